What follows belongs to an exercise in optimizing a design on an open flow for small area; a production flow would make more cautious choices. Where RTL was checked, it was by simulation tests only, not by an equivalence proof against the original. The runs stand in the order in which they began. Some may have run side by side, so a run need not build on the results above it, and the first need not be the original design. Some runs may be left out. An edit can pass the tests and still lose a function that they never use. Only the layout flow was run in runs 3 to 8; the RTL was not checked for function there. Power figures rest on the tool's default switching activity, not on a simulated workload.

**flow/config.mk**
```make
export PLATFORM = sky130hd
export DESIGN_NAME = l1_dcache_ctrl
export DESIGN_NICKNAME = l1_dcache_ctrl
export VERILOG_FILES = /design/flow/design.v
export SDC_FILE = /design/flow/constraint.sdc
export NUM_CORES = 4
export LEC_CHECK = 0
export CAP_MARGIN = 20
export CORE_MARGIN = 2
export CORE_UTILIZATION = 40
export SLEW_MARGIN = 20
```
**flow/constraint.sdc**
```tcl
create_clock -name core_clock -period 10.0 [get_ports {clk}]
set_input_delay 2.0000 -clock core_clock [delete_from_list [all_inputs] [get_ports {clk}]]
set_output_delay 2.0000 -clock core_clock [all_outputs]
set_load 0.01 [all_outputs]
```
**flow/design.v**
```verilog
module l1_dcache_ctrl #(
  parameter int ADDR_WIDTH = 32,
  parameter int DATA_WIDTH = 32,
  parameter int LINE_WORDS = 4,
  parameter int NUM_LINES  = 16
) (
  input  logic                             clk,
  input  logic                             rst,
  input  logic                             cpu_req,
  input  logic                             cpu_we,
  input  logic [ADDR_WIDTH-1:0]            cpu_addr,
  input  logic [DATA_WIDTH-1:0]            cpu_wdata,
  input  logic [DATA_WIDTH/8-1:0]          cpu_wstrb,
  output logic [DATA_WIDTH-1:0]            cpu_rdata,
  output logic                             mem_stall,
  output logic                             mem_req,
  output logic                             mem_we,
  output logic [ADDR_WIDTH-1:0]            mem_addr,
  output logic [DATA_WIDTH*LINE_WORDS-1:0] mem_wdata,
  input  logic [DATA_WIDTH*LINE_WORDS-1:0] mem_rdata,
  input  logic                             mem_ack
);
  localparam int NB     = DATA_WIDTH / 8;
  localparam int BOFF_W = $clog2(NB);
  localparam int OFF_W  = $clog2(LINE_WORDS);
  localparam int IDX_W  = $clog2(NUM_LINES);
  localparam int LO_W   = BOFF_W + OFF_W;
  localparam int TAG_W  = ADDR_WIDTH - LO_W - IDX_W;
  localparam int LINE_W = DATA_WIDTH * LINE_WORDS;
  typedef enum logic [1:0] {
    IDLE,
    WRITEBACK,
    ALLOCATE
  } state_t;
  state_t state;
  logic [NUM_LINES-1:0] valid;
  logic [NUM_LINES-1:0] dirty;
  logic [TAG_W-1:0]     tag_arr  [NUM_LINES];
  logic [LINE_W-1:0]    data_arr [NUM_LINES];
  logic [OFF_W-1:0]  word_sel;
  logic [IDX_W-1:0]  idx;
  logic [TAG_W-1:0]  addr_tag;
  logic [LINE_W-1:0] cur_line;
  logic [LINE_W-1:0] merged_line;
  logic              hit;
  logic              unused;
  assign word_sel = cpu_addr[BOFF_W +: OFF_W];
  assign idx      = cpu_addr[LO_W +: IDX_W];
  assign addr_tag = cpu_addr[ADDR_WIDTH-1 -: TAG_W];
  assign unused   = ^cpu_addr[BOFF_W-1:0];
  assign cur_line = data_arr[idx];
  assign hit      = cpu_req & valid[idx] & (tag_arr[idx] == addr_tag);
  assign cpu_rdata = (state == IDLE && hit)
                   ? cur_line[word_sel*DATA_WIDTH +: DATA_WIDTH]
                   : '0;
  assign mem_stall = ~rst & ((state != IDLE) | (cpu_req & ~hit));
  always_comb begin
    merged_line = cur_line;
    for (int b = 0; b < NB; b++) begin
      if (cpu_wstrb[b])
        merged_line[word_sel*DATA_WIDTH + b*8 +: 8] = cpu_wdata[b*8 +: 8];
    end
  end
  always_ff @(posedge clk) begin
    if (state == ALLOCATE && mem_ack) begin
      data_arr[idx] <= mem_rdata;
      tag_arr[idx]  <= addr_tag;
    end else if (state == IDLE && hit && cpu_we) begin
      data_arr[idx] <= merged_line;
    end
  end
  always_ff @(posedge clk or posedge rst) begin
    if (rst) begin
      state     <= IDLE;
      valid     <= '0;
      dirty     <= '0;
      mem_req   <= 1'b0;
      mem_we    <= 1'b0;
      mem_addr  <= '0;
      mem_wdata <= '0;
    end else begin
      unique case (state)
        IDLE: begin
          if (cpu_req && !hit) begin
            mem_req <= 1'b1;
            if (valid[idx] && dirty[idx]) begin
              state     <= WRITEBACK;
              mem_we    <= 1'b1;
              mem_addr  <= {tag_arr[idx], idx, {LO_W{1'b0}}};
              mem_wdata <= cur_line;
            end else begin
              state    <= ALLOCATE;
              mem_we   <= 1'b0;
              mem_addr <= {addr_tag, idx, {LO_W{1'b0}}};
            end
          end else if (hit && cpu_we) begin
            dirty[idx] <= 1'b1;
          end
        end
        WRITEBACK: begin
          if (mem_ack) begin
            state      <= ALLOCATE;
            dirty[idx] <= 1'b0;
            mem_we     <= 1'b0;
            mem_addr   <= {addr_tag, idx, {LO_W{1'b0}}};
          end
        end
        ALLOCATE: begin
          if (mem_ack) begin
            state      <= IDLE;
            valid[idx] <= 1'b1;
            dirty[idx] <= 1'b0;
            mem_req    <= 1'b0;
          end
        end
        default: state <= IDLE;
      endcase
    end
  end
endmodule
```
**flow/run.sh**
```bash
#!/bin/bash
# synth_recipe.tcl (not shown) runs the flow's synth.tcl, then flattens the netlist and writes it again
# the make line also repeats each setting of config.mk as NAME=value (left out here)
make -C /OpenROAD-flow-scripts/flow DESIGN_CONFIG=/design/flow/config.mk WORK_HOME=/design/flow/orfs CLKGATE_MAP_FILE= SYNTH_SCRIPT=/design/flow/synth_recipe.tcl finish
```
==> reports/summary.log, run 1 <==
qor: run_status.outcome complete, no violations
qor: worst_setup_path.ff2ff_path_depth 11
qor: sta.max_freq 0.1134 GHz
qor: routing.wirelength 317.5 mm
qor: power.fin_total_pwr 26.25 mW
qor: sta.min_period_over_period 0.8819
qor: yosys.yosysUniqueCellTypes 74
qor: worst_setup_path.crit_top_cell buf_4
qor: worst_setup_path.cp-start-kind input port
qor: yosys.netlist_instances 4,734
qor: clock_network.clock_path_buffers 4
qor: sta.worstMarginPinSlew 1.196 ns
qor: floorplanning.floorplan.io_pins 396
qor: yosys.netlist.area_leader.share 0.6972
qor: global_routing.pin_count_of_the_biggest_net_entering_global_routing 136
qor: clock_network.clk_pin_slew_worst_paths 0.05 ns
qor: power.worst_ir_drop_vdd 0.1544 mV
qor: worst_setup_path.timing.critical_path.to_type primary output
qor: yosys.synth_enable_flop_cells 2,432
qor: sta.slew-limit-headroom 0.1999
qor: yosys.async_reset_ff_frac 0.07317
qor: final_layout.utilization 0.4736
qor: place.routability_driven_placement_congestion_ratio 0.8324
qor: floorplanning.die_width 515.7 um
qor: worst_setup_path.critical_path.endpoint cpu_rdata[31]
qor: sta.setup_viol 0
qor: worst_setup_path.timing.critical_path.required 8.00 ns
qor: final_layout.final_common_cell edfxtp_1
qor: worst_setup_path.reg2reg_setup_slack 4.51 ns
qor: hold_path.min_path_type flop to flop
qor: worst_setup_path.path_buf_inv 5
qor: place.place_hpwl 190.7 mm
qor: global_routing.initial_antenna_violation_count 29
qor: worst_setup_path.rr_startpoint tag_arr[14][18]$_DFFE_PP_
qor: sta.unrepaired_setup_endpoints_after_global_routing false
qor: sta.timing_hold_violations_final 0
qor: final_layout.finish.instance_area 123,100 um^2
qor: clock_network.cts_inserted_buffers 286
qor: sta.slew_viol_final 0
qor: routing.routed-via-count 53,840
qor: run.max_capacitance_violation_count 0
qor: sta.setup_tns 0 ns
qor: worst_setup_path.critPathTopFamily buffers and inverters
qor: worst_setup_path.critPathLaunch cpu_addr[5]
qor: yosys.seq_area_frac_synth 0.7430
qor: clock_network.tritoncts done
qor: power.power_density 213.3 nW/um^2
qor: clock_network.cts.root.buffer_cell clkbuf_16
qor: place.place_inst 8,525
qor: clock_network.post_cts.repair.setup_buffers 0
qor: worst_setup_path.crit_chain buf_8 -> buf_4 -> mux2i_1 -> mux2_2 -> o32ai_1 -> a2111oi_0 -> buf_4 -> a41o_1 -> nand4b_1 -> or4b_4 -> nor2b_1 -> buf_4 -> clkdlybuf4s50_1
qor: power.cellLeakagePower 39.52 nW
qor: final_layout.final_layout_net_count 5,531
qor: yosys.top_area_cells_in_the_synthesized_netlist edfxtp_1 (70%), mux4_2 (16%), dfrtp_1 (4.6%)
qor: routing.drt_pre_antenna_iters 5
qor: worst_setup_path.critical_path.max_stage_delay 0.92 ns
qor: place.dpl_cell_area 114,000 um^2
qor: clock_network.cts.repair.resized 0
qor: worst_setup_path.timing.critical_path.arrival 6.82 ns
qor: routing.wl_per_cell 35.02 um
qor: yosys.synth_area 104,800 um^2
qor: routing.violation_count_after_the_first_detailed_routing_iteration 6,566
qor: floorplanning.core_area 259,900 um^2
qor: yosys.netlist.top_cell.by_area edfxtp_1
qor: sta.final_period_minus_worst_setup_slack 8.819 ns
qor: clock_network.postCtsHoldBufs 0
qor: worst_setup_path.cp_slowest_cell or4b_4
qor: global_routing.grt_pass1_wl 437.6 mm
qor: clock_network.clock-sinks 2,624
qor: final_layout.finalNonFillerCells 9,066
qor: worst_setup_path.crit_cells 13
qor: global_routing.groute.usage.overall 0.2371
qor: final_layout.commonest_non_fill_non_tap_cells_in_the_layout edfxtp_1 (2,432), mux4_2 (743), clkdlybuf4s50_1 (383)
qor: final_layout.syn_to_final_growth 17.53%
qor: global_routing.globalRouteOverflowTotal 0
qor: worst_setup_path.critical_path.max_fanout 80
qor: yosys.syn_avg_cell_area 22.13 um^2
qor: clock_network.ctsHtreeMaxLevel 5
qor: place.port_buffers 389
qor: routing.route.antenna.remaining_nets 0
qor: routing.post-route-drc-count 0
qor: global_routing.grt_pass1_vias 53,542
qor: worst_setup_path.r2r-end data_arr[8][32]$_DFFE_PP_
qor: clock_network.worstSkewPairLatency 0.86 ns
qor: final_layout.drive_gt1_frac 0.2957
qor: routing.viasPerCell 5.939
qor: floorplanning.rows 187
qor: floorplanning.die_area 266,000 um^2
qor: yosys.yosysWarningCount 1
qor: floorplanning.die_height 515.7 um
qor: sta.clock_skew 0.09578 ns
qor: floorplanning.starting_utilization_of_the_core_area 0.4030
qor: yosys.number_of_synthesized_register_bits 2,624
qor: yosys.ys_dominant_reg_cell edfxtp_1
qor: worst_setup_path.crit_path_kind input port to primary output
==> layer usage <==
metal  share of wire  global-route usage
met5         0.00034                   0
met4           0.052              0.1154
met3           0.080             0.04417
met2            0.48              0.3763
met1            0.39              0.3156
==> through the flow <==
stage	hold slack [ns]	setup slack, ns
3_5_place_dp	0.4571	1.175
5_1_grt	0.4862	0.8963
4_1_cts	0.4729	1.170
6_report	0.4715	1.181
2_1_floorplan	0.4367	1.270
3_3_place_gp	0.4534	1.180
==> worst min-delay path by stage <==
stage / from / endpoint / slack (ns) / cells past startpoint
global placement: valid[14]$_DFFE_PP0P_ / valid[14]$_DFFE_PP0P_ / 0.45 / 1
finish: valid[2]$_DFFE_PP0P_ / valid[2]$_DFFE_PP0P_ / 0.47 / 1
floorplan: valid[12]$_DFFE_PP0P_ / valid[12]$_DFFE_PP0P_ / 0.44 / 1
global route: valid[2]$_DFFE_PP0P_ / valid[2]$_DFFE_PP0P_ / 0.49 / 1
CTS: valid[2]$_DFFE_PP0P_ / valid[2]$_DFFE_PP0P_ / 0.47 / 1
detailed placement: valid[2]$_DFFE_PP0P_ / valid[2]$_DFFE_PP0P_ / 0.46 / 1
==> Yosys cell counts, types with 18 or more instances <==
cell	n
buf_2	41
and3_1	18
inv_1	24
a22oi_1	52
mux2_2	278
o21ai_0	77
a22o_1	122
edfxtp_1	2432
nand2_1	95
nor2_1	53
mux2i_1	107
clkbuf_1	140
mux4_2	743
dfrtp_1	192
nor2b_1	42
buf_1	53
==> cells by family (layout without fill, tap and decap cells) <==
family | count (synthesis) | after routing | share of synthesized area
DFF | 2624 | 2624 | 0.7430
muxes | 1143 | 1143 | 0.2020
AOI/OAI and AO/OA | 363 | 363 | 0.02565
buffers and inverters | 286 | 1092 | 0.01224
and+or+nand+nor | 278 | 278 | 0.01333
xor gates and xnor gates | 26 | 26 | 0.002174
adders and majority gates | 13 | 13 | 0.001553
other | 1 | 31 | 0.00003580
==> where the power goes <==
group	leakage [nW]	switching (mW)	total, mW	internal, mW
Clock	4.39	4.32	10.3	5.94
Sequential	24.2	0.296	12.8	12.5
Combinational	10.9	1.71	3.19	1.48
Total	39.5	6.32	26.3	19.9
==> registers in the layout, summed over array words and instances, names as in the netlist, named ones only <==
register	flops
mem_we	1
mem_wdata	128
mem_addr	28
mem_req	1
data_arr	2048
valid	16
state	2
tag_arr	384
==> final cells by class <==
class                      instances  area [um^2]
inverter                          27        108.9
sequential                      2624        77830
clock inverter                   135         1267
tap                             3496         4374
clock buffer                     379         7752
multi-input combinational       1827        25840
timing repair buffer             551         5871
antenna                           27        67.56
fill                           21279       136800
==> inputs of run 2 (changes only) <==
==> flow/design.v (replaced) <==
module l1_dcache_ctrl #(
  parameter int ADDR_WIDTH = 32,
  parameter int DATA_WIDTH = 32,
  parameter int LINE_WORDS = 4,
  parameter int NUM_LINES  = 16
) (
  input  logic                             clk,
  input  logic                             rst,
  input  logic                             cpu_req,
  input  logic                             cpu_we,
  input  logic [ADDR_WIDTH-1:0]            cpu_addr,
  input  logic [DATA_WIDTH-1:0]            cpu_wdata,
  input  logic [DATA_WIDTH/8-1:0]          cpu_wstrb,
  output logic [DATA_WIDTH-1:0]            cpu_rdata,
  output logic                             mem_stall,
  output logic                             mem_req,
  output logic                             mem_we,
  output logic [ADDR_WIDTH-1:0]            mem_addr,
  output logic [DATA_WIDTH*LINE_WORDS-1:0] mem_wdata,
  input  logic [DATA_WIDTH*LINE_WORDS-1:0] mem_rdata,
  input  logic                             mem_ack
);
  localparam int NB     = DATA_WIDTH / 8;
  localparam int BOFF_W = $clog2(NB);
  localparam int OFF_W  = $clog2(LINE_WORDS);
  localparam int IDX_W  = $clog2(NUM_LINES);
  localparam int LO_W   = BOFF_W + OFF_W;
  localparam int TAG_W  = ADDR_WIDTH - LO_W - IDX_W;
  localparam int LINE_W = DATA_WIDTH * LINE_WORDS;
  logic busy;
  logic wb;
  logic [NUM_LINES-1:0] valid;
  logic [NUM_LINES-1:0] dirty;
  logic [TAG_W-1:0]     tag_arr  [NUM_LINES];
  logic [LINE_W-1:0]    data_arr [NUM_LINES];
  logic [OFF_W-1:0]  word_sel;
  logic [IDX_W-1:0]  idx;
  logic [TAG_W-1:0]  addr_tag;
  logic [TAG_W-1:0]  cur_tag;
  logic [LINE_W-1:0] cur_line;
  logic [LINE_W-1:0] wr_data;
  logic              hit;
  logic              fill;
  logic              store;
  assign word_sel = cpu_addr[BOFF_W +: OFF_W];
  assign idx      = cpu_addr[LO_W +: IDX_W];
  assign addr_tag = cpu_addr[ADDR_WIDTH-1 -: TAG_W];
  assign cur_line = data_arr[idx];
  assign cur_tag  = tag_arr[idx];
  assign hit      = cpu_req & valid[idx] & (cur_tag == addr_tag);
  assign cpu_rdata = cur_line[word_sel*DATA_WIDTH +: DATA_WIDTH];
  assign mem_stall = ~rst & (busy | (cpu_req & ~hit));
  assign mem_req   = busy;
  assign mem_we    = wb;
  assign mem_addr  = {(wb ? cur_tag : addr_tag), idx, {LO_W{1'b0}}};
  assign mem_wdata = cur_line;
  assign fill    = busy & ~wb & mem_ack;
  assign store   = ~busy & hit & cpu_we;
  assign wr_data = busy ? mem_rdata : {LINE_WORDS{cpu_wdata}};
  always_ff @(posedge clk) begin
    for (int l = 0; l < NUM_LINES; l++) begin
      if (fill && idx == IDX_W'(l))
        tag_arr[l] <= addr_tag;
      for (int w = 0; w < LINE_WORDS; w++) begin
        for (int b = 0; b < NB; b++) begin
          if (idx == IDX_W'(l) &&
              (fill || (store && word_sel == OFF_W'(w) && cpu_wstrb[b])))
            data_arr[l][w*DATA_WIDTH + b*8 +: 8] <= wr_data[w*DATA_WIDTH + b*8 +: 8];
        end
      end
    end
  end
  always_ff @(posedge clk or posedge rst) begin
    if (rst) begin
      busy  <= 1'b0;
      wb    <= 1'b0;
      valid <= '0;
      dirty <= '0;
    end else begin
      if (busy) begin
        if (mem_ack) begin
          wb <= 1'b0;
          if (!wb) busy <= 1'b0;
        end
      end else begin
        wb <= dirty[idx];
        if (cpu_req && !hit) busy <= 1'b1;
      end
      if (fill) begin
        valid[idx] <= 1'b1;
        dirty[idx] <= 1'b0;
      end else if (store) begin
        dirty[idx] <= 1'b1;
      end
    end
  end
endmodule
==> run 2 against run 1 <==
Effect of this change:
- still clean on timing, DRC and antenna
- register-to-register slack gained 0.34 ns
- routed wire length up 11%
- utilization rose by 0.073 points
- clock-buffer cell count fell by 71
- global-route usage is 5.1 points higher
- largest cell class unchanged
==> reports/summary.log, run 2 <==
qor: clock_network.ctsHtreeMaxLevel 4 [was 5]
qor: clock_network.clock_path_buffers 3 [was 4]
qor: yosys.seq_area_frac_synth 0.7879 [was 0.7430]
qor: routing.wl_per_cell 37.27 um [was 35.02 um]
qor: routing.route.antenna.remaining_nets 0 [unchanged]
qor: place.dpl_cell_area 102,900 um^2 [was 114,000 um^2]
qor: yosys.yosysWarningCount 3 [was 1]
qor: routing.routed-via-count 60,069 [was 53,840]
qor: yosys.netlist.area_leader.share 0.7788 [was 0.6972]
qor: place.pre_cts_ws 0.7451 ns [was 1.175 ns]
qor: final_layout.fillCellCount 19,583 [was 21,279]
qor: floorplanning.die_height 488.2 um [was 515.7 um]
qor: final_layout.final_common_cell edfxtp_1 [unchanged]
qor: run_status.outcome complete, no violations [unchanged]
qor: final_layout.utilization 0.4743 [was 0.4736]
qor: yosys.number_of_synthesized_register_bits 2,466 [was 2,624]
qor: final_layout.largest_register data_arr [unchanged]
qor: routing.top_layer_used_by_detailed_routing met5 [unchanged]
qor: routing.routed-wl-met3 42.13 mm [was 25.41 mm]
qor: global_routing.grt_pass1_vias 55,888 [was 53,542]
qor: global_routing.pin_count_of_the_biggest_net_entering_global_routing 106 [was 136]
qor: yosys.top_area_cells_in_the_synthesized_netlist edfxtp_1 (78%), a22oi_1 (3.6%), a22o_1 (2.0%) [was edfxtp_1 (70%), mux4_2 (16%), dfrtp_1 (4.6%)]
qor: power.cellLeakagePower 34.95 nW [was 39.52 nW]
qor: routing.violation_count_after_the_first_detailed_routing_iteration 10,904 [was 6,566]
qor: clock_network.worstSkewPairLatency 0.91 ns [was 0.86 ns]
qor: yosys.synth_area 93,770 um^2 [was 104,800 um^2]
qor: clock_network.cts.repair.resized 0 [unchanged]
qor: final_layout.syn_to_final_growth 17.74% [was 17.53%]
qor: final_layout.drive_gt1_frac 0.1180 [was 0.2957]
qor: yosys.syn_avg_cell_area 16.79 um^2 [was 22.13 um^2]
qor: sta.worstMarginPinSlew 1.280 ns [was 1.196 ns]
qor: yosys.synth_enable_flop_cells 2,432 [unchanged]
qor: hold_path.holdPathEnd valid[8]$_DFFE_PP0P_ [was valid[2]$_DFFE_PP0P_]
qor: hold_path.min_path_type flop to flop [unchanged]
qor: global_routing.groute.usage.overall 0.2878 [was 0.2371]
qor: worst_setup_path.ff2ff_path_depth 10 [was 11]
qor: sta.setup_tns 0 ns [unchanged]
qor: worst_setup_path.cp-start-kind input port [unchanged]
qor: hold_path.min_path_cells 1 [unchanged]
qor: global_routing.grt_pass1_wl 470.6 mm [was 437.6 mm]
qor: routing.wirelength_met1 127.7 mm [was 123.7 mm]
qor: floorplanning.starting_utilization_of_the_core_area 0.4029 [was 0.4030]
qor: routing.drt_pre_antenna_iters 7 [was 5]
qor: place.place_hpwl 223.2 mm [was 190.7 mm]
qor: yosys.async_reset_ff_frac 0.01379 [was 0.07317]
qor: routing.viasPerCell 6.370 [was 5.939]
qor: floorplanning.die_area 238,300 um^2 [was 266,000 um^2]
qor: final_layout.final_layout_net_count 6,280 [was 5,531]
qor: hold_path.startpoint_of_the_tightest_hold_check_path valid[8]$_DFFE_PP0P_ [was valid[2]$_DFFE_PP0P_]
qor: worst_setup_path.timing.critical_path.to_type primary output [unchanged]
qor: sta.final_worst_hold_slack 0.4592 ns [was 0.4715 ns]
qor: yosys.synth.most_common_cell edfxtp_1 [unchanged]
qor: sta.unrepaired_setup_endpoints_after_global_routing false [unchanged]
qor: sta.slew-limit-headroom 0.1436 [was 0.1999]
qor: sta.setup_viol 0 [unchanged]
qor: place.port_buffers 389 [unchanged]
qor: sta.max_freq 0.1067 GHz [was 0.1134 GHz]
qor: yosys.post_synth_most_frequent_cells edfxtp_1 (2,432), nor2_1 (486), a22oi_1 (455) [was edfxtp_1 (2,432), mux4_2 (743), mux2_2 (278)]
qor: clock_network.postCtsHoldBufs 0 [unchanged]
qor: clock_network.tritoncts done [unchanged]
qor: final_layout.commonest_non_fill_non_tap_cells_in_the_layout edfxtp_1 (2,432), a22oi_1 (455), nor2_1 (433) [was edfxtp_1 (2,432), mux4_2 (743), clkdlybuf4s50_1 (383)]
qor: sta.timing_hold_violations_final 0 [unchanged]
qor: yosys.ys_dominant_reg_cell edfxtp_1 [unchanged]
qor: global_routing.initial_antenna_violation_count 43 [was 29]
qor: yosys.netlist.top_cell.by_area edfxtp_1 [unchanged]
qor: floorplanning.die_width 488.2 um [was 515.7 um]
qor: worst_setup_path.critical_path.max_fanout 41 [was 80]
qor: sta.min_period_over_period 0.9375 [was 0.8819]
qor: clock_network.cts.root.buffer_cell clkbuf_16 [unchanged]
qor: final_layout.largest_register_ffs 2,048 [unchanged]
qor: worst_setup_path.reg2reg_setup_slack 4.85 ns [was 4.51 ns]
qor: sta.clock_skew 0.08606 ns [was 0.09578 ns]
qor: routing.wire_length_on_met2 155.7 mm [was 151.9 mm]
qor: power.power_density 206.0 nW/um^2 [was 213.3 nW/um^2]
qor: routing.post-route-drc-count 0 [unchanged]
qor: worst_setup_path.timing.critical_path.required 8.00 ns [about the same]
qor: floorplanning.core_area 232,800 um^2 [was 259,900 um^2]
qor: power.worst_ir_drop_vdd 0.1781 mV [was 0.1544 mV]
qor: final_layout.finish.instance_area 110,400 um^2 [was 123,100 um^2]
qor: floorplanning.floorplan.io_pins 396 [unchanged]
qor: clock_network.clock-sinks 2,466 [was 2,624]
qor: place.routability_driven_placement_congestion_ratio 0.9144 [was 0.8324]
qor: run.max_capacitance_violation_count 0 [unchanged]
qor: clock_network.clk_pin_slew_worst_paths 0.06 ns [was 0.05 ns]
qor: yosys.yosysUniqueCellTypes 71 [was 74]
qor: sta.fin_ws 0.6251 ns [was 1.181 ns]
qor: global_routing.globalRouteOverflowTotal 0 [unchanged]
qor: worst_setup_path.r2r-end data_arr[10][122]$_DFFE_PP_ [was data_arr[8][32]$_DFFE_PP_]
qor: worst_setup_path.crit_path_kind input port to primary output [unchanged]
qor: routing.wirelength 351.5 mm [was 317.5 mm]
qor: sta.final_period_minus_worst_setup_slack 9.375 ns [was 8.819 ns]
qor: sta.slew_viol_final 0 [unchanged]
qor: clock_network.cts_inserted_buffers 233 [was 286]
qor: clock_network.post_cts.repair.setup_buffers 0 [unchanged]
qor: final_layout.layout_top_registers data_arr: 2048 flops, tag_arr: 384 flops, valid: 16 flops [was data_arr: 2048 flops, tag_arr: 384 flops, mem_wdata: 128 flops]
qor: worst_setup_path.timing.critical_path.arrival 7.37 ns [was 6.82 ns]
qor: yosys.netlist_instances 5,586 [was 4,734]
qor: floorplanning.rows 177 [was 187]
qor: worst_setup_path.rr_startpoint tag_arr[6][19]$_DFFE_PP_ [was tag_arr[14][18]$_DFFE_PP_]
[run 2: stage by stage]
| stage | std cells | total power, mW |
|---|---|---|
| final | 9430 | 22.75 |
| after detailed placement | 8965 | 14.31 |
| after floorplan | 5589 | 12.92 |
| after global routing | 9408 | 23.16 |
| after global placement | 8954 | 14.27 |
| after CTS | 9391 | 22.67 |
[run 2: critical path, cell delays in order]
cell and delay, ns:
clkdlybuf4s50_1 0.82, buf_4 0.28, ha_4 0.56, inv_1 0.31, nor2_4 0.85, buf_12 0.35, a22oi_1 0.14, and3_1 0.20
a41oi_1 0.63, mux4_2 0.54, clkdlybuf4s50_1 0.59
[run 2: logic make-up (layout without fill, tap and decap cells)]
kind of cell | Yosys count | after routing | synth area share
buffers and inverters | 432 | 1108 | 0.01952
other | 1 | 37 | 0.00003999
multiplexers | 125 | 125 | 0.01908
AND/OR/NAND/NOR | 1238 | 1238 | 0.05866
AO/OA/AOI/OAI | 1314 | 1314 | 0.1137
flip-flops | 2466 | 2466 | 0.7879
adder cells (fa/ha/maj) | 5 | 5 | 0.0006672
XOR/XNOR | 5 | 5 | 0.0004671
[run 2: where the power goes]
group	switching [mW]	internal (mW)
logic	1.70	0.649
registers	0.0392	11.8
clock network	3.88	4.69
total	5.63	17.1
[run 2: routing by layer]
metal,up-vias,GRT usage
li1,23814,-
met1,30750,0.3799
met3,808,0.06603
met5,-,0.001633
met4,12,0.1826
met2,4685,0.4300
[run 2: layout make-up]
| cell class | count | area [um^2] | area share |
|---|---|---|---|
| Antenna cell | 33 | 82.58 | 0.0007480 |
| Timing Repair Buffer | 650 | 6613 | 0.05989 |
| Clock buffer | 308 | 6205 | 0.05620 |
| Multi-Input combinational cell | 2691 | 18520 | 0.1677 |
| Inverter | 32 | 120.1 | 0.001088 |
| Sequential cell | 2466 | 73880 | 0.6692 |
| Clock inverter | 118 | 1062 | 0.009622 |
| Tap cell | 3132 | 3919 | 0.03549 |
[run 2: worst max path at each step]
stage / from / to / slack (ns)
6_report: cpu_addr[5] / cpu_rdata[3] / 0.63
4_1_cts: cpu_addr[5] / cpu_rdata[21] / 0.72
3_5_place_dp: cpu_addr[5] / cpu_rdata[21] / 0.75
5_1_grt: cpu_addr[5] / cpu_rdata[3] / 0.67
3_3_place_gp: cpu_addr[5] / cpu_rdata[3] / 0.76
2_1_floorplan: cpu_addr[4] / mem_stall / 2.69
==> inputs of run 3 (changes only) <==
--- a/flow/design.v
+++ b/flow/design.v
@@ -1,2 +1,36 @@
+module dc_aoi222 (
+  input  logic [2:0] d,
+  input  logic [2:0] s,
+  output logic       y
+);
+  assign y = ~|(d & s);
+endmodule
+module dc_nand2 (
+  input  logic d,
+  input  logic s,
+  output logic y
+);
+  assign y = ~(d & s);
+endmodule
+module dc_nand6 (
+  input  logic [5:0] a,
+  output logic       y
+);
+  assign y = ~&a;
+endmodule
+module dc_sel16 (
+  input  logic [15:0] d,
+  input  logic [15:0] s,
+  output logic        y
+);
+  logic [5:0] t;
+  dc_aoi222 u0 (.d(d[2:0]),   .s(s[2:0]),   .y(t[0]));
+  dc_aoi222 u1 (.d(d[5:3]),   .s(s[5:3]),   .y(t[1]));
+  dc_aoi222 u2 (.d(d[8:6]),   .s(s[8:6]),   .y(t[2]));
+  dc_aoi222 u3 (.d(d[11:9]),  .s(s[11:9]),  .y(t[3]));
+  dc_aoi222 u4 (.d(d[14:12]), .s(s[14:12]), .y(t[4]));
+  dc_nand2  u5 (.d(d[15]),    .s(s[15]),    .y(t[5]));
+  dc_nand6  u6 (.a(t), .y(y));
+endmodule
 module l1_dcache_ctrl #(
   parameter int ADDR_WIDTH = 32,
@@ -46,6 +80,23 @@
   assign idx      = cpu_addr[LO_W +: IDX_W];
   assign addr_tag = cpu_addr[ADDR_WIDTH-1 -: TAG_W];
-  assign cur_line = data_arr[idx];
-  assign cur_tag  = tag_arr[idx];
+  logic [NUM_LINES-1:0] sel;
+  always_comb begin
+    sel      = '0;
+    sel[idx] = 1'b1;
+  end
+  for (genvar i = 0; i < LINE_W; i++) begin : g_rd
+    logic [NUM_LINES-1:0] col;
+    for (genvar l = 0; l < NUM_LINES; l++) begin : g_col
+      assign col[l] = data_arr[l][i];
+    end
+    dc_sel16 u_sel (.d(col), .s(sel), .y(cur_line[i]));
+  end
+  for (genvar i = 0; i < TAG_W; i++) begin : g_tg
+    logic [NUM_LINES-1:0] col;
+    for (genvar l = 0; l < NUM_LINES; l++) begin : g_col
+      assign col[l] = tag_arr[l][i];
+    end
+    dc_sel16 u_sel (.d(col), .s(sel), .y(cur_tag[i]));
+  end
   assign hit      = cpu_req & valid[idx] & (cur_tag == addr_tag);
   assign cpu_rdata = cur_line[word_sel*DATA_WIDTH +: DATA_WIDTH];
@@ -60,9 +111,9 @@
   always_ff @(posedge clk) begin
     for (int l = 0; l < NUM_LINES; l++) begin
-      if (fill && idx == IDX_W'(l))
+      if (fill && sel[l])
         tag_arr[l] <= addr_tag;
       for (int w = 0; w < LINE_WORDS; w++) begin
         for (int b = 0; b < NB; b++) begin
-          if (idx == IDX_W'(l) &&
+          if (sel[l] &&
               (fill || (store && word_sel == OFF_W'(w) && cpu_wstrb[b])))
             data_arr[l][w*DATA_WIDTH + b*8 +: 8] <= wr_data[w*DATA_WIDTH + b*8 +: 8];
--- a/flow/config.mk
+++ b/flow/config.mk
@@ -10,2 +10,3 @@
 export CORE_UTILIZATION = 40
 export SLEW_MARGIN = 20
+export SYNTH_HIERARCHICAL = 1
==> run 3 against run 2 <==
Effect of this change:
- final cell count is 11% lower
- combinational power is 22% lower
- critical path depth is 3 higher
- via count is 14% lower
- global-route usage is 6.8 points lower
- sequential power hardly changed
- register-to-register slack better by 0.17 ns
- synthesized cell count is 17% lower
- die area is 4.2% lower
- clock-buffer cell count is 8 lower
- critical endpoint is now mem_stall
==> reports/summary.log, run 3 <==
qor: power.worst_ir_drop_vdd 0.1761 mV [was 0.1781 mV]
qor: worst_setup_path.critical_path.max_fanout 86 [was 41]
qor: power.p_comb_frac 0.083 [was 0.103]
qor: run.max_capacitance_violation_count 0 [unchanged]
qor: sta.slew-limit-headroom 0.1984 [was 0.1436]
qor: final_layout.utilization 0.4737 [was 0.4743]
qor: clock_network.post_cts.repair.setup_buffers 0 [unchanged]
qor: global_routing.grt_use_met2 0.3634 [was 0.4300]
qor: floorplanning.core_area 222,700 um^2 [was 232,800 um^2]
qor: global_routing.pin_count_of_the_biggest_net_entering_global_routing 100 [was 106]
qor: run_status.outcome complete, no violations [unchanged]
qor: yosys.synth_xor_area_frac 0.002340 [was 0.0004670]
qor: final_layout.syn_to_final_growth 17.44% [was 17.74%]
qor: clock_network.ctsHtreeMaxLevel 4 [unchanged]
qor: hold_path.holdPathEnd valid[0]$_DFFE_PP0P_ [was valid[8]$_DFFE_PP0P_]
qor: yosys.seq_area_frac_synth 0.8224 [was 0.7879]
qor: yosys.netlist_instances 4,636 [was 5,586]
qor: yosys.yosysUniqueCellTypes 39 [was 71]
qor: yosys.combinational_family_with_the_most_area_after_synthesis compound AO/OA/AOI/OAI gates [unchanged]
qor: sta.timing_hold_violations_final 0 [unchanged]
qor: global_routing.grt-busiest-layer met2 [unchanged]
qor: sta.min_period_over_period 0.9334 [was 0.9375]
qor: clock_network.clk_pin_slew_worst_paths 0.06 ns [about the same]
qor: final_layout.commonest_non_fill_non_tap_cells_in_the_layout edfxtp_1 (2,432), a222oi_1 (760), nand2_1 (417) [was edfxtp_1 (2,432), a22oi_1 (455), nor2_1 (433)]
qor: sta.setup_viol 0 [unchanged]
qor: floorplanning.die_area 228,400 um^2 [was 238,300 um^2]
qor: place.port_buffers 389 [unchanged]
qor: sta.slew_viol_final 0 [unchanged]
qor: yosys.top_area_cells_in_the_synthesized_netlist edfxtp_1 (81%), a222oi_1 (8.5%), nand2_1 (1.8%) [was edfxtp_1 (78%), a22oi_1 (3.6%), a22o_1 (2.0%)]
qor: power.power_frac_clock 0.389 [was 0.377]
qor: worst_setup_path.timing.critical_path.to_type primary output [unchanged]
qor: clock_network.clock_path_buffers 3 [unchanged]
qor: sta.clock_skew 0.06926 ns [was 0.08606 ns]
qor: floorplanning.die_width 477.9 um [was 488.2 um]
qor: yosys.netlist.area_leader.share 0.8129 [was 0.7788]
qor: floorplanning.floorplan.io_pins 396 [unchanged]
qor: routing.route.antenna.remaining_nets 0 [unchanged]
qor: floorplanning.rows 173 [was 177]
qor: power.power.switching 5.146 mW [was 5.625 mW]
qor: yosys.synth_simple_gate_area_share 0.05192 [was 0.05866]
qor: final_layout.largest_register_ffs 2,048 [unchanged]
qor: sta.max_freq 0.1071 GHz [was 0.1067 GHz]
qor: routing.routed-via-count 51,520 [was 60,069]
qor: sta.final_period_minus_worst_setup_slack 9.334 ns [was 9.375 ns]
qor: yosys.syn_avg_cell_area 19.38 um^2 [was 16.79 um^2]
qor: global_routing.grt_pass1_vias 50,043 [was 55,888]
qor: yosys.ys_dominant_reg_cell edfxtp_1 [unchanged]
qor: global_routing.use_met3 0.04186 [was 0.06603]
qor: final_layout.fillCellCount 18,461 [was 19,583]
qor: final_layout.layout_top_registers data_arr: 2048 flops, tag_arr: 384 flops, valid: 16 flops [unchanged]
qor: worst_setup_path.reg2reg_setup_slack 5.02 ns [was 4.85 ns]
qor: global_routing.groute.usage.overall 0.2201 [was 0.2878]
qor: final_layout.drive_gt1_frac 0.1026 [was 0.1180]
qor: global_routing.initial_antenna_violation_count 12 [was 43]
qor: final_layout.final_layout_net_count 5,439 [was 6,280]
qor: routing.wl_per_cell 30.85 um [was 37.27 um]
qor: yosys.number_of_synthesized_register_bits 2,466 [unchanged]
qor: routing.violation_count_after_the_first_detailed_routing_iteration 8,440 [was 10,904]
qor: power.seqPwrFrac 0.529 [was 0.520]
qor: yosys.synth-adder-area-share 0.0005571 [was 0.0006672]
qor: hold_path.min_path_cells 1 [unchanged]
qor: clock_network.cts_inserted_buffers 236 [was 233]
qor: sta.final_worst_hold_slack 0.4665 ns [was 0.4592 ns]
qor: sta.fin_ws 0.6661 ns [was 0.6251 ns]
qor: floorplanning.starting_utilization_of_the_core_area 0.4033 [was 0.4029]
qor: final_layout.final_common_cell edfxtp_1 [unchanged]
qor: routing.drt_pre_antenna_iters 14 [was 7]
qor: yosys.post_synth_most_frequent_cells edfxtp_1 (2,432), a222oi_1 (760), nand2_1 (431) [was edfxtp_1 (2,432), nor2_1 (486), a22oi_1 (455)]
qor: clock_network.clock-sinks 2,466 [unchanged]
qor: place.place_hpwl 152.8 mm [was 223.2 mm]
qor: hold_path.min_path_type flop to flop [unchanged]
qor: yosys.synth_area 89,840 um^2 [was 93,770 um^2]
qor: worst_setup_path.critPathLaunch cpu_addr[4] [was cpu_addr[5]]
qor: clock_network.tritoncts done [unchanged]
qor: yosys.synth_compound_area_frac 0.1012 [was 0.1137]
qor: final_layout.largest_register data_arr [unchanged]
qor: sta.unrepaired_setup_endpoints_after_global_routing false [unchanged]
qor: clock_network.cts.repair.resized 0 [unchanged]
qor: power.switching_share 0.2304 [was 0.2473]
qor: yosys.synth_enable_flop_cells 2,432 [unchanged]
qor: global_routing.globalRouteOverflowTotal 0 [unchanged]
qor: worst_setup_path.timing.critical_path.arrival 7.33 ns [was 7.37 ns]
qor: worst_setup_path.r2r-end data_arr[15][66]$_DFFE_PP_ [was data_arr[10][122]$_DFFE_PP_]
qor: worst_setup_path.rr_startpoint tag_arr[9][10]$_DFFE_PP_ [was tag_arr[6][19]$_DFFE_PP_]
qor: routing.wirelength 259.6 mm [was 351.5 mm]
qor: global_routing.grt_pass1_wl 363.9 mm [was 470.6 mm]
qor: yosys.netlist.top_cell.by_area edfxtp_1 [unchanged]
qor: place.routability_driven_placement_congestion_ratio 0.8263 [was 0.9144]
qor: yosys.async_reset_ff_frac 0.01379 [unchanged]
qor: routing.post-route-drc-count 0 [unchanged]
qor: clock_network.postCtsHoldBufs 0 [unchanged]
qor: power.internal-power 17.19 mW [was 17.12 mW]
qor: power.power_density 211.7 nW/um^2 [was 206.0 nW/um^2]
qor: sta.worstMarginPinSlew 1.202 ns [was 1.280 ns]
qor: worst_setup_path.crit_path_kind input port to primary output [unchanged]
qor: worst_setup_path.ff2ff_path_depth 9 [was 10]
qor: yosys.synth.most_common_cell edfxtp_1 [unchanged]
qor: power.cellLeakagePower 32.64 nW [was 34.95 nW]
qor: place.pre_cts_ws 0.6070 ns [was 0.7451 ns]
qor: hold_path.startpoint_of_the_tightest_hold_check_path valid[0]$_DFFE_PP0P_ [was valid[8]$_DFFE_PP0P_]
qor: clock_network.worstSkewPairLatency 0.87 ns [was 0.91 ns]
qor: global_routing.grt_util_met1 0.2907 [was 0.3799]
qor: worst_setup_path.timing.critical_path.required 8.00 ns [about the same]
qor: clock_network.cts.root.buffer_cell clkbuf_16 [unchanged]
qor: yosys.post_synth_mux_area_share 0.01389 [was 0.01908]
qor: floorplanning.die_height 477.9 um [was 488.2 um]
qor: yosys.yosysWarningCount 9 [was 3]
qor: sta.setup_tns 0 ns [unchanged]
qor: routing.viasPerCell 6.122 [was 6.370]
qor: worst_setup_path.cp-start-kind input port [unchanged]
## run 3: cell types whose count changed in the layout (fill, tap and decap cells not counted), sizes merged, moves of 107 or more
cell	change
nand3	+107
a22o	-209
a22oi	-455
and4	+150
a221oi	-187
nor2	-476
a21oi	+205
a222oi	+648
buf	-181
## run 3: per-stage QoR
| stage | power [mW] | area, um^2 | cells |
|---|---|---|---|
| global route | 22.94 | 105500 | 8414 |
| finish | 22.34 | 105500 | 8416 |
| detailed placement | 13.86 | 97900 | 7971 |
| floorplan | 12.85 | 89850 | 4639 |
| CTS | 22.43 | 105400 | 8411 |
| global placement | 13.81 | 97870 | 7970 |
## run 3: worst max path at each step
| stage | cells after the start | end |
|---|---|---|
| final | 14 | mem_stall |
| after floorplan | 19 | mem_stall |
| after global placement | 14 | data_arr[15][70]$_DFFE_PP_ |
| after detailed placement | 14 | data_arr[15][70]$_DFFE_PP_ |
| after CTS | 14 | mem_stall |
| after global routing | 16 | mem_stall |
## run 3: cells by family after synthesis
| group | after synthesis |
|---|---|
| DFF | 2466 |
| AOI/OAI and AO/OA | 1042 |
| adders and majority gates | 4 |
| muxes | 68 |
| other | 1 |
| and+or+nand+nor | 876 |
| xor gates and xnor gates | 24 |
| buffers and inverters | 155 |
## run 3: power groups by stage
stage | combinational [mW] | clock [mW] | sequential [mW]
finish | 1.84 | 8.69 | 11.8
global route | 1.94 | 9.18 | 11.8
CTS | 1.84 | 8.78 | 11.8
detailed placement | 1.84 | 0 | 12.0
global placement | 1.79 | 0 | 12.0
floorplan | 0.843 | 0 | 12.0
## run 3: per-module statistics from Yosys, one instance, submodules excluded, a selection
| module | flops+latches | cells |
|---|---|---|
| dc_aoi222 | 0 | 1 |
| dc_nand2 | 0 | 1 |
| dc_nand6 | 0 | 2 |
| l1_dcache_ctrl | 2466 | 3420 |
## run 3: final cells by class
type                       count  area (um^2)  share of cell area
antenna                        5        12.51           0.0001186
clock buffer                 300         6251             0.05925
clock inverter               140         1279             0.01212
inverter                      37        219.0            0.002075
multi-input combinational   2018        15440              0.1464
sequential                  2466        73880              0.7003
tap                         2975         3722             0.03528
timing repair buffer         475         4697             0.04452
## run 3: critical path, stage by stage
cell	delay, ns
clkdlybuf4s50_1	0.77
inv_1	0.13
ha_1	0.29
o32ai_2	0.90
nand2_2	0.19
inv_6	0.76
a222oi_1	0.18
nand3_1	0.26
xnor2_1	0.15
nand4_1	0.28
nor4_4	0.39
and4_1	0.35
nor3_1	0.10
clkdlybuf4s50_1	0.48
## run 3: layer usage
| layer | wire length [um] | vias up |
|---|---|---|
| li1 | - | 21817 |
| met1 | 100200 | 26395 |
| met2 | 125400 | 2910 |
| met3 | 24960 | 390 |
| met4 | 9096 | 8 |
| met5 | 53 | - |
==> inputs of run 4 (changes only) <==
--- a/flow/config.mk
+++ b/flow/config.mk
@@ -9,4 +9,6 @@
 export CORE_MARGIN = 2
 export CORE_UTILIZATION = 40
+export CTS_BUF_LIST = sky130_fd_sc_hd__clkbuf_8
+export CTS_CLUSTER_SIZE = 30
 export SLEW_MARGIN = 20
 export SYNTH_HIERARCHICAL = 1
==> run 4 against run 3 <==
Effect of this change:
- final cell count is 2.6% higher
- flip-flop and latch count did not move
- via count is 1.4% higher
- global-route usage up 0.21 points
- routed wire length up 1.2%
- register-to-register slack worse by 0.05 ns
- still clean on timing, DRC and antenna
==> reports/summary.log, run 4 <==
qor: run_status.outcome complete, no violations [unchanged]
qor: yosys.post_synth_most_frequent_cells edfxtp_1 (2,432), a222oi_1 (760), nand2_1 (431) [unchanged]
qor: yosys.seq_area_frac_synth 0.8224 [unchanged]
qor: global_routing.globalRouteOverflowTotal 0 [unchanged]
qor: routing.wl_per_cell 30.41 um [was 30.85 um]
qor: clock_network.clock-sinks 2,466 [unchanged]
qor: clock_network.cts.repair.resized 0 [unchanged]
qor: routing.drt_pre_antenna_iters 13 [was 14]
qor: final_layout.commonest_non_fill_non_tap_cells_in_the_layout edfxtp_1 (2,432), a222oi_1 (760), nand2_1 (417) [unchanged]
qor: routing.viasPerCell 6.047 [was 6.122]
qor: global_routing.pin_count_of_the_biggest_net_entering_global_routing 100 [unchanged]
qor: sta.setup_tns 0 ns [unchanged]
qor: global_routing.grt_pass1_vias 51,696 [was 50,043]
qor: sta.worstMarginPinSlew 1.196 ns [was 1.202 ns]
qor: worst_setup_path.crit_chain clkdlybuf4s50_1 -> inv_1 -> ha_1 -> o32ai_2 -> nand2_2 -> inv_6 -> a222oi_1 -> nand3_1 -> xnor2_1 -> nand4_1 -> nor4_4 -> and4_1 -> nor3_1 -> clkdlybuf4s50_1 [unchanged]
qor: worst_setup_path.ff2ff_path_depth 9 [unchanged]
qor: sta.setup_viol 0 [unchanged]
qor: global_routing.grt_pass1_wl 368.0 mm [was 363.9 mm]
qor: final_layout.drive_gt1_frac 0.1180 [was 0.1026]
qor: sta.max_freq 0.1069 GHz [was 0.1071 GHz]
qor: hold_path.min_path_cells 1 [unchanged]
qor: place.port_buffers 389 [unchanged]
qor: floorplanning.die_height 477.9 um [unchanged]
qor: sta.slew_viol_final 0 [unchanged]
qor: clock_network.clock_path_buffers 4 [was 3]
qor: global_routing.initial_antenna_violation_count 9 [was 12]
qor: yosys.async_reset_ff_frac 0.01379 [unchanged]
qor: floorplanning.rows 173 [unchanged]
qor: routing.post-route-drc-count 0 [unchanged]
qor: yosys.synth_area 89,840 um^2 [unchanged]
qor: place.place_hpwl 152.8 mm [unchanged]
qor: final_layout.syn_to_final_growth 16.49% [was 17.44%]
qor: floorplanning.die_area 228,400 um^2 [unchanged]
qor: worst_setup_path.critical_path.max_fanout 86 [unchanged]
qor: yosys.synth.most_common_cell edfxtp_1 [unchanged]
qor: yosys.netlist.top_cell.by_area edfxtp_1 [unchanged]
qor: final_layout.final_common_cell edfxtp_1 [unchanged]
qor: clock_network.cts.root.buffer_cell clkbuf_8 [was clkbuf_16]
qor: sta.min_period_over_period 0.9359 [was 0.9334]
qor: yosys.syn_avg_cell_area 19.38 um^2 [unchanged]
qor: yosys.yosysUniqueCellTypes 39 [unchanged]
qor: yosys.synth_enable_flop_cells 2,432 [unchanged]
qor: clock_network.post_cts.repair.setup_buffers 0 [unchanged]
qor: sta.final_worst_hold_slack 0.4663 ns [was 0.4665 ns]
qor: final_layout.largest_register data_arr [unchanged]
qor: sta.clock_skew 0.08324 ns [was 0.06926 ns]
qor: run.max_capacitance_violation_count 0 [unchanged]
qor: floorplanning.die_width 477.9 um [unchanged]
qor: routing.route.antenna.remaining_nets 0 [unchanged]
qor: worst_setup_path.crit_top_cell clkdlybuf4s50_1 [unchanged]
qor: yosys.netlist_instances 4,636 [unchanged]
qor: floorplanning.floorplan.io_pins 396 [unchanged]
qor: final_layout.layout_top_registers data_arr: 2048 flops, tag_arr: 384 flops, valid: 16 flops [unchanged]
qor: yosys.ys_dominant_reg_cell edfxtp_1 [unchanged]
qor: clock_network.cts_inserted_buffers 400 [was 236]
qor: clock_network.worstSkewPairLatency 1.09 ns [was 0.87 ns]
qor: sta.final_period_minus_worst_setup_slack 9.359 ns [was 9.334 ns]
qor: hold_path.min_path_type flop to flop [unchanged]
qor: routing.routed-via-count 52,223 [was 51,520]
qor: final_layout.final_layout_net_count 5,607 [was 5,439]
qor: worst_setup_path.timing.critical_path.to_type primary output [unchanged]
qor: floorplanning.core_area 222,700 um^2 [unchanged]
qor: worst_setup_path.cp-start-kind input port [unchanged]
qor: yosys.number_of_synthesized_register_bits 2,466 [unchanged]
qor: clock_network.ctsHtreeMaxLevel 5 [was 4]
qor: place.routability_driven_placement_congestion_ratio 0.8263 [unchanged]
qor: power.cellLeakagePower 32.88 nW [was 32.64 nW]
qor: final_layout.largest_register_ffs 2,048 [unchanged]
qor: yosys.yosysWarningCount 9 [unchanged]
qor: clock_network.clk_pin_slew_worst_paths 0.05 ns [was 0.06 ns]
qor: worst_setup_path.timing.critical_path.arrival 7.36 ns [was 7.33 ns]
qor: routing.violation_count_after_the_first_detailed_routing_iteration 8,464 [was 8,440]
qor: sta.unrepaired_setup_endpoints_after_global_routing false [unchanged]
qor: yosys.top_area_cells_in_the_synthesized_netlist edfxtp_1 (81%), a222oi_1 (8.5%), nand2_1 (1.8%) [unchanged]
qor: worst_setup_path.crit_path_kind input port to primary output [unchanged]
qor: sta.slew-limit-headroom 0.2026 [was 0.1984]
qor: yosys.netlist.area_leader.share 0.8129 [unchanged]
qor: final_layout.fillCellCount 18,710 [was 18,461]
qor: worst_setup_path.critical_path.max_stage_delay 0.89 ns [was 0.90 ns]
qor: power.power_density 202.7 nW/um^2 [was 211.7 nW/um^2]
qor: worst_setup_path.reg2reg_setup_slack 4.97 ns [was 5.02 ns]
qor: floorplanning.starting_utilization_of_the_core_area 0.4033 [unchanged]
qor: clock_network.postCtsHoldBufs 0 [unchanged]
qor: power.worst_ir_drop_vdd 0.1408 mV [was 0.1761 mV]
qor: routing.wirelength 262.7 mm [was 259.6 mm]
qor: worst_setup_path.timing.critical_path.required 8.00 ns [about the same]
qor: clock_network.tritoncts done [unchanged]
qor: worst_setup_path.cp_slowest_cell o32ai_2 [unchanged]
qor: global_routing.groute.usage.overall 0.2222 [was 0.2201]
qor: sta.timing_hold_violations_final 0 [unchanged]
## run 4: area by class of cell
class / count / area, um^2 / share of cell area
diodes: 10 / 25.02 / 0.0002391
clock buffers: 405 / 5574 / 0.05326
well taps: 2975 / 3722 / 0.03557
clock inverters: 246 / 1065 / 0.01017
flip-flops and latches: 2466 / 73880 / 0.7060
multi-input cells: 2018 / 15430 / 0.1475
inverters: 37 / 219.0 / 0.002092
repair buffers: 479 / 4727 / 0.04517
## run 4: per-stage QoR
step	cells	total power [mW]	setup slack, ns	area (um^2)	util
after floorplan	4639	12.85	0.1232	89850	-
after global placement	7970	13.81	0.7470	97870	0.4394
after detailed placement	7971	13.86	0.6070	97900	0.4395
after CTS	8622	21.33	0.6875	104500	0.4693
after global routing	8635	21.87	0.3855	104600	0.4698
final	8636	21.21	0.6412	104700	0.4698
## run 4: worst max-delay path, delay by kind of cell
kind | cells | cell delay (ns)
buffers and inverters | 4 | 2.14
AND/OR/NAND/NOR | 6 | 1.61
AO/OA/AOI/OAI | 2 | 1.07
adder cells (fa/ha/maj) | 1 | 0.29
XOR/XNOR | 1 | 0.15
## run 4: logic make-up after synthesis
kind of cell,count (synthesis),share of synthesized area
flops,2466,0.8224
compound gates,1042,0.1012
simple gates,876,0.05192
buf+inv,155,0.007716
mux,68,0.01389
xor+xnor,24,0.002340
fa+ha+maj,4,0.0005571
other cells,1,0.00004174
## run 4: power breakdown
group	leakage (nW)	switching [mW]	internal (mW)
sequential	22.4	0.0332	11.8
combinational	6.57	1.29	0.559
clock	3.90	3.77	3.78
## run 4: path summary, 6_finish.rpt
| path | from | end |
|---|---|---|
| max | cpu_addr[4] | mem_stall |
| min | valid[0]$_DFFE_PP0P_ | valid[0]$_DFFE_PP0P_ |
| max reg2reg | tag_arr[12][11]$_DFFE_PP_ | data_arr[15][66]$_DFFE_PP_ |
| min reg2reg | valid[0]$_DFFE_PP0P_ | valid[0]$_DFFE_PP0P_ |
| max in group asynchronous | rst | async pin |
| min in group asynchronous | rst | busy$_DFF_PP0_ |
## run 4: per-layer routing
layer	track usage	up-vias	routed length, um
met4	0.09228	8	9996
met2	0.3624	3050	126100
met5	0	-	123
met1	0.2913	26540	100500
met3	0.04382	475	25930
li1	-	22150	-
## run 4: Yosys stat by module, one instance, submodules excluded, excerpt
module	times used	flops+latches	area, um^2	cells inside
l1_dcache_ctrl	1	2466	79570	3420
dc_nand2	152	0	3.754	1
dc_nand6	152	0	13.76	2
dc_aoi222	760	0	10.01	1
==> inputs of run 5 (changes only) <==
==> flow/flow/run.sh (new file) <==
#!/bin/bash
set -euo pipefail
export BUFFER_PORTS_ARGS="-buffer_cell sky130_fd_sc_hd__buf_1"
export CTS_ARGS="-sink_clustering_enable -repair_clock_nets -buf_list sky130_fd_sc_hd__clkbuf_16 -sink_buffer_max_cap_derate 0.04 -sink_clustering_size 30 -sink_clustering_max_diameter 100"
bash standard.sh > standard_flow.log 2>&1
==> flow/standard.sh (new file) <==
#!/bin/bash
# synth_recipe.tcl (not shown) runs the flow's synth.tcl, then flattens the netlist and writes it again
# the make line also repeats each setting of config.mk as NAME=value (left out here)
make -C /OpenROAD-flow-scripts/flow DESIGN_CONFIG=/design/flow/config.mk WORK_HOME=/design/flow/orfs CLKGATE_MAP_FILE= SYNTH_SCRIPT=/design/flow/synth_recipe.tcl "${@:-finish}"
--- a/flow/config.mk
+++ b/flow/config.mk
@@ -9,6 +9,4 @@
 export CORE_MARGIN = 2
 export CORE_UTILIZATION = 40
-export CTS_BUF_LIST = sky130_fd_sc_hd__clkbuf_8
-export CTS_CLUSTER_SIZE = 30
 export SLEW_MARGIN = 20
 export SYNTH_HIERARCHICAL = 1
removed: flow/run.sh
==> run 5 against run 4 <==
Effect of this change:
- via count shrank 3.1%
- power shrank 14%
- flip-flop and latch count is the same
- non-clock buffer count shrank 15
- final cell count shrank 6.4%
- first-iteration DRC count grew 5.8%
==> reports/summary.log, run 5 <==
qor: global_routing.pin_count_of_the_biggest_net_entering_global_routing 209 [was 100]
qor: worst_setup_path.crit_top_cell buf_4 [was clkdlybuf4s50_1]
qor: floorplanning.rows 173 [unchanged]
qor: worst_setup_path.rr_startpoint tag_arr[9][2]$_DFFE_PP_ [was tag_arr[12][11]$_DFFE_PP_]
qor: worst_setup_path.timing.critical_path.required 8.00 ns [about the same]
qor: floorplanning.starting_utilization_of_the_core_area 0.4033 [unchanged]
qor: routing.wirelength 256.2 mm [was 262.7 mm]
qor: sta.min_period_over_period 0.9242 [was 0.9359]
qor: clock_network.cts_inserted_buffers 93 [was 400]
qor: final_layout.largest_register data_arr [unchanged]
qor: hold_path.startpoint_of_the_tightest_hold_check_path valid[6]$_DFFE_PP0P_ [was valid[0]$_DFFE_PP0P_]
qor: yosys.async_reset_ff_frac 0.01379 [unchanged]
qor: run.max_capacitance_violation_count 0 [unchanged]
qor: final_layout.final_layout_net_count 5,285 [was 5,607]
qor: global_routing.groute.usage.overall 0.2164 [was 0.2222]
qor: floorplanning.die_height 477.9 um [unchanged]
qor: floorplanning.die_width 477.9 um [unchanged]
qor: global_routing.grt_pass1_vias 48,577 [was 51,696]
qor: clock_network.postCtsHoldBufs 0 [unchanged]
qor: clock_network.tritoncts done [unchanged]
qor: yosys.synth_area 89,840 um^2 [unchanged]
qor: routing.post-route-drc-count 0 [unchanged]
qor: sta.setup_tns 0 ns [unchanged]
qor: final_layout.syn_to_final_growth 9.127% [was 16.49%]
qor: floorplanning.die_area 228,400 um^2 [unchanged]
qor: global_routing.globalRouteOverflowTotal 0 [unchanged]
qor: sta.clock_skew 0.05625 ns [was 0.08324 ns]
qor: sta.worstMarginPinSlew 1.189 ns [was 1.196 ns]
qor: place.place_hpwl 150.1 mm [was 152.8 mm]
qor: routing.drt_pre_antenna_iters 14 [was 13]
qor: clock_network.worstSkewPairLatency 0.79 ns [was 1.09 ns]
qor: yosys.synth.most_common_cell edfxtp_1 [unchanged]
qor: yosys.top_area_cells_in_the_synthesized_netlist edfxtp_1 (81%), a222oi_1 (8.5%), nand2_1 (1.8%) [unchanged]
qor: routing.viasPerCell 6.260 [was 6.047]
qor: final_layout.commonest_non_fill_non_tap_cells_in_the_layout edfxtp_1 (2,432), a222oi_1 (760), nand2_1 (417) [unchanged]
qor: yosys.netlist.top_cell.by_area edfxtp_1 [unchanged]
qor: hold_path.min_path_type flop to flop [unchanged]
qor: yosys.number_of_synthesized_register_bits 2,466 [unchanged]
qor: worst_setup_path.critPathLaunch cpu_addr[5] [was cpu_addr[4]]
qor: yosys.seq_area_frac_synth 0.8224 [unchanged]
qor: global_routing.grt_pass1_wl 357.8 mm [was 368.0 mm]
qor: clock_network.ctsHtreeMaxLevel 3 [was 5]
qor: final_layout.drive_gt1_frac 0.06392 [was 0.1180]
qor: worst_setup_path.timing.critical_path.to_type primary output [unchanged]
qor: yosys.yosysUniqueCellTypes 39 [unchanged]
qor: final_layout.layout_top_registers data_arr: 2048 flops, tag_arr: 384 flops, valid: 16 flops [unchanged]
qor: sta.timing_hold_violations_final 0 [unchanged]
qor: floorplanning.core_area 222,700 um^2 [unchanged]
qor: routing.route.antenna.remaining_nets 0 [unchanged]
qor: final_layout.final_common_cell edfxtp_1 [unchanged]
qor: final_layout.fillCellCount 19,191 [was 18,710]
qor: clock_network.cts.root.buffer_cell clkbuf_16 [was clkbuf_8]
qor: sta.max_freq 0.1082 GHz [was 0.1069 GHz]
qor: place.port_buffers 389 [unchanged]
qor: yosys.post_synth_most_frequent_cells edfxtp_1 (2,432), a222oi_1 (760), nand2_1 (431) [unchanged]
qor: yosys.ys_dominant_reg_cell edfxtp_1 [unchanged]
qor: worst_setup_path.crit_chain buf_1 -> inv_1 -> ha_1 -> and2_1 -> a21oi_1 -> o32ai_2 -> buf_4 -> nand2_2 -> buf_4 -> inv_6 -> buf_4 -> buf_4 -> a222oi_1 -> nand3_1 -> mux4_2 -> buf_1 [was clkdlybuf4s50_1 -> inv_1 -> ha_1 -> o32ai_2 -> nand2_2 -> inv_6 -> a222oi_1 -> nand3_1 -> xnor2_1 -> nand4_1 -> nor4_4 -> and4_1 -> nor3_1 -> clkdlybuf4s50_1]
qor: yosys.netlist_instances 4,636 [unchanged]
qor: clock_network.clk_pin_slew_worst_paths 0.11 ns [was 0.05 ns]
qor: clock_network.clock_path_buffers 3 [was 4]
qor: worst_setup_path.cp_slowest_cell buf_4 [was o32ai_2]
qor: worst_setup_path.cp-start-kind input port [unchanged]
qor: sta.final_period_minus_worst_setup_slack 9.242 ns [was 9.359 ns]
qor: floorplanning.floorplan.io_pins 396 [unchanged]
qor: power.worst_ir_drop_vdd 0.1374 mV [was 0.1408 mV]
qor: routing.wl_per_cell 31.70 um [was 30.41 um]
qor: worst_setup_path.critical_path.max_stage_delay 0.59 ns [was 0.89 ns]
qor: yosys.syn_avg_cell_area 19.38 um^2 [unchanged]
qor: routing.violation_count_after_the_first_detailed_routing_iteration 8,951 [was 8,464]
qor: yosys.yosysWarningCount 9 [unchanged]
qor: final_layout.largest_register_ffs 2,048 [unchanged]
qor: final_layout.finalNonFillerCells 8,082 [was 8,636]
qor: place.place_inst 7,958 [was 7,971]
qor: worst_setup_path.critical_path.max_fanout 64 [was 86]
qor: place.routability_driven_placement_congestion_ratio 0.8279 [was 0.8263]
qor: power.power_density 185.5 nW/um^2 [was 202.7 nW/um^2]
qor: clock_network.cts.repair.resized 0 [unchanged]
qor: worst_setup_path.crit_path_kind input port to primary output [unchanged]
qor: global_routing.initial_antenna_violation_count 19 [was 9]
qor: sta.slew-limit-headroom 0.2073 [was 0.2026]
qor: worst_setup_path.timing.critical_path.arrival 7.24 ns [was 7.36 ns]
qor: power.cellLeakagePower 29.17 nW [was 32.88 nW]
qor: yosys.netlist.area_leader.share 0.8129 [unchanged]
qor: sta.slew_viol_final 0 [unchanged]
qor: yosys.synth_enable_flop_cells 2,432 [unchanged]
qor: clock_network.clock-sinks 2,466 [unchanged]
qor: routing.routed-via-count 50,596 [was 52,223]
qor: run_status.outcome complete, no violations [unchanged]
qor: clock_network.post_cts.repair.setup_buffers 0 [unchanged]
qor: sta.unrepaired_setup_endpoints_after_global_routing false [unchanged]
qor: sta.setup_viol 0 [unchanged]
[run 5: cell counts after synthesis]
Identical to the previous run, type by type.
[run 5: Yosys stat by module, one instance, submodules excluded, excerpt]
module / times used / cells / area, um^2 / flip-flops and latches
dc_nand2: 152 / 1 / 3.754 / 0
dc_nand6: 152 / 2 / 13.76 / 0
dc_aoi222: 760 / 1 / 10.01 / 0
l1_dcache_ctrl: 1 / 3420 / 79570 / 2466
[run 5: area by class of cell]
type                       count  area, um^2  share of cell area
inverter                      37       219.0            0.002233
antenna                        7       17.52           0.0001787
multi-input combinational   2018       15470              0.1578
tap                         2975        3722             0.03797
clock inverter                20       190.2            0.001940
timing repair buffer         464        2161             0.02204
sequential                  2466       73880              0.7536
clock buffer                  95        2377             0.02425
[run 5: layer usage]
| metal | global-route usage | wire [um] | share of wire |
|---|---|---|---|
| met5 | 0.003571 | 226 | 0.00088 |
| met4 | 0.07744 | 9361 | 0.037 |
| met3 | 0.04284 | 25630 | 0.10 |
| met2 | 0.3498 | 122800 | 0.48 |
| met1 | 0.2911 | 98200 | 0.38 |
[run 5: power by group]
part	switching, mW	total, mW	internal [mW]
clock	2.98	4.75	1.77
combinational	1.27	1.63	0.362
sequential	0.0436	11.8	11.8
[run 5: kinds of logic (layout without fill, tap and decap cells)]
group / after synthesis / in the layout / share of synthesized area
AND/OR/NAND/NOR: 876 / 876 / 0.05192
AO/OA/AOI/OAI: 1042 / 1042 / 0.1012
adder cells (fa/ha/maj): 4 / 4 / 0.0005571
other: 1 / 11 / 0.00004174
multiplexers: 68 / 68 / 0.01389
flip-flops: 2466 / 2466 / 0.8224
buffers and inverters: 155 / 616 / 0.007716
XOR/XNOR: 24 / 24 / 0.002340
[run 5: worst paths after layout]
check                                               to  slack, ns  cells after the start
setup / recovery                          cpu_rdata[5]       0.76                     16
hold / removal                    valid[6]$_DFFE_PP0P_       0.47                      1
setup reg to reg           data_arr[11][122]$_DFFE_PP_       4.98                      9
hold reg to reg                   valid[6]$_DFFE_PP0P_       0.47                      1
max in group asynchronous         valid[7]$_DFFE_PP0P_       8.24                      3
min in group asynchronous               busy$_DFF_PP0_       1.41                      3
[run 5: per-stage QoR]
| stage | instance area (um^2) | utilization | setup slack, ns | hold slack (ns) | total power [mW] |
|---|---|---|---|---|---|
| floorplan | 89850 | - | 0.1232 | 0.4250 | 12.85 |
| global placement | 95310 | 0.4279 | 0.9264 | 0.4426 | 13.60 |
| detailed placement | 95350 | 0.4281 | 0.9050 | 0.4489 | 13.66 |
| CTS | 97920 | 0.4396 | 0.8999 | 0.4780 | 18.22 |
| global route | 98030 | 0.4401 | 0.5771 | 0.4915 | 18.66 |
| finish | 98040 | 0.4402 | 0.7581 | 0.4741 | 18.19 |
[run 5: critical path, delay by kind of cell]
family / cells / cell delay (ns)
buf+inv: 8 / 2.74
compound gates: 3 / 0.83
simple gates: 3 / 0.64
mux: 1 / 0.56
fa+ha+maj: 1 / 0.30
==> inputs of run 6 (changes only) <==
==> flow/flow/run.sh (replaced) <==
#!/bin/bash
set -euo pipefail
export BUFFER_PORTS_ARGS="-buffer_cell sky130_fd_sc_hd__buf_1"
export CTS_ARGS="-sink_clustering_enable -repair_clock_nets -buf_list sky130_fd_sc_hd__clkbuf_8 -sink_buffer_max_cap_derate 0.04 -sink_clustering_size 18 -sink_clustering_max_diameter 100"
bash standard.sh > standard_flow.log 2>&1
==> run 6 against run 5 <==
Effect of this change:
- utilization is 0.080 points lower
- via count up 0.70%
- first-iteration DRC count fell by 4.2%
- power down 1.4%
- critical path depth up 3
- maximum frequency down 0.14%
- sequential power barely moved
- setup slack got worse by 0.013 ns
- final cell count up 0.97%
- non-clock buffer count stayed put
- die area is the same
- largest cell class unchanged
- largest power group unchanged
==> reports/summary.log, run 6 <==
qor: run_status.outcome complete, no violations [unchanged]
qor: yosys.synth_area 89,840 um^2 [unchanged]
qor: routing.wl_per_cell 31.55 um [was 31.70 um]
qor: floorplanning.die_area 228,400 um^2 [unchanged]
qor: sta.max_freq 0.1081 GHz [was 0.1082 GHz]
qor: clock_network.ctsHtreeMaxLevel 4 [was 3]
qor: floorplanning.core_area 222,700 um^2 [unchanged]
qor: sta.timing_hold_violations_final 0 [unchanged]
qor: clock_network.cts.root.buffer_cell clkbuf_8 [was clkbuf_16]
qor: clock_network.tritoncts done [unchanged]
qor: sta.slew_viol_final 0 [unchanged]
qor: clock_network.cts_inserted_buffers 155 [was 93]
qor: place.routability_driven_placement_congestion_ratio 0.8279 [unchanged]
qor: worst_setup_path.critPathTopFamily buffers and inverters [unchanged]
qor: routing.wirelength 257.5 mm [was 256.2 mm]
qor: floorplanning.rows 173 [unchanged]
qor: yosys.seq_area_frac_synth 0.8224 [unchanged]
qor: worst_setup_path.critical_path.max_fanout 57 [was 64]
qor: floorplanning.die_height 477.9 um [unchanged]
qor: final_layout.final_layout_net_count 5,347 [was 5,285]
qor: worst_setup_path.crit_path_kind input port to primary output [unchanged]
qor: global_routing.initial_antenna_violation_count 19 [unchanged]
qor: sta.slew-limit-headroom 0.2183 [was 0.2073]
qor: final_layout.largest_register_ffs 2,048 [unchanged]
qor: worst_setup_path.crit_chain buf_1 -> inv_1 -> ha_1 -> and2_1 -> a21oi_1 -> o32ai_2 -> buf_4 -> nand2_2 -> buf_4 -> inv_6 -> a222oi_1 -> nand3_1 -> xnor2_1 -> nand4_1 -> nor4_4 -> buf_4 -> and4_1 -> nor3_1 -> buf_1 [was buf_1 -> inv_1 -> ha_1 -> and2_1 -> a21oi_1 -> o32ai_2 -> buf_4 -> nand2_2 -> buf_4 -> inv_6 -> buf_4 -> buf_4 -> a222oi_1 -> nand3_1 -> mux4_2 -> buf_1]
qor: global_routing.grt_pass1_wl 360.4 mm [was 357.8 mm]
qor: sta.setup_viol 0 [unchanged]
qor: routing.viasPerCell 6.244 [was 6.260]
qor: yosys.netlist.area_leader.share 0.8129 [unchanged]
qor: clock_network.postCtsHoldBufs 0 [unchanged]
qor: place.dpl_cell_area 95,350 um^2 [unchanged]
qor: power.worst_ir_drop_vdd 0.1359 mV [was 0.1374 mV]
qor: yosys.synth_compound_area_frac 0.1012 [unchanged]
qor: clock_network.cts.repair.resized 0 [unchanged]
qor: floorplanning.starting_utilization_of_the_core_area 0.4033 [unchanged]
qor: floorplanning.die_width 477.9 um [unchanged]
qor: yosys.synth_simple_gate_area_share 0.05192 [unchanged]
qor: yosys.combinational_family_with_the_most_area_after_synthesis compound AO/OA/AOI/OAI gates [unchanged]
qor: yosys.post_synth_most_frequent_cells edfxtp_1 (2,432), a222oi_1 (760), nand2_1 (431) [unchanged]
qor: clock_network.clock-sinks 2,466 [unchanged]
qor: yosys.yosysWarningCount 9 [unchanged]
qor: yosys.yosysUniqueCellTypes 39 [unchanged]
qor: yosys.netlist.top_cell.by_area edfxtp_1 [unchanged]
qor: routing.routed-via-count 50,949 [was 50,596]
qor: sta.clock_skew 0.04920 ns [was 0.05625 ns]
qor: power.cellLeakagePower 29.15 nW [was 29.17 nW]
qor: yosys.number_of_synthesized_register_bits 2,466 [unchanged]
qor: worst_setup_path.timing.critical_path.required 8.00 ns [about the same]
qor: yosys.synth.most_common_cell edfxtp_1 [unchanged]
qor: worst_setup_path.path_buf_inv 7 [was 8]
qor: global_routing.groute.usage.overall 0.2184 [was 0.2164]
qor: yosys.ys_dominant_reg_cell edfxtp_1 [unchanged]
qor: worst_setup_path.crit_top_cell buf_4 [unchanged]
qor: routing.drt_pre_antenna_iters 12 [was 14]
qor: routing.route.antenna.remaining_nets 0 [unchanged]
qor: sta.final_period_minus_worst_setup_slack 9.255 ns [was 9.242 ns]
qor: final_layout.layout_top_registers data_arr: 2048 flops, tag_arr: 384 flops, valid: 16 flops [unchanged]
qor: clock_network.clock_path_buffers 3 [unchanged]
qor: sta.min_period_over_period 0.9255 [was 0.9242]
qor: yosys.top_area_cells_in_the_synthesized_netlist edfxtp_1 (81%), a222oi_1 (8.5%), nand2_1 (1.8%) [unchanged]
qor: sta.worstMarginPinSlew 1.173 ns [was 1.189 ns]
qor: floorplanning.floorplan.io_pins 396 [unchanged]
qor: yosys.synth_xor_area_frac 0.002340 [unchanged]
qor: yosys.synth-adder-area-share 0.0005571 [unchanged]
qor: global_routing.grt_pass1_vias 49,215 [was 48,577]
qor: clock_network.clk_pin_slew_worst_paths 0.11 ns [about the same]
qor: sta.unrepaired_setup_endpoints_after_global_routing false [unchanged]
qor: yosys.syn_avg_cell_area 19.38 um^2 [unchanged]
qor: sta.setup_tns 0 ns [unchanged]
qor: yosys.netlist_instances 4,636 [unchanged]
qor: hold_path.min_path_type flop to flop [unchanged]
qor: final_layout.commonest_non_fill_non_tap_cells_in_the_layout edfxtp_1 (2,432), a222oi_1 (760), nand2_1 (417) [unchanged]
qor: worst_setup_path.critical_path.max_stage_delay 0.59 ns [about the same]
qor: routing.violation_count_after_the_first_detailed_routing_iteration 8,576 [was 8,951]
qor: yosys.synth_enable_flop_cells 2,432 [unchanged]
qor: run.max_capacitance_violation_count 0 [unchanged]
qor: global_routing.globalRouteOverflowTotal 0 [unchanged]
qor: worst_setup_path.timing.critical_path.arrival 7.25 ns [was 7.24 ns]
qor: final_layout.final_common_cell edfxtp_1 [unchanged]
qor: worst_setup_path.timing.critical_path.to_type primary output [unchanged]
qor: worst_setup_path.cp_slowest_cell buf_4 [unchanged]
qor: routing.post-route-drc-count 0 [unchanged]
qor: yosys.async_reset_ff_frac 0.01379 [unchanged]
qor: clock_network.post_cts.repair.setup_buffers 0 [unchanged]
qor: final_layout.finish.instance_area 97,860 um^2 [was 98,040 um^2]
qor: place.port_buffers 389 [unchanged]
qor: clock_network.worstSkewPairLatency 0.94 ns [was 0.79 ns]
qor: power.power_density 183.2 nW/um^2 [was 185.5 nW/um^2]
qor: final_layout.largest_register data_arr [unchanged]
qor: final_layout.drive_gt1_frac 0.07615 [was 0.06392]
qor: global_routing.pin_count_of_the_biggest_net_entering_global_routing 209 [unchanged]
qor: worst_setup_path.cp-start-kind input port [unchanged]
qor: yosys.post_synth_mux_area_share 0.01389 [unchanged]
qor: place.place_hpwl 150.1 mm [unchanged]
qor: final_layout.syn_to_final_growth 8.929% [was 9.127%]
[run 6: cell counts after synthesis]
No cell type changed its count.
[run 6: cell families (layout without fill, tap and decap cells)]
kind of cell | count (synthesis) | count (layout)
xor+xnor | 24 | 24
simple gates | 876 | 876
other cells | 1 | 15
buf+inv | 155 | 690
flops | 2466 | 2466
fa+ha+maj | 4 | 4
mux | 68 | 68
compound gates | 1042 | 1042
[run 6: cell type report]
| cell class | count | area (um^2) |
|---|---|---|
| antenna | 11 | 27.53 |
| multi-input combinational | 2018 | 15470 |
| sequential | 2466 | 73880 |
| clock inverter | 30 | 191.4 |
| clock buffer | 159 | 2188 |
| timing repair buffer | 464 | 2161 |
| tap | 2975 | 3722 |
| inverter | 37 | 219.0 |
| fill | 19247 | 124900 |
[run 6: worst reg2reg max path, delay by kind of cell (launching register included)]
family	cells	cell delay, ns
AND/OR/NAND/NOR	5	1.96
buffers and inverters	1	0.44
flip-flops	1	0.37
AO/OA/AOI/OAI	2	1.70
XOR/XNOR	1	0.23
[run 6: final timing paths]
check	from	to	slack, ns	cells past startpoint
min in group asynchronous	rst	valid[14]$_DFFE_PP0P_	1.26	3
max reg2reg	tag_arr[9][2]$_DFFE_PP_	data_arr[12][75]$_DFFE_PP_	4.94	9
min reg2reg	valid[6]$_DFFE_PP0P_	valid[6]$_DFFE_PP0P_	0.47	1
max in group asynchronous	rst	busy$_DFF_PP0_	8.39	3
max	cpu_addr[5]	mem_stall	0.75	19
min	valid[6]$_DFFE_PP0P_	valid[6]$_DFFE_PP0P_	0.47	1
[run 6: through the flow]
stage	power, mW	worst slack (ns)	cells	utilization	hold slack [ns]
after floorplan	12.85	0.1232	4639	-	0.4250
after global placement	13.60	0.9264	7956	0.4279	0.4426
after detailed placement	13.66	0.9050	7958	0.4281	0.4489
after CTS	17.99	0.8999	8147	0.4388	0.4787
after global routing	18.46	0.5795	8155	0.4393	0.4919
final	17.93	0.7451	8160	0.4394	0.4740
[run 6: layer usage]
layer  vias to the layer above  GRT usage  share of wire
li1                      21370          -              -
met1                     26310     0.2922           0.39
met2                      2871     0.3512           0.48
met3                       374    0.04680          0.099
met4                        24    0.08074          0.035
met5                         -   0.003571         0.0011
[run 6: per-module statistics from Yosys, one instance, submodules excluded, a selection]
module / cells / copies in the design
l1_dcache_ctrl: 3420 / 1
dc_aoi222: 1 / 760
dc_nand2: 1 / 152
dc_nand6: 2 / 152
[run 6: where the power goes]
| part | switching, mW | internal [mW] | total (mW) | leakage [nW] |
|---|---|---|---|---|
| clock network | 3.03 | 1.47 | 4.50 | 1.28 |
| logic | 1.27 | 0.362 | 1.63 | 5.45 |
| registers | 0.0433 | 11.8 | 11.8 | 22.4 |
==> inputs of run 7 (changes only) <==
--- a/flow/design.v
+++ b/flow/design.v
@@ -13,6 +13,12 @@
   assign y = ~(d & s);
 endmodule
-module dc_nand6 (
-  input  logic [5:0] a,
+module dc_and3 (
+  input  logic [2:0] a,
+  output logic       y
+);
+  assign y = &a;
+endmodule
+module dc_nand4 (
+  input  logic [3:0] a,
   output logic       y
 );
@@ -25,4 +31,5 @@
 );
   logic [5:0] t;
+  logic       u;
   dc_aoi222 u0 (.d(d[2:0]),   .s(s[2:0]),   .y(t[0]));
   dc_aoi222 u1 (.d(d[5:3]),   .s(s[5:3]),   .y(t[1]));
@@ -31,5 +38,6 @@
   dc_aoi222 u4 (.d(d[14:12]), .s(s[14:12]), .y(t[4]));
   dc_nand2  u5 (.d(d[15]),    .s(s[15]),    .y(t[5]));
-  dc_nand6  u6 (.a(t), .y(y));
+  dc_and3   u6 (.a(t[2:0]), .y(u));
+  dc_nand4  u7 (.a({u, t[5:3]}), .y(y));
 endmodule
 module l1_dcache_ctrl #(
@@ -108,5 +116,10 @@
   assign fill    = busy & ~wb & mem_ack;
   assign store   = ~busy & hit & cpu_we;
-  assign wr_data = busy ? mem_rdata : {LINE_WORDS{cpu_wdata}};
+  logic [DATA_WIDTH-1:0] merged;
+  always_comb begin
+    for (int b = 0; b < NB; b++)
+      merged[b*8 +: 8] = cpu_wstrb[b] ? cpu_wdata[b*8 +: 8] : cpu_rdata[b*8 +: 8];
+  end
+  assign wr_data = busy ? mem_rdata : {LINE_WORDS{merged}};
   always_ff @(posedge clk) begin
     for (int l = 0; l < NUM_LINES; l++) begin
@@ -114,9 +127,6 @@
         tag_arr[l] <= addr_tag;
       for (int w = 0; w < LINE_WORDS; w++) begin
-        for (int b = 0; b < NB; b++) begin
-          if (sel[l] &&
-              (fill || (store && word_sel == OFF_W'(w) && cpu_wstrb[b])))
-            data_arr[l][w*DATA_WIDTH + b*8 +: 8] <= wr_data[w*DATA_WIDTH + b*8 +: 8];
-        end
+        if (sel[l] && (fill || (store && word_sel == OFF_W'(w))))
+          data_arr[l][w*DATA_WIDTH +: DATA_WIDTH] <= wr_data[w*DATA_WIDTH +: DATA_WIDTH];
       end
     end
==> flow/flow/run.sh (replaced) <==
#!/bin/bash
set -euo pipefail
export BUFFER_PORTS_ARGS="-buffer_cell sky130_fd_sc_hd__buf_1"
export CTS_ARGS="-sink_clustering_enable -repair_clock_nets -buf_list {sky130_fd_sc_hd__clkbuf_8 sky130_fd_sc_hd__clkbuf_16} -root_buf sky130_fd_sc_hd__clkbuf_16 -sink_clustering_buffer sky130_fd_sc_hd__clkbuf_8 -sink_buffer_max_cap_derate 0.04 -sink_clustering_size 16 -sink_clustering_max_diameter 100"
bash standard.sh > standard_flow.log 2>&1
==> run 7 against run 6 <==
Effect of this change:
- first-iteration DRC count increased by 23%
- critical path depth decreased by 6
- design area increased by 0.56%
- worst hold slack got worse by 0.0056 ns
- sequential share of layout area decreased by 0.42 points
- combinational power increased by 93%
- utilization increased by 0.85 points
- flip-flop and latch count unchanged
- sequential power increased by 7%
- clock skew increased by 0.018 ns
- clock power increased by about 10%
- critical path type unchanged
- largest power group unchanged
==> reports/summary.log, run 7 <==
qor: yosys.synth_xor_area_frac 0.002477 [was 0.002340]
qor: clock_network.tritoncts done [unchanged]
qor: yosys.post_synth_most_frequent_cells edfxtp_1 (2,432), a222oi_1 (760), nand2_1 (161) [was edfxtp_1 (2,432), a222oi_1 (760), nand2_1 (431)]
qor: floorplanning.die_height 474.1 um [was 477.9 um]
qor: yosys.syn_avg_cell_area 20.78 um^2 [was 19.38 um^2]
qor: final_layout.layout_top_registers data_arr: 2048 flops, tag_arr: 384 flops, valid: 16 flops [unchanged]
qor: yosys.synth.most_common_cell edfxtp_1 [unchanged]
qor: routing.wirelength 300.9 mm [was 257.5 mm]
qor: final_layout.utilization 0.4479 [was 0.4394]
qor: global_routing.grt_pass1_vias 47,843 [was 49,215]
qor: yosys.netlist.area_leader.share 0.8260 [was 0.8129]
qor: yosys.async_reset_ff_frac 0.01379 [unchanged]
qor: power.switching_share 0.2780 [was 0.2421]
qor: global_routing.pin_count_of_the_biggest_net_entering_global_routing 111 [was 209]
qor: run_status.outcome complete, no violations [unchanged]
qor: global_routing.grt_pass1_wl 401.5 mm [was 360.4 mm]
qor: power.fin_total_pwr 20.72 mW [was 17.93 mW]
qor: yosys.number_of_synthesized_register_bits 2,466 [unchanged]
qor: power.power_frac_clock 0.240 [was 0.251]
qor: clock_network.ctsHtreeMaxLevel 4 [unchanged]
qor: global_routing.grt_util_met1 0.3427 [was 0.2922]
qor: clock_network.clock_path_buffers 3 [unchanged]
qor: final_layout.area_of_the_multi_input_gates 14,760 um^2 [was 15,470 um^2]
qor: worst_setup_path.critical_path.max_fanout 88 [was 57]
qor: place.place_hpwl 179.3 mm [was 150.1 mm]
qor: yosys.netlist.top_cell.by_area edfxtp_1 [unchanged]
qor: worst_setup_path.timing.critical_path.arrival 7.47 ns [was 7.25 ns]
qor: power.worst_ir_drop_vdd 0.2017 mV [was 0.1359 mV]
qor: clock_network.cts.repair.resized 0 [unchanged]
qor: yosys.post_synth_mux_area_share 0.01691 [was 0.01389]
qor: floorplanning.starting_utilization_of_the_core_area 0.4024 [was 0.4033]
qor: global_routing.groute.usage.overall 0.2610 [was 0.2184]
qor: sta.worstMarginPinSlew 1.247 ns [was 1.173 ns]
qor: yosys.combinational_family_with_the_most_area_after_synthesis compound AO/OA/AOI/OAI gates [unchanged]
qor: worst_setup_path.crit_path_kind input port to primary output [unchanged]
qor: sta.setup_tns 0 ns [unchanged]
qor: routing.viasPerCell 6.485 [was 6.244]
qor: clock_network.post_cts.repair.setup_buffers 0 [unchanged]
qor: clock_network.clk_pin_slew_worst_paths 0.10 ns [was 0.11 ns]
qor: final_layout.final_common_cell edfxtp_1 [unchanged]
qor: floorplanning.core_area 219,700 um^2 [was 222,700 um^2]
qor: floorplanning.floorplan.io_pins 396 [unchanged]
qor: yosys.synth_area 88,410 um^2 [was 89,840 um^2]
qor: final_layout.sequential_cell_area 73,880 um^2 [unchanged]
qor: power.p_comb_frac 0.152 [was 0.091]
qor: final_layout.syn_to_final_growth 11.31% [was 8.929%]
qor: power.power_density 210.5 nW/um^2 [was 183.2 nW/um^2]
qor: clock_network.clock-sinks 2,466 [unchanged]
qor: place.port_buffers 389 [unchanged]
qor: global_routing.use_met3 0.07867 [was 0.04680]
qor: yosys.yosysUniqueCellTypes 53 [was 39]
qor: final_layout.finalNonFillerCells 7,947 [was 8,160]
qor: yosys.synth-adder-area-share 0.0005661 [was 0.0005571]
qor: clock_network.cts.root.buffer_cell clkbuf_16 [was clkbuf_8]
qor: sta.final_period_minus_worst_setup_slack 9.467 ns [was 9.255 ns]
qor: final_layout.drive_gt1_frac 0.1154 [was 0.07615]
qor: hold_path.min_path_type flop to flop [unchanged]
qor: routing.routed-via-count 51,536 [was 50,949]
qor: sta.setup_viol 0 [unchanged]
qor: yosys.synth_enable_flop_cells 2,432 [unchanged]
qor: final_layout.largest_register_ffs 2,048 [unchanged]
qor: sta.slew-limit-headroom 0.1688 [was 0.2183]
qor: worst_setup_path.timing.critical_path.required 8.00 ns [about the same]
qor: routing.drt_pre_antenna_iters 13 [was 12]
qor: global_routing.grt_use_met2 0.3949 [was 0.3512]
qor: power.cellLeakagePower 29.87 nW [was 29.15 nW]
qor: sta.unrepaired_setup_endpoints_after_global_routing false [unchanged]
qor: worst_setup_path.cp-start-kind input port [unchanged]
qor: power.power.switching 5.760 mW [was 4.340 mW]
qor: sta.clock_skew 0.06732 ns [was 0.04920 ns]
qor: yosys.yosysWarningCount 9 [unchanged]
qor: final_layout.largest_register data_arr [unchanged]
qor: yosys.ys_dominant_reg_cell edfxtp_1 [unchanged]
qor: yosys.synth_compound_area_frac 0.1014 [was 0.1012]
qor: yosys.netlist_instances 4,254 [was 4,636]
qor: sta.timing_hold_violations_final 0 [unchanged]
qor: final_layout.commonest_non_fill_non_tap_cells_in_the_layout edfxtp_1 (2,432), a222oi_1 (760), buf_1 (387) [was edfxtp_1 (2,432), a222oi_1 (760), nand2_1 (417)]
qor: routing.route.antenna.remaining_nets 0 [unchanged]
qor: sta.min_period_over_period 0.9467 [was 0.9255]
qor: yosys.synth_simple_gate_area_share 0.03839 [was 0.05192]
qor: final_layout.fillCellCount 18,737 [was 19,247]
qor: power.internal-power 14.96 mW [was 13.59 mW]
qor: power.seqPwrFrac 0.609 [was 0.658]
qor: floorplanning.die_area 224,800 um^2 [was 228,400 um^2]
qor: place.routability_driven_placement_congestion_ratio 0.8231 [was 0.8279]
qor: yosys.seq_area_frac_synth 0.8357 [was 0.8224]
qor: global_routing.initial_antenna_violation_count 49 [was 19]
qor: routing.wl_per_cell 37.87 um [was 31.55 um]
qor: clock_network.cts_inserted_buffers 173 [was 155]
qor: run.max_capacitance_violation_count 0 [unchanged]
qor: sta.max_freq 0.1056 GHz [was 0.1081 GHz]
qor: floorplanning.rows 172 [was 173]
qor: final_layout.final_layout_net_count 5,136 [was 5,347]
qor: sta.slew_viol_final 0 [unchanged]
qor: routing.post-route-drc-count 0 [unchanged]
qor: place.place_inst 7,714 [was 7,958]
qor: worst_setup_path.timing.critical_path.to_type primary output [unchanged]
qor: floorplanning.die_width 474.1 um [was 477.9 um]
qor: global_routing.grt-busiest-layer met2 [unchanged]
qor: yosys.top_area_cells_in_the_synthesized_netlist edfxtp_1 (83%), a222oi_1 (8.6%), nand4_1 (1.1%) [was edfxtp_1 (81%), a222oi_1 (8.5%), nand2_1 (1.8%)]
qor: clock_network.worstSkewPairLatency 0.81 ns [was 0.94 ns]
qor: clock_network.postCtsHoldBufs 0 [unchanged]
qor: global_routing.globalRouteOverflowTotal 0 [unchanged]
qor: routing.violation_count_after_the_first_detailed_routing_iteration 10,565 [was 8,576]
run 7: cell types whose count changed after synthesis, sizes merged, moves of 129 or more:
cell / previous run / this run
a21o: 0 / 129
a21oi: 257 / 4
and3: 0 / 154
and4: 153 / 0
nand2: 431 / 167
nand3: 181 / 6
nand4: 23 / 157
run 7: power groups by stage:
stage	clock network (mW)	logic, mW	registers (mW)
after global routing	5.35	3.24	12.6
final	4.97	3.14	12.6
after floorplan	0	1.43	12.8
after detailed placement	0	3.06	12.8
after global placement	0	2.97	12.8
after CTS	5.00	3.06	12.6
run 7: path summary, 6_finish.rpt:
path / startpoint / end / slack (ns) / cells after the start
worst max-delay path: cpu_addr[7] / mem_stall / 0.53 / 13
worst min-delay path: valid[12]$_DFFE_PP0P_ / valid[12]$_DFFE_PP0P_ / 0.47 / 1
worst max register to register: tag_arr[3][21]$_DFFE_PP_ / data_arr[15][103]$_DFFE_PP_ / 5.27 / 10
worst min register to register: valid[12]$_DFFE_PP0P_ / valid[12]$_DFFE_PP0P_ / 0.47 / 1
max in group asynchronous: rst / busy$_DFF_PP0_ / 8.25 / 3
min in group asynchronous: rst / valid[6]$_DFFE_PP0P_ / 1.39 / 3
run 7: kinds of logic after synthesis:
logic type / count (synthesis)
multiplexers: 96
XOR/XNOR: 25
adder cells (fa/ha/maj): 4
AO/OA/AOI/OAI: 942
buffers and inverters: 84
flip-flops: 2466
other: 1
AND/OR/NAND/NOR: 636
run 7: worst max-delay path, cell delays in order:
cell,delay [ns]
buf_1,0.66
or3_1,0.29
a21oi_1,0.19
o21ai_2,0.94
inv_8,0.54
a222oi_1,0.51
nand4_1,0.28
xnor2_1,0.22
nand4_1,0.23
nor4_4,0.87
and2_1,0.26
a211oi_1,0.17
buf_1,0.18
run 7: metal layers:
metal / vias up / share of wire / routed length, um
met1: 26526 / 0.36 / 107100
met5: - / 0.0013 / 378
li1: 20561 / - / -
met2: 3848 / 0.45 / 135300
met4: 58 / 0.055 / 16670
met3: 543 / 0.14 / 41390
run 7: layout make-up:
cell class | count | area share
sequential | 2466 | 0.7508
multi-input combinational | 1707 | 0.1500
tap | 2958 | 0.03761
timing repair buffer | 557 | 0.02933
clock buffer | 179 | 0.02709
clock inverter | 32 | 0.002352
inverter | 26 | 0.002212
antenna | 22 | 0.0005594
run 7: metrics by stage:
| stage | hold slack (ns) | setup slack, ns | cell area [um^2] |
|---|---|---|---|
| 6_report | 0.4683 | 0.5328 | 98410 |
| 5_1_grt | 0.4857 | 0.3643 | 98360 |
| 4_1_cts | 0.4726 | 0.7735 | 98330 |
| 3_5_place_dp | 0.4473 | 0.7985 | 95430 |
| 3_3_place_gp | 0.4407 | 0.8866 | 95340 |
| 2_1_floorplan | 0.4240 | 1.016 | 88420 |
run 7: Yosys stat by module (local to each module, per instance), excerpt:
module / flip-flops and latches / cells / copies in the design
dc_aoi222: 0 / 1 / 760
l1_dcache_ctrl: 2466 / 3038 / 1
dc_and3: 0 / 1 / 152
dc_nand4: 0 / 1 / 152
dc_nand2: 0 / 1 / 152
==> inputs of run 8 (changes only) <==
--- a/flow/design.v
+++ b/flow/design.v
@@ -24,4 +24,21 @@
 );
   assign y = ~&a;
+endmodule
+module dc_nor2 (
+  input  logic a,
+  input  logic b,
+  output logic y
+);
+  assign y = ~(a | b);
+endmodule
+module dc_sel4 (
+  input  logic [3:0] d,
+  input  logic [3:0] s,
+  output logic       y
+);
+  logic [1:0] t;
+  dc_aoi222 u0 (.d(d[2:0]), .s(s[2:0]), .y(t[0]));
+  dc_nand2  u1 (.d(d[3]),   .s(s[3]),   .y(t[1]));
+  dc_nand2  u2 (.d(t[0]),   .s(t[1]),   .y(y));
 endmodule
 module dc_sel16 (
@@ -85,4 +102,5 @@
   logic              fill;
   logic              store;
+  logic              to_alloc;
   assign word_sel = cpu_addr[BOFF_W +: OFF_W];
   assign idx      = cpu_addr[LO_W +: IDX_W];
@@ -108,11 +126,23 @@
   end
   assign hit      = cpu_req & valid[idx] & (cur_tag == addr_tag);
-  assign cpu_rdata = cur_line[word_sel*DATA_WIDTH +: DATA_WIDTH];
+  logic [LINE_WORDS-1:0] wsel;
+  always_comb begin
+    wsel           = '0;
+    wsel[word_sel] = 1'b1;
+  end
+  for (genvar i = 0; i < DATA_WIDTH; i++) begin : g_wd
+    logic [LINE_WORDS-1:0] col;
+    for (genvar w = 0; w < LINE_WORDS; w++) begin : g_col
+      assign col[w] = cur_line[w*DATA_WIDTH + i];
+    end
+    dc_sel4 u_sel (.d(col), .s(wsel), .y(cpu_rdata[i]));
+  end
   assign mem_stall = ~rst & (busy | (cpu_req & ~hit));
   assign mem_req   = busy;
   assign mem_we    = wb;
-  assign mem_addr  = {(wb ? cur_tag : addr_tag), idx, {LO_W{1'b0}}};
+  assign mem_addr  = {cur_tag, idx, {LO_W{1'b0}}};
   assign mem_wdata = cur_line;
   assign fill    = busy & ~wb & mem_ack;
+  assign to_alloc = busy ? (wb & mem_ack) : (cpu_req & ~hit & ~dirty[idx]);
   assign store   = ~busy & hit & cpu_we;
   logic [DATA_WIDTH-1:0] merged;
@@ -122,10 +152,25 @@
   end
   assign wr_data = busy ? mem_rdata : {LINE_WORDS{merged}};
+  logic [LINE_WORDS-1:0]            wen_n;
+  logic                             ten_n;
+  logic [NUM_LINES-1:0]             tag_we;
+  logic [NUM_LINES*LINE_WORDS-1:0]  data_we;
+  always_comb begin
+    for (int w = 0; w < LINE_WORDS; w++)
+      wen_n[w] = ~(fill | (store & wsel[w]));
+  end
+  assign ten_n = ~to_alloc;
+  for (genvar l = 0; l < NUM_LINES; l++) begin : g_we
+    dc_nor2 u_t (.a(~sel[l]), .b(ten_n), .y(tag_we[l]));
+    for (genvar w = 0; w < LINE_WORDS; w++) begin : g_w
+      dc_nor2 u_d (.a(~sel[l]), .b(wen_n[w]), .y(data_we[l*LINE_WORDS+w]));
+    end
+  end
   always_ff @(posedge clk) begin
     for (int l = 0; l < NUM_LINES; l++) begin
-      if (fill && sel[l])
+      if (tag_we[l])
         tag_arr[l] <= addr_tag;
       for (int w = 0; w < LINE_WORDS; w++) begin
-        if (sel[l] && (fill || (store && word_sel == OFF_W'(w))))
+        if (data_we[l*LINE_WORDS+w])
           data_arr[l][w*DATA_WIDTH +: DATA_WIDTH] <= wr_data[w*DATA_WIDTH +: DATA_WIDTH];
       end
==> flow/flow/run.sh (replaced) <==
#!/bin/bash
set -euo pipefail
export BUFFER_PORTS_ARGS="-buffer_cell sky130_fd_sc_hd__buf_1"
export CTS_ARGS="-sink_clustering_enable -repair_clock_nets -buf_list {sky130_fd_sc_hd__clkbuf_8 sky130_fd_sc_hd__clkbuf_16} -root_buf sky130_fd_sc_hd__clkbuf_16 -sink_clustering_buffer sky130_fd_sc_hd__clkbuf_8 -sink_buffer_max_cap_derate 0.04 -sink_clustering_size 14 -sink_clustering_max_diameter 60"
bash standard.sh > standard_flow.log 2>&1
==> run 8 against run 7 <==
Effect of this change:
- still clean on timing, DRC and antenna
- clock-buffer cell count is 21 higher
- global-route usage is 0.46 points lower
- register-to-register slack worse by 0.35 ns
- routed wire length is 1.9% lower
- die area is 0.44% lower
- critical path type unchanged
- critical endpoint is now cpu_rdata[22]
==> reports/summary.log, run 8 <==
qor: sta.unrepaired_setup_endpoints_after_global_routing false [unchanged]
qor: power.p_comb_frac 0.118 [was 0.152]
qor: sta.final_period_minus_worst_setup_slack 9.356 ns [was 9.467 ns]
qor: yosys.syn_avg_cell_area 20.02 um^2 [was 20.78 um^2]
qor: final_layout.final_common_cell edfxtp_1 [unchanged]
qor: floorplanning.die_area 223,800 um^2 [was 224,800 um^2]
qor: clock_network.clock_path_buffers 3 [unchanged]
qor: yosys.ys_dominant_reg_cell edfxtp_1 [unchanged]
qor: yosys.post_synth_most_frequent_cells edfxtp_1 (2,432), a222oi_1 (792), nand2_1 (230) [was edfxtp_1 (2,432), a222oi_1 (760), nand2_1 (161)]
qor: final_layout.largest_register data_arr [unchanged]
qor: routing.route.antenna.remaining_nets 0 [unchanged]
qor: worst_setup_path.critical_path.max_stage_delay 1.16 ns [was 0.94 ns]
qor: yosys.yosysWarningCount 9 [unchanged]
qor: power.fin_total_pwr 19.76 mW [was 20.72 mW]
qor: routing.wl_per_cell 36.45 um [was 37.87 um]
qor: power.power_frac_clock 0.270 [was 0.240]
qor: routing.routed-via-count 52,034 [was 51,536]
qor: clock_network.worstSkewPairLatency 0.86 ns [was 0.81 ns]
qor: sta.worstMarginPinSlew 1.226 ns [was 1.247 ns]
qor: floorplanning.floorplan.io_pins 396 [unchanged]
qor: yosys.netlist_instances 4,396 [was 4,254]
qor: floorplanning.rows 172 [unchanged]
qor: clock_network.post_cts.repair.setup_buffers 0 [unchanged]
qor: worst_setup_path.crit_path_kind input port to primary output [unchanged]
qor: sta.timing_hold_violations_final 0 [unchanged]
qor: worst_setup_path.crit_chain buf_1 -> buf_4 -> inv_1 -> ha_1 -> inv_1 -> nor2_1 -> o21ai_2 -> inv_8 -> buf_12 -> a222oi_1 -> nand4_1 -> a222oi_1 -> nand2_1 -> buf_1 [was buf_1 -> or3_1 -> a21oi_1 -> o21ai_2 -> inv_8 -> a222oi_1 -> nand4_1 -> xnor2_1 -> nand4_1 -> nor4_4 -> and2_1 -> a211oi_1 -> buf_1]
qor: global_routing.globalRouteOverflowTotal 0 [unchanged]
qor: clock_network.clk_pin_slew_worst_paths 0.09 ns [was 0.10 ns]
qor: sta.setup_viol 0 [unchanged]
qor: place.place_hpwl 177.0 mm [was 179.3 mm]
qor: yosys.synth_enable_flop_cells 2,432 [unchanged]
qor: run.max_capacitance_violation_count 0 [unchanged]
qor: place.routability_driven_placement_congestion_ratio 0.8174 [was 0.8231]
qor: worst_setup_path.ff2ff_path_depth 10 [unchanged]
qor: worst_setup_path.r2r-end data_arr[2][38]$_DFFE_PP_ [was data_arr[15][103]$_DFFE_PP_]
qor: run_status.outcome complete, no violations [unchanged]
qor: floorplanning.die_width 473.1 um [was 474.1 um]
qor: floorplanning.core_area 219,300 um^2 [was 219,700 um^2]
qor: global_routing.grt_pass1_wl 399.3 mm [was 401.5 mm]
qor: hold_path.min_path_type flop to flop [unchanged]
qor: yosys.seq_area_frac_synth 0.8393 [was 0.8357]
qor: worst_setup_path.cp-start-kind input port [unchanged]
qor: global_routing.initial_antenna_violation_count 22 [was 49]
qor: sta.clock_skew 0.05120 ns [was 0.06732 ns]
qor: routing.wirelength 295.2 mm [was 300.9 mm]
qor: yosys.async_reset_ff_frac 0.01379 [unchanged]
qor: yosys.number_of_synthesized_register_bits 2,466 [unchanged]
qor: yosys.synth.most_common_cell edfxtp_1 [unchanged]
qor: hold_path.min_path_cells 1 [unchanged]
qor: final_layout.drive_gt1_frac 0.1279 [was 0.1154]
qor: yosys.synth_area 88,020 um^2 [was 88,410 um^2]
qor: power.power_density 198.7 nW/um^2 [was 210.5 nW/um^2]
qor: routing.violation_count_after_the_first_detailed_routing_iteration 10,923 [was 10,565]
qor: clock_network.ctsHtreeMaxLevel 4 [unchanged]
qor: power.switching_share 0.2596 [was 0.2780]
qor: hold_path.holdPathEnd valid[8]$_DFFE_PP0P_ [was valid[12]$_DFFE_PP0P_]
qor: worst_setup_path.cp_slowest_cell a222oi_1 [was o21ai_2]
qor: sta.fin_ws 0.6445 ns [was 0.5328 ns]
qor: yosys.netlist.top_cell.by_area edfxtp_1 [unchanged]
qor: routing.drt_pre_antenna_iters 15 [was 13]
qor: clock_network.tritoncts done [unchanged]
qor: sta.max_freq 0.1069 GHz [was 0.1056 GHz]
qor: final_layout.final_layout_net_count 5,378 [was 5,136]
qor: worst_setup_path.timing.critical_path.to_type primary output [unchanged]
qor: worst_setup_path.reg2reg_setup_slack 4.92 ns [was 5.27 ns]
qor: power.cellLeakagePower 30.21 nW [was 29.87 nW]
qor: sta.min_period_over_period 0.9356 [was 0.9467]
qor: yosys.top_area_cells_in_the_synthesized_netlist edfxtp_1 (83%), a222oi_1 (9.0%), nand4_1 (1.1%) [was edfxtp_1 (83%), a222oi_1 (8.6%), nand4_1 (1.1%)]
qor: final_layout.fillCellCount 18,597 [was 18,737]
qor: clock_network.cts_inserted_buffers 197 [was 173]
qor: worst_setup_path.timing.critical_path.arrival 7.36 ns [was 7.47 ns]
qor: global_routing.groute.usage.overall 0.2564 [was 0.2610]
qor: hold_path.startpoint_of_the_tightest_hold_check_path valid[8]$_DFFE_PP0P_ [was valid[12]$_DFFE_PP0P_]
qor: power.worst_ir_drop_vdd 0.2016 mV [was 0.2017 mV]
qor: clock_network.postCtsHoldBufs 0 [unchanged]
qor: worst_setup_path.rr_startpoint tag_arr[6][18]$_DFFE_PP_ [was tag_arr[3][21]$_DFFE_PP_]
qor: routing.post-route-drc-count 0 [unchanged]
qor: power.power.switching 5.129 mW [was 5.760 mW]
qor: power.internal-power 14.63 mW [was 14.96 mW]
qor: final_layout.layout_top_registers data_arr: 2048 flops, tag_arr: 384 flops, valid: 16 flops [unchanged]
qor: sta.slew_viol_final 0 [unchanged]
qor: final_layout.commonest_non_fill_non_tap_cells_in_the_layout edfxtp_1 (2,432), a222oi_1 (792), buf_1 (388) [was edfxtp_1 (2,432), a222oi_1 (760), buf_1 (387)]
qor: clock_network.clock-sinks 2,466 [unchanged]
qor: final_layout.syn_to_final_growth 12.96% [was 11.31%]
qor: yosys.netlist.area_leader.share 0.8297 [was 0.8260]
qor: clock_network.cts.repair.resized 0 [unchanged]
qor: final_layout.largest_register_ffs 2,048 [unchanged]
qor: yosys.yosysUniqueCellTypes 50 [was 53]
qor: power.seqPwrFrac 0.612 [was 0.609]
qor: clock_network.cts.root.buffer_cell clkbuf_16 [unchanged]
qor: worst_setup_path.critical_path.max_fanout 71 [was 88]
qor: routing.viasPerCell 6.426 [was 6.485]
qor: sta.slew-limit-headroom 0.1829 [was 0.1688]
qor: worst_setup_path.timing.critical_path.required 8.00 ns [about the same]
qor: global_routing.pin_count_of_the_biggest_net_entering_global_routing 83 [was 111]
qor: floorplanning.starting_utilization_of_the_core_area 0.4014 [was 0.4024]
qor: floorplanning.die_height 473.1 um [was 474.1 um]
qor: place.pre_cts_ws 0.6107 ns [was 0.7985 ns]
qor: global_routing.grt_pass1_vias 49,235 [was 47,843]
qor: place.port_buffers 389 [unchanged]
-- run 8: changes by cell type after synthesis, sizes merged, moves of 32 or more --
cell	change
nor2	-34
nand2	+63
inv	+125
a211oi	+32
nor2b	+34
a21oi	+128
mux4	-32
a222oi	+32
a21o	-127
-- run 8: worst max-delay path: cells and delay by family --
kind | cells | cell delay [ns]
compound gates | 3 | 2.43
buf+inv | 7 | 1.74
simple gates | 3 | 0.74
fa+ha+maj | 1 | 0.33
-- run 8: per-stage QoR --
| stage | setup TNS [ns] | cell area [um^2] | cells | hold slack, ns | util |
|---|---|---|---|---|---|
| 2_1_floorplan | -698.98 | 88050 | 4399 | 0.4199 | - |
| 3_3_place_gp | 0 | 95700 | 7832 | 0.4316 | 0.4364 |
| 3_5_place_dp | 0 | 95740 | 7834 | 0.4407 | 0.4366 |
| 4_1_cts | 0 | 99090 | 8076 | 0.4623 | 0.4518 |
| 5_1_grt | 0 | 99410 | 8089 | 0.4878 | 0.4533 |
| 6_report | 0 | 99430 | 8098 | 0.4608 | 0.4534 |
-- run 8: how the worst max path moves through the flow --
stage	start	endpoint	depth (start not counted)
4_1_cts	cpu_addr[4]	mem_stall	16
3_3_place_gp	cpu_addr[4]	mem_stall	16
3_5_place_dp	cpu_addr[4]	mem_stall	16
2_1_floorplan	cpu_addr[5]	data_arr[1][32]$_DFFE_PP_	15
5_1_grt	cpu_addr[4]	mem_stall	16
6_report	cpu_addr[4]	cpu_rdata[22]	14
-- run 8: power by group through the flow --
stage	Clock [mW]	Sequential [mW]	Combinational (mW)
4_1_cts	5.39	12.1	2.26
5_1_grt	5.73	12.1	2.41
3_5_place_dp	0	12.3	2.26
2_1_floorplan	0	12.3	0.952
3_3_place_gp	0	12.3	2.20
6_report	5.33	12.1	2.34
-- run 8: cell families after synthesis --
kind of cell	after synthesis	share of synthesized area
flops	2466	0.8393
other cells	1	0.00004260
xor+xnor	24	0.002388
compound gates	1007	0.1050
buf+inv	191	0.008770
fa+ha+maj	4	0.0005686
mux	25	0.004606
simple gates	678	0.03932
-- run 8: layer usage --
| metal | part of all wire | routed length [um] | GRT usage |
|---|---|---|---|
| met1 | 0.36 | 107100 | 0.3334 |
| met2 | 0.47 | 137900 | 0.4066 |
| met3 | 0.11 | 33320 | 0.05520 |
| met4 | 0.057 | 16710 | 0.1323 |
| met5 | 0.00033 | 98 | 0 |
-- run 8: layout make-up --
class	count	area, um^2	share of cell area
Clock inverter	42	382.9	0.003851
Antenna cell	11	27.53	0.0002768
Multi-Input combinational cell	1742	14460	0.1454
Inverter	150	668.1	0.006720
Timing Repair Buffer	616	3451	0.03471
Tap cell	2871	3592	0.03613
Sequential cell	2466	73880	0.7431
Clock buffer	200	2967	0.02984
-- run 8: modules after synthesis (local to each module, per instance), a selection --
module          cell area [um^2]  cells inside  times used
dc_and3                    6.256             1         152
dc_aoi222                  10.01             1         792
dc_nand2                   3.754             1         216
dc_nand4                   6.256             1         152
dc_nor2                    3.754             1          80
l1_dcache_ctrl             77080          3004           1
==> inputs of run 9 (changes only) <==
--- a/flow/design.v
+++ b/flow/design.v
@@ -146,23 +146,19 @@
   assign to_alloc = busy ? (wb & mem_ack) : (cpu_req & ~hit & ~dirty[idx]);
   assign store   = ~busy & hit & cpu_we;
-  logic [DATA_WIDTH-1:0] merged;
-  always_comb begin
-    for (int b = 0; b < NB; b++)
-      merged[b*8 +: 8] = cpu_wstrb[b] ? cpu_wdata[b*8 +: 8] : cpu_rdata[b*8 +: 8];
-  end
-  assign wr_data = busy ? mem_rdata : {LINE_WORDS{merged}};
-  logic [LINE_WORDS-1:0]            wen_n;
-  logic                             ten_n;
-  logic [NUM_LINES-1:0]             tag_we;
-  logic [NUM_LINES*LINE_WORDS-1:0]  data_we;
+  assign wr_data = busy ? mem_rdata : {LINE_WORDS{cpu_wdata}};
+  logic [LINE_WORDS*NB-1:0]            ben_n;
+  logic                                ten_n;
+  logic [NUM_LINES-1:0]                tag_we;
+  logic [NUM_LINES*LINE_WORDS*NB-1:0]  data_we;
   always_comb begin
     for (int w = 0; w < LINE_WORDS; w++)
-      wen_n[w] = ~(fill | (store & wsel[w]));
+      for (int b = 0; b < NB; b++)
+        ben_n[w*NB+b] = ~(fill | (store & wsel[w] & cpu_wstrb[b]));
   end
   assign ten_n = ~to_alloc;
   for (genvar l = 0; l < NUM_LINES; l++) begin : g_we
     dc_nor2 u_t (.a(~sel[l]), .b(ten_n), .y(tag_we[l]));
-    for (genvar w = 0; w < LINE_WORDS; w++) begin : g_w
-      dc_nor2 u_d (.a(~sel[l]), .b(wen_n[w]), .y(data_we[l*LINE_WORDS+w]));
+    for (genvar j = 0; j < LINE_WORDS*NB; j++) begin : g_b
+      dc_nor2 u_d (.a(~sel[l]), .b(ben_n[j]), .y(data_we[l*LINE_WORDS*NB+j]));
     end
   end
@@ -171,7 +167,7 @@
       if (tag_we[l])
         tag_arr[l] <= addr_tag;
-      for (int w = 0; w < LINE_WORDS; w++) begin
-        if (data_we[l*LINE_WORDS+w])
-          data_arr[l][w*DATA_WIDTH +: DATA_WIDTH] <= wr_data[w*DATA_WIDTH +: DATA_WIDTH];
+      for (int j = 0; j < LINE_WORDS*NB; j++) begin
+        if (data_we[l*LINE_WORDS*NB+j])
+          data_arr[l][j*8 +: 8] <= wr_data[j*8 +: 8];
       end
     end
==> run 9 against run 8 <==
Effect of this change:
- still clean
- combinational power fell by 23%
- final cell count grew 0.70%
- clock skew is 0.020 ns lower
- clock power up 0.8%
- critical endpoint is now cpu_rdata[2]
- largest cell class unchanged
==> reports/summary.log, run 9 <==
qor: run_status.outcome complete, no violations [unchanged]
qor: power.p_comb_frac 0.094 [was 0.118]
qor: worst_setup_path.crit_chain buf_1 -> inv_1 -> ha_1 -> or2_2 -> o21a_1 -> o22ai_1 -> nand2_2 -> inv_6 -> buf_4 -> buf_4 -> a222oi_1 -> and3_1 -> nand4_1 -> a222oi_1 -> nand2_1 -> buf_1 [was buf_1 -> buf_4 -> inv_1 -> ha_1 -> inv_1 -> nor2_1 -> o21ai_2 -> inv_8 -> buf_12 -> a222oi_1 -> nand4_1 -> a222oi_1 -> nand2_1 -> buf_1]
qor: final_layout.fillCellCount 18,983 [was 18,597]
qor: final_layout.layout_top_registers data_arr: 2048 flops, tag_arr: 384 flops, valid: 16 flops [unchanged]
qor: yosys.synth.most_common_cell edfxtp_1 [unchanged]
qor: sta.final_period_minus_worst_setup_slack 9.024 ns [was 9.356 ns]
qor: sta.clock_skew 0.03149 ns [was 0.05120 ns]
qor: sta.slew-limit-headroom 0.2462 [was 0.1829]
qor: global_routing.pin_count_of_the_biggest_net_entering_global_routing 114 [was 83]
qor: yosys.seq_area_frac_synth 0.8365 [was 0.8393]
qor: power.power_frac_clock 0.281 [was 0.270]
qor: final_layout.area_of_the_multi_input_gates 14,320 um^2 [was 14,460 um^2]
qor: floorplanning.starting_utilization_of_the_core_area 0.4024 [was 0.4014]
qor: worst_setup_path.critical_path.max_fanout 58 [was 71]
qor: global_routing.initial_antenna_violation_count 17 [was 22]
qor: power.internal-power 14.43 mW [was 14.63 mW]
qor: clock_network.clk_pin_slew_worst_paths 0.08 ns [was 0.09 ns]
qor: floorplanning.die_area 224,600 um^2 [was 223,800 um^2]
qor: clock_network.cts_inserted_buffers 198 [was 197]
qor: routing.drt_pre_antenna_iters 15 [unchanged]
qor: clock_network.cts.repair.resized 0 [unchanged]
qor: global_routing.grt_pass1_vias 49,270 [was 49,235]
qor: routing.route.antenna.remaining_nets 0 [unchanged]
qor: final_layout.drive_gt1_frac 0.07063 [was 0.1279]
qor: final_layout.final_layout_net_count 5,438 [was 5,378]
qor: worst_setup_path.cp_slowest_cell buf_4 [was a222oi_1]
qor: yosys.syn_avg_cell_area 19.20 um^2 [was 20.02 um^2]
qor: floorplanning.core_area 219,500 um^2 [was 219,300 um^2]
qor: yosys.yosysUniqueCellTypes 42 [was 50]
qor: final_layout.commonest_non_fill_non_tap_cells_in_the_layout edfxtp_1 (2,432), a222oi_1 (792), nand2_1 (516) [was edfxtp_1 (2,432), a222oi_1 (792), buf_1 (388)]
qor: final_layout.largest_register data_arr [unchanged]
qor: worst_setup_path.cp-start-kind input port [unchanged]
qor: clock_network.clock-sinks 2,466 [unchanged]
qor: yosys.netlist.top_cell.by_area edfxtp_1 [unchanged]
qor: clock_network.clock_path_buffers 3 [unchanged]
qor: routing.post-route-drc-count 0 [unchanged]
qor: clock_network.ctsHtreeMaxLevel 4 [unchanged]
qor: routing.routed-via-count 51,246 [was 52,034]
qor: power.power.switching 4.675 mW [was 5.129 mW]
qor: routing.routed-wl-met3 26.65 mm [was 33.32 mm]
qor: sta.setup_tns 0 ns [unchanged]
qor: clock_network.worstSkewPairLatency 0.82 ns [was 0.86 ns]
qor: worst_setup_path.timing.critical_path.required 8.00 ns [about the same]
qor: sta.min_period_over_period 0.9024 [was 0.9356]
qor: routing.wirelength_met1 99.60 mm [was 107.1 mm]
qor: global_routing.groute.usage.overall 0.2213 [was 0.2564]
qor: floorplanning.die_height 473.9 um [was 473.1 um]
qor: yosys.number_of_synthesized_register_bits 2,466 [unchanged]
qor: floorplanning.die_width 473.9 um [was 473.1 um]
qor: clock_network.cts.root.buffer_cell clkbuf_16 [unchanged]
qor: hold_path.startpoint_of_the_tightest_hold_check_path valid[5]$_DFFE_PP0P_ [was valid[8]$_DFFE_PP0P_]
qor: run.max_capacitance_violation_count 0 [unchanged]
qor: place.port_buffers 389 [unchanged]
qor: place.place_hpwl 155.8 mm [was 177.0 mm]
qor: yosys.ys_dominant_reg_cell edfxtp_1 [unchanged]
qor: floorplanning.rows 172 [unchanged]
qor: routing.wl_per_cell 31.41 um [was 36.45 um]
qor: global_routing.grt_pass1_wl 357.6 mm [was 399.3 mm]
qor: floorplanning.floorplan.io_pins 396 [unchanged]
qor: hold_path.min_path_type flop to flop [unchanged]
qor: clock_network.postCtsHoldBufs 0 [unchanged]
qor: sta.unrepaired_setup_endpoints_after_global_routing false [unchanged]
qor: power.fin_total_pwr 19.10 mW [was 19.76 mW]
qor: yosys.synth_enable_flop_cells 2,432 [unchanged]
qor: final_layout.sequential_cell_area 73,880 um^2 [unchanged]
qor: power.cellLeakagePower 29.69 nW [was 30.21 nW]
qor: routing.viasPerCell 6.284 [was 6.426]
qor: place.routability_driven_placement_congestion_ratio 0.7998 [was 0.8174]
qor: clock_network.post_cts.repair.setup_buffers 0 [unchanged]
qor: sta.setup_viol 0 [unchanged]
qor: sta.max_freq 0.1108 GHz [was 0.1069 GHz]
qor: yosys.post_synth_most_frequent_cells edfxtp_1 (2,432), a222oi_1 (792), nand2_1 (531) [was edfxtp_1 (2,432), a222oi_1 (792), nand2_1 (230)]
qor: clock_network.tritoncts done [unchanged]
qor: final_layout.final_common_cell edfxtp_1 [unchanged]
qor: yosys.synth_area 88,320 um^2 [was 88,020 um^2]
qor: routing.wirelength 256.1 mm [was 295.2 mm]
qor: sta.timing_hold_violations_final 0 [unchanged]
qor: worst_setup_path.crit_path_kind input port to primary output [unchanged]
qor: yosys.top_area_cells_in_the_synthesized_netlist edfxtp_1 (83%), a222oi_1 (9.0%), nand2_1 (2.3%) [was edfxtp_1 (83%), a222oi_1 (9.0%), nand4_1 (1.1%)]
qor: routing.violation_count_after_the_first_detailed_routing_iteration 9,309 [was 10,923]
qor: yosys.async_reset_ff_frac 0.01379 [unchanged]
qor: yosys.netlist_instances 4,599 [was 4,396]
qor: power.seqPwrFrac 0.625 [was 0.612]
qor: global_routing.globalRouteOverflowTotal 0 [unchanged]
qor: routing.top_layer_used_by_detailed_routing met5 [unchanged]
qor: power.switching_share 0.2448 [was 0.2596]
qor: yosys.netlist.area_leader.share 0.8269 [was 0.8297]
qor: power.power_density 195.7 nW/um^2 [was 198.7 nW/um^2]
qor: final_layout.largest_register_ffs 2,048 [unchanged]
qor: worst_setup_path.timing.critical_path.arrival 7.02 ns [was 7.36 ns]
qor: worst_setup_path.timing.critical_path.to_type primary output [unchanged]
qor: sta.worstMarginPinSlew 1.128 ns [was 1.226 ns]
qor: worst_setup_path.critical_path.max_stage_delay 0.74 ns [was 1.16 ns]
qor: final_layout.syn_to_final_growth 10.51% [was 12.96%]
qor: power.worst_ir_drop_vdd 0.1922 mV [was 0.2016 mV]
qor: yosys.yosysWarningCount 9 [unchanged]
qor: worst_setup_path.critPathLaunch cpu_addr[4] [unchanged]
qor: worst_setup_path.rr_startpoint tag_arr[0][19]$_DFFE_PP_ [was tag_arr[6][18]$_DFFE_PP_]
qor: routing.wire_length_on_met2 122.0 mm [was 137.9 mm]
qor: sta.slew_viol_final 0 [unchanged]
-- run 9: cell types whose count changed in the layout (fill, tap and decap cells not counted), sizes merged, moves of 14 or more --
cell    change
mux2       -14
a211oi     -34
nor2      +194
a21oi     -117
a31oi      +14
o21a       -14
buf       -136
nor2b      -30
nand2     +301
inv       -117
a221oi     +15
-- run 9: path summary, 6_finish.rpt --
path,to,slack (ns),cells after the start
max,cpu_rdata[2],0.98,16
min,valid[5]$_DFFE_PP0P_,0.46,1
max reg2reg,data_arr[2][24]$_DFFE_PP_,5.03,11
min reg2reg,valid[5]$_DFFE_PP0P_,0.46,1
max in group asynchronous,busy$_DFF_PP0_,8.23,3
min in group asynchronous,valid[9]$_DFFE_PP0P_,1.40,3
-- run 9: Yosys stat by module (local to each module, per instance), a selection --
module / cells inside / flops+latches / times used / cell area [um^2]
l1_dcache_ctrl: 3015 / 2466 / 1 / 76660
dc_aoi222: 1 / 0 / 792 / 10.01
dc_and3: 1 / 0 / 152 / 6.256
dc_nand4: 1 / 0 / 152 / 6.256
dc_nand2: 1 / 0 / 216 / 3.754
dc_nor2: 1 / 0 / 272 / 3.754
-- run 9: cell type report --
| type | count | area share |
|---|---|---|
| Clock buffer | 205 | 0.03133 |
| Tap cell | 2871 | 0.03680 |
| Clock inverter | 43 | 0.003948 |
| Timing Repair Buffer | 472 | 0.02198 |
| Inverter | 37 | 0.002243 |
| Multi-Input combinational cell | 2058 | 0.1467 |
| Sequential cell | 2466 | 0.7569 |
| Antenna cell | 3 | 0.00007691 |
-- run 9: power groups by stage --
stage               combinational (mW)  sequential, mW  clock [mW]
global placement                  1.73            12.2           0
global route                      1.90            11.9        5.84
CTS                               1.78            11.9        5.48
finish                            1.80            11.9        5.37
floorplan                        0.874            12.1           0
detailed placement                1.78            12.2           0
-- run 9: critical path: cells and delay by family --
family,cells,cell delay [ns]
buffers and inverters,6,2.20
AND/OR/NAND/NOR,5,1.31
AO/OA/AOI/OAI,4,1.08
adder cells (fa/ha/maj),1,0.29
-- run 9: logic make-up (layout without fill, tap and decap cells) --
group	after synthesis	after routing	share of synthesized area
AOI/OAI and AO/OA	869	869	0.09588
xor gates and xnor gates	25	25	0.002479
adders and majority gates	4	4	0.0005667
buffers and inverters	78	757	0.003995
DFF	2466	2466	0.8365
muxes	8	8	0.002295
other	1	7	0.00004246
and+or+nand+nor	1148	1148	0.05825
-- run 9: metrics by stage --
stage	instance area, um^2	utilization	hold slack [ns]	setup slack [ns]	cells
after floorplan	88330	-	0.4196	0.3446	4602
after global placement	94140	0.4289	0.4317	1.023	7904
after detailed placement	94140	0.4289	0.4365	1.021	7904
after CTS	97580	0.4445	0.4555	0.9934	8152
after global routing	97600	0.4446	0.4671	0.7474	8153
final	97610	0.4447	0.4582	0.9759	8155
-- run 9: layer usage --
| metal | up-vias | GRT usage |
|---|---|---|
| met4 | 8 | 0.07396 |
| met3 | 422 | 0.04643 |
| met2 | 2983 | 0.3562 |
| li1 | 21413 | - |
| met1 | 26420 | 0.2997 |
| met5 | - | 0.002812 |
==> inputs of run 10 (changes only) <==
==> flow/flow/run.sh (replaced) <==
#!/bin/bash
set -euo pipefail
export BUFFER_PORTS_ARGS="-buffer_cell sky130_fd_sc_hd__buf_1"
export CTS_ARGS="-sink_clustering_enable -repair_clock_nets -dont_use_dummy_load -buf_list {sky130_fd_sc_hd__clkbuf_8 sky130_fd_sc_hd__clkbuf_16} -root_buf sky130_fd_sc_hd__clkbuf_16 -sink_clustering_buffer sky130_fd_sc_hd__clkbuf_8 -sink_buffer_max_cap_derate 0.04 -sink_clustering_size 14 -sink_clustering_max_diameter 60"
bash standard.sh > standard_flow.log 2>&1
==> run 10 against run 9 <==
Effect of this change:
- still clean
- maximum frequency hardly changed
- sequential power hardly changed
- clock-buffer cell count is 7 lower
- register-to-register slack better by 0.02 ns
- clock skew is 0.042 ns higher
- critical path depth stayed put
- synthesized cell count stayed put
- area after synthesis stayed put
- first-iteration DRC count is 0.13% higher
- routed wire length is 0.14% lower
- critical path type unchanged
- largest power group unchanged
- highest routed layer unchanged
==> reports/summary.log, run 10 <==
qor: run_status.outcome complete, no violations [unchanged]
qor: hold_path.min_path_type flop to flop [unchanged]
qor: final_layout.syn_to_final_growth 9.926% [was 10.51%]
qor: routing.route.antenna.remaining_nets 0 [unchanged]
qor: worst_setup_path.crit_path_kind input port to primary output [unchanged]
qor: final_layout.sequential_cell_area 73,880 um^2 [unchanged]
qor: sta.timing_hold_violations_final 0 [unchanged]
qor: clock_network.ctsHtreeMaxLevel 4 [unchanged]
qor: clock_network.clk_pin_slew_worst_paths 0.06 ns [was 0.08 ns]
qor: yosys.netlist.area_leader.share 0.8269 [unchanged]
qor: yosys.netlist.top_cell.by_area edfxtp_1 [unchanged]
qor: worst_setup_path.reg2reg_setup_slack 5.05 ns [was 5.03 ns]
qor: hold_path.holdPathEnd valid[5]$_DFFE_PP0P_ [unchanged]
qor: worst_setup_path.timing.critical_path.to_type primary output [unchanged]
qor: yosys.yosysWarningCount 9 [unchanged]
qor: sta.max_freq 0.1108 GHz [about the same]
qor: global_routing.grt_pass1_vias 49,232 [was 49,270]
qor: final_layout.largest_register data_arr [unchanged]
qor: worst_setup_path.timing.critical_path.required 8.00 ns [about the same]
qor: sta.worstMarginPinSlew 1.134 ns [was 1.128 ns]
qor: yosys.ys_dominant_reg_cell edfxtp_1 [unchanged]
qor: sta.min_period_over_period 0.9025 [was 0.9024]
qor: yosys.synth_enable_flop_cells 2,432 [unchanged]
qor: global_routing.globalRouteOverflowTotal 0 [unchanged]
qor: worst_setup_path.rr_startpoint tag_arr[0][19]$_DFFE_PP_ [unchanged]
qor: routing.violation_count_after_the_first_detailed_routing_iteration 9,321 [was 9,309]
qor: floorplanning.die_width 473.9 um [unchanged]
qor: clock_network.tritoncts done [unchanged]
qor: yosys.async_reset_ff_frac 0.01379 [unchanged]
qor: final_layout.fillCellCount 19,030 [was 18,983]
qor: sta.final_period_minus_worst_setup_slack 9.025 ns [was 9.024 ns]
qor: yosys.number_of_synthesized_register_bits 2,466 [unchanged]
qor: clock_network.worstSkewPairLatency 0.81 ns [was 0.82 ns]
qor: sta.slew_viol_final 0 [unchanged]
qor: final_layout.layout_top_registers data_arr: 2048 flops, tag_arr: 384 flops, valid: 16 flops [unchanged]
qor: worst_setup_path.timing.critical_path.arrival 7.03 ns [was 7.02 ns]
qor: run.max_capacitance_violation_count 0 [unchanged]
qor: sta.slew-limit-headroom 0.2419 [was 0.2462]
qor: final_layout.final_layout_net_count 5,438 [unchanged]
qor: sta.unrepaired_setup_endpoints_after_global_routing false [unchanged]
qor: floorplanning.core_area 219,500 um^2 [unchanged]
qor: worst_setup_path.critical_path.max_fanout 58 [unchanged]
qor: clock_network.cts_inserted_buffers 198 [unchanged]
qor: power.cellLeakagePower 29.37 nW [was 29.69 nW]
qor: global_routing.groute.usage.overall 0.2209 [was 0.2213]
qor: final_layout.commonest_non_fill_non_tap_cells_in_the_layout edfxtp_1 (2,432), a222oi_1 (792), nand2_1 (516) [unchanged]
qor: routing.wirelength 255.8 mm [was 256.1 mm]
qor: yosys.synth.most_common_cell edfxtp_1 [unchanged]
qor: place.port_buffers 389 [unchanged]
qor: floorplanning.die_area 224,600 um^2 [unchanged]
qor: clock_network.clock-sinks 2,466 [unchanged]
qor: power.worst_ir_drop_vdd 0.1891 mV [was 0.1922 mV]
qor: worst_setup_path.cp-start-kind input port [unchanged]
qor: routing.routed-via-count 51,088 [was 51,246]
qor: floorplanning.floorplan.io_pins 396 [unchanged]
qor: yosys.syn_avg_cell_area 19.20 um^2 [unchanged]
qor: final_layout.area_of_the_multi_input_gates 14,320 um^2 [unchanged]
qor: yosys.top_area_cells_in_the_synthesized_netlist edfxtp_1 (83%), a222oi_1 (9.0%), nand2_1 (2.3%) [unchanged]
qor: floorplanning.die_height 473.9 um [unchanged]
qor: sta.clock_skew 0.07330 ns [was 0.03149 ns]
qor: routing.viasPerCell 6.301 [was 6.284]
qor: yosys.netlist_instances 4,599 [unchanged]
qor: routing.wl_per_cell 31.54 um [was 31.41 um]
qor: place.place_hpwl 155.8 mm [unchanged]
qor: routing.post-route-drc-count 0 [unchanged]
qor: place.routability_driven_placement_congestion_ratio 0.7998 [unchanged]
qor: global_routing.grt_pass1_wl 357.0 mm [was 357.6 mm]
qor: yosys.seq_area_frac_synth 0.8365 [unchanged]
qor: power.power_density 192.6 nW/um^2 [was 195.7 nW/um^2]
qor: hold_path.min_path_cells 1 [unchanged]
qor: sta.setup_viol 0 [unchanged]
qor: clock_network.postCtsHoldBufs 0 [unchanged]
qor: clock_network.cts.root.buffer_cell clkbuf_16 [unchanged]
qor: final_layout.final_common_cell edfxtp_1 [unchanged]
qor: yosys.yosysUniqueCellTypes 42 [unchanged]
qor: hold_path.startpoint_of_the_tightest_hold_check_path valid[5]$_DFFE_PP0P_ [unchanged]
qor: global_routing.initial_antenna_violation_count 17 [unchanged]
qor: routing.drt_pre_antenna_iters 13 [was 15]
qor: yosys.synth_area 88,320 um^2 [unchanged]
qor: final_layout.drive_gt1_frac 0.06614 [was 0.07063]
qor: sta.final_worst_hold_slack 0.4513 ns [was 0.4582 ns]
qor: clock_network.clock_path_buffers 3 [unchanged]
qor: floorplanning.rows 172 [unchanged]
qor: yosys.post_synth_most_frequent_cells edfxtp_1 (2,432), a222oi_1 (792), nand2_1 (531) [unchanged]
qor: clock_network.cts.repair.resized 0 [unchanged]
qor: floorplanning.starting_utilization_of_the_core_area 0.4024 [unchanged]
qor: final_layout.largest_register_ffs 2,048 [unchanged]
qor: sta.setup_tns 0 ns [unchanged]
qor: worst_setup_path.ff2ff_path_depth 11 [unchanged]
qor: worst_setup_path.r2r-end data_arr[2][24]$_DFFE_PP_ [unchanged]
qor: clock_network.post_cts.repair.setup_buffers 0 [unchanged]
qor: global_routing.pin_count_of_the_biggest_net_entering_global_routing 114 [unchanged]
run 10: metrics by stage:
stage	util	cells	cell area [um^2]	power [mW]	worst slack [ns]
after floorplan	-	4602	88330	13.01	0.3446
after global placement	0.4289	7904	94140	13.89	1.023
after detailed placement	0.4289	7904	94140	13.95	1.021
after CTS	0.4421	8102	97060	18.80	0.9801
after global routing	0.4422	8102	97070	19.28	0.7040
final	0.4423	8108	97090	18.70	0.9749
run 10: worst max path at each step:
stage / from / endpoint / depth (start not counted)
floorplan: cpu_addr[5] / mem_stall / 18
global placement: cpu_addr[4] / cpu_rdata[2] / 16
detailed placement: cpu_addr[4] / cpu_rdata[7] / 16
CTS: cpu_addr[4] / cpu_rdata[7] / 16
global route: cpu_addr[4] / cpu_rdata[7] / 16
finish: cpu_addr[4] / cpu_rdata[7] / 16
run 10: layout make-up:
cell class | instances | share of cell area
Multi-Input combinational cell | 2058 | 0.1475
Sequential cell | 2466 | 0.7610
Inverter | 37 | 0.002255
Clock buffer | 198 | 0.03004
Antenna cell | 6 | 0.0001546
Timing Repair Buffer | 472 | 0.02210
Tap cell | 2871 | 0.03700
run 10: logic make-up after synthesis:
family                     Yosys count  share of synthesized area
AOI/OAI and AO/OA                  869                    0.09588
adders and majority gates            4                  0.0005667
DFF                               2466                     0.8365
other                                1                 0.00004246
and+or+nand+nor                   1148                    0.05825
muxes                                8                   0.002295
xor gates and xnor gates            25                   0.002479
buffers and inverters               78                   0.003995
run 10: worst max-delay path, stage by stage:
cell and delay [ns]:
buf_1 0.23, inv_1 0.11, ha_1 0.29, or2_2 0.36, o21a_1 0.19, o22ai_1 0.53, nand2_2 0.18, inv_6 0.27
buf_4 0.74, buf_4 0.69, a222oi_1 0.24, and3_1 0.26, nand4_1 0.39, a222oi_1 0.14, nand2_1 0.13, buf_1 0.15
run 10: modules after synthesis, one instance, submodules excluded, a selection:
module          flops+latches  times used
dc_and3                     0         152
dc_aoi222                   0         792
dc_nand2                    0         216
l1_dcache_ctrl           2466           1
dc_nor2                     0         272
dc_nand4                    0         152
run 10: layer usage:
metal	part of all wire	track usage	vias up	wire [um]
li1	-	-	21346	-
met1	0.39	0.2978	26359	98940
met2	0.48	0.3556	2961	121700
met3	0.11	0.04827	412	27170
met4	0.030	0.07391	10	7796
met5	0.00050	0.002812	-	127
run 10: power by group:
part | switching [mW] | internal [mW] | leakage, nW
clock network | 3.05 | 1.93 | 1.51
registers | 0.0448 | 11.9 | 22.4
logic | 1.45 | 0.342 | 5.44
total | 4.54 | 14.2 | 29.4
==> inputs of run 11 (changes only) <==
--- a/flow/design.v
+++ b/flow/design.v
@@ -31,4 +31,13 @@
 );
   assign y = ~(a | b);
+endmodule
+module dc_hold (
+  input  logic en,
+  input  logic en_n,
+  input  logic d,
+  input  logic q,
+  output logic y
+);
+  assign y = (en & d) | (en_n & q);
 endmodule
 module dc_sel4 (
@@ -147,28 +156,42 @@
   assign store   = ~busy & hit & cpu_we;
   assign wr_data = busy ? mem_rdata : {LINE_WORDS{cpu_wdata}};
+  logic [LINE_WORDS*NB-1:0]            ben;
   logic [LINE_WORDS*NB-1:0]            ben_n;
   logic                                ten_n;
   logic [NUM_LINES-1:0]                tag_we;
+  logic [NUM_LINES-1:0]                tag_we_n;
   logic [NUM_LINES*LINE_WORDS*NB-1:0]  data_we;
+  logic [NUM_LINES*LINE_WORDS*NB-1:0]  data_we_n;
   always_comb begin
     for (int w = 0; w < LINE_WORDS; w++)
       for (int b = 0; b < NB; b++)
-        ben_n[w*NB+b] = ~(fill | (store & wsel[w] & cpu_wstrb[b]));
-  end
+        ben[w*NB+b] = fill | (store & wsel[w] & cpu_wstrb[b]);
+  end
+  assign ben_n = ~ben;
   assign ten_n = ~to_alloc;
   for (genvar l = 0; l < NUM_LINES; l++) begin : g_we
-    dc_nor2 u_t (.a(~sel[l]), .b(ten_n), .y(tag_we[l]));
+    dc_nor2  u_t  (.a(~sel[l]), .b(ten_n), .y(tag_we[l]));
+    dc_nand2 u_tn (.d(sel[l]), .s(to_alloc), .y(tag_we_n[l]));
     for (genvar j = 0; j < LINE_WORDS*NB; j++) begin : g_b
-      dc_nor2 u_d (.a(~sel[l]), .b(ben_n[j]), .y(data_we[l*LINE_WORDS*NB+j]));
+      dc_nor2  u_d  (.a(~sel[l]), .b(ben_n[j]), .y(data_we[l*LINE_WORDS*NB+j]));
+      dc_nand2 u_dn (.d(sel[l]), .s(ben[j]), .y(data_we_n[l*LINE_WORDS*NB+j]));
+    end
+  end
+  logic [TAG_W-1:0]  tag_nx  [NUM_LINES];
+  logic [LINE_W-1:0] data_nx [NUM_LINES];
+  for (genvar l = 0; l < NUM_LINES; l++) begin : g_nx
+    for (genvar i = 0; i < TAG_W; i++) begin : g_t
+      dc_hold u_h (.en(tag_we[l]), .en_n(tag_we_n[l]), .d(addr_tag[i]),
+                   .q(tag_arr[l][i]), .y(tag_nx[l][i]));
+    end
+    for (genvar i = 0; i < LINE_W; i++) begin : g_d
+      dc_hold u_h (.en(data_we[l*LINE_WORDS*NB+i/8]), .en_n(data_we_n[l*LINE_WORDS*NB+i/8]),
+                   .d(wr_data[i]), .q(data_arr[l][i]), .y(data_nx[l][i]));
     end
   end
   always_ff @(posedge clk) begin
     for (int l = 0; l < NUM_LINES; l++) begin
-      if (tag_we[l])
-        tag_arr[l] <= addr_tag;
-      for (int j = 0; j < LINE_WORDS*NB; j++) begin
-        if (data_we[l*LINE_WORDS*NB+j])
-          data_arr[l][j*8 +: 8] <= wr_data[j*8 +: 8];
-      end
+      tag_arr[l]  <= tag_nx[l];
+      data_arr[l] <= data_nx[l];
     end
   end
==> flow/flow/run.sh (replaced) <==
#!/bin/bash
set -euo pipefail
export BUFFER_PORTS_ARGS="-buffer_cell sky130_fd_sc_hd__buf_1"
export CTS_ARGS="-sink_clustering_enable -repair_clock_nets -dont_use_dummy_load -buf_list {sky130_fd_sc_hd__buf_6 sky130_fd_sc_hd__buf_8} -root_buf sky130_fd_sc_hd__buf_8 -sink_clustering_buffer sky130_fd_sc_hd__buf_6 -sink_buffer_max_cap_derate 0.04 -sink_clustering_size 14 -sink_clustering_max_diameter 60"
bash standard.sh > standard_flow.log 2>&1
==> run 11 against run 10 <==
Effect of this change:
- still clean on timing, DRC and antenna
- clock skew is 0.050 ns higher
- sequential share of layout area is 24 points lower
- via count is 46% higher
- register-to-register slack worse by 0.70 ns
- synthesized cell count is 60% higher
- first-iteration DRC count is 33% higher
- routed wire length is 28% higher
- clock-buffer cell count is 4 higher
- critical path type unchanged
- largest power group unchanged
==> reports/summary.log, run 11 <==
qor: yosys.syn_avg_cell_area 11.80 um^2 [was 19.20 um^2]
qor: power.power.switching 7.459 mW [was 4.545 mW]
qor: yosys.yosysUniqueCellTypes 48 [was 42]
qor: yosys.synth.most_common_cell a22o_1 [was edfxtp_1]
qor: floorplanning.die_width 469.4 um [was 473.9 um]
qor: global_routing.grt_pass1_wl 475.7 mm [was 357.0 mm]
qor: clock_network.cts.root.buffer_cell buf_8 [was clkbuf_16]
qor: routing.viasPerCell 6.904 [was 6.301]
qor: power.power_frac_clock 0.201 [was 0.266]
qor: place.port_buffers 389 [unchanged]
qor: power.cellLeakagePower 37.85 nW [was 29.37 nW]
qor: clock_network.worstSkewPairLatency 0.93 ns [was 0.81 ns]
qor: power.worst_ir_drop_vdd 0.1796 mV [was 0.1891 mV]
qor: clock_network.clock-sinks 2,466 [unchanged]
qor: routing.violation_count_after_the_first_detailed_routing_iteration 12,375 [was 9,321]
qor: global_routing.pin_count_of_the_biggest_net_entering_global_routing 145 [was 114]
qor: worst_setup_path.critical_path.max_fanout 69 [was 58]
qor: routing.wirelength 326.9 mm [was 255.8 mm]
qor: final_layout.largest_register_ffs 2,048 [unchanged]
qor: worst_setup_path.timing.critical_path.arrival 7.16 ns [was 7.03 ns]
qor: yosys.netlist_instances 7,343 [was 4,599]
qor: floorplanning.floorplan.io_pins 396 [unchanged]
qor: routing.routed-via-count 74,809 [was 51,088]
qor: final_layout.commonest_non_fill_non_tap_cells_in_the_layout a22o_1 (2,433), dfxtp_1 (2,432), a222oi_1 (792) [was edfxtp_1 (2,432), a222oi_1 (792), nand2_1 (516)]
qor: clock_network.ctsHtreeMaxLevel 4 [unchanged]
qor: yosys.synth_enable_flop_cells 0 [was 2,432]
qor: clock_network.clock_path_buffers 3 [unchanged]
qor: global_routing.grt_pass1_vias 70,953 [was 49,232]
qor: power.fin_total_pwr 24.13 mW [was 18.70 mW]
qor: final_layout.utilization 0.4414 [was 0.4423]
qor: clock_network.postCtsHoldBufs 0 [unchanged]
qor: run.max_capacitance_violation_count 0 [unchanged]
qor: routing.wl_per_cell 30.17 um [was 31.54 um]
qor: yosys.synth_area 86,650 um^2 [was 88,320 um^2]
qor: worst_setup_path.crit_path_kind input port to primary output [unchanged]
qor: power.internal-power 16.67 mW [was 14.16 mW]
qor: sta.slew_viol_final 0 [unchanged]
qor: yosys.top_area_cells_in_the_synthesized_netlist dfxtp_1 (56%), a22o_1 (25%), a222oi_1 (9.1%) [was edfxtp_1 (83%), a222oi_1 (9.0%), nand2_1 (2.3%)]
qor: yosys.number_of_synthesized_register_bits 2,466 [unchanged]
qor: sta.clock_skew 0.1229 ns [was 0.07330 ns]
qor: floorplanning.rows 170 [was 172]
qor: clock_network.post_cts.repair.setup_buffers 0 [unchanged]
qor: power.switching_share 0.3092 [was 0.2430]
qor: final_layout.syn_to_final_growth 9.543% [was 9.926%]
qor: yosys.netlist.top_cell.by_area dfxtp_1 [was edfxtp_1]
qor: clock_network.cts.repair.resized 0 [unchanged]
qor: place.place_hpwl 198.8 mm [was 155.8 mm]
qor: sta.setup_viol 0 [unchanged]
qor: clock_network.cts_inserted_buffers 202 [was 198]
qor: run_status.outcome complete, no violations [unchanged]
qor: final_layout.largest_register data_arr [unchanged]
qor: global_routing.groute.usage.overall 0.2796 [was 0.2209]
qor: sta.max_freq 0.1091 GHz [was 0.1108 GHz]
qor: routing.post-route-drc-count 0 [unchanged]
qor: place.routability_driven_placement_congestion_ratio 0.8877 [was 0.7998]
qor: floorplanning.core_area 215,000 um^2 [was 219,500 um^2]
qor: floorplanning.starting_utilization_of_the_core_area 0.4029 [was 0.4024]
qor: final_layout.fillCellCount 19,886 [was 19,030]
qor: power.p_comb_frac 0.207 [was 0.096]
qor: worst_setup_path.cp-start-kind input port [unchanged]
qor: yosys.async_reset_ff_frac 0.01379 [unchanged]
qor: power.seqPwrFrac 0.592 [was 0.638]
qor: yosys.yosysWarningCount 13 [was 9]
qor: routing.drt_pre_antenna_iters 13 [unchanged]
qor: final_layout.final_layout_net_count 8,198 [was 5,438]
qor: sta.slew-limit-headroom 0.2098 [was 0.2419]
qor: power.power_density 254.2 nW/um^2 [was 192.6 nW/um^2]
qor: sta.min_period_over_period 0.9164 [was 0.9025]
qor: final_layout.layout_top_registers data_arr: 2048 flops, tag_arr: 384 flops, valid: 16 flops [unchanged]
qor: final_layout.drive_gt1_frac 0.04943 [was 0.06614]
qor: yosys.netlist.area_leader.share 0.5619 [was 0.8269]
qor: sta.setup_tns 0 ns [unchanged]
qor: final_layout.final_common_cell a22o_1 [was edfxtp_1]
qor: hold_path.startpoint_of_the_tightest_hold_check_path valid[13]$_DFFE_PP0P_ [was valid[5]$_DFFE_PP0P_]
qor: worst_setup_path.rr_startpoint tag_arr[3][4]$_DFF_P_ [was tag_arr[0][19]$_DFFE_PP_]
qor: sta.timing_hold_violations_final 0 [unchanged]
qor: global_routing.globalRouteOverflowTotal 0 [unchanged]
qor: sta.worstMarginPinSlew 1.185 ns [was 1.134 ns]
qor: yosys.seq_area_frac_synth 0.5717 [was 0.8365]
qor: worst_setup_path.timing.critical_path.required 8.00 ns [about the same]
qor: floorplanning.die_height 469.4 um [was 473.9 um]
qor: sta.final_period_minus_worst_setup_slack 9.164 ns [was 9.025 ns]
qor: sta.unrepaired_setup_endpoints_after_global_routing false [unchanged]
qor: yosys.post_synth_most_frequent_cells a22o_1 (2,433), dfxtp_1 (2,432), a222oi_1 (792) [was edfxtp_1 (2,432), a222oi_1 (792), nand2_1 (531)]
qor: global_routing.initial_antenna_violation_count 11 [was 17]
qor: floorplanning.die_area 220,400 um^2 [was 224,600 um^2]
qor: clock_network.tritoncts done [unchanged]
qor: worst_setup_path.critPathLaunch cpu_addr[4] [unchanged]
qor: worst_setup_path.timing.critical_path.to_type primary output [unchanged]
qor: clock_network.clk_pin_slew_worst_paths 0.10 ns [was 0.06 ns]
qor: yosys.ys_dominant_reg_cell dfxtp_1 [was edfxtp_1]
qor: routing.route.antenna.remaining_nets 0 [unchanged]
qor: hold_path.min_path_type flop to flop [unchanged]
## run 11: cells by family after synthesis
logic type	Yosys count	synth area share
and+or+nand+nor	1434	0.07289
adders and majority gates	4	0.0005776
DFF	2466	0.5717
muxes	15	0.003018
other	1	0.00004328
AOI/OAI and AO/OA	3311	0.3447
xor gates and xnor gates	24	0.002426
buffers and inverters	88	0.004635
## run 11: power by group through the flow
stage                     Sequential (mW)  Clock, mW  Combinational (mW)
after floorplan                      14.0          0                3.37
after global placement               14.3          0                4.75
after detailed placement             14.4          0                4.89
after CTS                            14.2       4.93                4.92
after global routing                 14.6       5.29                5.32
final                                14.3       4.84                5.00
## run 11: through the flow
| stage | cells | setup slack, ns | area (um^2) | hold slack (ns) |
|---|---|---|---|---|
| 2_1_floorplan | 7346 | 0.00007017 | 86660 | 0.4196 |
| 3_3_place_gp | 10625 | 1.004 | 92520 | 0.4301 |
| 3_5_place_dp | 10625 | 0.9800 | 92530 | 0.4361 |
| 4_1_cts | 10827 | 1.084 | 94870 | 0.4591 |
| 5_1_grt | 10833 | 0.7085 | 94920 | 0.4772 |
| 6_report | 10835 | 0.8360 | 94920 | 0.4556 |
## run 11: final timing paths
kind / end / depth (start not counted) / slack [ns]
min in group asynchronous: valid[6]$_DFFE_PP0P_ / 3 / 1.27
max in group asynchronous: busy$_DFF_PP0_ / 3 / 8.28
worst min-delay path: valid[13]$_DFFE_PP0P_ / 1 / 0.46
worst max-delay path: mem_stall / 16 / 0.84
worst min register to register: valid[13]$_DFFE_PP0P_ / 1 / 0.46
worst max register to register: data_arr[11][83]$_DFF_P_ / 10 / 4.35
## run 11: layout make-up
cell class | count | area, um^2 | share of cell area
antenna | 6 | 15.01 | 0.0001582
clock buffer | 202 | 2338 | 0.02464
inverter | 35 | 216.5 | 0.002280
multi-input combinational | 4792 | 36910 | 0.3889
sequential | 2466 | 49540 | 0.5219
tap | 2838 | 3551 | 0.03741
timing repair buffer | 496 | 2346 | 0.02472
## run 11: critical path, cell delays in order
cell and delay (ns):
buf_1 0.20, inv_1 0.14, ha_1 0.34, nand2b_1 0.17, o31ai_1 0.63, nand3_4 0.17
inv_6 0.58, a222oi_1 0.25, and3_1 0.29, nand4_1 0.19, xnor2_1 0.16, nand4_1 0.21
nor4_2 0.97, a31oi_1 0.23, and2_1 0.36, buf_1 0.19
## run 11: modules after synthesis, one instance, submodules excluded, a selection
| module | times used | cell area, um^2 | flip-flops and latches |
|---|---|---|---|
| l1_dcache_ctrl | 1 | 52670 | 2466 |
| dc_aoi222 | 792 | 10.01 | 0 |
| dc_hold | 2432 | 8.758 | 0 |
| dc_and3 | 152 | 6.256 | 0 |
| dc_nand4 | 152 | 6.256 | 0 |
| dc_nand2 | 488 | 3.754 | 0 |
| dc_nor2 | 272 | 3.754 | 0 |
## run 11: routing by layer
metal | vias to the layer above | GRT usage | wire [um]
met4 | 4 | 0.1204 | 14300
met3 | 665 | 0.05319 | 33820
li1 | 32266 | - | -
met5 | - | 0 | 33
met1 | 37353 | 0.3919 | 137200
met2 | 4521 | 0.4187 | 141500
==> inputs of run 12 (changes only) <==
--- a/flow/config.mk
+++ b/flow/config.mk
@@ -9,4 +9,5 @@
 export CORE_MARGIN = 2
 export CORE_UTILIZATION = 40
+export GPL_TIMING_DRIVEN = 0
 export SLEW_MARGIN = 20
 export SYNTH_HIERARCHICAL = 1
==> run 12 against run 11 <==
Effect of this change:
- still clean
- sequential share of layout area shrank 0.83 points
- via count grew 0.81%
- maximum frequency shrank 6.8%
- sequential power is essentially flat
- critical path type unchanged
- largest power group unchanged
- highest routed layer unchanged
==> reports/summary.log, run 12 <==
qor: worst_setup_path.critical_path.max_stage_delay 0.67 ns [was 0.97 ns]
qor: final_layout.area_of_the_multi_input_gates 37,190 um^2 [was 36,910 um^2]
qor: sta.slew-limit-headroom 0.2210 [was 0.2098]
qor: power.switching_share 0.3113 [was 0.3092]
qor: yosys.synth.most_common_cell a22o_1 [unchanged]
qor: sta.fin_ws 0.1642 ns [was 0.8360 ns]
qor: routing.post-route-drc-count 0 [unchanged]
qor: sta.final_period_minus_worst_setup_slack 9.836 ns [was 9.164 ns]
qor: global_routing.use_met3 0.07100 [was 0.05319]
qor: yosys.yosysUniqueCellTypes 48 [unchanged]
qor: yosys.number_of_synthesized_register_bits 2,466 [unchanged]
qor: clock_network.postCtsHoldBufs 0 [unchanged]
qor: power.p_comb_frac 0.212 [was 0.207]
qor: clock_network.clk_pin_slew_worst_paths 0.10 ns [about the same]
qor: worst_setup_path.cp-start-kind input port [unchanged]
qor: routing.violation_count_after_the_first_detailed_routing_iteration 12,886 [was 12,375]
qor: power.seqPwrFrac 0.588 [was 0.592]
qor: place.port_buffers 385 [was 389]
qor: final_layout.final_common_cell a22o_1 [unchanged]
qor: worst_setup_path.ff2ff_path_depth 11 [was 10]
qor: worst_setup_path.critical_path.max_fanout 61 [was 69]
qor: power.power_frac_clock 0.200 [was 0.201]
qor: clock_network.clock_path_buffers 3 [unchanged]
qor: final_layout.utilization 0.4485 [was 0.4414]
qor: routing.route.antenna.remaining_nets 0 [unchanged]
qor: yosys.netlist.top_cell.by_area dfxtp_1 [unchanged]
qor: sta.slew_viol_final 0 [unchanged]
qor: routing.wirelength 338.2 mm [was 326.9 mm]
qor: global_routing.groute.usage.overall 0.2877 [was 0.2796]
qor: sta.max_freq 0.1017 GHz [was 0.1091 GHz]
qor: yosys.top_area_cells_in_the_synthesized_netlist dfxtp_1 (56%), a22o_1 (25%), a222oi_1 (9.1%) [unchanged]
qor: floorplanning.die_area 220,400 um^2 [unchanged]
qor: worst_setup_path.timing.critical_path.required 8.00 ns [about the same]
qor: clock_network.clock-sinks 2,466 [unchanged]
qor: global_routing.pin_count_of_the_biggest_net_entering_global_routing 100 [was 145]
qor: clock_network.cts.root.buffer_cell buf_8 [unchanged]
qor: sta.final_worst_hold_slack 0.4651 ns [was 0.4556 ns]
qor: global_routing.grt_use_met2 0.4284 [was 0.4187]
qor: hold_path.min_path_type flop to flop [unchanged]
qor: routing.routed-via-count 75,417 [was 74,809]
qor: yosys.seq_area_frac_synth 0.5717 [unchanged]
qor: clock_network.worstSkewPairLatency 0.88 ns [was 0.93 ns]
qor: floorplanning.rows 170 [unchanged]
qor: final_layout.final_layout_net_count 8,224 [was 8,198]
qor: final_layout.largest_register_ffs 2,048 [unchanged]
qor: yosys.yosysWarningCount 13 [unchanged]
qor: floorplanning.starting_utilization_of_the_core_area 0.4029 [unchanged]
qor: global_routing.grt-busiest-layer met2 [unchanged]
qor: final_layout.commonest_non_fill_non_tap_cells_in_the_layout a22o_1 (2,433), dfxtp_1 (2,432), a222oi_1 (792) [unchanged]
qor: routing.viasPerCell 6.941 [was 6.904]
qor: final_layout.fillCellCount 19,598 [was 19,886]
qor: sta.min_period_over_period 0.9836 [was 0.9164]
qor: worst_setup_path.timing.critical_path.arrival 7.84 ns [was 7.16 ns]
qor: floorplanning.die_height 469.4 um [unchanged]
qor: sta.setup_viol 0 [unchanged]
qor: worst_setup_path.cp_slowest_cell nor4_4 [was nor4_2]
qor: global_routing.grt_pass1_vias 72,193 [was 70,953]
qor: worst_setup_path.path_buf_inv 10 [was 4]
qor: place.routability_driven_placement_congestion_ratio 0.9044 [was 0.8877]
qor: routing.drt_pre_antenna_iters 14 [was 13]
qor: floorplanning.core_area 215,000 um^2 [unchanged]
qor: routing.wl_per_cell 31.12 um [was 30.17 um]
qor: power.internal-power 16.72 mW [was 16.67 mW]
qor: final_layout.drive_gt1_frac 0.05226 [was 0.04943]
qor: yosys.async_reset_ff_frac 0.01379 [unchanged]
qor: global_routing.grt_pass1_wl 486.3 mm [was 475.7 mm]
qor: power.cellLeakagePower 38.42 nW [was 37.85 nW]
qor: final_layout.syn_to_final_growth 11.31% [was 9.543%]
qor: sta.clock_skew 0.1231 ns [was 0.1229 ns]
qor: yosys.post_synth_most_frequent_cells a22o_1 (2,433), dfxtp_1 (2,432), a222oi_1 (792) [unchanged]
qor: global_routing.globalRouteOverflowTotal 0 [unchanged]
qor: worst_setup_path.crit_path_kind input port to primary output [unchanged]
qor: run_status.outcome complete, no violations [unchanged]
qor: sta.unrepaired_setup_endpoints_after_global_routing false [unchanged]
qor: sta.worstMarginPinSlew 1.166 ns [was 1.185 ns]
qor: hold_path.startpoint_of_the_tightest_hold_check_path valid[11]$_DFFE_PP0P_ [was valid[13]$_DFFE_PP0P_]
qor: hold_path.holdPathEnd valid[11]$_DFFE_PP0P_ [was valid[13]$_DFFE_PP0P_]
qor: yosys.ys_dominant_reg_cell dfxtp_1 [unchanged]
qor: power.worst_ir_drop_vdd 0.1565 mV [was 0.1796 mV]
qor: place.pre_cts_ws -0.7389 ns [was 0.9800 ns]
qor: yosys.netlist.area_leader.share 0.5619 [unchanged]
qor: sta.setup_tns 0 ns [unchanged]
qor: hold_path.min_path_cells 1 [unchanged]
qor: yosys.netlist_instances 7,343 [unchanged]
qor: clock_network.tritoncts done [unchanged]
qor: yosys.synth_area 86,650 um^2 [unchanged]
qor: clock_network.cts_inserted_buffers 203 [was 202]
qor: worst_setup_path.r2r-end data_arr[14][43]$_DFF_P_ [was data_arr[11][83]$_DFF_P_]
qor: worst_setup_path.timing.critical_path.to_type primary output [unchanged]
qor: worst_setup_path.critPathTopFamily buffers and inverters [was simple AND/OR/NAND/NOR gates]
qor: yosys.syn_avg_cell_area 11.80 um^2 [unchanged]
qor: sta.timing_hold_violations_final 0 [unchanged]
qor: worst_setup_path.crit_chain buf_1 -> buf_6 -> buf_4 -> inv_1 -> ha_1 -> clkbuf_1 -> nand2_1 -> o21ai_0 -> a22o_1 -> buf_2 -> nand2_4 -> buf_16 -> inv_8 -> buf_16 -> a222oi_1 -> nand4_1 -> xnor2_1 -> nand4_1 -> nor4_4 -> a31oi_1 -> and2_1 -> buf_1 [was buf_1 -> inv_1 -> ha_1 -> nand2b_1 -> o31ai_1 -> nand3_4 -> inv_6 -> a222oi_1 -> and3_1 -> nand4_1 -> xnor2_1 -> nand4_1 -> nor4_2 -> a31oi_1 -> and2_1 -> buf_1]
qor: worst_setup_path.rr_startpoint tag_arr[0][18]$_DFF_P_ [was tag_arr[3][4]$_DFF_P_]
qor: final_layout.sequential_cell_area 49,540 um^2 [about the same]
qor: clock_network.ctsHtreeMaxLevel 4 [unchanged]
qor: floorplanning.die_width 469.4 um [unchanged]
qor: global_routing.initial_antenna_violation_count 14 [was 11]
qor: final_layout.layout_top_registers data_arr: 2048 flops, tag_arr: 384 flops, valid: 16 flops [unchanged]
qor: worst_setup_path.reg2reg_setup_slack 4.94 ns [was 4.35 ns]
qor: place.place_hpwl 211.0 mm [was 198.8 mm]
qor: power.fin_total_pwr 24.27 mW [was 24.13 mW]
qor: floorplanning.floorplan.io_pins 396 [unchanged]
qor: global_routing.grt_util_met1 0.3885 [was 0.3919]
qor: run.max_capacitance_violation_count 0 [unchanged]
qor: power.power.switching 7.555 mW [was 7.459 mW]
qor: power.power_density 251.7 nW/um^2 [was 254.2 nW/um^2]
qor: yosys.synth_enable_flop_cells 0 [unchanged]
qor: final_layout.largest_register data_arr [unchanged]
==> run 12: final cells by class <==
type                    count  area share
multi-input cells        4792      0.3856
flip-flops and latches   2466      0.5136
clock buffers             203     0.02436
diodes                     11   0.0002854
plain buffers              53    0.003087
well taps                2838     0.03682
repair buffers            468     0.03359
inverters                  35    0.002711
==> run 12: how the worst max path moves through the flow <==
| stage | cells after the start | start | endpoint | slack (ns) |
|---|---|---|---|---|
| floorplan | 16 | cpu_addr[5] | mem_stall | 0.00007 |
| CTS | 21 | cpu_addr[5] | mem_stall | 0.05 |
| global route | 22 | cpu_addr[4] | mem_stall | 0.11 |
| finish | 22 | cpu_addr[4] | mem_stall | 0.16 |
| global placement | 20 | cpu_addr[5] | data_arr[11][68]$_DFF_P_ | -9.15 |
| detailed placement | 21 | cpu_addr[5] | mem_stall | -0.74 |
==> run 12: kinds of logic (layout without fill, tap and decap cells) <==
family                     count (synthesis)  after routing  synth area share
AOI/OAI and AO/OA                       3311           3311            0.3447
xor gates and xnor gates                  24             24          0.002426
adders and majority gates                  4              4         0.0005776
buffers and inverters                     88            759          0.004635
DFF                                     2466           2466            0.5717
muxes                                     15             15          0.003018
other                                      1             15        0.00004328
and+or+nand+nor                         1434           1434           0.07289
==> run 12: timing repair <==
| action | CTS | global route |
|---|---|---|
| setup buffers | 2 | 5 |
| cloned | 0 | 2 |
| resized for setup | 7 | 4 |
| setup endpoints to repair | 1 | 2 |
| pin swaps | 2 | 5 |
==> run 12: per-layer routing <==
layer / wire (um) / up-vias
met5: 89 / -
met4: 17210 / 14
met3: 34550 / 768
met2: 146500 / 4525
met1: 139900 / 37782
li1: - / 32328
==> run 12: Yosys stat by module (local to each module, per instance), excerpt <==
module          flops+latches  cell area (um^2)  copies in the design  cells
dc_nand4                    0             6.256                   152      1
dc_nand2                    0             3.754                   488      1
dc_aoi222                   0             10.01                   792      1
dc_and3                     0             6.256                   152      1
l1_dcache_ctrl           2466             52670                     1   3055
dc_hold                     0             8.758                  2432      1
dc_nor2                     0             3.754                   272      1
==> run 12: per-stage QoR <==
step	instances	instance area [um^2]
after floorplan	7346	86660
after global placement	10569	91660
after detailed placement	10640	93850
after CTS	10845	96270
after global routing	10859	96430
final	10866	96450
==> run 12: power by group through the flow <==
| stage | logic (mW) | clock network, mW | registers (mW) |
|---|---|---|---|
| finish | 5.15 | 4.85 | 14.3 |
| global route | 5.46 | 5.31 | 14.6 |
| CTS | 5.05 | 4.96 | 14.2 |
| detailed placement | 5.01 | 0 | 14.4 |
| global placement | 4.82 | 0 | 14.3 |
| floorplan | 3.37 | 0 | 14.0 |
==> inputs of run 13 (changes only) <==
--- a/flow/config.mk
+++ b/flow/config.mk
@@ -8,6 +8,5 @@
 export CAP_MARGIN = 20
 export CORE_MARGIN = 2
-export CORE_UTILIZATION = 40
-export GPL_TIMING_DRIVEN = 0
+export CORE_UTILIZATION = 55
 export SLEW_MARGIN = 20
 export SYNTH_HIERARCHICAL = 1
==> run 13 against run 12 <==
Effect of this change:
- register-to-register slack worse by 0.52 ns
- non-clock buffer count is 21 lower
- sequential share of layout area is 1.4 points higher
- clock power is 1% lower
- global-route usage is 9.6 points higher
- area after synthesis stayed put
- clock-buffer cell count is 5 lower
- combinational power is 2% lower
- utilization is 15 points higher
- critical path depth is 7 lower
- via count is 0.34% lower
- critical endpoint unchanged
==> reports/summary.log, run 13 <==
qor: run_status.outcome complete, no violations [unchanged]
qor: clock_network.post_cts.repair.setup_buffers 0 [was 2]
qor: power.seqPwrFrac 0.592 [was 0.588]
qor: clock_network.clk_pin_slew_worst_paths 0.10 ns [about the same]
qor: sta.slew-limit-headroom 0.2093 [was 0.2210]
qor: floorplanning.die_width 400.9 um [was 469.4 um]
qor: clock_network.ctsHtreeMaxLevel 4 [unchanged]
qor: worst_setup_path.critical_path.max_stage_delay 0.64 ns [was 0.67 ns]
qor: worst_setup_path.crit_cells 15 [was 22]
qor: global_routing.grt_pass1_vias 71,326 [was 72,193]
qor: worst_setup_path.cp-start-kind input port [unchanged]
qor: worst_setup_path.crit_top_cell buf_1
qor: final_layout.finish.instance_area 93,930 um^2 [was 96,450 um^2]
qor: power.worst_ir_drop_vdd 0.1876 mV [was 0.1565 mV]
qor: yosys.synth_simple_gate_area_share 0.07289 [unchanged]
qor: power.power_frac_clock 0.198 [was 0.200]
qor: yosys.async_reset_ff_frac 0.01379 [unchanged]
qor: worst_setup_path.reg2reg_setup_slack 4.42 ns [was 4.94 ns]
qor: final_layout.final_layout_net_count 8,198 [was 8,224]
qor: routing.post-route-drc-count 0 [unchanged]
qor: yosys.synth_compound_area_frac 0.3447 [unchanged]
qor: hold_path.min_path_type flop to flop [unchanged]
qor: clock_network.cts.repair.resized 0 [was 7]
qor: yosys.synth_xor_area_frac 0.002426 [unchanged]
qor: routing.wirelength 325.4 mm [was 338.2 mm]
qor: routing.wl_per_cell 32.36 um [was 31.12 um]
qor: clock_network.clock_path_buffers 3 [unchanged]
qor: worst_setup_path.r2r-end data_arr[2][51]$_DFF_P_ [was data_arr[14][43]$_DFF_P_]
qor: clock_network.worstSkewPairLatency 0.87 ns [was 0.88 ns]
qor: floorplanning.starting_utilization_of_the_core_area 0.5541 [was 0.4029]
qor: worst_setup_path.timing.critical_path.to_type primary output [unchanged]
qor: floorplanning.core_area 156,400 um^2 [was 215,000 um^2]
qor: place.routability_driven_placement_congestion_ratio 0.8782 [was 0.9044]
qor: sta.setup_tns 0 ns [unchanged]
qor: worst_setup_path.crit_path_kind input port to primary output [unchanged]
qor: sta.fin_ws 1.149 ns [was 0.1642 ns]
qor: sta.max_freq 0.1130 GHz [was 0.1017 GHz]
qor: worst_setup_path.critPathTopFamily simple AND/OR/NAND/NOR gates [was buffers and inverters]
qor: final_layout.commonest_non_fill_non_tap_cells_in_the_layout a22o_1 (2,433), dfxtp_1 (2,432), a222oi_1 (792) [unchanged]
qor: power.switching_share 0.3102 [was 0.3113]
qor: global_routing.pin_count_of_the_biggest_net_entering_global_routing 110 [was 100]
qor: sta.final_period_minus_worst_setup_slack 8.851 ns [was 9.836 ns]
qor: power.power.switching 7.480 mW [was 7.555 mW]
qor: worst_setup_path.critical_path.max_fanout 40 [was 61]
qor: yosys.combinational_family_with_the_most_area_after_synthesis compound AO/OA/AOI/OAI gates [unchanged]
qor: global_routing.grt_pass1_wl 473.8 mm [was 486.3 mm]
qor: global_routing.groute.usage.overall 0.3840 [was 0.2877]
qor: routing.violation_count_after_the_first_detailed_routing_iteration 13,155 [was 12,886]
qor: clock_network.clock-sinks 2,466 [unchanged]
qor: place.dpl_cell_area 91,600 um^2 [was 93,850 um^2]
qor: yosys.netlist.area_leader.share 0.5619 [unchanged]
qor: place.place_hpwl 198.6 mm [was 211.0 mm]
qor: worst_setup_path.path_buf_inv 4 [was 10]
qor: final_layout.final_common_cell a22o_1 [unchanged]
qor: routing.routed-via-count 75,157 [was 75,417]
qor: floorplanning.die_area 160,700 um^2 [was 220,400 um^2]
qor: clock_network.postCtsHoldBufs 0 [unchanged]
qor: yosys.post_synth_most_frequent_cells a22o_1 (2,433), dfxtp_1 (2,432), a222oi_1 (792) [unchanged]
qor: final_layout.layout_top_registers data_arr: 2048 flops, tag_arr: 384 flops, valid: 16 flops [unchanged]
qor: sta.unrepaired_setup_endpoints_after_global_routing false [unchanged]
qor: global_routing.initial_antenna_violation_count 21 [was 14]
qor: yosys.post_synth_mux_area_share 0.003018 [unchanged]
qor: sta.min_period_over_period 0.8851 [was 0.9836]
qor: yosys.top_area_cells_in_the_synthesized_netlist dfxtp_1 (56%), a22o_1 (25%), a222oi_1 (9.1%) [unchanged]
qor: yosys.netlist.top_cell.by_area dfxtp_1 [unchanged]
qor: worst_setup_path.critical_path.endpoint mem_stall [unchanged]
qor: routing.route.antenna.remaining_nets 0 [unchanged]
qor: routing.drt_pre_antenna_iters 11 [was 14]
qor: routing.viasPerCell 7.473 [was 6.941]
qor: sta.worstMarginPinSlew 1.186 ns [was 1.166 ns]
qor: yosys.synth.most_common_cell a22o_1 [unchanged]
qor: power.power_density 256.7 nW/um^2 [was 251.7 nW/um^2]
qor: yosys.syn_avg_cell_area 11.80 um^2 [unchanged]
qor: worst_setup_path.rr_startpoint tag_arr[6][21]$_DFF_P_ [was tag_arr[0][18]$_DFF_P_]
qor: final_layout.drive_gt1_frac 0.04968 [was 0.05226]
qor: worst_setup_path.critPathLaunch cpu_addr[5] [was cpu_addr[4]]
qor: yosys.ys_dominant_reg_cell dfxtp_1 [unchanged]
qor: worst_setup_path.timing.critical_path.required 8.00 ns [about the same]
qor: yosys.synth_enable_flop_cells 0 [unchanged]
qor: final_layout.syn_to_final_growth 8.404% [was 11.31%]
qor: yosys.number_of_synthesized_register_bits 2,466 [unchanged]
qor: sta.timing_hold_violations_final 0 [unchanged]
qor: clock_network.cts.root.buffer_cell buf_8 [unchanged]
qor: power.cellLeakagePower 37.86 nW [was 38.42 nW]
qor: floorplanning.rows 145 [was 170]
qor: yosys.yosysUniqueCellTypes 48 [unchanged]
qor: yosys.yosysWarningCount 13 [unchanged]
qor: worst_setup_path.timing.critical_path.arrival 6.85 ns [was 7.84 ns]
qor: sta.setup_viol 0 [unchanged]
qor: global_routing.globalRouteOverflowTotal 0 [unchanged]
qor: yosys.seq_area_frac_synth 0.5717 [unchanged]
qor: floorplanning.floorplan.io_pins 396 [unchanged]
qor: final_layout.largest_register data_arr [unchanged]
qor: yosys.synth_area 86,650 um^2 [unchanged]
qor: place.pre_cts_ws 0.9252 ns [was -0.7389 ns]
qor: power.internal-power 16.64 mW [was 16.72 mW]
qor: final_layout.largest_register_ffs 2,048 [unchanged]
qor: run.max_capacitance_violation_count 0 [unchanged]
qor: floorplanning.die_height 400.9 um [was 469.4 um]
qor: worst_setup_path.crit_chain buf_1 -> inv_1 -> ha_1 -> nor2_1 -> nand3_2 -> inv_6 -> a222oi_1 -> and3_1 -> nand4_1 -> xnor2_1 -> nand2_1 -> nor4_2 -> a31oi_1 -> and2_1 -> buf_1 [was buf_1 -> buf_6 -> buf_4 -> inv_1 -> ha_1 -> clkbuf_1 -> nand2_1 -> o21ai_0 -> a22o_1 -> buf_2 -> nand2_4 -> buf_16 -> inv_8 -> buf_16 -> a222oi_1 -> nand4_1 -> xnor2_1 -> nand4_1 -> nor4_4 -> a31oi_1 -> and2_1 -> buf_1]
qor: place.port_buffers 389 [was 385]
qor: sta.slew_viol_final 0 [unchanged]
qor: clock_network.cts_inserted_buffers 198 [was 203]
qor: worst_setup_path.ff2ff_path_depth 11 [unchanged]
qor: power.p_comb_frac 0.209 [was 0.212]
qor: sta.clock_skew 0.09089 ns [was 0.1231 ns]
qor: clock_network.tritoncts done [unchanged]
qor: yosys.synth-adder-area-share 0.0005776 [unchanged]
qor: worst_setup_path.cp_slowest_cell nand3_2 [was nor4_4]
qor: yosys.netlist_instances 7,343 [unchanged]
run 13: Yosys stat by module (local to each module, per instance), excerpt:
module          cell area (um^2)  flip-flops and latches  times used
dc_nand2                   3.754                       0         488
dc_hold                    8.758                       0        2432
l1_dcache_ctrl             52670                    2466           1
dc_nand4                   6.256                       0         152
dc_aoi222                  10.01                       0         792
dc_and3                    6.256                       0         152
dc_nor2                    3.754                       0         272
run 13: worst min path at each step:
stage | from | end | slack, ns | depth (start not counted)
6_report | valid[10]$_DFFE_PP0P_ | valid[10]$_DFFE_PP0P_ | 0.47 | 1
5_1_grt | valid[10]$_DFFE_PP0P_ | valid[10]$_DFFE_PP0P_ | 0.48 | 1
4_1_cts | valid[11]$_DFFE_PP0P_ | valid[11]$_DFFE_PP0P_ | 0.47 | 1
3_5_place_dp | valid[11]$_DFFE_PP0P_ | valid[11]$_DFFE_PP0P_ | 0.44 | 1
3_3_place_gp | valid[13]$_DFFE_PP0P_ | valid[13]$_DFFE_PP0P_ | 0.43 | 1
2_1_floorplan | valid[13]$_DFFE_PP0P_ | valid[13]$_DFFE_PP0P_ | 0.42 | 1
run 13: power groups by stage:
stage	combinational, mW	clock, mW	sequential [mW]
after floorplan	3.37	0	14.0
after global routing	5.36	5.16	14.6
final	5.05	4.79	14.3
after CTS	4.95	4.83	14.2
after detailed placement	4.93	0	14.4
after global placement	4.78	0	14.3
run 13: layout make-up:
class / instances / area [um^2]
Timing Repair Buffer: 500 / 2376
Multi-Input combinational cell: 4792 / 36900
Tap cell: 2058 / 2575
Inverter: 35 / 224.0
Sequential cell: 2466 / 49540
Fill cell: 13211 / 62450
Antenna cell: 8 / 20.02
Clock buffer: 198 / 2293
run 13: cells by family (layout without fill, tap and decap cells):
| kind of cell | Yosys count | after routing |
|---|---|---|
| AO/OA/AOI/OAI | 3311 | 3311 |
| adder cells (fa/ha/maj) | 4 | 4 |
| AND/OR/NAND/NOR | 1434 | 1434 |
| buffers and inverters | 88 | 733 |
| XOR/XNOR | 24 | 24 |
| multiplexers | 15 | 15 |
| flip-flops | 2466 | 2466 |
| other | 1 | 12 |
run 13: metrics by stage:
step / hold slack, ns / util / power, mW / std cells
2_1_floorplan: 0.4196 / - / 17.36 / 7346
3_3_place_gp: 0.4296 / 0.5855 / 19.10 / 9850
3_5_place_dp: 0.4424 / 0.5857 / 19.31 / 9851
4_1_cts: 0.4666 / 0.6004 / 24.00 / 10049
5_1_grt: 0.4772 / 0.6006 / 25.09 / 10053
6_report: 0.4677 / 0.6006 / 24.12 / 10057
run 13: layer usage:
| layer | global-route usage | routed length [um] |
|---|---|---|
| met1 | 0.5313 | 131000 |
| met2 | 0.5584 | 138200 |
| met3 | 0.1043 | 39880 |
| met4 | 0.1751 | 16210 |
| met5 | 0 | 137 |
==> inputs of run 14 (changes only) <==
==> flow/flow/run.sh (replaced) <==
#!/bin/bash
set -euo pipefail
export BUFFER_PORTS_ARGS="-buffer_cell sky130_fd_sc_hd__buf_1"
export CTS_ARGS="-sink_clustering_enable -repair_clock_nets -dont_use_dummy_load -buf_list {sky130_fd_sc_hd__buf_6 sky130_fd_sc_hd__buf_8} -root_buf sky130_fd_sc_hd__buf_8 -sink_clustering_buffer sky130_fd_sc_hd__buf_6 -sink_buffer_max_cap_derate 0.04 -sink_clustering_size 16 -sink_clustering_max_diameter 60"
bash standard.sh > standard_flow.log 2>&1
==> run 14 against run 13 <==
Effect of this change:
- synthesized cell count unchanged
- sequential share of layout area up 0.097 points
- critical path type unchanged
- utilization down 0.11 points
- clock power down 4%
- flip-flop and latch count unchanged
- still clean
- area after synthesis unchanged
- routed wire length about the same
- global-route usage about the same
- first-iteration DRC count down 0.77%
- non-clock buffer count up 1
- die area unchanged
==> reports/summary.log, run 14 <==
qor: final_layout.layout_top_registers data_arr: 2048 flops, tag_arr: 384 flops, valid: 16 flops [unchanged]
qor: final_layout.largest_register data_arr [unchanged]
qor: yosys.top_area_cells_in_the_synthesized_netlist dfxtp_1 (56%), a22o_1 (25%), a222oi_1 (9.1%) [unchanged]
qor: worst_setup_path.timing.critical_path.required 8.00 ns [about the same]
qor: yosys.synth_enable_flop_cells 0 [unchanged]
qor: clock_network.post_cts.repair.setup_buffers 0 [unchanged]
qor: place.routability_driven_placement_congestion_ratio 0.8782 [unchanged]
qor: power.power_density 255.1 nW/um^2 [was 256.7 nW/um^2]
qor: worst_setup_path.critPathTopFamily simple AND/OR/NAND/NOR gates [unchanged]
qor: final_layout.finish.instance_area 93,760 um^2 [was 93,930 um^2]
qor: yosys.netlist.area_leader.share 0.5619 [unchanged]
qor: sta.slew-limit-headroom 0.2259 [was 0.2093]
qor: place.dpl_cell_area 91,600 um^2 [unchanged]
qor: worst_setup_path.critPathLaunch cpu_addr[5] [unchanged]
qor: yosys.netlist.top_cell.by_area dfxtp_1 [unchanged]
qor: worst_setup_path.r2r-end data_arr[12][49]$_DFF_P_ [was data_arr[2][51]$_DFF_P_]
qor: routing.wl_per_cell 32.39 um [was 32.36 um]
qor: routing.wirelength 325.4 mm [about the same]
qor: clock_network.clock-sinks 2,466 [unchanged]
qor: floorplanning.die_height 400.9 um [unchanged]
qor: floorplanning.die_width 400.9 um [unchanged]
qor: final_layout.syn_to_final_growth 8.204% [was 8.404%]
qor: clock_network.worstSkewPairLatency 0.86 ns [was 0.87 ns]
qor: yosys.post_synth_most_frequent_cells a22o_1 (2,433), dfxtp_1 (2,432), a222oi_1 (792) [unchanged]
qor: clock_network.postCtsHoldBufs 0 [unchanged]
qor: yosys.yosysUniqueCellTypes 48 [unchanged]
qor: sta.slew_viol_final 0 [unchanged]
qor: clock_network.clock_path_buffers 3 [unchanged]
qor: worst_setup_path.path_buf_inv 4 [unchanged]
qor: worst_setup_path.reg2reg_setup_slack 4.44 ns [was 4.42 ns]
qor: worst_setup_path.cp-start-kind input port [unchanged]
qor: floorplanning.die_area 160,700 um^2 [unchanged]
qor: yosys.synth.most_common_cell a22o_1 [unchanged]
qor: place.place_hpwl 198.6 mm [unchanged]
qor: power.worst_ir_drop_vdd 0.1759 mV [was 0.1876 mV]
qor: global_routing.pin_count_of_the_biggest_net_entering_global_routing 110 [unchanged]
qor: routing.viasPerCell 7.479 [was 7.473]
qor: worst_setup_path.timing.critical_path.to_type primary output [unchanged]
qor: global_routing.grt_pass1_vias 71,034 [was 71,326]
qor: worst_setup_path.crit_top_cell buf_1 [unchanged]
qor: run.max_capacitance_violation_count 0 [unchanged]
qor: global_routing.initial_antenna_violation_count 17 [was 21]
qor: routing.route.antenna.remaining_nets 0 [unchanged]
qor: final_layout.final_common_cell a22o_1 [unchanged]
qor: routing.violation_count_after_the_first_detailed_routing_iteration 13,054 [was 13,155]
qor: power.cellLeakagePower 37.75 nW [was 37.86 nW]
qor: floorplanning.starting_utilization_of_the_core_area 0.5541 [unchanged]
qor: yosys.yosysWarningCount 13 [unchanged]
qor: floorplanning.floorplan.io_pins 396 [unchanged]
qor: sta.final_worst_hold_slack 0.4694 ns [was 0.4677 ns]
qor: clock_network.cts.root.buffer_cell buf_8 [unchanged]
qor: sta.min_period_over_period 0.9015 [was 0.8851]
qor: routing.routed-via-count 75,141 [was 75,157]
qor: sta.timing_hold_violations_final 0 [unchanged]
qor: sta.setup_tns 0 ns [unchanged]
qor: sta.worstMarginPinSlew 1.161 ns [was 1.186 ns]
qor: sta.max_freq 0.1109 GHz [was 0.1130 GHz]
qor: worst_setup_path.critical_path.max_fanout 40 [unchanged]
qor: final_layout.final_layout_net_count 8,181 [was 8,198]
qor: clock_network.clk_pin_slew_worst_paths 0.11 ns [was 0.10 ns]
qor: clock_network.ctsHtreeMaxLevel 4 [unchanged]
qor: sta.setup_viol 0 [unchanged]
qor: yosys.async_reset_ff_frac 0.01379 [unchanged]
qor: yosys.seq_area_frac_synth 0.5717 [unchanged]
qor: final_layout.drive_gt1_frac 0.04753 [was 0.04968]
qor: worst_setup_path.critical_path.max_stage_delay 0.69 ns [was 0.64 ns]
qor: yosys.ys_dominant_reg_cell dfxtp_1 [unchanged]
qor: final_layout.largest_register_ffs 2,048 [unchanged]
qor: global_routing.grt_pass1_wl 473.4 mm [was 473.8 mm]
qor: final_layout.commonest_non_fill_non_tap_cells_in_the_layout a22o_1 (2,433), dfxtp_1 (2,432), a222oi_1 (792) [unchanged]
qor: place.port_buffers 389 [unchanged]
qor: worst_setup_path.ff2ff_path_depth 11 [unchanged]
qor: yosys.syn_avg_cell_area 11.80 um^2 [unchanged]
qor: worst_setup_path.cp_slowest_cell nand3_2 [unchanged]
qor: sta.final_period_minus_worst_setup_slack 9.015 ns [was 8.851 ns]
qor: yosys.netlist_instances 7,343 [unchanged]
qor: global_routing.groute.usage.overall 0.3835 [was 0.3840]
qor: sta.clock_skew 0.06906 ns [was 0.09089 ns]
qor: yosys.synth_area 86,650 um^2 [unchanged]
qor: worst_setup_path.crit_path_kind input port to primary output [unchanged]
qor: run_status.outcome complete, no violations [unchanged]
qor: floorplanning.rows 145 [unchanged]
qor: final_layout.utilization 0.5995 [was 0.6006]
qor: sta.unrepaired_setup_endpoints_after_global_routing false [unchanged]
qor: clock_network.cts_inserted_buffers 180 [was 198]
qor: worst_setup_path.rr_startpoint tag_arr[6][21]$_DFF_P_ [unchanged]
qor: yosys.number_of_synthesized_register_bits 2,466 [unchanged]
qor: global_routing.globalRouteOverflowTotal 0 [unchanged]
qor: hold_path.min_path_type flop to flop [unchanged]
qor: clock_network.cts.repair.resized 0 [unchanged]
qor: worst_setup_path.timing.critical_path.arrival 7.01 ns [was 6.85 ns]
qor: worst_setup_path.crit_chain buf_1 -> inv_1 -> ha_1 -> nor2_1 -> nand3_2 -> inv_6 -> a222oi_1 -> and3_1 -> nand4_1 -> xnor2_1 -> nand2_1 -> nor4_2 -> a31oi_1 -> and2_1 -> buf_1 [unchanged]
qor: routing.drt_pre_antenna_iters 11 [unchanged]
qor: worst_setup_path.critical_path.endpoint mem_stall [unchanged]
qor: final_layout.fillCellCount 13,192 [was 13,211]
qor: clock_network.tritoncts done [unchanged]
qor: worst_setup_path.crit_cells 15 [unchanged]
qor: routing.post-route-drc-count 0 [unchanged]
qor: floorplanning.core_area 156,400 um^2 [unchanged]
## run 14: cell counts after synthesis
Identical to the previous run, type by type.
## run 14: cells by family after synthesis
family / after synthesis / share of synthesized area
buffers and inverters: 88 / 0.004635
other: 1 / 0.00004328
flip-flops: 2466 / 0.5717
XOR/XNOR: 24 / 0.002426
multiplexers: 15 / 0.003018
AND/OR/NAND/NOR: 1434 / 0.07289
adder cells (fa/ha/maj): 4 / 0.0005776
AO/OA/AOI/OAI: 3311 / 0.3447
## run 14: worst min path at each step
stage                     slack [ns]  cells past startpoint                    end             startpoint
after floorplan                 0.42                      1  valid[13]$_DFFE_PP0P_  valid[13]$_DFFE_PP0P_
after global placement          0.43                      1  valid[13]$_DFFE_PP0P_  valid[13]$_DFFE_PP0P_
after detailed placement        0.44                      1  valid[11]$_DFFE_PP0P_  valid[11]$_DFFE_PP0P_
after CTS                       0.47                      1  valid[11]$_DFFE_PP0P_  valid[11]$_DFFE_PP0P_
after global routing            0.48                      1  valid[10]$_DFFE_PP0P_  valid[10]$_DFFE_PP0P_
final                           0.47                      1  valid[11]$_DFFE_PP0P_  valid[11]$_DFFE_PP0P_
## run 14: final cells by class
class	count	area (um^2)	share of cell area
sequential	2466	49540	0.5284
multi-input combinational	4792	36900	0.3936
tap	2058	2575	0.02746
timing repair buffer	501	2391	0.02550
clock buffer	180	2091	0.02230
inverter	35	224.0	0.002389
antenna	15	37.54	0.0004003
## run 14: worst register-to-register path: cells and delay by family, from the launching register on
kind,cells,cell delay (ns)
xor gates and xnor gates,1,0.44
buffers and inverters,1,0.51
and+or+nand+nor,6,2.53
DFF,1,0.33
AOI/OAI and AO/OA,3,1.62
## run 14: power by group
group,leakage (nW),internal [mW],switching (mW)
registers,20.6,12.7,1.56
clock network,1.11,1.44,3.14
logic,16.0,2.34,2.71
## run 14: metrics by stage
| step | cells | setup WS [ns] | total power, mW |
|---|---|---|---|
| 4_1_cts | 10031 | 1.188 | 23.80 |
| 6_report | 10047 | 0.9853 | 23.92 |
| 3_3_place_gp | 9850 | 0.9607 | 19.10 |
| 2_1_floorplan | 7346 | 0.00007017 | 17.36 |
| 3_5_place_dp | 9851 | 0.9252 | 19.31 |
| 5_1_grt | 10036 | 1.069 | 24.91 |
## run 14: modules after synthesis (local to each module, per instance), a selection
module	cell area (um^2)	flops+latches	copies in the design
l1_dcache_ctrl	52670	2466	1
dc_aoi222	10.01	0	792
dc_hold	8.758	0	2432
dc_and3	6.256	0	152
dc_nand4	6.256	0	152
dc_nand2	3.754	0	488
dc_nor2	3.754	0	272
## run 14: routing by layer
metal  track usage  vias up  routed length (um)
met5             0        -                  56
met4        0.1725       10               15480
met2        0.5592     4882              138500
met1        0.5324    37270              131800
li1              -    32238                   -
met3        0.1008      741               39510
==> inputs of run 15 (changes only) <==
--- a/flow/config.mk
+++ b/flow/config.mk
@@ -6,7 +6,7 @@
 export NUM_CORES = 4
 export LEC_CHECK = 0
-export CAP_MARGIN = 20
+export CAP_MARGIN = 5
 export CORE_MARGIN = 2
 export CORE_UTILIZATION = 55
-export SLEW_MARGIN = 20
+export SLEW_MARGIN = 5
 export SYNTH_HIERARCHICAL = 1
==> run 15 against run 14 <==
Effect of this change:
- still clean on timing, DRC and antenna
- combinational power barely moved
- clock-buffer cell count unchanged
- critical path depth unchanged
- synthesized cell count unchanged
- routed wire length down 0.12%
- clock power barely moved
- area after synthesis unchanged
- maximum frequency is 0.10% higher
- die area unchanged
- design area barely moved
- critical endpoint unchanged
- largest cell class unchanged
==> reports/summary.log, run 15 <==
qor: run_status.outcome complete, no violations [unchanged]
qor: yosys.seq_area_frac_synth 0.5717 [unchanged]
qor: yosys.top_area_cells_in_the_synthesized_netlist dfxtp_1 (56%), a22o_1 (25%), a222oi_1 (9.1%) [unchanged]
qor: global_routing.grt_util_met1 0.5305 [was 0.5324]
qor: yosys.synth_area 86,650 um^2 [unchanged]
qor: clock_network.cts.repair.resized 0 [unchanged]
qor: clock_network.tritoncts done [unchanged]
qor: routing.drt_pre_antenna_iters 11 [unchanged]
qor: clock_network.postCtsHoldBufs 0 [unchanged]
qor: routing.wl_per_cell 32.37 um [was 32.39 um]
qor: floorplanning.floorplan.io_pins 396 [unchanged]
qor: sta.min_period_over_period 0.9006 [was 0.9015]
qor: global_routing.globalRouteOverflowTotal 0 [unchanged]
qor: yosys.netlist.top_cell.by_area dfxtp_1 [unchanged]
qor: power.seqPwrFrac 0.597 [about the same]
qor: yosys.synth_enable_flop_cells 0 [unchanged]
qor: place.routability_driven_placement_congestion_ratio 0.8782 [unchanged]
qor: routing.routed-via-count 75,039 [was 75,141]
qor: place.dpl_cell_area 91,570 um^2 [was 91,600 um^2]
qor: final_layout.sequential_cell_area 49,540 um^2 [unchanged]
qor: yosys.synth.most_common_cell a22o_1 [unchanged]
qor: global_routing.groute.usage.overall 0.3829 [was 0.3835]
qor: sta.timing_hold_violations_final 0 [unchanged]
qor: clock_network.cts_inserted_buffers 180 [unchanged]
qor: sta.final_period_minus_worst_setup_slack 9.006 ns [was 9.015 ns]
qor: place.pre_cts_ws 0.7970 ns [was 0.9252 ns]
qor: worst_setup_path.critical_path.max_stage_delay 0.69 ns [about the same]
qor: worst_setup_path.cp_slowest_cell nand3_2 [unchanged]
qor: yosys.yosysUniqueCellTypes 48 [unchanged]
qor: worst_setup_path.crit_path_kind input port to primary output [unchanged]
qor: worst_setup_path.timing.critical_path.arrival 7.01 ns [about the same]
qor: floorplanning.die_area 160,700 um^2 [unchanged]
qor: final_layout.largest_register_ffs 2,048 [unchanged]
qor: floorplanning.die_height 400.9 um [unchanged]
qor: global_routing.grt_use_met2 0.5571 [was 0.5592]
qor: floorplanning.starting_utilization_of_the_core_area 0.5541 [unchanged]
qor: final_layout.syn_to_final_growth 8.129% [was 8.204%]
qor: routing.post-route-drc-count 0 [unchanged]
qor: sta.slew_viol_final 0 [unchanged]
qor: sta.fin_ws 0.9944 ns [was 0.9853 ns]
qor: clock_network.clock-sinks 2,466 [unchanged]
qor: clock_network.post_cts.repair.setup_buffers 0 [unchanged]
qor: final_layout.finish.instance_area 93,700 um^2 [was 93,760 um^2]
qor: power.power.switching 7.420 mW [about the same]
qor: floorplanning.core_area 156,400 um^2 [unchanged]
qor: sta.unrepaired_setup_endpoints_after_global_routing false [unchanged]
qor: routing.violation_count_after_the_first_detailed_routing_iteration 12,829 [was 13,054]
qor: floorplanning.rows 145 [unchanged]
qor: routing.viasPerCell 7.474 [was 7.479]
qor: clock_network.clk_pin_slew_worst_paths 0.11 ns [about the same]
qor: worst_setup_path.timing.critical_path.required 8.00 ns [about the same]
qor: clock_network.clock_path_buffers 3 [unchanged]
qor: place.place_hpwl 198.4 mm [was 198.6 mm]
qor: global_routing.grt_pass1_vias 70,785 [was 71,034]
qor: clock_network.worstSkewPairLatency 0.87 ns [was 0.86 ns]
qor: final_layout.final_common_cell a22o_1 [unchanged]
qor: final_layout.commonest_non_fill_non_tap_cells_in_the_layout a22o_1 (2,433), dfxtp_1 (2,432), a222oi_1 (792) [unchanged]
qor: clock_network.cts.root.buffer_cell buf_8 [unchanged]
qor: sta.setup_tns 0 ns [unchanged]
qor: worst_setup_path.cp-start-kind input port [unchanged]
qor: floorplanning.die_width 400.9 um [unchanged]
qor: power.power_frac_clock 0.192 [about the same]
qor: global_routing.initial_antenna_violation_count 22 [was 17]
qor: power.worst_ir_drop_vdd 0.1615 mV [was 0.1759 mV]
qor: sta.worstMarginPinSlew 1.368 ns [was 1.161 ns]
qor: worst_setup_path.timing.critical_path.to_type primary output [unchanged]
qor: global_routing.grt-busiest-layer met2 [unchanged]
qor: final_layout.drive_gt1_frac 0.04590 [was 0.04753]
qor: yosys.netlist_instances 7,343 [unchanged]
qor: worst_setup_path.crit_top_cell buf_1 [unchanged]
qor: final_layout.fillCellCount 13,140 [was 13,192]
qor: yosys.syn_avg_cell_area 11.80 um^2 [unchanged]
qor: yosys.post_synth_most_frequent_cells a22o_1 (2,433), dfxtp_1 (2,432), a222oi_1 (792) [unchanged]
qor: global_routing.pin_count_of_the_biggest_net_entering_global_routing 110 [unchanged]
qor: power.cellLeakagePower 37.73 nW [was 37.75 nW]
qor: power.power_density 255.3 nW/um^2 [was 255.1 nW/um^2]
qor: final_layout.utilization 0.5991 [was 0.5995]
qor: place.place_inst 9,850 [was 9,851]
qor: run.max_capacitance_violation_count 0 [unchanged]
qor: hold_path.min_path_type flop to flop [unchanged]
qor: routing.wirelength 325.0 mm [was 325.4 mm]
qor: global_routing.use_met3 0.1042 [was 0.1008]
qor: global_routing.grt_pass1_wl 472.4 mm [was 473.4 mm]
qor: final_layout.largest_register data_arr [unchanged]
qor: final_layout.finalNonFillerCells 10,040 [was 10,047]
qor: worst_setup_path.critical_path.max_fanout 40 [unchanged]
qor: power.p_comb_frac 0.211 [about the same]
qor: yosys.ys_dominant_reg_cell dfxtp_1 [unchanged]
qor: sta.setup_viol 0 [unchanged]
qor: yosys.netlist.area_leader.share 0.5619 [unchanged]
qor: yosys.number_of_synthesized_register_bits 2,466 [unchanged]
qor: final_layout.final_layout_net_count 8,180 [was 8,181]
qor: yosys.async_reset_ff_frac 0.01379 [unchanged]
qor: final_layout.area_of_the_multi_input_gates 36,870 um^2 [was 36,900 um^2]
qor: clock_network.ctsHtreeMaxLevel 4 [unchanged]
qor: worst_setup_path.crit_chain buf_1 -> inv_1 -> ha_1 -> nor2_1 -> nand3_2 -> inv_6 -> a222oi_1 -> and3_1 -> nand4_1 -> xnor2_1 -> nand2_1 -> nor4_2 -> a31oi_1 -> and2_1 -> buf_1 [unchanged]
qor: yosys.yosysWarningCount 13 [unchanged]
qor: final_layout.layout_top_registers data_arr: 2048 flops, tag_arr: 384 flops, valid: 16 flops [unchanged]
qor: routing.route.antenna.remaining_nets 0 [unchanged]
qor: power.internal-power 16.50 mW [about the same]
qor: sta.max_freq 0.1110 GHz [was 0.1109 GHz]
qor: sta.clock_skew 0.07464 ns [was 0.06906 ns]
qor: place.port_buffers 389 [unchanged]
qor: power.switching_share 0.3102 [about the same]
qor: sta.slew-limit-headroom 0.08561 [was 0.2259]
[run 15: cell counts after synthesis]
No cell type changed its count.
[run 15: worst paths after layout]
path,startpoint,end,slack (ns),depth (start not counted)
setup / recovery,cpu_addr[4],mem_stall,0.99,15
setup reg to reg,tag_arr[6][21]$_DFF_P_,data_arr[11][75]$_DFF_P_,4.40,10
hold reg to reg,valid[10]$_DFFE_PP0P_,valid[10]$_DFFE_PP0P_,0.47,1
hold / removal,valid[10]$_DFFE_PP0P_,valid[10]$_DFFE_PP0P_,0.47,1
max in group asynchronous,rst,async pin,8.32,3
min in group asynchronous,rst,busy$_DFF_PP0_,1.24,3
[run 15: final cells by class]
type | instances | area share
diodes | 9 | 0.0002404
clock buffers | 180 | 0.02231
inverters | 35 | 0.002390
multi-input cells | 4792 | 0.3935
flip-flops and latches | 2466 | 0.5287
well taps | 2058 | 0.02748
repair buffers | 500 | 0.02536
[run 15: worst max-delay path, delay by kind of cell]
family	cells	cell delay [ns]
AOI/OAI and AO/OA	2	0.43
xor gates and xnor gates	1	0.26
adders and majority gates	1	0.31
buffers and inverters	4	1.24
and+or+nand+nor	7	2.71
[run 15: layer usage]
metal  vias up  part of all wire
li1      32190                 -
met1     37402              0.40
met2      4655              0.43
met3       771              0.12
met4        21             0.048
met5         -           0.00045
[run 15: cell families after synthesis]
logic type               count (synthesis)  synth area share
AO/OA/AOI/OAI                         3311            0.3447
flip-flops                            2466            0.5717
AND/OR/NAND/NOR                       1434           0.07289
buffers and inverters                   88          0.004635
XOR/XNOR                                24          0.002426
multiplexers                            15          0.003018
adder cells (fa/ha/maj)                  4         0.0005776
other                                    1        0.00004328
[run 15: Yosys stat by module (local to each module, per instance), a selection]
module | times used | flip-flops and latches | area, um^2 | cells
dc_nand4 | 152 | 0 | 6.256 | 1
l1_dcache_ctrl | 1 | 2466 | 52670 | 3055
dc_nor2 | 272 | 0 | 3.754 | 1
dc_nand2 | 488 | 0 | 3.754 | 1
dc_hold | 2432 | 0 | 8.758 | 1
dc_and3 | 152 | 0 | 6.256 | 1
dc_aoi222 | 792 | 0 | 10.01 | 1
[run 15: stage by stage]
step / hold WS [ns] / power, mW
after floorplan: 0.4196 / 17.36
after global placement: 0.4296 / 19.10
after detailed placement: 0.4405 / 19.31
after CTS: 0.4652 / 23.80
after global routing: 0.4836 / 24.91
final: 0.4671 / 23.92
[run 15: power groups by stage]
stage          logic (mW)  clock network (mW)  registers [mW]
3_3_place_gp         4.78                   0            14.3
6_report             5.04                4.60            14.3
5_1_grt              5.35                4.99            14.6
3_5_place_dp         4.92                   0            14.4
4_1_cts              4.94                4.65            14.2
2_1_floorplan        3.37                   0            14.0
==> inputs of run 16 (changes only) <==
--- a/flow/design.v
+++ b/flow/design.v
@@ -134,5 +134,9 @@
     dc_sel16 u_sel (.d(col), .s(sel), .y(cur_tag[i]));
   end
-  assign hit      = cpu_req & valid[idx] & (cur_tag == addr_tag);
+  logic cur_valid;
+  logic cur_dirty;
+  dc_sel16 u_valid (.d(valid), .s(sel), .y(cur_valid));
+  dc_sel16 u_dirty (.d(dirty), .s(sel), .y(cur_dirty));
+  assign hit      = cpu_req & cur_valid & (cur_tag == addr_tag);
   logic [LINE_WORDS-1:0] wsel;
   always_comb begin
@@ -153,5 +157,5 @@
   assign mem_wdata = cur_line;
   assign fill    = busy & ~wb & mem_ack;
-  assign to_alloc = busy ? (wb & mem_ack) : (cpu_req & ~hit & ~dirty[idx]);
+  assign to_alloc = busy ? (wb & mem_ack) : (cpu_req & ~hit & ~cur_dirty);
   assign store   = ~busy & hit & cpu_we;
   assign wr_data = busy ? mem_rdata : {LINE_WORDS{cpu_wdata}};
@@ -209,5 +213,5 @@
         end
       end else begin
-        wb <= dirty[idx];
+        wb <= cur_dirty;
         if (cpu_req && !hit) busy <= 1'b1;
       end
==> run 16 against run 15 <==
Effect of this change:
- still clean
- flip-flop and latch count is the same
- design area is 0.42% lower
- clock-buffer cell count increased by 1
- critical path depth is 1 higher
==> reports/summary.log, run 16 <==
qor: global_routing.grt_use_met2 0.5711 [was 0.5571]
qor: global_routing.initial_antenna_violation_count 16 [was 22]
qor: yosys.seq_area_frac_synth 0.5737 [was 0.5717]
qor: worst_setup_path.timing.critical_path.arrival 7.23 ns [was 7.01 ns]
qor: worst_setup_path.reg2reg_setup_slack 5.50 ns [was 4.40 ns]
qor: sta.final_worst_hold_slack 0.4751 ns [was 0.4671 ns]
qor: worst_setup_path.cp-start-kind input port [unchanged]
qor: yosys.synth_compound_area_frac 0.3467 [was 0.3447]
qor: place.place_hpwl 198.0 mm [was 198.4 mm]
qor: routing.viasPerCell 7.495 [was 7.474]
qor: yosys.ys_dominant_reg_cell dfxtp_1 [unchanged]
qor: sta.timing_hold_violations_final 0 [unchanged]
qor: clock_network.worstSkewPairLatency 0.86 ns [was 0.87 ns]
qor: worst_setup_path.ff2ff_path_depth 11 [was 10]
qor: yosys.netlist.top_cell.by_area dfxtp_1 [unchanged]
qor: clock_network.tritoncts done [unchanged]
qor: yosys.syn_avg_cell_area 11.81 um^2 [was 11.80 um^2]
qor: yosys.async_reset_ff_frac 0.01379 [unchanged]
qor: sta.final_period_minus_worst_setup_slack 9.228 ns [was 9.006 ns]
qor: sta.clock_skew 0.08988 ns [was 0.07464 ns]
qor: global_routing.grt_pass1_vias 70,252 [was 70,785]
qor: routing.wl_per_cell 32.43 um [was 32.37 um]
qor: floorplanning.die_width 400.2 um [was 400.9 um]
qor: sta.worstMarginPinSlew 1.252 ns [was 1.368 ns]
qor: clock_network.cts_inserted_buffers 181 [was 180]
qor: sta.slew_viol_final 0 [unchanged]
qor: power.worst_ir_drop_vdd 0.1757 mV [was 0.1615 mV]
qor: sta.setup_tns 0 ns [unchanged]
qor: sta.unrepaired_setup_endpoints_after_global_routing false [unchanged]
qor: place.routability_driven_placement_congestion_ratio 0.8841 [was 0.8782]
qor: clock_network.clk_pin_slew_worst_paths 0.07 ns [was 0.11 ns]
qor: floorplanning.die_area 160,200 um^2 [was 160,700 um^2]
qor: worst_setup_path.rr_startpoint tag_arr[3][15]$_DFF_P_ [was tag_arr[6][21]$_DFF_P_]
qor: routing.routed-via-count 74,925 [was 75,039]
qor: yosys.post_synth_mux_area_share 0.0001304 [was 0.003018]
qor: floorplanning.rows 145 [unchanged]
qor: clock_network.clock-sinks 2,466 [unchanged]
qor: yosys.synth_area 86,350 um^2 [was 86,650 um^2]
qor: sta.slew-limit-headroom 0.1630 [was 0.08561]
qor: global_routing.use_met3 0.08524 [was 0.1042]
qor: floorplanning.core_area 156,000 um^2 [was 156,400 um^2]
qor: yosys.synth-adder-area-share 0.0005796 [was 0.0005776]
qor: final_layout.drive_gt1_frac 0.04463 [was 0.04590]
qor: routing.wirelength 324.2 mm [was 325.0 mm]
qor: clock_network.ctsHtreeMaxLevel 4 [unchanged]
qor: hold_path.min_path_type flop to flop [unchanged]
qor: clock_network.cts.repair.resized 0 [unchanged]
qor: global_routing.grt_util_met1 0.5291 [was 0.5305]
qor: run_status.outcome complete, no violations [unchanged]
qor: yosys.synth.most_common_cell a22o_1 [unchanged]
qor: power.cellLeakagePower 37.57 nW [was 37.73 nW]
qor: clock_network.cts.root.buffer_cell buf_8 [unchanged]
qor: run.max_capacitance_violation_count 0 [unchanged]
qor: yosys.synth_simple_gate_area_share 0.07263 [was 0.07289]
qor: worst_setup_path.timing.critical_path.to_type primary output [unchanged]
qor: yosys.post_synth_most_frequent_cells a22o_1 (2,433), dfxtp_1 (2,432), a222oi_1 (802) [was a22o_1 (2,433), dfxtp_1 (2,432), a222oi_1 (792)]
qor: final_layout.largest_register_ffs 2,048 [unchanged]
qor: power.power_density 247.4 nW/um^2 [was 255.3 nW/um^2]
qor: hold_path.min_path_cells 1 [unchanged]
qor: sta.min_period_over_period 0.9228 [was 0.9006]
qor: sta.setup_viol 0 [unchanged]
qor: yosys.synth_enable_flop_cells 0 [unchanged]
qor: routing.route.antenna.remaining_nets 0 [unchanged]
qor: global_routing.grt_pass1_wl 470.6 mm [was 472.4 mm]
qor: yosys.netlist_instances 7,313 [was 7,343]
qor: floorplanning.die_height 400.2 um [was 400.9 um]
qor: worst_setup_path.critical_path.max_fanout 108 [was 40]
qor: hold_path.startpoint_of_the_tightest_hold_check_path valid[10]$_DFFE_PP0P_ [unchanged]
qor: hold_path.holdPathEnd valid[10]$_DFFE_PP0P_ [unchanged]
qor: global_routing.groute.usage.overall 0.3834 [was 0.3829]
qor: final_layout.area_of_the_multi_input_gates 36,620 um^2 [was 36,870 um^2]
qor: yosys.yosysWarningCount 13 [unchanged]
qor: yosys.number_of_synthesized_register_bits 2,466 [unchanged]
qor: worst_setup_path.timing.critical_path.required 8.00 ns [about the same]
qor: final_layout.sequential_cell_area 49,540 um^2 [unchanged]
qor: floorplanning.floorplan.io_pins 396 [unchanged]
qor: global_routing.pin_count_of_the_biggest_net_entering_global_routing 140 [was 110]
qor: final_layout.syn_to_final_growth 8.061% [was 8.129%]
qor: place.port_buffers 389 [unchanged]
qor: yosys.top_area_cells_in_the_synthesized_netlist dfxtp_1 (56%), a22o_1 (25%), a222oi_1 (9.3%) [was dfxtp_1 (56%), a22o_1 (25%), a222oi_1 (9.1%)]
qor: routing.violation_count_after_the_first_detailed_routing_iteration 12,676 [was 12,829]
qor: clock_network.clock_path_buffers 3 [unchanged]
qor: clock_network.post_cts.repair.setup_buffers 0 [unchanged]
qor: worst_setup_path.crit_path_kind input port to primary output [unchanged]
qor: final_layout.fillCellCount 13,253 [was 13,140]
qor: global_routing.grt-busiest-layer met2 [unchanged]
qor: yosys.netlist.area_leader.share 0.5639 [was 0.5619]
qor: routing.post-route-drc-count 0 [unchanged]
qor: clock_network.postCtsHoldBufs 0 [unchanged]
qor: floorplanning.starting_utilization_of_the_core_area 0.5534 [was 0.5541]
qor: yosys.synth_xor_area_frac 0.002434 [was 0.002426]
qor: worst_setup_path.r2r-end tag_arr[8][4]$_DFF_P_ [was data_arr[11][75]$_DFF_P_]
qor: yosys.combinational_family_with_the_most_area_after_synthesis compound AO/OA/AOI/OAI gates [unchanged]
qor: final_layout.largest_register data_arr [unchanged]
qor: routing.drt_pre_antenna_iters 12 [was 11]
qor: place.pre_cts_ws 1.129 ns [was 0.7970 ns]
qor: final_layout.final_layout_net_count 8,138 [was 8,180]
qor: final_layout.final_common_cell a22o_1 [unchanged]
qor: final_layout.utilization 0.5980 [was 0.5991]
qor: final_layout.layout_top_registers data_arr: 2048 flops, tag_arr: 384 flops, valid: 16 flops [unchanged]
qor: global_routing.globalRouteOverflowTotal 0 [unchanged]
qor: yosys.yosysUniqueCellTypes 43 [was 48]
qor: sta.max_freq 0.1084 GHz [was 0.1110 GHz]
qor: sta.fin_ws 0.7724 ns [was 0.9944 ns]
qor: final_layout.commonest_non_fill_non_tap_cells_in_the_layout a22o_1 (2,433), dfxtp_1 (2,432), a222oi_1 (802) [was a22o_1 (2,433), dfxtp_1 (2,432), a222oi_1 (792)]
[run 16: cell families (layout without fill, tap and decap cells)]
kind of cell / count (synthesis) / count (layout)
compound gates: 3310 / 3310
flops: 2466 / 2466
simple gates: 1436 / 1436
buf+inv: 71 / 686
xor+xnor: 24 / 24
fa+ha+maj: 4 / 4
other cells: 1 / 11
mux: 1 / 1
[run 16: per-stage QoR]
| stage | total power [mW] | cells | instance area, um^2 |
|---|---|---|---|
| after floorplan | 16.75 | 7316 | 86360 |
| after global placement | 18.29 | 9808 | 91190 |
| after detailed placement | 18.48 | 9808 | 91190 |
| after CTS | 22.99 | 9989 | 93290 |
| after global routing | 24.03 | 9992 | 93300 |
| final | 23.09 | 9996 | 93310 |
[run 16: final cells by class]
class,count,area share
flip-flops and latches,2466,0.5309
repair buffers,482,0.02434
clock buffers,181,0.02253
diodes,7,0.0001877
multi-input cells,4779,0.3925
inverters,23,0.001891
well taps,2058,0.02760
[run 16: critical path: stages]
cell	delay, ns
buf_1	0.25
inv_1	0.11
ha_1	0.30
nand2_1	0.09
o21ai_0	0.11
a21o_1	0.36
nand2_2	0.13
buf_4	0.61
inv_6	0.43
buf_12	0.34
a222oi_1	0.39
and3_1	0.27
nand4_1	0.29
a222oi_1	0.97
nand2_1	0.12
buf_1	0.17
[run 16: worst max path at each step]
stage | start | end | slack [ns] | cells past startpoint
5_1_grt | cpu_addr[5] | cpu_rdata[15] | 0.74 | 16
2_1_floorplan | cpu_addr[4] | mem_stall | 0.59 | 16
6_report | cpu_addr[4] | cpu_rdata[15] | 0.77 | 16
4_1_cts | cpu_addr[4] | cpu_rdata[3] | 1.13 | 15
3_5_place_dp | cpu_addr[4] | cpu_rdata[3] | 1.13 | 15
3_3_place_gp | cpu_addr[4] | cpu_rdata[8] | 1.19 | 15
[run 16: modules after synthesis, one instance, submodules excluded, excerpt]
module | cells inside | copies in the design | flops+latches
dc_and3 | 1 | 154 | 0
dc_aoi222 | 1 | 802 | 0
dc_hold | 1 | 2432 | 0
dc_nand2 | 1 | 490 | 0
dc_nand4 | 1 | 154 | 0
dc_nor2 | 1 | 272 | 0
l1_dcache_ctrl | 3009 | 1 | 2466
[run 16: where the power goes]
| part | total, mW | switching, mW | internal [mW] |
|---|---|---|---|
| logic | 4.51 | 2.42 | 2.09 |
| registers | 14.0 | 1.44 | 12.5 |
| clock network | 4.62 | 3.17 | 1.45 |
| total | 23.1 | 7.02 | 16.1 |
[run 16: per-layer routing]
layer	share of wire	vias up
met2	0.44	4775
li1	-	32113
met1	0.40	37304
met4	0.050	16
met5	0.00032	-
met3	0.12	717

## port drivers added, routing unchanged
The results above use ideal ports. As a check the final layouts listed here were re-extracted and re-timed, cells and wires unchanged. Step 1, drivers: a clkbuf_16 drives clk and a buf_2 each remaining input, both assumed. Step 2 times the ports against the registers' clock, not the clock port: input delays grow and output delays shrink by t, the midpoint of the rising clock arrivals with the driver on. Slacks: no drivers / after step 1 / after step 2; pairs: no drivers / after step 1.
| run | shift t [ns] | slack for setup (ns) | hold slack, ns | worst setup path at the end |
|---|---|---|---|---|
| run 1 | 0.918 | 1.181 / 1.132 / 1.132 | 0.471 / 0.471 / 0.471 | input to output |
| run 2 | 0.960 | 0.625 / 0.599 / 0.599 | 0.459 / 0.459 / 0.459 | input to output |
| run 3 | 0.935 | 0.666 / 0.566 / 0.555 | 0.466 / 0.466 / 0.466 | input to register |
| run 4 | 1.116 | 0.641 / 0.543 / 0.501 | 0.466 / 0.466 / 0.466 | input to register |
| run 5 | 0.838 | 0.758 / 0.723 / 0.723 | 0.474 / 0.474 / 0.474 | input to output |
| run 6 | 1.000 | 0.745 / 0.710 / 0.710 | 0.474 / 0.474 / 0.474 | input to output |
| run 7 | 0.857 | 0.533 / 0.507 / 0.507 | 0.468 / 0.468 / 0.468 | input to output |
| run 8 | 0.912 | 0.644 / 0.622 / 0.622 | 0.461 / 0.461 / 0.461 | input to output |
| run 9 | 0.901 | 0.976 / 0.948 / 0.948 | 0.458 / 0.458 / 0.458 | input to output |
| run 10 | 0.868 | 0.975 / 0.947 / 0.947 | 0.451 / 0.451 / 0.451 | input to output |
| run 11 | 0.962 | 0.836 / 0.815 / 0.654 | 0.456 / 0.456 / 0.456 | input to register |
| run 12 | 0.926 | 0.164 / 0.140 / 0.140 | 0.465 / 0.465 / 0.465 | input to output |
| run 13 | 0.903 | 1.149 / 1.118 / 0.687 | 0.468 / 0.468 / 0.468 | input to register |
| run 14 | 0.910 | 0.985 / 0.954 / 0.591 | 0.469 / 0.469 / 0.469 | input to register |
| run 15 | 0.909 | 0.994 / 0.970 / 0.582 | 0.467 / 0.467 / 0.467 | input to register |
| run 16 | 0.898 | 0.772 / 0.747 / 0.747 | 0.475 / 0.475 / 0.475 | input to output |
After both steps setup and hold are still met in every run listed. For run 13, which loses most, drivers alone change the setup slack by -0.031 ns; drivers and shift together by -0.462 ns.
